From an optimization exercise on the open Yosys and OpenROAD flow, aimed at small area, a short achievable clock period and few clock cycles; shortcuts taken in it are not production practice. At most, simulation tests tie the RTL to the original design; equivalence was not proved. Runs are listed by start time; runs that overlapped did not see each other's results, and the first one shown may already differ from the original design. Not every run is shown, and edits may drop behaviour that the tests do not exercise. Only the layout flow was run in runs 5, 6, 14, 21 and 22; the RTL was not checked for function there.

==> design/flow/design.v <==
package axi_ic_pkg;
    localparam int ID_W    = 4;
    localparam int CID_W   = 4;
    localparam int SID_W   = CID_W + ID_W;
    localparam int ADDR_W  = 32;
    localparam int DATA_W  = 32;
    localparam int LEN_W   = 8;
    localparam int N_MST   = 3;
    localparam int N_SLV   = 3;
    localparam int SEL_LSB = 30;      
    localparam int FIFO_AW = 2;
    localparam logic [1:0] RESP_OKAY   = 2'b00;
    localparam logic [1:0] RESP_DECERR = 2'b11;
    localparam int MAR_W = ID_W + ADDR_W + LEN_W + 3 + 2;
    localparam int SAR_W = SID_W + ADDR_W + LEN_W + 3 + 2;
    localparam int SR_W  = SID_W + DATA_W + 2 + 1;
    localparam int MR_W  = ID_W + DATA_W + 2 + 1;
endpackage
module axi_fifo_sync #(
    parameter int W = 1
) (
    input  logic         clk,
    input  logic         arst_n,
    input  logic         wr_vld,
    input  logic [W-1:0] wr_din,
    input  logic         rd_rdy,
    output logic         wr_rdy,
    output logic         rd_vld,
    output logic [W-1:0] rd_dout
);
    localparam int FIFO_AW = axi_ic_pkg::FIFO_AW;
    logic [W-1:0]       mem [1 << FIFO_AW];
    logic [FIFO_AW-1:0] wr_ptr;
    logic [FIFO_AW-1:0] rd_ptr;
    logic [FIFO_AW:0]   count;
    logic               push;
    logic               pop;
    assign wr_rdy  = !count[FIFO_AW];        
    assign rd_vld  = (count != '0);
    assign rd_dout = mem[rd_ptr];
    assign push    = wr_vld && wr_rdy;
    assign pop     = rd_vld && rd_rdy;
    always_ff @(posedge clk or negedge arst_n) begin
        if (!arst_n) begin
            wr_ptr <= '0;
            rd_ptr <= '0;
            count  <= '0;
        end else begin
            if (push) begin
                wr_ptr <= wr_ptr + 1'b1;
            end
            if (pop) begin
                rd_ptr <= rd_ptr + 1'b1;
            end
            case ({push, pop})
                2'b10:   count <= count + 1'b1;
                2'b01:   count <= count - 1'b1;
                default: count <= count;     
            endcase
        end
    end
    always_ff @(posedge clk) begin
        if (push) begin
            mem[wr_ptr] <= wr_din;
        end
    end
endmodule
module ar_router (
    input  logic                                                  clk,
    input  logic                                                  arst_n,
    input  logic [axi_ic_pkg::N_MST-1:0]                          m_vld,
    input  logic [axi_ic_pkg::N_MST*axi_ic_pkg::MAR_W-1:0]        m_ar,
    input  logic [axi_ic_pkg::N_SLV:0]                            s_rdy,
    output logic [axi_ic_pkg::N_MST-1:0]                          m_rdy,
    output logic [axi_ic_pkg::N_SLV:0]                            s_vld,
    output logic [(axi_ic_pkg::N_SLV+1)*axi_ic_pkg::SAR_W-1:0]    s_ar
);
    localparam int N_MST   = axi_ic_pkg::N_MST;
    localparam int N_SLV   = axi_ic_pkg::N_SLV;
    localparam int ID_W    = axi_ic_pkg::ID_W;
    localparam int CID_W   = axi_ic_pkg::CID_W;
    localparam int ADDR_W  = axi_ic_pkg::ADDR_W;
    localparam int SEL_LSB = axi_ic_pkg::SEL_LSB;
    localparam int MAR_W   = axi_ic_pkg::MAR_W;
    localparam int SAR_W   = axi_ic_pkg::SAR_W;
    localparam int SEL_W   = ADDR_W - SEL_LSB;
    localparam int REST_W  = MAR_W - ID_W;     
    logic [N_SLV:0][N_MST-1:0] req;
    logic [N_SLV:0][N_MST-1:0] gnt;
    logic [N_SLV:0][N_MST-1:0] rr_ptr;       
    for (genvar t = 0; t < N_SLV + 1; t++) begin : g_tgt
        for (genvar i = 0; i < N_MST; i++) begin : g_mst
            assign req[t][i] = m_vld[i]
                && (m_ar[i*MAR_W + REST_W - 1 -: SEL_W] == SEL_W'(t));
        end
    end
    always_comb begin : p_gnt
        logic [N_MST-1:0] upper;
        for (int t = 0; t < N_SLV + 1; t++) begin
            upper = req[t] & ~(rr_ptr[t] - 1'b1);    
            if (upper != '0) begin
                gnt[t] = upper & (~upper + 1'b1);
            end else begin
                gnt[t] = req[t] & (~req[t] + 1'b1);  
            end
        end
    end
    always_comb begin
        for (int t = 0; t < N_SLV + 1; t++) begin
            s_vld[t] = |gnt[t];
            s_ar[t*SAR_W +: SAR_W] = '0;
            for (int i = 0; i < N_MST; i++) begin
                if (gnt[t][i]) begin
                    s_ar[t*SAR_W +: SAR_W] = {CID_W'(i + 1), m_ar[i*MAR_W +: MAR_W]};
                end
            end
        end
    end
    always_comb begin
        for (int i = 0; i < N_MST; i++) begin
            m_rdy[i] = 1'b0;
            for (int t = 0; t < N_SLV + 1; t++) begin
                if (gnt[t][i] && s_rdy[t]) begin
                    m_rdy[i] = 1'b1;
                end
            end
        end
    end
    always_ff @(posedge clk or negedge arst_n) begin
        if (!arst_n) begin
            for (int t = 0; t < N_SLV + 1; t++) begin
                rr_ptr[t] <= N_MST'(1);
            end
        end else begin
            for (int t = 0; t < N_SLV + 1; t++) begin
                if (s_vld[t] && s_rdy[t]) begin
                    rr_ptr[t] <= {gnt[t][N_MST-2:0], gnt[t][N_MST-1]};   
                end
            end
        end
    end
endmodule
module decerr_slave (
    input  logic                         clk,
    input  logic                         arst_n,
    input  logic                         ar_vld,
    input  logic [axi_ic_pkg::SAR_W-1:0] ar,
    input  logic                         r_rdy,
    output logic                         ar_rdy,
    output logic                         r_vld,
    output logic [axi_ic_pkg::SR_W-1:0]  r
);
    localparam int SID_W  = axi_ic_pkg::SID_W;
    localparam int LEN_W  = axi_ic_pkg::LEN_W;
    localparam int DATA_W = axi_ic_pkg::DATA_W;
    localparam int SAR_W  = axi_ic_pkg::SAR_W;
    logic             busy;
    logic [LEN_W-1:0] beats_left;
    logic [SID_W-1:0] sid_q;
    logic             last;
    assign ar_rdy = !busy;
    assign r_vld  = busy;
    assign last   = (beats_left == '0);
    assign r = {sid_q, DATA_W'(0), axi_ic_pkg::RESP_DECERR, last};
    always_ff @(posedge clk or negedge arst_n) begin
        if (!arst_n) begin
            busy       <= 1'b0;
            beats_left <= '0;
        end else if (ar_vld && ar_rdy) begin
            busy       <= 1'b1;
            beats_left <= ar[5 +: LEN_W];    
        end else if (r_vld && r_rdy) begin
            if (last) begin
                busy <= 1'b0;
            end else begin
                beats_left <= beats_left - 1'b1;
            end
        end
    end
    always_ff @(posedge clk) begin
        if (ar_vld && ar_rdy) begin
            sid_q <= ar[SAR_W-1 -: SID_W];
        end
    end
endmodule
module r_router (
    input  logic                                               clk,
    input  logic                                               arst_n,
    input  logic [axi_ic_pkg::N_SLV:0]                         s_vld,
    input  logic [(axi_ic_pkg::N_SLV+1)*axi_ic_pkg::SR_W-1:0]  s_r,
    input  logic [axi_ic_pkg::N_MST-1:0]                       m_rdy,
    output logic [axi_ic_pkg::N_SLV:0]                         s_rdy,
    output logic [axi_ic_pkg::N_MST-1:0]                       m_vld,
    output logic [axi_ic_pkg::N_MST*axi_ic_pkg::MR_W-1:0]      m_r
);
    localparam int N_MST = axi_ic_pkg::N_MST;
    localparam int N_SLV = axi_ic_pkg::N_SLV;
    localparam int CID_W = axi_ic_pkg::CID_W;
    localparam int SR_W  = axi_ic_pkg::SR_W;
    localparam int MR_W  = axi_ic_pkg::MR_W;
    logic [N_MST-1:0][N_SLV:0] req;
    logic [N_MST-1:0][N_SLV:0] gnt;
    logic [N_MST-1:0][N_SLV:0] rr_ptr;
    logic [N_MST-1:0][N_SLV:0] lock_src;
    logic [N_MST-1:0]          lock;         
    for (genvar m = 0; m < N_MST; m++) begin : g_mst
        for (genvar s = 0; s < N_SLV + 1; s++) begin : g_src
            assign req[m][s] = s_vld[s] && (s_r[s*SR_W + SR_W - 1 -: CID_W] == CID_W'(m + 1));
        end
    end
    always_comb begin : p_gnt
        logic [N_SLV:0] upper;
        for (int m = 0; m < N_MST; m++) begin
            upper = req[m] & ~(rr_ptr[m] - 1'b1);
            if (lock[m]) begin
                gnt[m] = lock_src[m] & req[m];   
            end else if (upper != '0) begin
                gnt[m] = upper & (~upper + 1'b1);
            end else begin
                gnt[m] = req[m] & (~req[m] + 1'b1);
            end
        end
    end
    always_comb begin
        for (int m = 0; m < N_MST; m++) begin
            m_vld[m] = |gnt[m];
            m_r[m*MR_W +: MR_W] = '0;
            for (int s = 0; s < N_SLV + 1; s++) begin
                if (gnt[m][s]) begin
                    m_r[m*MR_W +: MR_W] = s_r[s*SR_W +: MR_W];    
                end
            end
        end
        for (int s = 0; s < N_SLV + 1; s++) begin
            s_rdy[s] = 1'b0;
            for (int m = 0; m < N_MST; m++) begin
                if (gnt[m][s] && m_rdy[m]) begin
                    s_rdy[s] = 1'b1;
                end
            end
        end
    end
    always_ff @(posedge clk or negedge arst_n) begin
        if (!arst_n) begin
            for (int m = 0; m < N_MST; m++) begin
                lock[m]     <= 1'b0;
                lock_src[m] <= '0;
                rr_ptr[m]   <= (N_SLV + 1)'(1);
            end
        end else begin
            for (int m = 0; m < N_MST; m++) begin
                if (m_vld[m] && m_rdy[m] && m_r[m*MR_W]) begin
                    lock[m]   <= 1'b0;
                    rr_ptr[m] <= {gnt[m][N_SLV-1:0], gnt[m][N_SLV]};
                end else if (m_vld[m]) begin
                    lock[m]     <= 1'b1;
                    lock_src[m] <= gnt[m];
                end
            end
        end
    end
endmodule
module axi_interconnect (
    input  logic                                         axi_clk,
    input  logic                                         arst_n,
    input  logic [axi_ic_pkg::N_MST*axi_ic_pkg::ID_W-1:0]   m_axi_arid,
    input  logic [axi_ic_pkg::N_MST*axi_ic_pkg::ADDR_W-1:0] m_axi_araddr,
    input  logic [axi_ic_pkg::N_MST*axi_ic_pkg::LEN_W-1:0]  m_axi_arlen,
    input  logic [axi_ic_pkg::N_MST*3-1:0]                  m_axi_arsize,
    input  logic [axi_ic_pkg::N_MST*2-1:0]                  m_axi_arburst,
    input  logic [axi_ic_pkg::N_MST-1:0]                    m_axi_arvalid,
    output logic [axi_ic_pkg::N_MST-1:0]                    m_axi_arready,
    output logic [axi_ic_pkg::N_MST*axi_ic_pkg::ID_W-1:0]   m_axi_rid,
    output logic [axi_ic_pkg::N_MST*axi_ic_pkg::DATA_W-1:0] m_axi_rdata,
    output logic [axi_ic_pkg::N_MST*2-1:0]                  m_axi_rresp,
    output logic [axi_ic_pkg::N_MST-1:0]                    m_axi_rlast,
    output logic [axi_ic_pkg::N_MST-1:0]                    m_axi_rvalid,
    input  logic [axi_ic_pkg::N_MST-1:0]                    m_axi_rready,
    output logic [axi_ic_pkg::N_SLV*axi_ic_pkg::SID_W-1:0]  s_axi_arid,
    output logic [axi_ic_pkg::N_SLV*axi_ic_pkg::ADDR_W-1:0] s_axi_araddr,
    output logic [axi_ic_pkg::N_SLV*axi_ic_pkg::LEN_W-1:0]  s_axi_arlen,
    output logic [axi_ic_pkg::N_SLV*3-1:0]                  s_axi_arsize,
    output logic [axi_ic_pkg::N_SLV*2-1:0]                  s_axi_arburst,
    output logic [axi_ic_pkg::N_SLV-1:0]                    s_axi_arvalid,
    input  logic [axi_ic_pkg::N_SLV-1:0]                    s_axi_arready,
    input  logic [axi_ic_pkg::N_SLV*axi_ic_pkg::SID_W-1:0]  s_axi_rid,
    input  logic [axi_ic_pkg::N_SLV*axi_ic_pkg::DATA_W-1:0] s_axi_rdata,
    input  logic [axi_ic_pkg::N_SLV*2-1:0]                  s_axi_rresp,
    input  logic [axi_ic_pkg::N_SLV-1:0]                    s_axi_rlast,
    input  logic [axi_ic_pkg::N_SLV-1:0]                    s_axi_rvalid,
    output logic [axi_ic_pkg::N_SLV-1:0]                    s_axi_rready
);
    localparam int N_MST  = axi_ic_pkg::N_MST;
    localparam int N_SLV  = axi_ic_pkg::N_SLV;
    localparam int ID_W   = axi_ic_pkg::ID_W;
    localparam int SID_W  = axi_ic_pkg::SID_W;
    localparam int ADDR_W = axi_ic_pkg::ADDR_W;
    localparam int DATA_W = axi_ic_pkg::DATA_W;
    localparam int LEN_W  = axi_ic_pkg::LEN_W;
    localparam int MAR_W  = axi_ic_pkg::MAR_W;
    localparam int SAR_W  = axi_ic_pkg::SAR_W;
    localparam int SR_W   = axi_ic_pkg::SR_W;
    localparam int MR_W   = axi_ic_pkg::MR_W;
    logic [N_MST*MAR_W-1:0]     m_ar_q;
    logic [N_MST-1:0]           m_ar_vld;
    logic [N_MST-1:0]           m_ar_rdy;
    logic [(N_SLV+1)*SAR_W-1:0] s_ar_d;      
    logic [N_SLV:0]             s_ar_vld;
    logic [N_SLV:0]             s_ar_rdy;
    logic [(N_SLV+1)*SR_W-1:0]  s_r_q;
    logic [N_SLV:0]             s_r_vld;
    logic [N_SLV:0]             s_r_rdy;
    logic [N_MST*MR_W-1:0]      m_r_d;
    logic [N_MST-1:0]           m_r_vld;
    logic [N_MST-1:0]           m_r_rdy;
    for (genvar i = 0; i < N_MST; i++) begin : g_mst
        logic [MR_W-1:0] m_r_q;
        axi_fifo_sync #(.W(MAR_W)) u_fifo_ar_m (
            .clk     (axi_clk),
            .arst_n  (arst_n),
            .wr_vld  (m_axi_arvalid[i]),
            .wr_din  ({m_axi_arid[i*ID_W +: ID_W], m_axi_araddr[i*ADDR_W +: ADDR_W],
                       m_axi_arlen[i*LEN_W +: LEN_W], m_axi_arsize[i*3 +: 3],
                       m_axi_arburst[i*2 +: 2]}),
            .rd_rdy  (m_ar_rdy[i]),
            .wr_rdy  (m_axi_arready[i]),
            .rd_vld  (m_ar_vld[i]),
            .rd_dout (m_ar_q[i*MAR_W +: MAR_W])
        );
        axi_fifo_sync #(.W(MR_W)) u_fifo_r_m (
            .clk     (axi_clk),
            .arst_n  (arst_n),
            .wr_vld  (m_r_vld[i]),
            .wr_din  (m_r_d[i*MR_W +: MR_W]),
            .rd_rdy  (m_axi_rready[i]),
            .wr_rdy  (m_r_rdy[i]),
            .rd_vld  (m_axi_rvalid[i]),
            .rd_dout (m_r_q)
        );
        assign {m_axi_rid[i*ID_W +: ID_W], m_axi_rdata[i*DATA_W +: DATA_W],
                m_axi_rresp[i*2 +: 2], m_axi_rlast[i]} = m_r_q;
    end
    for (genvar i = 0; i < N_SLV; i++) begin : g_slv
        logic [SAR_W-1:0] s_ar_q;
        axi_fifo_sync #(.W(SAR_W)) u_fifo_ar_s (
            .clk     (axi_clk),
            .arst_n  (arst_n),
            .wr_vld  (s_ar_vld[i]),
            .wr_din  (s_ar_d[i*SAR_W +: SAR_W]),
            .rd_rdy  (s_axi_arready[i]),
            .wr_rdy  (s_ar_rdy[i]),
            .rd_vld  (s_axi_arvalid[i]),
            .rd_dout (s_ar_q)
        );
        assign {s_axi_arid[i*SID_W +: SID_W], s_axi_araddr[i*ADDR_W +: ADDR_W],
                s_axi_arlen[i*LEN_W +: LEN_W], s_axi_arsize[i*3 +: 3],
                s_axi_arburst[i*2 +: 2]} = s_ar_q;
        axi_fifo_sync #(.W(SR_W)) u_fifo_r_s (
            .clk     (axi_clk),
            .arst_n  (arst_n),
            .wr_vld  (s_axi_rvalid[i]),
            .wr_din  ({s_axi_rid[i*SID_W +: SID_W], s_axi_rdata[i*DATA_W +: DATA_W],
                       s_axi_rresp[i*2 +: 2], s_axi_rlast[i]}),
            .rd_rdy  (s_r_rdy[i]),
            .wr_rdy  (s_axi_rready[i]),
            .rd_vld  (s_r_vld[i]),
            .rd_dout (s_r_q[i*SR_W +: SR_W])
        );
    end
    ar_router u_ar_router (
        .clk    (axi_clk),
        .arst_n (arst_n),
        .m_vld  (m_ar_vld),
        .m_ar   (m_ar_q),
        .s_rdy  (s_ar_rdy),
        .m_rdy  (m_ar_rdy),
        .s_vld  (s_ar_vld),
        .s_ar   (s_ar_d)
    );
    decerr_slave u_decerr_slave (
        .clk    (axi_clk),
        .arst_n (arst_n),
        .ar_vld (s_ar_vld[N_SLV]),
        .ar     (s_ar_d[N_SLV*SAR_W +: SAR_W]),
        .r_rdy  (s_r_rdy[N_SLV]),
        .ar_rdy (s_ar_rdy[N_SLV]),
        .r_vld  (s_r_vld[N_SLV]),
        .r      (s_r_q[N_SLV*SR_W +: SR_W])
    );
    r_router u_r_router (
        .clk    (axi_clk),
        .arst_n (arst_n),
        .s_vld  (s_r_vld),
        .s_r    (s_r_q),
        .m_rdy  (m_r_rdy),
        .s_rdy  (s_r_rdy),
        .m_vld  (m_r_vld),
        .m_r    (m_r_d)
    );
endmodule
==> design/flow/run.sh <==
#!/bin/bash
# synth_recipe.tcl (not shown) runs the flow's synth.tcl, then flattens the netlist and writes it again
# the make line also repeats each setting of config.mk as NAME=value (left out here)
make -C /OpenROAD-flow-scripts/flow DESIGN_CONFIG=/design/flow/config.mk WORK_HOME=/design/flow/orfs CLKGATE_MAP_FILE= SYNTH_SCRIPT=/design/flow/synth_recipe.tcl finish
==> design/flow/config.mk <==
export PLATFORM = sky130hd
export DESIGN_NAME = axi_interconnect
export DESIGN_NICKNAME = axi_interconnect
export VERILOG_FILES = /design/flow/design.v
export SDC_FILE = /design/flow/constraint.sdc
export NUM_CORES = 4
export LEC_CHECK = 0
export CAP_MARGIN = 20
export CORE_MARGIN = 2
export CORE_UTILIZATION = 40
export SLEW_MARGIN = 20
==> design/flow/constraint.sdc <==
create_clock -name core_clock -period 4.5 [get_ports {axi_clk}]
set_input_delay 0.9000 -clock core_clock [delete_from_list [all_inputs] [get_ports {axi_clk}]]
set_output_delay 0.9000 -clock core_clock [all_outputs]
set_load 0.01 [all_outputs]
==> impl_metrics.toml, run 1 <==
[finish]
drive_above_1_share_pct = 21.5
fin_util_pct = 48.1
fillers = 19000
area_growth_pct = 19.7
instances_no_fill = 8650
nets = 5776
seqCellArea_um2 = 69100
multi_input_area_um2 = 21600

[synthesis]
yosysMostFrequentCell = "edfxtp_1"
ys_top_cells_by_area = "edfxtp_1 (71%), mux4_2 (13%), dfrtp_1 (3.4%), a222oi_1 (1.2%), ha_1 (0.92%)"
synth.yosys.seq_area_share_pct = 74.8
yosysTopAreaCell = "edfxtp_1"
syn_avg_cell_area_um2 = 19.7
synth_edf_count = 2190
yosys.area.top_type_share_pct = 71.2
async_flop_share_pct = 5.68
syn_inst = 4683
yosys_register_bits = 2322
ys_top_cells_by_count = "edfxtp_1 (2,190), mux4_2 (544), inv_1 (211), nand2_1 (200), clkbuf_1 (193)"
synth_cell_types = 92
yosysWarnings = 7
ys.flop_type = "edfxtp_1"
synth_area_um2 = 92400

[clocking]
htree_levels = 4
worstSkewPairLatency_ns = 0.91
cts_buffers = 233
cts_tree = "done"
clock_path_buffers = 3
cts_setup_buffers = 0
cts_sinks = 2322
cts_root_buf = "clkbuf_16"
clk_pin_slew_ns = 0.06

[setup_path]
end_kind = "register"
arrival_ns = 4.95
worstSetupPathType = "register to register"
cp_max_fo = 7
path_common_cell = "inv_1"
startpoint_type = "register"
cp_data_required_time_ns = 5.28
crit_chain = "mux4_2, nor2b_1, nand3_1, a31oi_1, or2_0, nand4_1, and2_1, inv_1, ha_1, inv_1, fa_1, xor2_1, nor2_1, xnor2_1"
slowest_delay_ns = 0.54
slowest_stage = "mux4_2"

[die]
die_h_um = 485
die_area_um2 = 235000
rows = 176
pin_count = 578
core_um2 = 230000
fp.dieW_um = 485
initial_core_util_pct = 40.2

[timing]
drv_slew = 0
fmax_mhz = 240
rsz0062_at_grt = "false"
tns_ns = 0
final.period_utilization_pct = 92.7
relSlewSlack_pct = 32.5
worst_pin_slew_ns = 1.00
setup_viol = 0
min_period_ns = 4.17
hold_viol = 0
fin_skew_ns = 0.137
layout_setup_ws_ns = 0.330

[placement]
dp_cells = 8196
post-place-ws_ns = 0.245
gp_congestion = 0.868
port_buffers = 571
dp_hpwl_um = 179000

[grt]
grt_pass1_vias = 48600
grt_usage_pct = 21.4
globalRouteOverflowTotal = 0
grt_max_degree = 77
grt_first_pass_wirelength_um = 359000
antenna_found_initial = 72

[drt]
wl_per_cell_um = 29.5
drt_iter0_drc = 6111
drc_errors = 0
wl_um = 255000
avgViaCountPerCell = 5.67
via_count = 49100
ant_nets = 0
first_pass_iters = 10

[run]
max-cap-violations = 0

[run_status]
outcome = "finished clean"

[min_path]
hold_path_class = "register to register"
## logic make-up after synthesis
kind of cell             synth area share [%]
adder cells (fa/ha/maj)                  1.18
flip-flops                               74.8
buffers and inverters                    2.13
AO/OA/AOI/OAI                            4.02
AND/OR/NAND/NOR                          3.60
XOR/XNOR                                0.759
other                                 0.00406
multiplexers                             13.5
## critical path: cells and delay by family (launching register included)
kind | cells | cell delay (ns)
compound gates | 1 | 0.44
xor+xnor | 2 | 0.27
fa+ha+maj | 2 | 0.54
buf+inv | 2 | 0.13
flops | 1 | 0.45
mux | 1 | 0.54
simple gates | 6 | 1.73
## layout by cell type (no fill, tap or decap), types with 16 or more instances in the layout
| cell | count |
|---|---|
| a221oi_1 | 73 |
| nand2_1 | 200 |
| ha_1 | 68 |
| clkbuf_1 | 48 |
| a21oi_1 | 23 |
| xnor2_1 | 55 |
| bufinv_16 | 23 |
| conb_1 | 22 |
| clkinv_2 | 49 |
| inv_1 | 211 |
| clkbuf_16 | 234 |
| nor3_1 | 78 |
| a222oi_1 | 107 |
| dfrtp_1 | 104 |
| nor2_1 | 164 |
| clkinv_1 | 46 |
| xor2_1 | 25 |
| buf_4 | 132 |
| and2_2 | 41 |
| or3_1 | 16 |
| a311oi_1 | 42 |
| o21ai_0 | 44 |
| buf_12 | 44 |
| diode_2 | 19 |
| mux4_2 | 544 |
| and2_1 | 18 |
| a22oi_1 | 49 |
| edfxtp_1 | 2190 |
| nand3_1 | 65 |
| clkdlybuf4s50_1 | 570 |
## cell type report
cell class | instances | share of cell area (%)
flip-flops and latches | 2322 | 62.5
multi-input cells | 1888 | 19.5
repair buffers | 748 | 6.87
clock buffers | 286 | 5.51
well taps | 3026 | 3.42
clock inverters | 148 | 1.45
inverters | 213 | 0.723
diodes | 19 | 0.0430
## flip-flops by register name, summed over array words and instances (netlist names), 3 cells and up
signal and flops:
g_slv.u_fifo_r_s.count 9, g_slv.u_fifo_ar_s.rd_ptr 6, u_r_router.rr_ptr 12, g_slv.u_fifo_r_s.mem 516, g_mst.u_fifo_ar_m.wr_ptr 6, u_ar_router.rr_ptr 12
g_mst.u_fifo_ar_m.rd_ptr 6, u_decerr_slave.beats_left 8, g_mst.u_fifo_ar_m.count 9, g_mst.u_fifo_r_m.rd_ptr 6, g_mst.u_fifo_r_m.wr_ptr 6, g_mst.u_fifo_r_m.mem 468
u_decerr_slave.sid_q 6, g_slv.u_fifo_ar_s.wr_ptr 6, g_mst.u_fifo_ar_m.mem 588, g_slv.u_fifo_r_s.wr_ptr 6, u_r_router.lock 3, g_slv.u_fifo_r_s.rd_ptr 6
g_slv.u_fifo_ar_s.mem 612, u_r_router.lock_src 12, g_slv.u_fifo_ar_s.count 9, g_mst.u_fifo_r_m.count 9
## path summary, 6_finish.rpt
kind | cells past startpoint | end | slack (ns) | from
max | 14 | g_mst[0].u_fifo_r_m.count[2]$_DFFE_PN0P_ | 0.33 | g_slv[2].u_fifo_r_s.rd_ptr[0]$_DFFE_PN0P_
min reg2reg | 1 | g_slv[0].u_fifo_ar_s.count[0]$_DFFE_PN0P_ | 0.48 | g_slv[0].u_fifo_ar_s.count[0]$_DFFE_PN0P_
min in group asynchronous | 2 | g_mst[0].u_fifo_ar_m.wr_ptr[0]$_DFFE_PN0P_ | 0.58 | arst_n
max in group asynchronous | 3 | g_slv[0].u_fifo_ar_s.rd_ptr[0]$_DFFE_PN0P_ | 2.76 | arst_n
min | 1 | g_slv[0].u_fifo_ar_s.count[0]$_DFFE_PN0P_ | 0.48 | g_slv[0].u_fifo_ar_s.count[0]$_DFFE_PN0P_
max reg2reg | 14 | g_mst[0].u_fifo_r_m.count[2]$_DFFE_PN0P_ | 0.33 | g_slv[2].u_fifo_r_s.rd_ptr[0]$_DFFE_PN0P_
## routing by layer
layer,vias up,GRT usage [%],wire [um]
li1,20700,-,-
met1,25700,28.8,101000
met2,2088,34.2,122000
met3,487,5.74,23600
met4,100,6.55,7970
met5,-,0,640
## timing repair
| item | in CTS | in global routing |
|---|---|---|
| endpoints found under the hold margin | 34 | 0 |
| hold buffers | 1 | 0 |
| gates resized for setup | 0 | 1 |
| endpoints found under the setup margin | 0 | 1 |
## through the flow
stage          hold slack [ns]  cell area, um^2
6_report                 0.476           111000
5_1_grt                  0.494           111000
4_1_cts                  0.478           111000
3_5_place_dp             0.464           103000
3_3_place_gp             0.463           103000
2_1_floorplan            0.446            92400
Testbench counts, summed over its fixed seeds: cycles 7,254.
Power of run 1 is not shown: the default activity estimate is doubtful for this run.
==> run 2, diff against run 1 <==
--- a/design/flow/design.v
+++ b/design/flow/design.v
@@ -111,7 +111,8 @@
             s_ar[t*SAR_W +: SAR_W] = '0;
             for (int i = 0; i < N_MST; i++) begin
                 if (gnt[t][i]) begin
-                    s_ar[t*SAR_W +: SAR_W] = {CID_W'(i + 1), m_ar[i*MAR_W +: MAR_W]};
+                    s_ar[t*SAR_W +: SAR_W] = s_ar[t*SAR_W +: SAR_W]
+                                           | {CID_W'(i + 1), m_ar[i*MAR_W +: MAR_W]};
                 end
             end
         end
@@ -135,6 +136,8 @@
             for (int t = 0; t < N_SLV + 1; t++) begin
                 if (s_vld[t] && s_rdy[t]) begin
                     rr_ptr[t] <= {gnt[t][N_MST-2:0], gnt[t][N_MST-1]};   
+                end else if (s_vld[t]) begin
+                    rr_ptr[t] <= gnt[t];                                 
                 end
             end
         end
@@ -164,22 +167,19 @@
     assign r = {sid_q, DATA_W'(0), axi_ic_pkg::RESP_DECERR, last};
     always_ff @(posedge clk or negedge arst_n) begin
         if (!arst_n) begin
-            busy       <= 1'b0;
-            beats_left <= '0;
+            busy <= 1'b0;
         end else if (ar_vld && ar_rdy) begin
-            busy       <= 1'b1;
-            beats_left <= ar[5 +: LEN_W];    
-        end else if (r_vld && r_rdy) begin
-            if (last) begin
-                busy <= 1'b0;
-            end else begin
-                beats_left <= beats_left - 1'b1;
-            end
+            busy <= 1'b1;
+        end else if (r_vld && r_rdy && last) begin
+            busy <= 1'b0;
         end
     end
     always_ff @(posedge clk) begin
         if (ar_vld && ar_rdy) begin
-            sid_q <= ar[SAR_W-1 -: SID_W];
+            sid_q      <= ar[SAR_W-1 -: SID_W];
+            beats_left <= ar[5 +: LEN_W];    
+        end else if (r_vld && r_rdy) begin
+            beats_left <= beats_left - 1'b1;
         end
     end
 endmodule
@@ -200,8 +200,7 @@
     localparam int MR_W  = axi_ic_pkg::MR_W;
     logic [N_MST-1:0][N_SLV:0] req;
     logic [N_MST-1:0][N_SLV:0] gnt;
-    logic [N_MST-1:0][N_SLV:0] rr_ptr;
-    logic [N_MST-1:0][N_SLV:0] lock_src;
+    logic [N_MST-1:0][N_SLV:0] rr_ptr;       
     logic [N_MST-1:0]          lock;         
     for (genvar m = 0; m < N_MST; m++) begin : g_mst
         for (genvar s = 0; s < N_SLV + 1; s++) begin : g_src
@@ -213,7 +212,7 @@
         for (int m = 0; m < N_MST; m++) begin
             upper = req[m] & ~(rr_ptr[m] - 1'b1);
             if (lock[m]) begin
-                gnt[m] = lock_src[m] & req[m];   
+                gnt[m] = rr_ptr[m] & req[m];     
             end else if (upper != '0) begin
                 gnt[m] = upper & (~upper + 1'b1);
             end else begin
@@ -227,7 +226,7 @@
             m_r[m*MR_W +: MR_W] = '0;
             for (int s = 0; s < N_SLV + 1; s++) begin
                 if (gnt[m][s]) begin
-                    m_r[m*MR_W +: MR_W] = s_r[s*SR_W +: MR_W];    
+                    m_r[m*MR_W +: MR_W] = m_r[m*MR_W +: MR_W] | s_r[s*SR_W +: MR_W];    
                 end
             end
         end
@@ -243,9 +242,8 @@
     always_ff @(posedge clk or negedge arst_n) begin
         if (!arst_n) begin
             for (int m = 0; m < N_MST; m++) begin
-                lock[m]     <= 1'b0;
-                lock_src[m] <= '0;
-                rr_ptr[m]   <= (N_SLV + 1)'(1);
+                lock[m]   <= 1'b0;
+                rr_ptr[m] <= (N_SLV + 1)'(1);
             end
         end else begin
             for (int m = 0; m < N_MST; m++) begin
@@ -253,8 +251,8 @@
                     lock[m]   <= 1'b0;
                     rr_ptr[m] <= {gnt[m][N_SLV-1:0], gnt[m][N_SLV]};
                 end else if (m_vld[m]) begin
-                    lock[m]     <= 1'b1;
-                    lock_src[m] <= gnt[m];
+                    lock[m]   <= 1'b1;
+                    rr_ptr[m] <= gnt[m];
                 end
             end
         end
@@ -314,58 +312,26 @@
     logic [N_MST-1:0]           m_r_vld;
     logic [N_MST-1:0]           m_r_rdy;
     for (genvar i = 0; i < N_MST; i++) begin : g_mst
-        logic [MR_W-1:0] m_r_q;
-        axi_fifo_sync #(.W(MAR_W)) u_fifo_ar_m (
-            .clk     (axi_clk),
-            .arst_n  (arst_n),
-            .wr_vld  (m_axi_arvalid[i]),
-            .wr_din  ({m_axi_arid[i*ID_W +: ID_W], m_axi_araddr[i*ADDR_W +: ADDR_W],
-                       m_axi_arlen[i*LEN_W +: LEN_W], m_axi_arsize[i*3 +: 3],
-                       m_axi_arburst[i*2 +: 2]}),
-            .rd_rdy  (m_ar_rdy[i]),
-            .wr_rdy  (m_axi_arready[i]),
-            .rd_vld  (m_ar_vld[i]),
-            .rd_dout (m_ar_q[i*MAR_W +: MAR_W])
-        );
-        axi_fifo_sync #(.W(MR_W)) u_fifo_r_m (
-            .clk     (axi_clk),
-            .arst_n  (arst_n),
-            .wr_vld  (m_r_vld[i]),
-            .wr_din  (m_r_d[i*MR_W +: MR_W]),
-            .rd_rdy  (m_axi_rready[i]),
-            .wr_rdy  (m_r_rdy[i]),
-            .rd_vld  (m_axi_rvalid[i]),
-            .rd_dout (m_r_q)
-        );
+        assign m_ar_q[i*MAR_W +: MAR_W] = {m_axi_arid[i*ID_W +: ID_W], m_axi_araddr[i*ADDR_W +: ADDR_W],
+                                           m_axi_arlen[i*LEN_W +: LEN_W], m_axi_arsize[i*3 +: 3],
+                                           m_axi_arburst[i*2 +: 2]};
+        assign m_ar_vld[i]      = m_axi_arvalid[i];
+        assign m_axi_arready[i] = m_ar_rdy[i];
         assign {m_axi_rid[i*ID_W +: ID_W], m_axi_rdata[i*DATA_W +: DATA_W],
-                m_axi_rresp[i*2 +: 2], m_axi_rlast[i]} = m_r_q;
+                m_axi_rresp[i*2 +: 2], m_axi_rlast[i]} = m_r_d[i*MR_W +: MR_W];
+        assign m_axi_rvalid[i]  = m_r_vld[i];
+        assign m_r_rdy[i]       = m_axi_rready[i];
     end
     for (genvar i = 0; i < N_SLV; i++) begin : g_slv
-        logic [SAR_W-1:0] s_ar_q;
-        axi_fifo_sync #(.W(SAR_W)) u_fifo_ar_s (
-            .clk     (axi_clk),
-            .arst_n  (arst_n),
-            .wr_vld  (s_ar_vld[i]),
-            .wr_din  (s_ar_d[i*SAR_W +: SAR_W]),
-            .rd_rdy  (s_axi_arready[i]),
-            .wr_rdy  (s_ar_rdy[i]),
-            .rd_vld  (s_axi_arvalid[i]),
-            .rd_dout (s_ar_q)
-        );
         assign {s_axi_arid[i*SID_W +: SID_W], s_axi_araddr[i*ADDR_W +: ADDR_W],
                 s_axi_arlen[i*LEN_W +: LEN_W], s_axi_arsize[i*3 +: 3],
-                s_axi_arburst[i*2 +: 2]} = s_ar_q;
-        axi_fifo_sync #(.W(SR_W)) u_fifo_r_s (
-            .clk     (axi_clk),
-            .arst_n  (arst_n),
-            .wr_vld  (s_axi_rvalid[i]),
-            .wr_din  ({s_axi_rid[i*SID_W +: SID_W], s_axi_rdata[i*DATA_W +: DATA_W],
-                       s_axi_rresp[i*2 +: 2], s_axi_rlast[i]}),
-            .rd_rdy  (s_r_rdy[i]),
-            .wr_rdy  (s_axi_rready[i]),
-            .rd_vld  (s_r_vld[i]),
-            .rd_dout (s_r_q[i*SR_W +: SR_W])
-        );
+                s_axi_arburst[i*2 +: 2]} = s_ar_d[i*SAR_W +: SAR_W];
+        assign s_axi_arvalid[i] = s_ar_vld[i];
+        assign s_ar_rdy[i]      = s_axi_arready[i];
+        assign s_r_q[i*SR_W +: SR_W] = {s_axi_rid[i*SID_W +: SID_W], s_axi_rdata[i*DATA_W +: DATA_W],
+                                        s_axi_rresp[i*2 +: 2], s_axi_rlast[i]};
+        assign s_r_vld[i]       = s_axi_rvalid[i];
+        assign s_axi_rready[i]  = s_r_rdy[i];
     end
     ar_router u_ar_router (
         .clk    (axi_clk),
==> impl_metrics.toml, run 2 <==
[run_status]
outcome = "did not finish"
stop_stage = "I/O pin placement (3_2_place_iop)"
error = "[ERROR PPL-0024] Number of IO pins (578) exceeds maximum number of available positions (544). Increase the die perimeter from 610.08um to 786.08um."

[synthesis]
synth-simple-area-share_pct = 14.2
synth_xor_area_share_pct = 1.19
syn_inst = 1233
synth_cell_types = 73
ys.flop_type = "dfrtp_1"
synth_compound_area_share_pct = 40.0
synth_edf_count = 14
ys_top_cells_by_count = "inv_1 (270), a222oi_1 (263), buf_4 (159), clkbuf_1 (96), nand2_1 (81)"
yosysMostFrequentCell = "inv_1"
synth_comb_area_leader = "compound AO/OA/AOI/OAI gates"
ys_top_cells_by_area = "a222oi_1 (30%), buf_4 (14%), inv_1 (11%), dfrtp_1 (6.0%), edfxtp_1 (4.8%)"
synth.area.mux_share_pct = 0.794
yosysWarnings = 3
async_flop_share_pct = 66.7
syn_avg_cell_area_um2 = 7.16
synth_area_um2 = 8820
synth.yosys.seq_area_share_pct = 12.8
synthAdderAreaFrac_pct = 1.28
yosys_register_bits = 42
yosys.area.top_type_share_pct = 29.8
yosysTopAreaCell = "a222oi_1"

[die]
die_h_um = 153
fp.dieW_um = 153
initial_core_util_pct = 40.6
rows = 54
-- run 2: cell count changes after synthesis, sizes merged, moves of 97 or more --
cell,change
nor2,-137
mux4,-544
dfrtp,-104
nand2,-119
clkbuf,-97
a222oi,+156
edfxtp,-2176
-- run 2: cells by family after synthesis --
group	Yosys count
other cells	1
fa+ha+maj	9
simple gates	237
flops	42
buf+inv	536
mux	7
xor+xnor	12
compound gates	389
Testbench counts for the RTL of run 2, summed over its fixed seeds: cycles 7,505.
==> run 3, diff against run 2 <==
--- a/design/flow/config.mk
+++ b/design/flow/config.mk
@@ -6,6 +6,6 @@
 export NUM_CORES = 4
 export LEC_CHECK = 0
 export CAP_MARGIN = 20
-export CORE_MARGIN = 2
-export CORE_UTILIZATION = 40
+export CORE_AREA = 45 45 155 155
+export DIE_AREA = 0 0 200 200
 export SLEW_MARGIN = 20
==> impl_metrics.toml, run 3 <==
[run_status]
outcome = "did not finish"
stop_stage = "global placement (3_3_place_gp)"
error = "[ERROR GPL-0301] Utilization 128.846 % exceeds 100%."

[synthesis]
synth.yosys.seq_area_share_pct = 12.8
yosysTopAreaCell = "a222oi_1"
yosys_register_bits = 42
yosys.area.top_type_share_pct = 29.8
synth_edf_count = 14
yosysWarnings = 3
ys_top_cells_by_area = "a222oi_1 (30%), buf_4 (14%), inv_1 (11%), dfrtp_1 (6.0%), edfxtp_1 (4.8%)"
syn_inst = 1233
syn_avg_cell_area_um2 = 7.16
ys.flop_type = "dfrtp_1"
yosysMostFrequentCell = "inv_1"
async_flop_share_pct = 66.7
synth_cell_types = 73
synth_area_um2 = 8820
ys_top_cells_by_count = "inv_1 (270), a222oi_1 (263), buf_4 (159), clkbuf_1 (96), nand2_1 (81)"

[die]
rows = 39
pin_count = 578
fp.dieW_um = 200
die_h_um = 200
initial_core_util_pct = 76.0

[placement]
port_buffers = 567
[run 3: cell counts after synthesis]
No cell type changed its count.
[run 3: kinds of logic after synthesis]
family	synth area share, %
fa+ha+maj	1.28
xor+xnor	1.19
compound gates	40.0
other cells	0.0425
buf+inv	29.7
mux	0.794
flops	12.8
simple gates	14.2
==> run 4, diff against run 3 <==
--- a/design/flow/design.v
+++ b/design/flow/design.v
@@ -73,7 +73,8 @@
     input  logic [axi_ic_pkg::N_SLV:0]                            s_rdy,
     output logic [axi_ic_pkg::N_MST-1:0]                          m_rdy,
     output logic [axi_ic_pkg::N_SLV:0]                            s_vld,
-    output logic [(axi_ic_pkg::N_SLV+1)*axi_ic_pkg::SAR_W-1:0]    s_ar
+    output logic [(axi_ic_pkg::N_SLV+1)*axi_ic_pkg::SAR_W-1:0]    s_ar,
+    output logic [axi_ic_pkg::N_MST-1:0]                          err_src    
 );
     localparam int N_MST   = axi_ic_pkg::N_MST;
     localparam int N_SLV   = axi_ic_pkg::N_SLV;
@@ -85,32 +86,35 @@
     localparam int SAR_W   = axi_ic_pkg::SAR_W;
     localparam int SEL_W   = ADDR_W - SEL_LSB;
     localparam int REST_W  = MAR_W - ID_W;     
+    logic [N_SLV:0][N_MST-1:0] hit;          
     logic [N_SLV:0][N_MST-1:0] req;
-    logic [N_SLV:0][N_MST-1:0] gnt;
-    logic [N_SLV:0][N_MST-1:0] rr_ptr;       
+    logic [N_SLV:0][N_MST-1:0] cand;         
+    logic [N_SLV:0][N_MST-1:0] nxt;
     for (genvar t = 0; t < N_SLV + 1; t++) begin : g_tgt
         for (genvar i = 0; i < N_MST; i++) begin : g_mst
-            assign req[t][i] = m_vld[i]
-                && (m_ar[i*MAR_W + REST_W - 1 -: SEL_W] == SEL_W'(t));
+            assign hit[t][i] = (m_ar[i*MAR_W + REST_W - 1 -: SEL_W] == SEL_W'(t));
+            assign req[t][i] = m_vld[i] && hit[t][i];
         end
     end
-    always_comb begin : p_gnt
-        logic [N_MST-1:0] upper;
+    assign err_src = cand[N_SLV];
+    always_comb begin
         for (int t = 0; t < N_SLV + 1; t++) begin
-            upper = req[t] & ~(rr_ptr[t] - 1'b1);    
-            if (upper != '0) begin
-                gnt[t] = upper & (~upper + 1'b1);
-            end else begin
-                gnt[t] = req[t] & (~req[t] + 1'b1);  
+            nxt[t] = cand[t];
+            for (int k = N_MST; k >= 1; k--) begin
+                for (int i = 0; i < N_MST; i++) begin
+                    if (cand[t][i] && req[t][(i + k) % N_MST]) begin
+                        nxt[t] = N_MST'(1) << ((i + k) % N_MST);
+                    end
+                end
             end
         end
     end
     always_comb begin
         for (int t = 0; t < N_SLV + 1; t++) begin
-            s_vld[t] = |gnt[t];
+            s_vld[t] = |(cand[t] & req[t]);
             s_ar[t*SAR_W +: SAR_W] = '0;
             for (int i = 0; i < N_MST; i++) begin
-                if (gnt[t][i]) begin
+                if (cand[t][i]) begin
                     s_ar[t*SAR_W +: SAR_W] = s_ar[t*SAR_W +: SAR_W]
                                            | {CID_W'(i + 1), m_ar[i*MAR_W +: MAR_W]};
                 end
@@ -121,7 +125,7 @@
         for (int i = 0; i < N_MST; i++) begin
             m_rdy[i] = 1'b0;
             for (int t = 0; t < N_SLV + 1; t++) begin
-                if (gnt[t][i] && s_rdy[t]) begin
+                if (cand[t][i] && hit[t][i] && s_rdy[t]) begin
                     m_rdy[i] = 1'b1;
                 end
             end
@@ -130,14 +134,12 @@
     always_ff @(posedge clk or negedge arst_n) begin
         if (!arst_n) begin
             for (int t = 0; t < N_SLV + 1; t++) begin
-                rr_ptr[t] <= N_MST'(1);
+                cand[t] <= N_MST'(1) << (t % N_MST);
             end
         end else begin
             for (int t = 0; t < N_SLV + 1; t++) begin
-                if (s_vld[t] && s_rdy[t]) begin
-                    rr_ptr[t] <= {gnt[t][N_MST-2:0], gnt[t][N_MST-1]};   
-                end else if (s_vld[t]) begin
-                    rr_ptr[t] <= gnt[t];                                 
+                if (!(s_vld[t] && !s_rdy[t])) begin    
+                    cand[t] <= nxt[t];
                 end
             end
         end
@@ -148,23 +150,29 @@
     input  logic                         arst_n,
     input  logic                         ar_vld,
     input  logic [axi_ic_pkg::SAR_W-1:0] ar,
+    input  logic [axi_ic_pkg::N_MST-1:0] ar_src,   
     input  logic                         r_rdy,
     output logic                         ar_rdy,
     output logic                         r_vld,
-    output logic [axi_ic_pkg::SR_W-1:0]  r
+    output logic [axi_ic_pkg::SR_W-1:0]  r,
+    output logic [axi_ic_pkg::N_MST-1:0] r_dst     
 );
-    localparam int SID_W  = axi_ic_pkg::SID_W;
+    localparam int N_MST  = axi_ic_pkg::N_MST;
+    localparam int ID_W   = axi_ic_pkg::ID_W;
+    localparam int CID_W  = axi_ic_pkg::CID_W;
     localparam int LEN_W  = axi_ic_pkg::LEN_W;
     localparam int DATA_W = axi_ic_pkg::DATA_W;
     localparam int SAR_W  = axi_ic_pkg::SAR_W;
     logic             busy;
     logic [LEN_W-1:0] beats_left;
-    logic [SID_W-1:0] sid_q;
+    logic [ID_W-1:0]  id_q;
+    logic [N_MST-1:0] dst_q;
     logic             last;
     assign ar_rdy = !busy;
     assign r_vld  = busy;
+    assign r_dst  = dst_q;
     assign last   = (beats_left == '0);
-    assign r = {sid_q, DATA_W'(0), axi_ic_pkg::RESP_DECERR, last};
+    assign r = {CID_W'(0), id_q, DATA_W'(0), axi_ic_pkg::RESP_DECERR, last};
     always_ff @(posedge clk or negedge arst_n) begin
         if (!arst_n) begin
             busy <= 1'b0;
@@ -176,7 +184,8 @@
     end
     always_ff @(posedge clk) begin
         if (ar_vld && ar_rdy) begin
-            sid_q      <= ar[SAR_W-1 -: SID_W];
+            id_q       <= ar[SAR_W-CID_W-1 -: ID_W];
+            dst_q      <= ar_src;
             beats_left <= ar[5 +: LEN_W];    
         end else if (r_vld && r_rdy) begin
             beats_left <= beats_left - 1'b1;
@@ -188,6 +197,7 @@
     input  logic                                               arst_n,
     input  logic [axi_ic_pkg::N_SLV:0]                         s_vld,
     input  logic [(axi_ic_pkg::N_SLV+1)*axi_ic_pkg::SR_W-1:0]  s_r,
+    input  logic [axi_ic_pkg::N_MST-1:0]                       err_dst,   
     input  logic [axi_ic_pkg::N_MST-1:0]                       m_rdy,
     output logic [axi_ic_pkg::N_SLV:0]                         s_rdy,
     output logic [axi_ic_pkg::N_MST-1:0]                       m_vld,
@@ -195,45 +205,50 @@
 );
     localparam int N_MST = axi_ic_pkg::N_MST;
     localparam int N_SLV = axi_ic_pkg::N_SLV;
+    localparam int N_SRC = N_SLV + 1;
     localparam int CID_W = axi_ic_pkg::CID_W;
     localparam int SR_W  = axi_ic_pkg::SR_W;
     localparam int MR_W  = axi_ic_pkg::MR_W;
+    logic [N_MST-1:0][N_SLV:0] hit;          
     logic [N_MST-1:0][N_SLV:0] req;
-    logic [N_MST-1:0][N_SLV:0] gnt;
-    logic [N_MST-1:0][N_SLV:0] rr_ptr;       
+    logic [N_MST-1:0][N_SLV:0] cand;         
+    logic [N_MST-1:0][N_SLV:0] nxt;
     logic [N_MST-1:0]          lock;         
+    logic [N_MST-1:0]          done;         
     for (genvar m = 0; m < N_MST; m++) begin : g_mst
-        for (genvar s = 0; s < N_SLV + 1; s++) begin : g_src
-            assign req[m][s] = s_vld[s] && (s_r[s*SR_W + SR_W - 1 -: CID_W] == CID_W'(m + 1));
+        for (genvar s = 0; s < N_SLV; s++) begin : g_src
+            assign hit[m][s] = (s_r[s*SR_W + SR_W - CID_W +: 2] == 2'(m + 1));
         end
+        assign hit[m][N_SLV] = err_dst[m];
+        assign req[m] = hit[m] & s_vld;
     end
-    always_comb begin : p_gnt
-        logic [N_SLV:0] upper;
+    always_comb begin
         for (int m = 0; m < N_MST; m++) begin
-            upper = req[m] & ~(rr_ptr[m] - 1'b1);
-            if (lock[m]) begin
-                gnt[m] = rr_ptr[m] & req[m];     
-            end else if (upper != '0) begin
-                gnt[m] = upper & (~upper + 1'b1);
-            end else begin
-                gnt[m] = req[m] & (~req[m] + 1'b1);
+            nxt[m] = cand[m];
+            for (int k = N_SRC; k >= 1; k--) begin
+                for (int s = 0; s < N_SRC; s++) begin
+                    if (cand[m][s] && req[m][(s + k) % N_SRC]) begin
+                        nxt[m] = N_SRC'(1) << ((s + k) % N_SRC);
+                    end
+                end
             end
         end
     end
     always_comb begin
         for (int m = 0; m < N_MST; m++) begin
-            m_vld[m] = |gnt[m];
+            m_vld[m] = |(cand[m] & req[m]);
             m_r[m*MR_W +: MR_W] = '0;
-            for (int s = 0; s < N_SLV + 1; s++) begin
-                if (gnt[m][s]) begin
+            for (int s = 0; s < N_SRC; s++) begin
+                if (cand[m][s]) begin
                     m_r[m*MR_W +: MR_W] = m_r[m*MR_W +: MR_W] | s_r[s*SR_W +: MR_W];    
                 end
             end
+            done[m] = m_vld[m] && m_rdy[m] && m_r[m*MR_W];
         end
-        for (int s = 0; s < N_SLV + 1; s++) begin
+        for (int s = 0; s < N_SRC; s++) begin
             s_rdy[s] = 1'b0;
             for (int m = 0; m < N_MST; m++) begin
-                if (gnt[m][s] && m_rdy[m]) begin
+                if (cand[m][s] && hit[m][s] && m_rdy[m]) begin
                     s_rdy[s] = 1'b1;
                 end
             end
@@ -242,17 +257,18 @@
     always_ff @(posedge clk or negedge arst_n) begin
         if (!arst_n) begin
             for (int m = 0; m < N_MST; m++) begin
-                lock[m]   <= 1'b0;
-                rr_ptr[m] <= (N_SLV + 1)'(1);
+                lock[m] <= 1'b0;
+                cand[m] <= N_SRC'(1) << m;
             end
         end else begin
             for (int m = 0; m < N_MST; m++) begin
-                if (m_vld[m] && m_rdy[m] && m_r[m*MR_W]) begin
-                    lock[m]   <= 1'b0;
-                    rr_ptr[m] <= {gnt[m][N_SLV-1:0], gnt[m][N_SLV]};
+                if (done[m]) begin
+                    lock[m] <= 1'b0;
                 end else if (m_vld[m]) begin
-                    lock[m]   <= 1'b1;
-                    rr_ptr[m] <= gnt[m];
+                    lock[m] <= 1'b1;
+                end
+                if (done[m] || !(lock[m] || m_vld[m])) begin
+                    cand[m] <= nxt[m];
                 end
             end
         end
@@ -311,6 +327,8 @@
     logic [N_MST*MR_W-1:0]      m_r_d;
     logic [N_MST-1:0]           m_r_vld;
     logic [N_MST-1:0]           m_r_rdy;
+    logic [N_MST-1:0]           err_src;     
+    logic [N_MST-1:0]           err_dst;     
     for (genvar i = 0; i < N_MST; i++) begin : g_mst
         assign m_ar_q[i*MAR_W +: MAR_W] = {m_axi_arid[i*ID_W +: ID_W], m_axi_araddr[i*ADDR_W +: ADDR_W],
                                            m_axi_arlen[i*LEN_W +: LEN_W], m_axi_arsize[i*3 +: 3],
@@ -341,23 +359,27 @@
         .s_rdy  (s_ar_rdy),
         .m_rdy  (m_ar_rdy),
         .s_vld  (s_ar_vld),
-        .s_ar   (s_ar_d)
+        .s_ar   (s_ar_d),
+        .err_src(err_src)
     );
     decerr_slave u_decerr_slave (
         .clk    (axi_clk),
         .arst_n (arst_n),
         .ar_vld (s_ar_vld[N_SLV]),
         .ar     (s_ar_d[N_SLV*SAR_W +: SAR_W]),
+        .ar_src (err_src),
         .r_rdy  (s_r_rdy[N_SLV]),
         .ar_rdy (s_ar_rdy[N_SLV]),
         .r_vld  (s_r_vld[N_SLV]),
-        .r      (s_r_q[N_SLV*SR_W +: SR_W])
+        .r      (s_r_q[N_SLV*SR_W +: SR_W]),
+        .r_dst  (err_dst)
     );
     r_router u_r_router (
         .clk    (axi_clk),
         .arst_n (arst_n),
         .s_vld  (s_r_vld),
         .s_r    (s_r_q),
+        .err_dst(err_dst),
         .m_rdy  (m_r_rdy),
         .s_rdy  (s_r_rdy),
         .m_vld  (m_r_vld),
==> design/flow/flow/run.sh (new file) <==
#!/bin/bash
# The standard layout, with plain buf_1 cells as the port buffers instead of
# the delay buffers buffer_ports picks by default.
set -euo pipefail
export BUFFER_PORTS_ARGS="-buffer_cell sky130_fd_sc_hd__buf_1"
bash standard.sh finish > standard.log 2>&1
==> design/flow/standard.sh (new file) <==
#!/bin/bash
# synth_recipe.tcl (not shown) runs the flow's synth.tcl, then flattens the netlist and writes it again
# the make line also repeats each setting of config.mk as NAME=value (left out here)
make -C /OpenROAD-flow-scripts/flow DESIGN_CONFIG=/design/flow/config.mk WORK_HOME=/design/flow/orfs CLKGATE_MAP_FILE= SYNTH_SCRIPT=/design/flow/synth_recipe.tcl "${@:-finish}"
--- a/design/flow/config.mk
+++ b/design/flow/config.mk
@@ -6,6 +6,7 @@
 export NUM_CORES = 4
 export LEC_CHECK = 0
 export CAP_MARGIN = 20
-export CORE_AREA = 45 45 155 155
+export CORE_AREA = 25 25 175 175
 export DIE_AREA = 0 0 200 200
+export SETUP_SLACK_MARGIN = 1.8
 export SLEW_MARGIN = 20
removed: design/flow/run.sh
==> impl_metrics.toml, run 4 <==
[setup_path]
startpoint_type = "register"
cp_max_fo = 15
arrival_ns = 1.82
worstSetupPathType = "register to output pin"
slowest_stage = "dfrtp_4"
cp_data_required_time_ns = 3.60
end_kind = "output pin"
crit_chain = "buf_6, a222oi_1, inv_1, buf_1"
slowest_delay_ns = 0.61

[timing]
relSlewSlack_pct = 49.1
tns_ns = 0
setup_viol = 0
fmax_mhz = 368
min_period_ns = 2.72
rsz0062_at_grt = "true"
fin_skew_ns = 0.00303
worst_pin_slew_ns = 0.763
hold_viol = 0
drv_slew = 0
final.period_utilization_pct = 60.4

[die]
initial_core_util_pct = 40.6
rows = 54
die_area_um2 = 40000
die_h_um = 200
pin_count = 578
fp.dieW_um = 200
core_um2 = 22000

[placement]
dp_hpwl_um = 41900
gp_congestion = 0.852
dp_cells = 1799
port_buffers = 565
place_area_um2 = 9780

[finish]
instances_no_fill = 1863
most-common-layout-cells = "buf_1 (534), a222oi_1 (258), inv_1 (255)"
design_area_um2 = 10800
fillers = 2323
nets = 1867
drive_above_1_share_pct = 9.84
area_growth_pct = 21.3
reg.largest.list = "u_ar_router.cand (12), u_r_router.cand (12), u_decerr_slave.beats_left (8)"
final_common_cell = "buf_1"

[grt]
grt_usage_pct = 24.0
grt_pass1_vias = 10800
grt_max_degree = 57
grt_first_pass_wirelength_um = 76200
globalRouteOverflowTotal = 0
antenna_found_initial = 6

[synthesis]
synth.yosys.seq_area_share_pct = 13.0
synth_edf_count = 15
synth_cell_types = 85
yosysTopAreaCell = "a222oi_1"
yosys_register_bits = 43
yosys.area.top_type_share_pct = 29.0
ys_top_cells_by_area = "a222oi_1 (29%), buf_4 (14%), inv_1 (11%), dfrtp_1 (5.9%), edfxtp_1 (5.1%)"
synth_area_um2 = 8920
yosysWarnings = 3
ys.flop_type = "dfrtp_1"
syn_inst = 1223
async_flop_share_pct = 65.1
syn_avg_cell_area_um2 = 7.29
ys_top_cells_by_count = "a222oi_1 (258), inv_1 (256), buf_4 (163), clkbuf_1 (84), nand2_1 (57)"
yosysMostFrequentCell = "a222oi_1"

[clocking]
cts_tree = "done"
cts_buffers = 5
cts_root_buf = "clkbuf_16"
cts_sinks = 43
htree_levels = 2
worstSkewPairLatency_ns = 0.28
clock_path_buffers = 2
clk_pin_slew_ns = 0.07

[drt]
drt_iter0_drc = 2886
avgViaCountPerCell = 6.61
via_count = 12300
wl_per_cell_um = 31.2
wl_um = 58100
ant_nets = 0
drc_errors = 0
first_pass_iters = 12

[min_path]
hold_path_class = "register to register"

[run_status]
outcome = "finished clean"

[run]
max-cap-violations = 0
run 4: worst max-delay path, delay by kind of cell, from the launching register on:
family          cells  cell delay (ns)
buf+inv             3             0.45
compound gates      1             0.47
flops               1             0.61
run 4: layer usage:
metal | global-route usage [%] | vias to the layer above | wire (um)
li1 | - | 5336 | -
met1 | 26.3 | 5775 | 18600
met2 | 41.6 | 1064 | 28300
met3 | 10.5 | 132 | 9370
met4 | 5.71 | 2 | 1880
met5 | 0 | - | 7
run 4: path summary, 6_finish.rpt:
path                       slack (ns)                              from                                      to  depth (start not counted)
setup / recovery                 1.78    u_r_router.cand[6]$_DFFE_PN0P_                         m_axi_rdata[54]                          4
hold / removal                   0.51    u_r_router.lock[1]$_DFFE_PN0P_          u_r_router.lock[1]$_DFFE_PN0P_                          2
setup reg to reg                 1.99  u_ar_router.cand[10]$_DFFE_PN0P_  u_decerr_slave.beats_left[2]$_DFFE_PP_                          4
hold reg to reg                  0.51    u_r_router.lock[1]$_DFFE_PN0P_          u_r_router.lock[1]$_DFFE_PN0P_                          2
max in group asynchronous        3.25                            arst_n          u_r_router.cand[6]$_DFFE_PN0P_                          1
min in group asynchronous        0.68                            arst_n         u_ar_router.cand[5]$_DFFE_PN0P_                          1
run 4: kinds of logic after synthesis:
kind of cell	after synthesis	share of synthesized area, %
AO/OA/AOI/OAI	407	41.2
XOR/XNOR	5	0.491
adder cells (fa/ha/maj)	2	0.281
buffers and inverters	542	30.2
flip-flops	43	13.0
multiplexers	14	1.87
other	1	0.0420
AND/OR/NAND/NOR	209	12.9
run 4: what timing repair did:
action / in CTS / in global routing
endpoints found under the hold margin: 0 / 0
endpoints found under the setup margin: 287 / 106
hold buffers: 0 / 0
setup buffers: 15 / 34
pin swaps: 2 / 8
resized for setup: 57 / 35
run 4: final cells by class:
class                           instances  area, um^2  share of cell area (%)
Antenna cell                            7        17.5                   0.162
Clock buffer                            5         125                    1.16
Clock inverter                          3        42.5                   0.393
Inverter                              256         961                    8.88
Multi-Input combinational cell        643        5150                    47.6
Sequential cell                        43        1230                    11.4
Tap cell                              280         350                    3.24
Timing Repair Buffer                  626        2940                    27.2
run 4: stage by stage:
step                hold WS [ns]  worst slack, ns  utilization, %
detailed placement         0.498             1.33            44.5
global route               0.572             1.74            49.2
CTS                        0.513             1.79            47.0
global placement           0.488             1.36            44.5
finish                     0.507             1.78            49.3
floorplan                  0.423             1.95               -
Testbench counts for the RTL of run 4, summed over its fixed seeds: cycles 7,526.
Power of run 4 is not shown: the default activity estimate is doubtful for this run.
==> run 5, diff against run 4 <==
--- a/design/flow/design.v
+++ b/design/flow/design.v
@@ -71,6 +71,7 @@
     input  logic [axi_ic_pkg::N_MST-1:0]                          m_vld,
     input  logic [axi_ic_pkg::N_MST*axi_ic_pkg::MAR_W-1:0]        m_ar,
     input  logic [axi_ic_pkg::N_SLV:0]                            s_rdy,
+    input  logic                                                  err_done,  
     output logic [axi_ic_pkg::N_MST-1:0]                          m_rdy,
     output logic [axi_ic_pkg::N_SLV:0]                            s_vld,
     output logic [(axi_ic_pkg::N_SLV+1)*axi_ic_pkg::SAR_W-1:0]    s_ar,
@@ -89,7 +90,7 @@
     logic [N_SLV:0][N_MST-1:0] hit;          
     logic [N_SLV:0][N_MST-1:0] req;
     logic [N_SLV:0][N_MST-1:0] cand;         
-    logic [N_SLV:0][N_MST-1:0] nxt;
+    logic [N_SLV:0]            step;         
     for (genvar t = 0; t < N_SLV + 1; t++) begin : g_tgt
         for (genvar i = 0; i < N_MST; i++) begin : g_mst
             assign hit[t][i] = (m_ar[i*MAR_W + REST_W - 1 -: SEL_W] == SEL_W'(t));
@@ -99,18 +100,6 @@
     assign err_src = cand[N_SLV];
     always_comb begin
         for (int t = 0; t < N_SLV + 1; t++) begin
-            nxt[t] = cand[t];
-            for (int k = N_MST; k >= 1; k--) begin
-                for (int i = 0; i < N_MST; i++) begin
-                    if (cand[t][i] && req[t][(i + k) % N_MST]) begin
-                        nxt[t] = N_MST'(1) << ((i + k) % N_MST);
-                    end
-                end
-            end
-        end
-    end
-    always_comb begin
-        for (int t = 0; t < N_SLV + 1; t++) begin
             s_vld[t] = |(cand[t] & req[t]);
             s_ar[t*SAR_W +: SAR_W] = '0;
             for (int i = 0; i < N_MST; i++) begin
@@ -131,6 +120,11 @@
             end
         end
     end
+    for (genvar t = 0; t < N_SLV; t++) begin : g_step
+        assign step[t] = |(req[t] & ~cand[t]) && !(s_vld[t] && !s_rdy[t]);
+    end
+    assign step[N_SLV] = |(req[N_SLV] & ~cand[N_SLV])
+                      && (s_rdy[N_SLV] ? !s_vld[N_SLV] : err_done);
     always_ff @(posedge clk or negedge arst_n) begin
         if (!arst_n) begin
             for (int t = 0; t < N_SLV + 1; t++) begin
@@ -138,8 +132,8 @@
             end
         end else begin
             for (int t = 0; t < N_SLV + 1; t++) begin
-                if (!(s_vld[t] && !s_rdy[t])) begin    
-                    cand[t] <= nxt[t];
+                if (step[t]) begin
+                    cand[t] <= {cand[t][N_MST-2:0], cand[t][N_MST-1]};
                 end
             end
         end
@@ -155,7 +149,8 @@
     output logic                         ar_rdy,
     output logic                         r_vld,
     output logic [axi_ic_pkg::SR_W-1:0]  r,
-    output logic [axi_ic_pkg::N_MST-1:0] r_dst     
+    output logic [axi_ic_pkg::N_MST-1:0] r_dst,    
+    output logic                         r_done    
 );
     localparam int N_MST  = axi_ic_pkg::N_MST;
     localparam int ID_W   = axi_ic_pkg::ID_W;
@@ -166,11 +161,11 @@
     logic             busy;
     logic [LEN_W-1:0] beats_left;
     logic [ID_W-1:0]  id_q;
-    logic [N_MST-1:0] dst_q;
     logic             last;
     assign ar_rdy = !busy;
     assign r_vld  = busy;
-    assign r_dst  = dst_q;
+    assign r_dst  = ar_src;
+    assign r_done = r_vld && r_rdy && last;
     assign last   = (beats_left == '0);
     assign r = {CID_W'(0), id_q, DATA_W'(0), axi_ic_pkg::RESP_DECERR, last};
     always_ff @(posedge clk or negedge arst_n) begin
@@ -178,14 +173,13 @@
             busy <= 1'b0;
         end else if (ar_vld && ar_rdy) begin
             busy <= 1'b1;
-        end else if (r_vld && r_rdy && last) begin
+        end else if (r_done) begin
             busy <= 1'b0;
         end
     end
     always_ff @(posedge clk) begin
         if (ar_vld && ar_rdy) begin
             id_q       <= ar[SAR_W-CID_W-1 -: ID_W];
-            dst_q      <= ar_src;
             beats_left <= ar[5 +: LEN_W];    
         end else if (r_vld && r_rdy) begin
             beats_left <= beats_left - 1'b1;
@@ -212,7 +206,7 @@
     logic [N_MST-1:0][N_SLV:0] hit;          
     logic [N_MST-1:0][N_SLV:0] req;
     logic [N_MST-1:0][N_SLV:0] cand;         
-    logic [N_MST-1:0][N_SLV:0] nxt;
+    logic [N_MST-1:0]          step;         
     logic [N_MST-1:0]          lock;         
     logic [N_MST-1:0]          done;         
     for (genvar m = 0; m < N_MST; m++) begin : g_mst
@@ -224,18 +218,6 @@
     end
     always_comb begin
         for (int m = 0; m < N_MST; m++) begin
-            nxt[m] = cand[m];
-            for (int k = N_SRC; k >= 1; k--) begin
-                for (int s = 0; s < N_SRC; s++) begin
-                    if (cand[m][s] && req[m][(s + k) % N_SRC]) begin
-                        nxt[m] = N_SRC'(1) << ((s + k) % N_SRC);
-                    end
-                end
-            end
-        end
-    end
-    always_comb begin
-        for (int m = 0; m < N_MST; m++) begin
             m_vld[m] = |(cand[m] & req[m]);
             m_r[m*MR_W +: MR_W] = '0;
             for (int s = 0; s < N_SRC; s++) begin
@@ -254,6 +236,9 @@
             end
         end
     end
+    for (genvar m = 0; m < N_MST; m++) begin : g_step
+        assign step[m] = |(req[m] & ~cand[m]) && (done[m] || !(lock[m] || m_vld[m]));
+    end
     always_ff @(posedge clk or negedge arst_n) begin
         if (!arst_n) begin
             for (int m = 0; m < N_MST; m++) begin
@@ -267,8 +252,8 @@
                 end else if (m_vld[m]) begin
                     lock[m] <= 1'b1;
                 end
-                if (done[m] || !(lock[m] || m_vld[m])) begin
-                    cand[m] <= nxt[m];
+                if (step[m]) begin
+                    cand[m] <= {cand[m][N_SLV-1:0], cand[m][N_SLV]};
                 end
             end
         end
@@ -329,6 +314,7 @@
     logic [N_MST-1:0]           m_r_rdy;
     logic [N_MST-1:0]           err_src;     
     logic [N_MST-1:0]           err_dst;     
+    logic                       err_done;    
     for (genvar i = 0; i < N_MST; i++) begin : g_mst
         assign m_ar_q[i*MAR_W +: MAR_W] = {m_axi_arid[i*ID_W +: ID_W], m_axi_araddr[i*ADDR_W +: ADDR_W],
                                            m_axi_arlen[i*LEN_W +: LEN_W], m_axi_arsize[i*3 +: 3],
@@ -357,6 +343,7 @@
         .m_vld  (m_ar_vld),
         .m_ar   (m_ar_q),
         .s_rdy  (s_ar_rdy),
+        .err_done(err_done),
         .m_rdy  (m_ar_rdy),
         .s_vld  (s_ar_vld),
         .s_ar   (s_ar_d),
@@ -372,7 +359,8 @@
         .ar_rdy (s_ar_rdy[N_SLV]),
         .r_vld  (s_r_vld[N_SLV]),
         .r      (s_r_q[N_SLV*SR_W +: SR_W]),
-        .r_dst  (err_dst)
+        .r_dst  (err_dst),
+        .r_done (err_done)
     );
     r_router u_r_router (
         .clk    (axi_clk),
==> design/flow/flow/run.sh (replaced) <==
#!/bin/bash
# The standard layout with two changes:
#  - plain buf_1 cells as the port buffers, instead of the delay buffers that
#    buffer_ports picks by default;
#  - a222oi_1 is not used: its three-high pull-up stack is slow, and the
#    one-hot multiplexers map to a22oi + nand2 instead.
set -euo pipefail
export BUFFER_PORTS_ARGS="-buffer_cell sky130_fd_sc_hd__buf_1"
cp config.mk own_config.mk
echo 'export DONT_USE_CELLS = sky130_fd_sc_hd__a222oi_1' >> own_config.mk
sed "s#DESIGN_CONFIG=[^ ]*#DESIGN_CONFIG=$PWD/own_config.mk#" standard.sh > own_standard.sh
bash own_standard.sh finish > standard.log 2>&1
--- a/design/flow/config.mk
+++ b/design/flow/config.mk
@@ -8,5 +8,5 @@
 export CAP_MARGIN = 20
 export CORE_AREA = 25 25 175 175
 export DIE_AREA = 0 0 200 200
-export SETUP_SLACK_MARGIN = 1.8
+export SETUP_SLACK_MARGIN = 1.9
 export SLEW_MARGIN = 20
==> impl_metrics.toml, run 5 <==
[timing]
tns_ns = 0
final.period_utilization_pct = 59.7
layout_setup_ws_ns = 1.81
min_period_ns = 2.69
worst_pin_slew_ns = 0.532
rsz0062_at_grt = "true"
fin_skew_ns = 0.00840
setup_viol = 0
drv_slew = 0
hold_viol = 0
relSlewSlack_pct = 64.4
fmax_mhz = 372

[synthesis]
syn_avg_cell_area_um2 = 6.13
synthAdderAreaFrac_pct = 0.297
synth_comb_area_leader = "compound AO/OA/AOI/OAI gates"
synth_compound_area_share_pct = 32.9
synth_xor_area_share_pct = 0.520
yosysWarnings = 3
yosys.area.top_type_share_pct = 25.5
ys.flop_type = "dfrtp_1"
yosys_register_bits = 40
synth-simple-area-share_pct = 31.2
synth_area_um2 = 8420
ys_top_cells_by_area = "a22oi_1 (26%), nand2_1 (24%), buf_4 (14%), dfrtp_1 (6.2%), clkbuf_1 (4.6%)"
async_flop_share_pct = 70.0
synth.area.mux_share_pct = 1.92
yosysTopAreaCell = "a22oi_1"
yosysMostFrequentCell = "nand2_1"
synth_edf_count = 12
ys_top_cells_by_count = "nand2_1 (549), a22oi_1 (286), buf_4 (159), clkbuf_1 (103), nor2_1 (25)"
synth_cell_types = 62
syn_inst = 1372
synth.yosys.seq_area_share_pct = 12.7

[clocking]
cts_root_buf = "clkbuf_16"
cts_buffers = 5
worstSkewPairLatency_ns = 0.28
clk_pin_slew_ns = 0.06
cts_hold_buffers = 0
htree_levels = 2
cts_sinks = 40
cts_tree = "done"
clock_path_buffers = 2

[finish]
final_common_cell = "nand2_1"
instances_no_fill = 2043
nets = 2047
area_growth_pct = 26.4
most-common-layout-cells = "nand2_1 (548), buf_1 (522), a22oi_1 (283)"
design_area_um2 = 10600
drive_above_1_share_pct = 10.8
reg.largest.list = "u_ar_router.cand (12), u_r_router.cand (12), u_decerr_slave.beats_left (8)"
fillers = 2351

[min_path]
min_to = "u_r_router.lock[1]$_DFFE_PN0P_"
hold_depth = 2
worstHoldStart = "u_r_router.lock[1]$_DFFE_PN0P_"
hold_path_class = "register to register"

[setup_path]
worstReg2RegEnd = "u_decerr_slave.beats_left[7]$_DFFE_PP_"
worstSetupPathType = "primary input to output pin"
r2r_cells = 4
arrival_ns = 1.79
reg2reg_slack_ns = 2.22
crit_chain = "buf_12, and3b_2, a32oi_2, a21boi_2, inv_1, buf_6"
slowest_stage = "and3b_2"
cp_data_required_time_ns = 3.60
startpoint_type = "primary input"
cp_num_buf_inv = 3
slowest_delay_ns = 0.22
r2r-start = "u_ar_router.cand[11]$_DFFE_PN0P_"
cp_max_fo = 6
end_kind = "output pin"
crit_family = "compound AO/OA/AOI/OAI gates"

[placement]
dp_cells = 1967
post-place-ws_ns = 1.26
port_buffers = 565
gp_congestion = 0.910
dp_hpwl_um = 45900
place_area_um2 = 9430

[grt]
gr-usage-met2_pct = 45.9
use_met3_pct = 9.16
globalRouteOverflowTotal = 0
grt_pass1_vias = 11100
grtUsageMet1_pct = 29.5
gr-max-usage-layer = "met2"
grt_usage_pct = 26.1
grt_max_degree = 45
grt_first_pass_wirelength_um = 82300
antenna_found_initial = 5

[die]
initial_core_util_pct = 38.3
pin_count = 578
rows = 54
fp.dieW_um = 200
die_h_um = 200
core_um2 = 22000
die_area_um2 = 40000

[drt]
first_pass_iters = 6
avgViaCountPerCell = 6.03
ant_nets = 0
drc_errors = 0
wl_per_cell_um = 29.3
drt_iter0_drc = 1521
via_count = 12300
wl_um = 59800

[run]
max-cap-violations = 0

[run_status]
outcome = "finished clean"
## run 5: how the worst max path moves through the flow
stage | startpoint | to | depth (start not counted)
2_1_floorplan | m_axi_araddr[31] | s_axi_arvalid[1] | 5
3_3_place_gp | m_axi_araddr[63] | s_axi_arvalid[1] | 6
3_5_place_dp | m_axi_araddr[63] | s_axi_arvalid[1] | 6
4_1_cts | m_axi_araddr[63] | s_axi_arvalid[1] | 6
5_1_grt | s_axi_rid[20] | m_axi_rvalid[2] | 6
6_report | m_axi_arvalid[1] | s_axi_arvalid[1] | 6
## run 5: per-layer routing
layer | part of all wire, % | vias up
li1 | - | 5446
met1 | 34 | 5718
met2 | 49 | 1022
met3 | 14 | 129
met4 | 3.0 | 0
met5 | 0 | -
## run 5: area by class of cell
type	instances	area [um^2]	share of cell area [%]
Inverter	21	78.8	0.741
Antenna cell	7	17.5	0.165
Tap cell	280	350	3.29
Sequential cell	40	1130	10.6
Clock inverter	3	23.8	0.224
Multi-Input combinational cell	1042	5760	54.2
Timing Repair Buffer	645	3150	29.6
Clock buffer	5	125	1.18
## run 5: timing repair
action	4_1_cts	5_1_grt
pin swaps	7	13
gates resized for setup	103	37
setup endpoints to repair	273	90
gates cloned	0	0
setup buffers	28	33
## run 5: cell families after synthesis
kind of cell | after synthesis
AOI/OAI and AO/OA | 372
xor gates and xnor gates | 5
adders and majority gates | 2
buffers and inverters | 295
DFF | 40
muxes | 14
other | 1
and+or+nand+nor | 643
## run 5: tightest hold or removal path: stages (launching register included)
cell and delay (ns):
dfrtp_1 0.35, nor2_1 0.05, a21oi_1 0.10
## run 5: metrics by stage
step                utilization [%]  hold WS, ns
global route                   48.4        0.574
detailed placement             42.9        0.532
floorplan                         -        0.495
finish                         48.4        0.538
global placement               42.9        0.518
CTS                            46.5        0.544
Power of run 5 is not shown: the default activity estimate is doubtful for this run.
==> run 6, diff against run 5 <==
--- a/design/flow/config.mk
+++ b/design/flow/config.mk
@@ -8,5 +8,5 @@
 export CAP_MARGIN = 20
 export CORE_AREA = 25 25 175 175
 export DIE_AREA = 0 0 200 200
-export SETUP_SLACK_MARGIN = 1.9
+export SETUP_SLACK_MARGIN = 2.2
 export SLEW_MARGIN = 20
==> impl_metrics.toml, run 6 <==
[synthesis]
synth_xor_area_share_pct = 0.520
synth-simple-area-share_pct = 31.2
yosysTopAreaCell = "a22oi_1"
synth_compound_area_share_pct = 32.9
async_flop_share_pct = 70.0
synthAdderAreaFrac_pct = 0.297
syn_avg_cell_area_um2 = 6.13
ys_top_cells_by_area = "a22oi_1 (26%), nand2_1 (24%), buf_4 (14%), dfrtp_1 (6.2%), clkbuf_1 (4.6%)"
synth.yosys.seq_area_share_pct = 12.7
synth_comb_area_leader = "compound AO/OA/AOI/OAI gates"
synth_cell_types = 62
ys_top_cells_by_count = "nand2_1 (549), a22oi_1 (286), buf_4 (159), clkbuf_1 (103), nor2_1 (25)"
syn_inst = 1372
yosysMostFrequentCell = "nand2_1"
yosys.area.top_type_share_pct = 25.5
synth_edf_count = 12
yosys_register_bits = 40
ys.flop_type = "dfrtp_1"
synth_area_um2 = 8420
yosysWarnings = 3
synth.area.mux_share_pct = 1.92

[finish]
nets = 2226
design_area_um2 = 18000
reg.largest.list = "u_ar_router.cand (12), u_r_router.cand (12), u_decerr_slave.beats_left (8)"
fillers = 1142
most-common-layout-cells = "nand2_1 (441), buf_6 (358), a22oi_2 (249)"
seqCellArea_um2 = 1140
area_growth_pct = 113
multi_input_area_um2 = 7800
final_common_cell = "nand2_1"
drive_above_1_share_pct = 55.1

[clocking]
worstSkewPairLatency_ns = 0.29
clock_path_buffers = 2
cts_sinks = 40
cts_tree = "done"
htree_levels = 2
clk_pin_slew_ns = 0.07
cts_root_buf = "clkbuf_16"
cts_buffers = 5

[timing]
fmax_mhz = 352
hold_viol = 0
min_period_ns = 2.84
setup_viol = 0
drv_slew = 0
tns_ns = 0
final.period_utilization_pct = 63.2
fin_skew_ns = 0.00575
whs_ns = 0.615
rsz0062_at_grt = "true"

[die]
rows = 54
die_h_um = 200
die_area_um2 = 40000
fp.dieW_um = 200
initial_core_util_pct = 38.3
core_um2 = 22000
pin_count = 578

[drt]
wl_per_cell_um = 37.5
ant_nets = 0
first_pass_iters = 13
wl_um = 83500
drc_errors = 0
drt_iter0_drc = 2041
via_count = 15300
avgViaCountPerCell = 6.87

[placement]
gp_congestion = 0.889
port_buffers = 565
place_area_um2 = 9500
dp_hpwl_um = 44200

[setup_path]
cp_max_fo = 2
startpoint_type = "primary input"
worstSetupPathType = "primary input to output pin"
end_kind = "output pin"
cp_data_required_time_ns = 3.60
arrival_ns = 1.94

[min_path]
hold_path_class = "register to register"

[run_status]
outcome = "finished clean"

[grt]
antenna_found_initial = 12
grt_max_degree = 34
grt_pass1_vias = 13900
grt_first_pass_wirelength_um = 99300
globalRouteOverflowTotal = 0
grt_usage_pct = 31.8

[run]
max-cap-violations = 0
-- run 6: path summary, 6_finish.rpt --
check                      slack (ns)                            from                              end  cells past startpoint
max                              1.66                m_axi_araddr[62]                 s_axi_arvalid[1]                      7
min                              0.62  u_r_router.lock[1]$_DFFE_PN0P_   u_r_router.lock[1]$_DFFE_PN0P_                      2
max reg2reg                      1.85  u_r_router.cand[8]$_DFFE_PN0P_   u_r_router.lock[2]$_DFFE_PN0P_                     16
min reg2reg                      0.62  u_r_router.lock[1]$_DFFE_PN0P_   u_r_router.lock[1]$_DFFE_PN0P_                      2
max in group asynchronous        3.54                          arst_n  u_ar_router.cand[8]$_DFFE_PN1P_                      2
min in group asynchronous        0.63                          arst_n  u_r_router.cand[11]$_DFFE_PN0P_                      2
-- run 6: layout make-up --
type | instances | share of cell area, %
multi-input cells | 1043 | 43.4
inverters | 21 | 0.481
flip-flops and latches | 40 | 6.36
clock buffers | 6 | 0.836
clock inverters | 2 | 0.0906
well taps | 280 | 1.95
repair buffers | 823 | 46.7
diodes | 13 | 0.181
-- run 6: worst max-delay path, cell delays in order --
cell	delay [ns]
buf_1	0.08
buf_6	0.12
and3b_2	0.22
a32oi_2	0.20
a21boi_4	0.22
inv_2	0.07
buf_6	0.12
-- run 6: metrics by stage --
stage | instances | utilization, % | worst slack, ns
after detailed placement | 1968 | 43.3 | 1.37
after floorplan | 1377 | - | 2.02
after global placement | 1968 | 43.3 | 1.39
after CTS | 2174 | 74.6 | 1.66
after global routing | 2225 | 81.7 | 1.62
final | 2228 | 81.8 | 1.66
-- run 6: metal layers --
layer	up-vias	part of all wire [%]	GRT usage, %	wire, um
li1	5853	-	-	-
met1	7094	28	30.9	23800
met2	1674	45	56.5	37900
met3	670	15	11.2	12600
met4	6	11	19.1	9080
met5	-	0.053	0	44
-- run 6: cells by family (layout without fill, tap and decap cells) --
group	count (synthesis)	count (layout)
and+or+nand+nor	643	643
AOI/OAI and AO/OA	372	373
buffers and inverters	295	852
DFF	40	40
muxes	14	14
xor gates and xnor gates	5	5
adders and majority gates	2	2
other	1	19
-- run 6: what timing repair did --
item,4_1_cts,5_1_grt
endpoints found under the setup margin,310,294
setup buffers,159,40
pin swaps,356,207
hold buffers,0,0
gates cloned,39,1
resized for setup,1243,292
Power of run 6 is not shown: the default activity estimate is doubtful for this run.
==> run 7, diff against run 6 <==
--- a/design/flow/design.v
+++ b/design/flow/design.v
@@ -323,14 +323,14 @@
         assign m_axi_arready[i] = m_ar_rdy[i];
         assign {m_axi_rid[i*ID_W +: ID_W], m_axi_rdata[i*DATA_W +: DATA_W],
                 m_axi_rresp[i*2 +: 2], m_axi_rlast[i]} = m_r_d[i*MR_W +: MR_W];
-        assign m_axi_rvalid[i]  = m_r_vld[i];
+        assign m_axi_rvalid[i]  = m_r_vld[i] && arst_n;      
         assign m_r_rdy[i]       = m_axi_rready[i];
     end
     for (genvar i = 0; i < N_SLV; i++) begin : g_slv
         assign {s_axi_arid[i*SID_W +: SID_W], s_axi_araddr[i*ADDR_W +: ADDR_W],
                 s_axi_arlen[i*LEN_W +: LEN_W], s_axi_arsize[i*3 +: 3],
                 s_axi_arburst[i*2 +: 2]} = s_ar_d[i*SAR_W +: SAR_W];
-        assign s_axi_arvalid[i] = s_ar_vld[i];
+        assign s_axi_arvalid[i] = s_ar_vld[i] && arst_n;     
         assign s_ar_rdy[i]      = s_axi_arready[i];
         assign s_r_q[i*SR_W +: SR_W] = {s_axi_rid[i*SID_W +: SID_W], s_axi_rdata[i*DATA_W +: DATA_W],
                                         s_axi_rresp[i*2 +: 2], s_axi_rlast[i]};
--- a/design/flow/config.mk
+++ b/design/flow/config.mk
@@ -6,7 +6,7 @@
 export NUM_CORES = 4
 export LEC_CHECK = 0
 export CAP_MARGIN = 20
-export CORE_AREA = 25 25 175 175
+export CORE_AREA = 40 40 160 160
 export DIE_AREA = 0 0 200 200
-export SETUP_SLACK_MARGIN = 2.2
+export SETUP_SLACK_MARGIN = 2.0
 export SLEW_MARGIN = 20
==> impl_metrics.toml, run 7 <==
[clocking]
cts_sinks = 40
htree_levels = 2
cts_tree = "done"
clock_path_buffers = 2
clk_pin_slew_ns = 0.06
cts_buffers = 5
cts_root_buf = "clkbuf_16"
worstSkewPairLatency_ns = 0.29

[timing]
relSlewSlack_pct = 61.0
rsz0062_at_grt = "true"
worst_pin_slew_ns = 0.584
tns_ns = 0
hold_viol = 0
fmax_mhz = 374
drv_slew = 0
final.period_utilization_pct = 59.4
fin_skew_ns = 0.00603
min_period_ns = 2.67
setup_viol = 0

[finish]
area_growth_pct = 34.4
nets = 2088
drive_above_1_share_pct = 20.1
seqCellArea_um2 = 1130
multi_input_area_um2 = 5990
reg.largest.list = "u_ar_router.cand (12), u_r_router.cand (12), u_decerr_slave.beats_left (8)"
fillers = 1034
fin_util_pct = 81.3
most-common-layout-cells = "nand2_1 (546), buf_1 (409), a22oi_1 (282)"
final_common_cell = "nand2_1"

[drt]
ant_nets = 0
wl_um = 70300
via_count = 13300
drc_errors = 0
drt_iter0_drc = 2693
first_pass_iters = 8
avgViaCountPerCell = 6.67
wl_per_cell_um = 35.2

[grt]
grt_usage_pct = 28.6
grt_pass1_vias = 11100
grt_first_pass_wirelength_um = 90100
grt_max_degree = 46
antenna_found_initial = 21
globalRouteOverflowTotal = 0

[synthesis]
ys_top_cells_by_area = "a22oi_1 (25%), nand2_1 (24%), buf_4 (14%), dfrtp_1 (6.2%), clkbuf_1 (4.5%)"
ys.flop_type = "dfrtp_1"
async_flop_share_pct = 70.0
synth.yosys.seq_area_share_pct = 12.6
yosysWarnings = 3
ys_top_cells_by_count = "nand2_1 (548), a22oi_1 (284), buf_4 (160), clkbuf_1 (102), nor2_1 (27)"
syn_avg_cell_area_um2 = 6.15
yosysTopAreaCell = "a22oi_1"
syn_inst = 1376
yosys_register_bits = 40
synth_edf_count = 12
yosys.area.top_type_share_pct = 25.2
yosysMostFrequentCell = "nand2_1"
synth_area_um2 = 8460
synth_cell_types = 57

[setup_path]
slowest_delay_ns = 0.24
cp_max_fo = 8
cp_data_required_time_ns = 3.60
slowest_stage = "and3_4"
r2r_cells = 6
worstSetupPathType = "primary input to output pin"
arrival_ns = 1.77
startpoint_type = "primary input"
path_common_cell = "buf_6"
crit_chain = "buf_6, and4b_1, a31oi_2, and3_4, nor2_4, buf_6"
end_kind = "output pin"

[run]
max-cap-violations = 0

[die]
die_area_um2 = 40000
rows = 43
initial_core_util_pct = 60.5
die_h_um = 200
pin_count = 578
core_um2 = 14000
fp.dieW_um = 200

[placement]
port_buffers = 565
gp_congestion = 0.919
dp_hpwl_um = 52800

[min_path]
hold_depth = 1
hold_path_class = "register to register"

[run_status]
outcome = "finished clean"
==> run 7: metal layers <==
layer / GRT usage [%] / part of all wire, % / vias to the layer above
li1: - / - / 5576
met1: 26.0 / 27 / 5941
met2: 49.4 / 47 / 1461
met3: 19.8 / 20 / 341
met4: 9.65 / 5.6 / 22
met5: 0 / 0.19 / -
==> run 7: through the flow <==
stage	instance area, um^2	hold slack (ns)	setup slack, ns	std cells
2_1_floorplan	8510	0.481	2.00	1381
3_3_place_gp	9360	0.494	1.41	1869
3_5_place_dp	9360	0.513	1.36	1869
4_1_cts	10500	0.511	1.83	1932
5_1_grt	11300	0.556	1.82	1985
6_report	11400	0.533	1.83	2000
==> run 7: cell type report <==
type,count,area share [%]
diodes,23,0.506
clock inverters,3,0.363
flip-flops and latches,40,9.98
multi-input cells,1053,52.7
clock buffers,5,1.10
inverters,13,0.462
repair buffers,683,32.9
well taps,180,1.98
==> run 7: cell families after synthesis <==
family | share of synthesized area [%]
buffers and inverters | 19.9
AO/OA/AOI/OAI | 31.7
other | 0.0443
XOR/XNOR | 0.518
multiplexers | 2.20
flip-flops | 12.6
adder cells (fa/ha/maj) | 0.296
AND/OR/NAND/NOR | 32.7
==> run 7: path summary, 6_finish.rpt <==
check / to / slack (ns) / from
max in group asynchronous: u_r_router.cand[2]$_DFFE_PN0P_ / 3.54 / arst_n
hold / removal: u_r_router.lock[2]$_DFFE_PN0P_ / 0.53 / u_r_router.lock[2]$_DFFE_PN0P_
hold reg to reg: u_r_router.lock[2]$_DFFE_PN0P_ / 0.53 / u_r_router.lock[2]$_DFFE_PN0P_
min in group asynchronous: u_ar_router.cand[7]$_DFFE_PN0P_ / 0.64 / arst_n
setup reg to reg: u_r_router.cand[6]$_DFFE_PN0P_ / 2.04 / u_decerr_slave.beats_left[4]$_DFFE_PP_
setup / recovery: m_axi_rvalid[0] / 1.83 / s_axi_rid[12]
==> run 7: worst max-delay path: cells and delay by family <==
family	cells	cell delay (ns)
buffers and inverters	2	0.23
AO/OA/AOI/OAI	1	0.18
AND/OR/NAND/NOR	3	0.46
==> run 7: timing repair <==
action	in CTS	in global routing
hold endpoints to repair	0	0
pin swaps	16	25
endpoints found under the setup margin	289	150
gates cloned	1	2
resized for setup	190	141
setup buffers	54	43
hold buffers	0	0
Testbench counts for the RTL of run 7, summed over its fixed seeds: cycles 7,526.
Power of run 7 is not shown: the default activity estimate is doubtful for this run.
==> run 8, diff against run 7 <==
--- a/design/flow/config.mk
+++ b/design/flow/config.mk
@@ -6,7 +6,7 @@
 export NUM_CORES = 4
 export LEC_CHECK = 0
 export CAP_MARGIN = 20
-export CORE_AREA = 40 40 160 160
+export CORE_AREA = 25 25 175 175
 export DIE_AREA = 0 0 200 200
 export SETUP_SLACK_MARGIN = 2.0
 export SLEW_MARGIN = 20
==> impl_metrics.toml, run 8 <==
[setup_path]
cp_max_fo = 5
slowest_delay_ns = 0.23
cp_data_required_time_ns = 3.60
endpoint = "m_axi_rvalid[0]"
worstReg2RegEnd = "u_ar_router.cand[6]$_DFFE_PN0P_"
critical_path_depth = 6
r2r-start = "u_ar_router.cand[8]$_DFFE_PN1P_"
slowest_stage = "and3_4"
startpoint_type = "primary input"
reg2reg_slack_ns = 2.03
cp_num_buf_inv = 2
end_kind = "output pin"
crit_start = "s_axi_rvalid[1]"
crit_family = "simple AND/OR/NAND/NOR gates"
crit_chain = "buf_8, and4b_1, a31oi_2, and3_4, nor2_4, buf_6"
r2r_cells = 13
arrival_ns = 1.77
worstSetupPathType = "primary input to output pin"

[clocking]
cts_buffers = 5
cts_sinks = 40
clk_pin_slew_ns = 0.07
worstSkewPairLatency_ns = 0.30
cts_hold_buffers = 0
htree_levels = 2
clock_path_buffers = 2
cts_root_buf = "clkbuf_16"
cts_tree = "done"

[synthesis]
yosys_register_bits = 40
syn_inst = 1376
yosys.area.top_type_share_pct = 25.2
ys.flop_type = "dfrtp_1"
syn_avg_cell_area_um2 = 6.15
synth_area_um2 = 8460
synth_edf_count = 12
synth_cell_types = 57
yosysTopAreaCell = "a22oi_1"
synth.yosys.seq_area_share_pct = 12.6
async_flop_share_pct = 70.0
yosysWarnings = 3
ys_top_cells_by_area = "a22oi_1 (25%), nand2_1 (24%), buf_4 (14%), dfrtp_1 (6.2%), clkbuf_1 (4.5%)"
ys_top_cells_by_count = "nand2_1 (548), a22oi_1 (284), buf_4 (160), clkbuf_1 (102), nor2_1 (27)"
yosysMostFrequentCell = "nand2_1"

[grt]
grt_pass1_vias = 11900
grt_first_pass_wirelength_um = 83200
grt_usage_pct = 26.5
antenna_found_initial = 8
globalRouteOverflowTotal = 0
grt_max_degree = 47

[drt]
wl_um = 63300
drc_errors = 0
first_pass_iters = 6
via_count = 12800
wl_per_cell_um = 29.9
drt_iter0_drc = 1445
ant_nets = 0
avgViaCountPerCell = 6.06

[timing]
hold_viol = 0
fin_skew_ns = 0.0116
min_period_ns = 2.67
final.period_utilization_pct = 59.4
fmax_mhz = 374
rsz0062_at_grt = "true"
whs_ns = 0.531
drv_slew = 0
tns_ns = 0
setup_viol = 0

[die]
die_h_um = 200
pin_count = 578
core_um2 = 22000
rows = 54
die_area_um2 = 40000
fp.dieW_um = 200
initial_core_util_pct = 38.5

[finish]
fin_util_pct = 55.9
reg.largest.list = "u_ar_router.cand (12), u_r_router.cand (12), u_decerr_slave.beats_left (8)"
most-common-layout-cells = "nand2_1 (542), buf_1 (410), a22oi_1 (269)"
nets = 2118
area_growth_pct = 45.0
final_common_cell = "nand2_1"
fillers = 2132
drive_above_1_share_pct = 22.6
design_area_um2 = 12300

[placement]
dp_hpwl_um = 44200
place_area_um2 = 9500
gp_congestion = 0.868
port_buffers = 565

[run_status]
outcome = "finished clean"

[min_path]
hold_path_class = "register to register"
worstHoldStart = "u_r_router.lock[1]$_DFFE_PN0P_"

[run]
max-cap-violations = 0
-- run 8: cell counts after synthesis --
Identical to the previous run, type by type.
-- run 8: kinds of logic after synthesis --
| kind of cell | count (synthesis) | synth area share (%) |
|---|---|---|
| and+or+nand+nor | 656 | 32.7 |
| AOI/OAI and AO/OA | 367 | 31.7 |
| buffers and inverters | 288 | 19.9 |
| DFF | 40 | 12.6 |
| muxes | 17 | 2.20 |
| xor gates and xnor gates | 5 | 0.518 |
| adders and majority gates | 2 | 0.296 |
| other | 1 | 0.0443 |
-- run 8: tightest hold or removal path: stages (launching register included) --
cell	delay [ns]
dfrtp_1	0.38
inv_1	0.05
mux2i_1	0.06
-- run 8: worst min path at each step --
stage / endpoint / slack, ns / cells after the start
after floorplan: u_r_router.lock[2]$_DFFE_PN0P_ / 0.48 / 1
after global placement: u_r_router.lock[2]$_DFFE_PN0P_ / 0.50 / 1
after detailed placement: u_r_router.lock[2]$_DFFE_PN0P_ / 0.52 / 1
after CTS: u_r_router.lock[2]$_DFFE_PN0P_ / 0.53 / 1
after global routing: u_r_router.lock[2]$_DFFE_PN0P_ / 0.57 / 1
final: u_r_router.lock[1]$_DFFE_PN0P_ / 0.53 / 2
-- run 8: final cells by class --
cell class	count	area, um^2	area share (%)
antenna	10	25.0	0.204
clock buffer	5	125	1.02
clock inverter	3	45.0	0.367
inverter	13	52.6	0.428
multi-input combinational	1053	6110	49.9
sequential	40	1130	9.19
tap	280	350	2.86
timing repair buffer	713	4430	36.1
-- run 8: metrics by stage --
| step | worst slack [ns] | std cells |
|---|---|---|
| floorplan | 2.00 | 1381 |
| global placement | 1.36 | 1970 |
| detailed placement | 1.34 | 1970 |
| finish | 1.83 | 2117 |
| CTS | 1.83 | 2062 |
| global route | 1.81 | 2112 |
-- run 8: routing by layer --
layer  GRT usage (%)  up-vias  part of all wire [%]
li1                -     5628                     -
met1            27.4     5976                    33
met2            47.8     1040                    50
met3            10.1      192                    13
met4            8.69        2                   4.8
met5               0        -                 0.021
-- run 8: timing repair --
action	in CTS	in global routing
cloned	7	8
setup endpoints to repair	278	158
pin swaps	25	44
hold endpoints to repair	0	0
setup buffers	77	37
gates resized for setup	232	174
Power of run 8 is not shown: the default activity estimate is doubtful for this run.
==> run 9, diff against run 8 <==
--- a/design/flow/config.mk
+++ b/design/flow/config.mk
@@ -8,5 +8,5 @@
 export CAP_MARGIN = 20
 export CORE_AREA = 25 25 175 175
 export DIE_AREA = 0 0 200 200
-export SETUP_SLACK_MARGIN = 2.0
+export SETUP_SLACK_MARGIN = 1.6
 export SLEW_MARGIN = 20
==> impl_metrics.toml, run 9 <==
[die]
pin_count = 578
core_um2 = 22000
fp.dieW_um = 200
initial_core_util_pct = 38.5
rows = 54
die_h_um = 200
die_area_um2 = 40000

[synthesis]
yosys.area.top_type_share_pct = 25.2
ys.flop_type = "dfrtp_1"
synth.yosys.seq_area_share_pct = 12.6
syn_avg_cell_area_um2 = 6.15
synth_edf_count = 12
yosysMostFrequentCell = "nand2_1"
async_flop_share_pct = 70.0
yosysTopAreaCell = "a22oi_1"
synth_cell_types = 57
synth_area_um2 = 8460
syn_inst = 1376
yosys_register_bits = 40
yosysWarnings = 3
ys_top_cells_by_count = "nand2_1 (548), a22oi_1 (284), buf_4 (160), clkbuf_1 (102), nor2_1 (27)"
ys_top_cells_by_area = "a22oi_1 (25%), nand2_1 (24%), buf_4 (14%), dfrtp_1 (6.2%), clkbuf_1 (4.5%)"

[drt]
drt_iter0_drc = 1252
ant_nets = 0
via_count = 11700
avgViaCountPerCell = 5.86
drc_errors = 0
wl_um = 54500
first_pass_iters = 8
wl_per_cell_um = 27.3

[finish]
reg.largest.list = "u_ar_router.cand (12), u_r_router.cand (12), u_decerr_slave.beats_left (8)"
drive_above_1_share_pct = 5.58
design_area_um2 = 9860
seqCellArea_um2 = 1110
multi_input_area_um2 = 5750
nets = 1995
area_growth_pct = 16.6
most-common-layout-cells = "buf_1 (551), nand2_1 (548), a22oi_1 (284)"
fillers = 2467
final_common_cell = "buf_1"

[setup_path]
arrival_ns = 1.95
end_kind = "output pin"
worstSetupPathType = "register to output pin"
cp_data_required_time_ns = 3.60
cp_max_fo = 27
startpoint_type = "register"

[min_path]
hold_path_class = "register to register"

[timing]
fmax_mhz = 351
fin_skew_ns = 0.00468
final.period_utilization_pct = 63.2
tns_ns = 0
rsz0062_at_grt = "true"
relSlewSlack_pct = 51.1
drv_slew = 0
min_period_ns = 2.85
setup_viol = 0
hold_viol = 0
worst_pin_slew_ns = 0.731

[clocking]
cts_hold_buffers = 0
cts_root_buf = "clkbuf_16"
cts_sinks = 40
worstSkewPairLatency_ns = 0.29
clock_path_buffers = 2
cts_buffers = 5
clk_pin_slew_ns = 0.06
htree_levels = 2
cts_tree = "done"

[grt]
grt_first_pass_wirelength_um = 76100
grt_pass1_vias = 10900
grt_max_degree = 54
antenna_found_initial = 11
grt_usage_pct = 23.9
globalRouteOverflowTotal = 0

[run]
max-cap-violations = 0

[run_status]
outcome = "finished clean"

[placement]
gp_congestion = 0.904
dp_hpwl_um = 43800
port_buffers = 565
place_area_um2 = 9480
run 9: logic make-up (layout without fill, tap and decap cells):
| logic type | after synthesis | in the layout | share of synthesized area (%) |
|---|---|---|---|
| AO/OA/AOI/OAI | 367 | 367 | 31.7 |
| XOR/XNOR | 5 | 5 | 0.518 |
| adder cells (fa/ha/maj) | 2 | 2 | 0.296 |
| buffers and inverters | 288 | 611 | 19.9 |
| flip-flops | 40 | 40 | 12.6 |
| multiplexers | 17 | 17 | 2.20 |
| other | 1 | 18 | 0.0443 |
| AND/OR/NAND/NOR | 656 | 656 | 32.7 |
run 9: layout make-up:
class | instances | share of cell area (%)
Sequential cell | 40 | 11.3
Timing Repair Buffer | 590 | 24.2
Inverter | 13 | 0.533
Antenna cell | 12 | 0.305
Multi-Input combinational cell | 1053 | 58.4
Clock buffer | 5 | 1.27
Tap cell | 280 | 3.55
Clock inverter | 3 | 0.457
run 9: metal layers:
| metal | track usage (%) | wire (um) | vias up | part of all wire, % |
|---|---|---|---|---|
| met2 | 42.5 | 27400 | 749 | 50 |
| li1 | - | - | 5366 | - |
| met3 | 10.1 | 7060 | 69 | 13 |
| met1 | 25.5 | 18800 | 5506 | 35 |
| met5 | 0 | 41 | - | 0.075 |
| met4 | 5.56 | 1200 | 6 | 2.2 |
run 9: path summary, 6_finish.rpt:
kind,from,end,slack (ns),cells after the start
max reg2reg,u_ar_router.cand[9]$_DFFE_PN1P_,u_decerr_slave.beats_left[1]$_DFFE_PP_,2.10,3
min reg2reg,u_r_router.cand[10]$_DFFE_PN1P_,u_r_router.cand[10]$_DFFE_PN1P_,0.52,2
min,u_r_router.cand[10]$_DFFE_PN1P_,u_r_router.cand[10]$_DFFE_PN1P_,0.52,2
max,u_r_router.cand[6]$_DFFE_PN0P_,m_axi_rdata[50],1.65,4
max in group asynchronous,arst_n,u_ar_router.cand[0]$_DFFE_PN1P_,3.69,2
min in group asynchronous,arst_n,u_ar_router.cand[3]$_DFFE_PN0P_,0.60,2
run 9: repair_timing:
| action | CTS | global route |
|---|---|---|
| endpoints found under the setup margin | 117 | 15 |
| pin swaps | 1 | 0 |
| gates resized for setup | 24 | 19 |
| gates cloned | 0 | 1 |
| setup buffers | 2 | 1 |
run 9: worst max-delay path, cell delays in order (launching register included):
cell,delay (ns)
dfrtp_2,0.76
buf_4,0.37
a22oi_1,0.12
nand2_1,0.10
buf_1,0.30
run 9: stage by stage:
step | cells | setup WS [ns] | hold WS (ns) | util [%]
CTS | 1982 | 1.51 | 0.504 | 44.3
finish | 1996 | 1.65 | 0.522 | 44.9
floorplan | 1381 | 1.82 | 0.481 | -
detailed placement | 1972 | 1.37 | 0.494 | 43.2
global placement | 1972 | 1.35 | 0.484 | 43.2
global route | 1992 | 1.56 | 0.538 | 44.8
Power of run 9 is not shown: the default activity estimate is doubtful for this run.
==> run 10, diff against run 9 <==
--- a/design/flow/config.mk
+++ b/design/flow/config.mk
@@ -8,5 +8,5 @@
 export CAP_MARGIN = 20
 export CORE_AREA = 25 25 175 175
 export DIE_AREA = 0 0 200 200
-export SETUP_SLACK_MARGIN = 1.6
+export SETUP_SLACK_MARGIN = 1.45
 export SLEW_MARGIN = 20
==> impl_metrics.toml, run 10 <==
[run_status]
outcome = "finished clean"

[clocking]
cts_tree = "done"
cts_hold_buffers = 0
cts_buffers = 5
cts_root_buf = "clkbuf_16"
clock_path_buffers = 2
worstSkewPairLatency_ns = 0.29
htree_levels = 2
clk_pin_slew_ns = 0.06
cts_sinks = 40

[finish]
final_common_cell = "buf_1"
nets = 1992
drive_above_1_share_pct = 4.76
instances_no_fill = 1992
most-common-layout-cells = "buf_1 (555), nand2_1 (548), a22oi_1 (284)"
reg.largest.list = "u_ar_router.cand (12), u_r_router.cand (12), u_decerr_slave.beats_left (8)"
area_growth_pct = 15.1

[die]
pin_count = 578
fp.dieW_um = 200
die_area_um2 = 40000
rows = 54
initial_core_util_pct = 38.5
die_h_um = 200
core_um2 = 22000

[grt]
gr-usage-met2_pct = 42.2
use_met3_pct = 10.1
grt_first_pass_wirelength_um = 75800
grt_pass1_vias = 10900
globalRouteOverflowTotal = 0
gr-max-usage-layer = "met2"
grtUsageMet1_pct = 25.5
grt_usage_pct = 23.8
grt_max_degree = 54
antenna_found_initial = 9

[setup_path]
end_kind = "output pin"
startpoint_type = "register"
cp_max_fo = 42
arrival_ns = 2.05
worstSetupPathType = "register to output pin"
r2r-start = "u_ar_router.cand[10]$_DFFE_PN0P_"
crit_start = "u_ar_router.cand[1]$_DFFE_PN0P_"
reg2reg_slack_ns = 2.10
r2r_cells = 3
cp_data_required_time_ns = 3.60
worstReg2RegEnd = "u_decerr_slave.beats_left[7]$_DFFE_PP_"

[synthesis]
synth_edf_count = 12
async_flop_share_pct = 70.0
synth-simple-area-share_pct = 32.7
synthAdderAreaFrac_pct = 0.296
ys.flop_type = "dfrtp_1"
syn_inst = 1376
synth_comb_area_leader = "simple AND/OR/NAND/NOR gates"
yosys.area.top_type_share_pct = 25.2
yosysWarnings = 3
yosys_register_bits = 40
synth_xor_area_share_pct = 0.518
syn_avg_cell_area_um2 = 6.15
synth_cell_types = 57
synth.area.mux_share_pct = 2.20
ys_top_cells_by_count = "nand2_1 (548), a22oi_1 (284), buf_4 (160), clkbuf_1 (102), nor2_1 (27)"
ys_top_cells_by_area = "a22oi_1 (25%), nand2_1 (24%), buf_4 (14%), dfrtp_1 (6.2%), clkbuf_1 (4.5%)"
synth_compound_area_share_pct = 31.7
synth_area_um2 = 8460
synth.yosys.seq_area_share_pct = 12.6
yosysTopAreaCell = "a22oi_1"
yosysMostFrequentCell = "nand2_1"

[timing]
tns_ns = 0
relSlewSlack_pct = 41.4
fmax_mhz = 339
drv_slew = 0
setup_viol = 0
fin_skew_ns = 0.00394
hold_viol = 0
final.period_utilization_pct = 65.5
worst_pin_slew_ns = 0.879
whs_ns = 0.506
min_period_ns = 2.95
rsz0062_at_grt = "true"

[drt]
ant_nets = 0
avgViaCountPerCell = 5.83
drc_errors = 0
wl_um = 53800
wl_per_cell_um = 27.0
drt_iter0_drc = 1293
first_pass_iters = 7
via_count = 11600

[placement]
port_buffers = 565
dp_hpwl_um = 43800
gp_congestion = 0.904
dp_cells = 1972

[run]
max-cap-violations = 0

[min_path]
hold_path_class = "register to register"
min_to = "u_r_router.cand[10]$_DFFE_PN1P_"
hold_depth = 2
worstHoldStart = "u_r_router.cand[10]$_DFFE_PN1P_"
## run 10: cell counts after synthesis
Identical to the previous run, type by type.
## run 10: timing repair
item,in CTS,in global routing
setup buffers,0,1
pin swaps,0,1
setup endpoints to repair,55,27
gates resized for setup,10,12
## run 10: cell families (layout without fill, tap and decap cells)
kind of cell | count (synthesis) | in the layout
buffers and inverters | 288 | 608
AO/OA/AOI/OAI | 367 | 367
XOR/XNOR | 5 | 5
adder cells (fa/ha/maj) | 2 | 2
multiplexers | 17 | 17
AND/OR/NAND/NOR | 656 | 656
other | 1 | 17
flip-flops | 40 | 40
## run 10: critical path, stage by stage (launching register included)
cell,delay (ns)
dfrtp_2,0.93
buf_4,0.37
a22oi_1,0.10
nand2_1,0.08
buf_1,0.24
## run 10: routing by layer
metal	part of all wire (%)	routed length, um	vias up
li1	-	-	5357
met1	34	18400	5422
met2	50	27100	775
met3	13	7260	65
met4	2.1	1130	4
met5	0.063	34	-
## run 10: layout make-up
class	instances	area, um^2
fill	2474	12200
multi-input combinational	1053	5730
timing repair buffer	587	2310
sequential	40	1100
tap	280	350
clock buffer	5	125
inverter	13	48.8
clock inverter	3	45.0
antenna	11	27.5
## run 10: through the flow
stage / setup slack [ns] / utilization [%] / area (um^2)
2_1_floorplan: 1.82 / - / 8480
3_3_place_gp: 1.35 / 43.2 / 9480
3_5_place_dp: 1.37 / 43.2 / 9480
4_1_cts: 1.47 / 44.1 / 9670
5_1_grt: 1.42 / 44.3 / 9720
6_report: 1.55 / 44.3 / 9730
## run 10: how the worst max path moves through the flow
stage          slack, ns                to
3_5_place_dp        1.37   m_axi_rvalid[2]
3_3_place_gp        1.35   m_axi_rvalid[2]
6_report            1.55   s_axi_araddr[5]
2_1_floorplan       1.82  s_axi_arvalid[0]
5_1_grt             1.42   m_axi_rvalid[2]
4_1_cts             1.47   m_axi_rdata[51]
Power of run 10 is not shown: the default activity estimate is doubtful for this run.
==> run 11, diff against run 10 <==
--- a/design/flow/config.mk
+++ b/design/flow/config.mk
@@ -8,5 +8,5 @@
 export CAP_MARGIN = 20
 export CORE_AREA = 25 25 175 175
 export DIE_AREA = 0 0 200 200
-export SETUP_SLACK_MARGIN = 1.45
+export SETUP_SLACK_MARGIN = 1.2
 export SLEW_MARGIN = 20
==> impl_metrics.toml, run 11 <==
[grt]
grt_max_degree = 54
grt_pass1_vias = 10900
grt_usage_pct = 23.8
globalRouteOverflowTotal = 0
grt_first_pass_wirelength_um = 75800
antenna_found_initial = 8

[min_path]
hold_path_class = "register to register"

[setup_path]
crit_family = "flip-flops"
cp_num_buf_inv = 2
slowest_stage = "dfrtp_1"
crit_chain = "buf_4, a22oi_1, nand2_1, buf_1"
cp_max_fo = 27
worstSetupPathType = "register to output pin"
slowest_delay_ns = 1.07
startpoint_type = "register"
cp_data_required_time_ns = 3.60
arrival_ns = 2.30
end_kind = "output pin"

[timing]
fin_skew_ns = 0.00470
rsz0062_at_grt = "false"
final.period_utilization_pct = 71.0
hold_viol = 0
worst_pin_slew_ns = 1.10
setup_viol = 0
min_period_ns = 3.20
relSlewSlack_pct = 26.5
tns_ns = 0
drv_slew = 0
fmax_mhz = 313

[synthesis]
synth_comb_area_leader = "simple AND/OR/NAND/NOR gates"
synth_area_um2 = 8460
yosysMostFrequentCell = "nand2_1"
synth_compound_area_share_pct = 31.7
yosysTopAreaCell = "a22oi_1"
ys_top_cells_by_count = "nand2_1 (548), a22oi_1 (284), buf_4 (160), clkbuf_1 (102), nor2_1 (27)"
yosys.area.top_type_share_pct = 25.2
synth_edf_count = 12
synth_cell_types = 57
ys_top_cells_by_area = "a22oi_1 (25%), nand2_1 (24%), buf_4 (14%), dfrtp_1 (6.2%), clkbuf_1 (4.5%)"
synth_xor_area_share_pct = 0.518
synth.yosys.seq_area_share_pct = 12.6
yosysWarnings = 3
synth-simple-area-share_pct = 32.7
syn_avg_cell_area_um2 = 6.15
yosys_register_bits = 40
synth.area.mux_share_pct = 2.20
syn_inst = 1376
synthAdderAreaFrac_pct = 0.296
async_flop_share_pct = 70.0
ys.flop_type = "dfrtp_1"

[die]
fp.dieW_um = 200
pin_count = 578
rows = 54
die_h_um = 200
core_um2 = 22000
initial_core_util_pct = 38.5
die_area_um2 = 40000

[clocking]
clk_pin_slew_ns = 0.06
cts_setup_buffers = 0
cts_tree = "done"
clock_path_buffers = 2
cts_sinks = 40
cts_buffers = 5
worstSkewPairLatency_ns = 0.29
htree_levels = 2
cts_root_buf = "clkbuf_16"

[drt]
via_count = 11600
drc_errors = 0
wl_um = 53900
ant_nets = 0
drt_iter0_drc = 1243
wl_per_cell_um = 27.1
first_pass_iters = 6
avgViaCountPerCell = 5.85

[finish]
final_common_cell = "buf_1"
multi_input_area_um2 = 5730
seqCellArea_um2 = 1080
area_growth_pct = 14.5
nets = 1991
fillers = 2476
drive_above_1_share_pct = 3.94
reg.largest.list = "u_ar_router.cand (12), u_r_router.cand (12), u_decerr_slave.beats_left (8)"
most-common-layout-cells = "buf_1 (565), nand2_1 (548), a22oi_1 (284)"

[placement]
port_buffers = 565
gp_congestion = 0.904
dp_hpwl_um = 43800

[run_status]
outcome = "finished clean"

[run]
max-cap-violations = 0
-- run 11: path summary, 6_finish.rpt --
path	slack, ns	cells after the start	to	startpoint
worst max register to register	2.03	5	u_r_router.cand[4]$_DFFE_PN0P_	u_r_router.cand[4]$_DFFE_PN0P_
max in group asynchronous	3.56	2	u_ar_router.cand[0]$_DFFE_PN1P_	arst_n
worst max-delay path	1.30	4	m_axi_rdata[50]	u_r_router.cand[6]$_DFFE_PN0P_
worst min register to register	0.50	2	u_r_router.cand[10]$_DFFE_PN1P_	u_r_router.cand[10]$_DFFE_PN1P_
min in group asynchronous	0.61	2	u_r_router.cand[11]$_DFFE_PN0P_	arst_n
worst min-delay path	0.50	2	u_r_router.cand[10]$_DFFE_PN1P_	u_r_router.cand[10]$_DFFE_PN1P_
-- run 11: per-stage QoR --
step	hold slack (ns)	std cells	area (um^2)	setup slack (ns)	util, %
floorplan	0.481	1381	8480	1.82	-
global placement	0.484	1972	9480	1.35	43.2
detailed placement	0.494	1972	9480	1.37	43.2
global route	0.536	1986	9670	1.21	44.0
CTS	0.504	1980	9650	1.30	43.9
finish	0.503	1990	9680	1.30	44.1
-- run 11: what timing repair did --
action	CTS	global route
gates resized for setup	0	1
hold buffers	0	0
endpoints found under the setup margin	0	1
-- run 11: area by class of cell --
| cell class | instances | area share [%] |
|---|---|---|
| sequential | 40 | 11.1 |
| clock buffer | 5 | 1.29 |
| antenna | 10 | 0.258 |
| inverter | 13 | 0.504 |
| timing repair buffer | 586 | 23.5 |
| multi-input combinational | 1053 | 59.2 |
| tap | 280 | 3.62 |
| clock inverter | 3 | 0.465 |
-- run 11: cells by family (layout without fill, tap and decap cells) --
family	Yosys count	in the layout
buf+inv	288	607
simple gates	656	656
xor+xnor	5	5
mux	17	17
compound gates	367	367
other cells	1	16
fa+ha+maj	2	2
flops	40	40
-- run 11: worst min-delay path: stages (launching register included) --
cell,delay (ns)
dfstp_2,0.37
inv_1,0.07
mux2i_1,0.07
-- run 11: routing by layer --
metal	vias up	GRT usage [%]	share of wire [%]
met5	-	0	0.043
met2	775	42.1	50
met4	4	5.79	2.1
met3	67	10.0	14
li1	5354	-	-
met1	5435	25.5	34
Power of run 11 is not shown: the default activity estimate is doubtful for this run.
==> run 12, diff against run 11 <==
--- a/design/flow/config.mk
+++ b/design/flow/config.mk
@@ -8,5 +8,5 @@
 export CAP_MARGIN = 20
 export CORE_AREA = 25 25 175 175
 export DIE_AREA = 0 0 200 200
-export SETUP_SLACK_MARGIN = 1.2
+export SETUP_SLACK_MARGIN = 1.75
 export SLEW_MARGIN = 20
==> impl_metrics.toml, run 12 <==
[synthesis]
yosys.area.top_type_share_pct = 25.2
synth-simple-area-share_pct = 32.7
synth_comb_area_leader = "simple AND/OR/NAND/NOR gates"
yosys_register_bits = 40
syn_avg_cell_area_um2 = 6.15
ys_top_cells_by_area = "a22oi_1 (25%), nand2_1 (24%), buf_4 (14%), dfrtp_1 (6.2%), clkbuf_1 (4.5%)"
async_flop_share_pct = 70.0
yosysMostFrequentCell = "nand2_1"
synth_cell_types = 57
synth.area.mux_share_pct = 2.20
yosysWarnings = 3
synth_edf_count = 12
ys_top_cells_by_count = "nand2_1 (548), a22oi_1 (284), buf_4 (160), clkbuf_1 (102), nor2_1 (27)"
synth_compound_area_share_pct = 31.7
synth_area_um2 = 8460
synth.yosys.seq_area_share_pct = 12.6
synth_xor_area_share_pct = 0.518
ys.flop_type = "dfrtp_1"
synthAdderAreaFrac_pct = 0.296
yosysTopAreaCell = "a22oi_1"
syn_inst = 1376

[clocking]
worstSkewPairLatency_ns = 0.29
cts_tree = "done"
clock_path_buffers = 2
htree_levels = 2
cts_sinks = 40
cts_root_buf = "clkbuf_16"
cts_buffers = 5
clk_pin_slew_ns = 0.06

[min_path]
worstHoldStart = "u_r_router.lock[2]$_DFFE_PN0P_"
hold_path_class = "register to register"
min_to = "u_r_router.lock[2]$_DFFE_PN0P_"
hold_depth = 1

[die]
rows = 54
die_h_um = 200
core_um2 = 22000
fp.dieW_um = 200
initial_core_util_pct = 38.5
die_area_um2 = 40000
pin_count = 578

[setup_path]
arrival_ns = 1.88
cp_data_required_time_ns = 3.60
r2r_cells = 5
r2r-start = "u_r_router.cand[0]$_DFFE_PN1P_"
end_kind = "output pin"
cp_max_fo = 15
worstReg2RegEnd = "u_r_router.cand[3]$_DFFE_PN0P_"
startpoint_type = "primary input"
worstSetupPathType = "primary input to output pin"
reg2reg_slack_ns = 2.10

[timing]
relSlewSlack_pct = 50.3
drv_slew = 0
min_period_ns = 2.78
tns_ns = 0
setup_viol = 0
final.period_utilization_pct = 61.7
worst_pin_slew_ns = 0.743
fmax_mhz = 360
rsz0062_at_grt = "true"
fin_skew_ns = 0.00566
hold_viol = 0

[drt]
first_pass_iters = 5
via_count = 11900
wl_per_cell_um = 27.8
drt_iter0_drc = 1299
ant_nets = 0
wl_um = 55800
drc_errors = 0
avgViaCountPerCell = 5.94

[placement]
port_buffers = 565
dp_hpwl_um = 43800
gp_congestion = 0.904

[finish]
final_common_cell = "nand2_1"
most-common-layout-cells = "nand2_1 (548), buf_1 (540), a22oi_1 (284)"
drive_above_1_share_pct = 7.23
nets = 2005
reg.largest.list = "u_ar_router.cand (12), u_r_router.cand (12), u_decerr_slave.beats_left (8)"
area_growth_pct = 19.8

[run]
max-cap-violations = 0

[run_status]
outcome = "finished clean"

[grt]
grt_first_pass_wirelength_um = 77400
grt_max_degree = 54
grt_pass1_vias = 11000
grt_usage_pct = 24.4
antenna_found_initial = 10
globalRouteOverflowTotal = 0
-- run 12: what timing repair did --
item                                   CTS  global route
setup buffers                            5             8
hold buffers                             0             0
pin swaps                                0             6
setup endpoints to repair              197            43
endpoints found under the hold margin    0             0
gates resized for setup                 56            29
gates cloned                             1             0
-- run 12: cell type report --
cell class,instances,area (um^2)
Antenna cell,11,27.5
Multi-Input combinational cell,1053,5810
Inverter,13,52.6
Fill cell,2431,11800
Clock inverter,3,45.0
Sequential cell,40,1120
Clock buffer,5,125
Tap cell,280,350
Timing Repair Buffer,600,2610
-- run 12: cells by family (layout without fill, tap and decap cells) --
logic type               Yosys count  count (layout)
AO/OA/AOI/OAI                    367             367
XOR/XNOR                           5               5
adder cells (fa/ha/maj)            2               2
buffers and inverters            288             621
flip-flops                        40              40
multiplexers                      17              17
other                              1              17
AND/OR/NAND/NOR                  656             656
-- run 12: stage by stage --
step	instance area, um^2	utilization [%]	cells	hold slack, ns	setup slack, ns
after floorplan	8480	-	1381	0.481	1.82
after global placement	9480	43.2	1972	0.484	1.35
after detailed placement	9480	43.2	1972	0.494	1.37
after CTS	9910	45.1	1986	0.517	1.58
after global routing	10100	46.1	2001	0.538	1.66
final	10100	46.1	2005	0.517	1.72
-- run 12: worst max path at each step --
stage,from,to,slack [ns],depth (start not counted)
CTS,m_axi_arvalid[0],s_axi_arvalid[0],1.58,5
floorplan,m_axi_araddr[30],s_axi_arvalid[0],1.82,4
global placement,arst_n,m_axi_rvalid[2],1.35,5
detailed placement,arst_n,m_axi_rvalid[2],1.37,5
global route,m_axi_arvalid[2],s_axi_arvalid[0],1.66,5
finish,arst_n,s_axi_arvalid[1],1.72,5
-- run 12: routing by layer --
metal | share of wire [%] | track usage (%) | vias to the layer above
met3 | 13 | 9.62 | 84
li1 | - | - | 5389
met2 | 50 | 43.5 | 803
met5 | 0.056 | 0 | -
met1 | 34 | 26.4 | 5627
met4 | 2.2 | 5.63 | 6
-- run 12: worst max-delay path, stage by stage --
cell and delay (ns):
buf_2 0.14, buf_12 0.17, clkinvlp_4 0.22, a31oi_1 0.24
buf_2 0.20
Power of run 12 is not shown: the default activity estimate is doubtful for this run.
==> run 13, diff against run 12 <==
--- a/design/flow/config.mk
+++ b/design/flow/config.mk
@@ -7,6 +7,8 @@
 export LEC_CHECK = 0
 export CAP_MARGIN = 20
 export CORE_AREA = 25 25 175 175
+export CTS_CLUSTER_DIAMETER = 400
+export CTS_CLUSTER_SIZE = 60
 export DIE_AREA = 0 0 200 200
-export SETUP_SLACK_MARGIN = 1.75
+export SETUP_SLACK_MARGIN = 1.6
 export SLEW_MARGIN = 20
==> impl_metrics.toml, run 13 <==
[run_status]
outcome = "finished clean"

[grt]
grtUsageMet1_pct = 25.5
grt_usage_pct = 23.9
gr-max-usage-layer = "met2"
gr-usage-met2_pct = 42.5
grt_pass1_vias = 10900
grt_first_pass_wirelength_um = 76100
use_met3_pct = 10.1
grt_max_degree = 54
antenna_found_initial = 11
globalRouteOverflowTotal = 0

[finish]
area_growth_pct = 16.6
final_common_cell = "buf_1"
reg.largest.list = "u_ar_router.cand (12), u_r_router.cand (12), u_decerr_slave.beats_left (8)"
most-common-layout-cells = "buf_1 (551), nand2_1 (548), a22oi_1 (284)"
fillers = 2467
drive_above_1_share_pct = 5.58
nets = 1995

[drt]
avgViaCountPerCell = 5.86
drc_errors = 0
drt_iter0_drc = 1252
first_pass_iters = 8
wl_per_cell_um = 27.3
ant_nets = 0
via_count = 11700
wl_um = 54500

[setup_path]
r2r-start = "u_ar_router.cand[9]$_DFFE_PN1P_"
endpoint = "m_axi_rdata[50]"
arrival_ns = 1.95
startpoint_type = "register"
r2r_cells = 3
worstReg2RegEnd = "u_decerr_slave.beats_left[1]$_DFFE_PP_"
cp_max_fo = 27
end_kind = "output pin"
worstSetupPathType = "register to output pin"
cp_data_required_time_ns = 3.60
reg2reg_slack_ns = 2.10
crit_start = "u_r_router.cand[6]$_DFFE_PN0P_"

[synthesis]
yosysMostFrequentCell = "nand2_1"
synth-simple-area-share_pct = 32.7
async_flop_share_pct = 70.0
ys.flop_type = "dfrtp_1"
synth_edf_count = 12
ys_top_cells_by_count = "nand2_1 (548), a22oi_1 (284), buf_4 (160), clkbuf_1 (102), nor2_1 (27)"
yosysWarnings = 3
synth.area.mux_share_pct = 2.20
synth.yosys.seq_area_share_pct = 12.6
yosysTopAreaCell = "a22oi_1"
syn_avg_cell_area_um2 = 6.15
synth_compound_area_share_pct = 31.7
ys_top_cells_by_area = "a22oi_1 (25%), nand2_1 (24%), buf_4 (14%), dfrtp_1 (6.2%), clkbuf_1 (4.5%)"
synthAdderAreaFrac_pct = 0.296
yosys_register_bits = 40
synth_comb_area_leader = "simple AND/OR/NAND/NOR gates"
synth_area_um2 = 8460
yosys.area.top_type_share_pct = 25.2
syn_inst = 1376
synth_cell_types = 57
synth_xor_area_share_pct = 0.518

[clocking]
cts_root_buf = "clkbuf_16"
cts_sinks = 40
clock_path_buffers = 2
cts_tree = "done"
clk_pin_slew_ns = 0.06
cts_hold_buffers = 0
cts_buffers = 5
worstSkewPairLatency_ns = 0.29
htree_levels = 2

[timing]
tns_ns = 0
fmax_mhz = 351
relSlewSlack_pct = 51.1
fin_skew_ns = 0.00468
final.period_utilization_pct = 63.2
min_period_ns = 2.85
worst_pin_slew_ns = 0.731
setup_viol = 0
rsz0062_at_grt = "true"
drv_slew = 0
hold_viol = 0

[die]
pin_count = 578
die_area_um2 = 40000
fp.dieW_um = 200
rows = 54
die_h_um = 200
core_um2 = 22000
initial_core_util_pct = 38.5

[run]
max-cap-violations = 0

[min_path]
hold_path_class = "register to register"
worstHoldStart = "u_r_router.cand[10]$_DFFE_PN1P_"

[placement]
dp_hpwl_um = 43800
port_buffers = 565
gp_congestion = 0.904
==> run 13: changes by cell type in the layout (fill, tap and decap cells not counted), sizes merged <==
cell and change:
buf -8, bufbuf -1, clkbuf -1, diode +1
==> run 13: logic make-up (layout without fill, tap and decap cells) <==
group                      Yosys count  after routing
AOI/OAI and AO/OA                  367            367
xor gates and xnor gates             5              5
adders and majority gates            2              2
buffers and inverters              288            611
DFF                                 40             40
muxes                               17             17
other                                1             18
and+or+nand+nor                    656            656
==> run 13: per-layer routing <==
layer	vias to the layer above	part of all wire, %
met1	5506	35
met4	6	2.2
met2	749	50
li1	5366	-
met3	69	13
met5	-	0.075
==> run 13: how the worst min path moves through the flow <==
stage / endpoint / cells after the start
floorplan: u_r_router.lock[2]$_DFFE_PN0P_ / 1
global placement: u_r_router.cand[10]$_DFFE_PN1P_ / 2
detailed placement: u_r_router.cand[10]$_DFFE_PN1P_ / 2
CTS: u_r_router.cand[10]$_DFFE_PN1P_ / 2
global route: u_r_router.lock[2]$_DFFE_PN0P_ / 1
finish: u_r_router.cand[10]$_DFFE_PN1P_ / 2
==> run 13: area by class of cell <==
class	count	area, um^2	share of cell area [%]
clock buffers	5	125	1.27
flip-flops and latches	40	1110	11.3
repair buffers	590	2390	24.2
diodes	12	30.0	0.305
well taps	280	350	3.55
clock inverters	3	45.0	0.457
multi-input cells	1053	5750	58.4
inverters	13	52.6	0.533
==> run 13: what timing repair did <==
action,CTS,global route
endpoints found under the setup margin,117,15
hold endpoints to repair,0,0
setup buffers,2,1
cloned,0,1
resized for setup,24,19
pin swaps,1,0
==> run 13: through the flow <==
stage	instances	hold WS, ns	setup slack [ns]	instance area (um^2)	util [%]
4_1_cts	1982	0.504	1.51	9740	44.3
3_3_place_gp	1972	0.484	1.35	9480	43.2
2_1_floorplan	1381	0.481	1.82	8480	-
3_5_place_dp	1972	0.494	1.37	9480	43.2
6_report	1996	0.522	1.65	9860	44.9
5_1_grt	1992	0.538	1.56	9850	44.8
==> run 13: worst max-delay path: stages (launching register included) <==
cell and delay, ns:
dfrtp_2 0.76, buf_4 0.37, a22oi_1 0.12, nand2_1 0.10, buf_1 0.30
Power of run 13 is not shown: the default activity estimate is doubtful for this run.
==> run 14, diff against run 13 <==
--- a/design/flow/design.v
+++ b/design/flow/design.v
@@ -91,6 +91,9 @@
     logic [N_SLV:0][N_MST-1:0] req;
     logic [N_SLV:0][N_MST-1:0] cand;         
     logic [N_SLV:0]            step;         
+    localparam int LO_W = SAR_W / 2;
+    localparam int HI_W = SAR_W - LO_W;
+    logic [N_SLV-1:0][N_MST-1:0] candn;
     for (genvar t = 0; t < N_SLV + 1; t++) begin : g_tgt
         for (genvar i = 0; i < N_MST; i++) begin : g_mst
             assign hit[t][i] = (m_ar[i*MAR_W + REST_W - 1 -: SEL_W] == SEL_W'(t));
@@ -101,11 +104,21 @@
     always_comb begin
         for (int t = 0; t < N_SLV + 1; t++) begin
             s_vld[t] = |(cand[t] & req[t]);
-            s_ar[t*SAR_W +: SAR_W] = '0;
-            for (int i = 0; i < N_MST; i++) begin
-                if (cand[t][i]) begin
+            if (t < N_SLV) begin
+                s_ar[t*SAR_W +: LO_W]         = '0;
+                s_ar[t*SAR_W + LO_W +: HI_W]  = '1;
+                for (int i = 0; i < N_MST; i++) begin
+                    s_ar[t*SAR_W +: LO_W] = s_ar[t*SAR_W +: LO_W]
+                        | ({LO_W{cand[t][i]}} & m_ar[i*MAR_W +: LO_W]);
+                    s_ar[t*SAR_W + LO_W +: HI_W] = s_ar[t*SAR_W + LO_W +: HI_W]
+                        & ({HI_W{candn[t % N_SLV][i]}}
+                           | {CID_W'(i + 1), m_ar[i*MAR_W + LO_W +: MAR_W - LO_W]});
+                end
+            end else begin
+                s_ar[t*SAR_W +: SAR_W] = '0;
+                for (int i = 0; i < N_MST; i++) begin
                     s_ar[t*SAR_W +: SAR_W] = s_ar[t*SAR_W +: SAR_W]
-                                           | {CID_W'(i + 1), m_ar[i*MAR_W +: MAR_W]};
+                        | ({SAR_W{cand[t][i]}} & {CID_W'(i + 1), m_ar[i*MAR_W +: MAR_W]});
                 end
             end
         end
@@ -130,12 +143,20 @@
             for (int t = 0; t < N_SLV + 1; t++) begin
                 cand[t] <= N_MST'(1) << (t % N_MST);
             end
+            for (int t = 0; t < N_SLV; t++) begin
+                candn[t] <= ~(N_MST'(1) << (t % N_MST));
+            end
         end else begin
             for (int t = 0; t < N_SLV + 1; t++) begin
                 if (step[t]) begin
                     cand[t] <= {cand[t][N_MST-2:0], cand[t][N_MST-1]};
                 end
             end
+            for (int t = 0; t < N_SLV; t++) begin
+                if (step[t]) begin
+                    candn[t] <= {candn[t][N_MST-2:0], candn[t][N_MST-1]};
+                end
+            end
         end
     end
 endmodule
@@ -207,6 +228,9 @@
     logic [N_MST-1:0][N_SLV:0] req;
     logic [N_MST-1:0][N_SLV:0] cand;         
     logic [N_MST-1:0]          step;         
+    localparam int HI_LSB = 3 + 16;          
+    localparam int HI_W   = 16;
+    logic [N_MST-1:0][N_SLV-1:0] candn;
     logic [N_MST-1:0]          lock;         
     logic [N_MST-1:0]          done;         
     for (genvar m = 0; m < N_MST; m++) begin : g_mst
@@ -221,9 +245,13 @@
             m_vld[m] = |(cand[m] & req[m]);
             m_r[m*MR_W +: MR_W] = '0;
             for (int s = 0; s < N_SRC; s++) begin
-                if (cand[m][s]) begin
-                    m_r[m*MR_W +: MR_W] = m_r[m*MR_W +: MR_W] | s_r[s*SR_W +: MR_W];    
-                end
+                m_r[m*MR_W +: MR_W] = m_r[m*MR_W +: MR_W]
+                    | ({MR_W{cand[m][s]}} & s_r[s*SR_W +: MR_W]);    
+            end
+            m_r[m*MR_W + HI_LSB +: HI_W] = ~{HI_W{cand[m][N_SLV]}};
+            for (int s = 0; s < N_SLV; s++) begin
+                m_r[m*MR_W + HI_LSB +: HI_W] = m_r[m*MR_W + HI_LSB +: HI_W]
+                    & ({HI_W{candn[m][s]}} | s_r[s*SR_W + HI_LSB +: HI_W]);
             end
             done[m] = m_vld[m] && m_rdy[m] && m_r[m*MR_W];
         end
@@ -242,8 +270,9 @@
     always_ff @(posedge clk or negedge arst_n) begin
         if (!arst_n) begin
             for (int m = 0; m < N_MST; m++) begin
-                lock[m] <= 1'b0;
-                cand[m] <= N_SRC'(1) << m;
+                lock[m]  <= 1'b0;
+                cand[m]  <= N_SRC'(1) << m;
+                candn[m] <= ~(N_SLV'(1) << m);
             end
         end else begin
             for (int m = 0; m < N_MST; m++) begin
@@ -253,7 +282,8 @@
                     lock[m] <= 1'b1;
                 end
                 if (step[m]) begin
-                    cand[m] <= {cand[m][N_SLV-1:0], cand[m][N_SLV]};
+                    cand[m]  <= {cand[m][N_SLV-1:0], cand[m][N_SLV]};
+                    candn[m] <= {candn[m][N_SLV-2:0], !cand[m][N_SLV]};
                 end
             end
         end
--- a/design/flow/config.mk
+++ b/design/flow/config.mk
@@ -7,8 +7,6 @@
 export LEC_CHECK = 0
 export CAP_MARGIN = 20
 export CORE_AREA = 25 25 175 175
-export CTS_CLUSTER_DIAMETER = 400
-export CTS_CLUSTER_SIZE = 60
 export DIE_AREA = 0 0 200 200
 export SETUP_SLACK_MARGIN = 1.6
 export SLEW_MARGIN = 20
==> impl_metrics.toml, run 14 <==
[run_status]
outcome = "finished clean"

[die]
initial_core_util_pct = 41.0
die_area_um2 = 40000
core_um2 = 22000
fp.dieW_um = 200
die_h_um = 200
pin_count = 578
rows = 54

[finish]
reg.largest.list = "u_ar_router.cand (12), u_r_router.cand (12)"
area_growth_pct = 14.6
most-common-layout-cells = "buf_1 (562), nand2_1 (310), nor2_1 (209)"
nets = 1993
fillers = 2447
drive_above_1_share_pct = 7.27
seqCellArea_um2 = 1580
final_common_cell = "buf_1"
multi_input_area_um2 = 5750

[drt]
drt_iter0_drc = 1263
first_pass_iters = 6
avgViaCountPerCell = 5.90
wl_per_cell_um = 27.8
ant_nets = 0
via_count = 11800
wl_um = 55400
drc_errors = 0

[synthesis]
synth_edf_count = 12
yosysTopAreaCell = "a22oi_1"
syn_inst = 1388
ys_top_cells_by_count = "nand2_1 (310), nor2_1 (209), a22oi_1 (168), buf_4 (159), o22ai_1 (122)"
syn_avg_cell_area_um2 = 6.49
yosys_register_bits = 58
async_flop_share_pct = 79.3
ys.flop_type = "dfrtp_1"
synth_cell_types = 56
synth.yosys.seq_area_share_pct = 17.0
yosysWarnings = 3
yosysMostFrequentCell = "nand2_1"
ys_top_cells_by_area = "a22oi_1 (14%), buf_4 (13%), nand2_1 (13%), nor2_1 (8.7%), o22ai_1 (8.5%)"
synth_area_um2 = 9010
yosys.area.top_type_share_pct = 14.0

[clocking]
htree_levels = 3
cts_hold_buffers = 0
cts_tree = "done"
cts_sinks = 58
cts_buffers = 9
clk_pin_slew_ns = 0.06
worstSkewPairLatency_ns = 0.32
clock_path_buffers = 2
cts_root_buf = "clkbuf_16"

[timing]
rsz0062_at_grt = "true"
relSlewSlack_pct = 52.9
drv_slew = 0
min_period_ns = 2.94
worst_pin_slew_ns = 0.706
tns_ns = 0
hold_viol = 0
final.period_utilization_pct = 65.4
setup_viol = 0
fin_skew_ns = 0.00907
fmax_mhz = 340

[setup_path]
r2r_cells = 8
worstReg2RegEnd = "u_r_router.cand[8]$_DFFE_PN0P_"
cp_data_required_time_ns = 3.60
startpoint_type = "primary input"
reg2reg_slack_ns = 2.11
end_kind = "output pin"
arrival_ns = 2.04
worstSetupPathType = "primary input to output pin"
cp_max_fo = 14
r2r-start = "u_decerr_slave.beats_left[0]$_DFFE_PP_"

[placement]
dp_hpwl_um = 44400
port_buffers = 571
gp_congestion = 0.923

[grt]
grt_max_degree = 34
antenna_found_initial = 8
globalRouteOverflowTotal = 0
grt_usage_pct = 24.4
grt_first_pass_wirelength_um = 78000
grt_pass1_vias = 11000

[run]
max-cap-violations = 0

[min_path]
hold_path_class = "primary input to asynchronous set/reset pin"
[run 14: cell types whose count changed after synthesis, sizes merged, moves of 5 or more]
cell / previous run / this run
nand2: 548 / 310
nor2: 27 / 209
o22ai: 5 / 125
a22oi: 284 / 168
nor3: 0 / 52
mux2: 13 / 36
buf: 173 / 191
dfstp: 7 / 19
clkbuf: 102 / 91
a21oi: 23 / 13
dfrtp: 21 / 27
o21ai: 13 / 8
[run 14: worst max path at each step]
stage / slack, ns / from / end / cells after the start
floorplan: 1.97 / s_axi_rid[20] / m_axi_rvalid[2] / 4
global placement: 1.38 / m_axi_araddr[63] / s_axi_arvalid[2] / 5
detailed placement: 1.34 / m_axi_araddr[31] / s_axi_arvalid[2] / 5
CTS: 1.54 / m_axi_araddr[62] / s_axi_arvalid[2] / 5
global route: 1.49 / m_axi_araddr[30] / s_axi_arvalid[2] / 5
finish: 1.56 / m_axi_araddr[30] / s_axi_arvalid[2] / 5
[run 14: area by class of cell]
| class | count | area share (%) |
|---|---|---|
| Inverter | 11 | 0.400 |
| Clock inverter | 7 | 0.993 |
| Clock buffer | 9 | 2.18 |
| Multi-Input combinational cell | 1037 | 55.6 |
| Tap cell | 280 | 3.39 |
| Antenna cell | 9 | 0.218 |
| Timing Repair Buffer | 584 | 21.9 |
| Sequential cell | 58 | 15.3 |
[run 14: kinds of logic after synthesis]
kind of cell / count (synthesis) / synth area share (%)
AO/OA/AOI/OAI: 350 / 27.4
flip-flops: 58 / 17.0
buffers and inverters: 293 / 19.3
XOR/XNOR: 6 / 0.583
adder cells (fa/ha/maj): 2 / 0.278
multiplexers: 41 / 5.30
AND/OR/NAND/NOR: 638 / 30.1
[run 14: through the flow]
step | setup WS (ns) | util, % | hold slack [ns] | cell area [um^2] | cells
detailed placement | 1.34 | 45.0 | 0.507 | 9880 | 1966
finish | 1.56 | 47.0 | 0.479 | 10300 | 1995
global placement | 1.38 | 45.0 | 0.495 | 9880 | 1966
CTS | 1.54 | 46.7 | 0.473 | 10200 | 1982
global route | 1.49 | 47.0 | 0.480 | 10300 | 1994
floorplan | 1.97 | - | 0.477 | 9010 | 1388
[run 14: worst max-delay path, stage by stage]
cell and delay [ns]:
buf_2 0.19, nand3b_1 0.23, or2_2 0.32, a21oi_1 0.17
buf_1 0.24
[run 14: what timing repair did]
action                     4_1_cts  5_1_grt
pin swaps                        0        0
setup buffers                    0        4
gates resized for setup         20       12
setup endpoints to repair       18       21
[run 14: per-layer routing]
metal | wire length [um] | track usage [%] | vias up
li1 | - | - | 5426
met1 | 19900 | 26.9 | 5609
met2 | 28300 | 42.7 | 684
met3 | 6350 | 9.14 | 55
met4 | 929 | 6.49 | 0
met5 | 0 | 0 | -
Power of run 14 is not shown: the default activity estimate is doubtful for this run.
==> run 15, diff against run 14 <==
==> design/flow/design.v: back to that of run 7 <==
--- a/design/flow/config.mk
+++ b/design/flow/config.mk
@@ -6,7 +6,7 @@
 export NUM_CORES = 4
 export LEC_CHECK = 0
 export CAP_MARGIN = 20
-export CORE_AREA = 25 25 175 175
+export CORE_AREA = 40 40 160 160
 export DIE_AREA = 0 0 200 200
 export SETUP_SLACK_MARGIN = 1.6
 export SLEW_MARGIN = 20
==> impl_metrics.toml, run 15 <==
[run_status]
outcome = "finished clean"

[grt]
grt_max_degree = 57
grt_pass1_vias = 10300
grt_usage_pct = 26.6
grt_first_pass_wirelength_um = 84200
globalRouteOverflowTotal = 0
antenna_found_initial = 20

[drt]
wl_per_cell_um = 33.1
ant_nets = 0
via_count = 11900
wl_um = 63100
avgViaCountPerCell = 6.27
drt_iter0_drc = 2161
first_pass_iters = 7
drc_errors = 0

[die]
fp.dieW_um = 200
die_h_um = 200
die_area_um2 = 40000
core_um2 = 14000
initial_core_util_pct = 60.5
rows = 43
pin_count = 578

[setup_path]
r2r_cells = 4
startpoint_type = "primary input"
slowest_delay_ns = 0.26
worstReg2RegEnd = "u_r_router.cand[1]$_DFFE_PN0P_"
end_kind = "output pin"
critical_path_depth = 6
cp_data_required_time_ns = 3.60
reg2reg_slack_ns = 2.02
cp_max_fo = 7
arrival_ns = 2.03
r2r-start = "u_r_router.cand[0]$_DFFE_PN1P_"
slowest_stage = "o21ai_0"
cp_num_buf_inv = 2
worstSetupPathType = "primary input to output pin"
crit_chain = "buf_1, nand3_1, o21ai_0, nor2_1, nor2_1, buf_2"
path_common_cell = "nor2_1"
crit_family = "buffers and inverters"

[placement]
post-place-ws_ns = 1.33
port_buffers = 565
dp_hpwl_um = 53000
gp_congestion = 0.936

[finish]
nets = 1988
final_common_cell = "buf_1"
reg.largest.list = "u_ar_router.cand (12), u_r_router.cand (12), u_decerr_slave.beats_left (8)"
drive_above_1_share_pct = 5.07
area_growth_pct = 14.3
most-common-layout-cells = "buf_1 (549), nand2_1 (548), a22oi_1 (284)"

[synthesis]
yosys_register_bits = 40
yosysMostFrequentCell = "nand2_1"
synth_edf_count = 12
ys.flop_type = "dfrtp_1"
synth_cell_types = 57
yosys.area.top_type_share_pct = 25.2
async_flop_share_pct = 70.0
ys_top_cells_by_count = "nand2_1 (548), a22oi_1 (284), buf_4 (160), clkbuf_1 (102), nor2_1 (27)"
syn_inst = 1376
yosysTopAreaCell = "a22oi_1"
yosysWarnings = 3
synth_area_um2 = 8460
ys_top_cells_by_area = "a22oi_1 (25%), nand2_1 (24%), buf_4 (14%), dfrtp_1 (6.2%), clkbuf_1 (4.5%)"
syn_avg_cell_area_um2 = 6.15
synth.yosys.seq_area_share_pct = 12.6

[timing]
drv_slew = 0
relSlewSlack_pct = 40.5
setup_viol = 0
rsz0062_at_grt = "true"
hold_viol = 0
worst_pin_slew_ns = 0.890
layout_setup_ws_ns = 1.57
fmax_mhz = 341
tns_ns = 0
min_period_ns = 2.93
fin_skew_ns = 0.00456
whs_ns = 0.504
final.period_utilization_pct = 65.1

[clocking]
clock_path_buffers = 2
cts_hold_buffers = 0
cts_sinks = 40
htree_levels = 2
cts_root_buf = "clkbuf_16"
cts_buffers = 5
cts_tree = "done"
clk_pin_slew_ns = 0.05
worstSkewPairLatency_ns = 0.28

[min_path]
hold_path_class = "register to register"
hold_depth = 1
worstHoldStart = "u_r_router.lock[2]$_DFFE_PN0P_"
min_to = "u_r_router.lock[2]$_DFFE_PN0P_"

[run]
max-cap-violations = 0
## run 15: timing repair
item | CTS | global route
resized for setup | 23 | 15
setup buffers | 1 | 2
endpoints found under the setup margin | 116 | 37
hold endpoints to repair | 0 | 0
## run 15: logic make-up (layout without fill, tap and decap cells)
family | Yosys count | count (layout) | share of synthesized area (%)
AND/OR/NAND/NOR | 656 | 656 | 32.7
AO/OA/AOI/OAI | 367 | 367 | 31.7
buffers and inverters | 288 | 604 | 19.9
flip-flops | 40 | 40 | 12.6
multiplexers | 17 | 17 | 2.20
XOR/XNOR | 5 | 5 | 0.518
adder cells (fa/ha/maj) | 2 | 2 | 0.296
other | 1 | 34 | 0.0443
## run 15: worst max-delay path by stage
| stage | startpoint | end | slack [ns] |
|---|---|---|---|
| 6_report | s_axi_rid[5] | m_axi_rvalid[2] | 1.57 |
| 3_5_place_dp | m_axi_araddr[31] | s_axi_arvalid[0] | 1.33 |
| 5_1_grt | s_axi_rid[5] | m_axi_rvalid[2] | 1.49 |
| 4_1_cts | u_ar_router.cand[4]$_DFFE_PN1P_ | s_axi_arvalid[1] | 1.59 |
| 2_1_floorplan | m_axi_araddr[30] | s_axi_arvalid[0] | 1.82 |
| 3_3_place_gp | m_axi_araddr[31] | s_axi_arvalid[0] | 1.33 |
## run 15: layout make-up
class | instances | area, um^2
antenna | 28 | 70.1
clock buffer | 7 | 154
clock inverter | 1 | 5.00
fill | 1342 | 4320
inverter | 13 | 48.8
multi-input combinational | 1053 | 5750
sequential | 40 | 1110
tap | 180 | 225
timing repair buffer | 583 | 2310
## run 15: layer usage
metal | routed length [um] | global-route usage [%] | up-vias
met5 | 102 | 0 | -
met4 | 1910 | 8.39 | 18
met3 | 11600 | 17.7 | 142
met2 | 30700 | 45.5 | 963
met1 | 18800 | 25.2 | 5443
li1 | - | - | 5379
## run 15: per-stage QoR
stage	std cells	instance area (um^2)	util (%)
2_1_floorplan	1381	8480	-
3_3_place_gp	1866	9310	66.6
3_5_place_dp	1866	9310	66.6
4_1_cts	1875	9540	68.2
5_1_grt	1886	9620	68.8
6_report	1905	9670	69.1
Testbench counts for the RTL of run 15, summed over its fixed seeds: cycles 7,526.
Power of run 15 is not shown: the default activity estimate is doubtful for this run.
==> run 16, diff against run 15 <==
--- a/design/flow/config.mk
+++ b/design/flow/config.mk
@@ -6,7 +6,7 @@
 export NUM_CORES = 4
 export LEC_CHECK = 0
 export CAP_MARGIN = 20
-export CORE_AREA = 40 40 160 160
+export CORE_AREA = 45 45 155 155
 export DIE_AREA = 0 0 200 200
-export SETUP_SLACK_MARGIN = 1.6
+export SETUP_SLACK_MARGIN = 1.7
 export SLEW_MARGIN = 20
==> impl_metrics.toml, run 16 <==
[grt]
gr-usage-met2_pct = 49.5
grtUsageMet1_pct = 25.5
grt_usage_pct = 28.9
gr-max-usage-layer = "met2"
grt_first_pass_wirelength_um = 91500
use_met3_pct = 20.6
grt_pass1_vias = 11300
antenna_found_initial = 25
grt_max_degree = 57
globalRouteOverflowTotal = 0

[synthesis]
yosysMostFrequentCell = "nand2_1"
async_flop_share_pct = 70.0
synth_area_um2 = 8460
yosys_register_bits = 40
synth_edf_count = 12
yosysWarnings = 3
syn_inst = 1376
yosys.area.top_type_share_pct = 25.2
ys.flop_type = "dfrtp_1"
ys_top_cells_by_area = "a22oi_1 (25%), nand2_1 (24%), buf_4 (14%), dfrtp_1 (6.2%), clkbuf_1 (4.5%)"
synth.yosys.seq_area_share_pct = 12.6
synth_cell_types = 57
ys_top_cells_by_count = "nand2_1 (548), a22oi_1 (284), buf_4 (160), clkbuf_1 (102), nor2_1 (27)"
syn_avg_cell_area_um2 = 6.15
yosysTopAreaCell = "a22oi_1"

[setup_path]
cp_max_fo = 4
cp_data_required_time_ns = 3.60
end_kind = "output pin"
arrival_ns = 1.92
worstSetupPathType = "register to output pin"
startpoint_type = "register"

[clocking]
cts_buffers = 5
cts_root_buf = "clkbuf_16"
cts_tree = "done"
cts_sinks = 40
clk_pin_slew_ns = 0.06
clock_path_buffers = 2
htree_levels = 2
worstSkewPairLatency_ns = 0.28
cts_hold_buffers = 0

[timing]
drv_slew = 0
tns_ns = 0
worst_pin_slew_ns = 0.755
relSlewSlack_pct = 49.7
rsz0062_at_grt = "true"
fin_skew_ns = 0.00349
fmax_mhz = 354
hold_viol = 0
min_period_ns = 2.82
final.period_utilization_pct = 62.7
setup_viol = 0

[die]
die_area_um2 = 40000
pin_count = 578
die_h_um = 200
fp.dieW_um = 200
initial_core_util_pct = 72.8
core_um2 = 11600
rows = 39

[finish]
area_growth_pct = 15.6
reg.largest.list = "u_ar_router.cand (12), u_r_router.cand (12), u_decerr_slave.beats_left (8)"
drive_above_1_share_pct = 6.53
fillers = 843
nets = 1992
final_common_cell = "nand2_1"
most-common-layout-cells = "nand2_1 (548), buf_1 (536), a22oi_1 (284)"

[placement]
dp_hpwl_um = 57400
port_buffers = 565
gp_congestion = 0.953

[drt]
wl_per_cell_um = 37.4
wl_um = 69800
drt_iter0_drc = 2773
avgViaCountPerCell = 6.97
first_pass_iters = 9
ant_nets = 0
drc_errors = 0
via_count = 13000

[run]
max-cap-violations = 0

[run_status]
outcome = "finished clean"

[min_path]
hold_path_class = "register to register"
-- run 16: final timing paths --
path                       depth (start not counted)  slack (ns)                              end                              startpoint
max                                                5        1.68                   m_axi_rlast[2]  u_decerr_slave.beats_left[0]$_DFFE_PP_
min                                                1        0.53   u_r_router.lock[2]$_DFFE_PN0P_          u_r_router.lock[2]$_DFFE_PN0P_
max reg2reg                                        7        2.12  u_r_router.cand[11]$_DFFE_PN0P_  u_decerr_slave.beats_left[0]$_DFFE_PP_
min reg2reg                                        1        0.53   u_r_router.lock[2]$_DFFE_PN0P_          u_r_router.lock[2]$_DFFE_PN0P_
max in group asynchronous                          2        3.66   u_r_router.cand[0]$_DFFE_PN1P_                                  arst_n
min in group asynchronous                          2        0.63  u_ar_router.cand[6]$_DFFE_PN0P_                                  arst_n
-- run 16: cells by family after synthesis --
group	synth area share (%)
other cells	0.0443
xor+xnor	0.518
buf+inv	19.9
flops	12.6
simple gates	32.7
mux	2.20
fa+ha+maj	0.296
compound gates	31.7
-- run 16: final cells by class --
type | count | area, um^2 | share of cell area [%]
multi-input cells | 1053 | 5780 | 59.1
repair buffers | 587 | 2440 | 25.0
flip-flops and latches | 40 | 1120 | 11.5
well taps | 143 | 179 | 1.83
clock buffers | 6 | 139 | 1.42
diodes | 23 | 57.6 | 0.589
inverters | 13 | 52.6 | 0.537
clock inverters | 2 | 10.0 | 0.102
-- run 16: layer usage --
layer	part of all wire, %	routed length [um]
met2	47	32900
met3	20	14200
met5	0.22	157
met1	27	18700
met4	5.5	3870
-- run 16: repair_timing --
item                                    4_1_cts  5_1_grt
setup buffers                                 5        3
gates resized for setup                      37       35
endpoints found under the setup margin      179       26
pin swaps                                     1        3
gates cloned                                  0        1
-- run 16: metrics by stage --
| step | util (%) | worst slack [ns] | instance area, um^2 | hold slack (ns) | instances |
|---|---|---|---|---|---|
| global route | 83.9 | 1.62 | 9750 | 0.550 | 1856 |
| floorplan | - | 1.82 | 8480 | 0.481 | 1381 |
| detailed placement | 79.6 | 1.33 | 9250 | 0.497 | 1827 |
| finish | 84.2 | 1.68 | 9780 | 0.535 | 1867 |
| global placement | 79.6 | 1.39 | 9250 | 0.499 | 1827 |
| CTS | 82.2 | 1.63 | 9550 | 0.510 | 1840 |
-- run 16: critical path, cell delays in order (launching register included) --
cell      delay (ns)
edfxtp_1        0.45
inv_1           0.14
ha_1            0.25
nor4bb_2        0.34
a211o_1         0.25
clkbuf_2        0.20
Power of run 16 is not shown: the default activity estimate is doubtful for this run.
==> run 17, diff against run 16 <==
--- a/design/flow/config.mk
+++ b/design/flow/config.mk
@@ -6,7 +6,7 @@
 export NUM_CORES = 4
 export LEC_CHECK = 0
 export CAP_MARGIN = 20
-export CORE_AREA = 45 45 155 155
+export CORE_AREA = 40 40 160 160
 export DIE_AREA = 0 0 200 200
 export SETUP_SLACK_MARGIN = 1.7
 export SLEW_MARGIN = 20
==> impl_metrics.toml, run 17 <==
[synthesis]
yosysTopAreaCell = "a22oi_1"
yosys_register_bits = 40
synth_area_um2 = 8460
ys_top_cells_by_count = "nand2_1 (548), a22oi_1 (284), buf_4 (160), clkbuf_1 (102), nor2_1 (27)"
synth_cell_types = 57
synth_xor_area_share_pct = 0.518
synth_compound_area_share_pct = 31.7
synth_comb_area_leader = "simple AND/OR/NAND/NOR gates"
synth-simple-area-share_pct = 32.7
ys_top_cells_by_area = "a22oi_1 (25%), nand2_1 (24%), buf_4 (14%), dfrtp_1 (6.2%), clkbuf_1 (4.5%)"
syn_inst = 1376
synthAdderAreaFrac_pct = 0.296
synth_edf_count = 12
yosysWarnings = 3
synth.yosys.seq_area_share_pct = 12.6
async_flop_share_pct = 70.0
yosysMostFrequentCell = "nand2_1"
yosys.area.top_type_share_pct = 25.2
syn_avg_cell_area_um2 = 6.15
ys.flop_type = "dfrtp_1"
synth.area.mux_share_pct = 2.20

[die]
fp.dieW_um = 200
core_um2 = 14000
initial_core_util_pct = 60.5
rows = 43
die_area_um2 = 40000
die_h_um = 200
pin_count = 578

[timing]
tns_ns = 0
relSlewSlack_pct = 38.4
hold_viol = 0
rsz0062_at_grt = "true"
final.period_utilization_pct = 61.2
drv_slew = 0
min_period_ns = 2.76
fmax_mhz = 363
setup_viol = 0
worst_pin_slew_ns = 0.920
fin_skew_ns = 0.00593

[setup_path]
cp_max_fo = 19
startpoint_type = "register"
worstSetupPathType = "register to output pin"
crit_chain = "buf_4, nand2_1, nand2_1, buf_1"
slowest_delay_ns = 0.79
arrival_ns = 1.86
cp_data_required_time_ns = 3.60
path_common_cell = "nand2_1"
slowest_stage = "dfstp_4"
end_kind = "output pin"

[finish]
final_common_cell = "nand2_1"
drive_above_1_share_pct = 6.16
nets = 1995
reg.largest.list = "u_ar_router.cand (12), u_r_router.cand (12), u_decerr_slave.beats_left (8)"
area_growth_pct = 16.3
most-common-layout-cells = "nand2_1 (548), buf_1 (541), a22oi_1 (284)"

[grt]
grt_max_degree = 57
globalRouteOverflowTotal = 0
antenna_found_initial = 17
grt_pass1_vias = 10400
grt_usage_pct = 26.9
grt_first_pass_wirelength_um = 85000

[drt]
via_count = 12200
avgViaCountPerCell = 6.38
drt_iter0_drc = 2081
ant_nets = 0
wl_um = 64300
drc_errors = 0
first_pass_iters = 7
wl_per_cell_um = 33.7

[clocking]
cts_hold_buffers = 0
cts_tree = "done"
clock_path_buffers = 2
cts_buffers = 5
cts_root_buf = "clkbuf_16"
cts_sinks = 40
worstSkewPairLatency_ns = 0.28
clk_pin_slew_ns = 0.05
htree_levels = 2

[placement]
gp_congestion = 0.936
dp_hpwl_um = 53000
port_buffers = 565

[min_path]
hold_path_class = "register to register"

[run_status]
outcome = "finished clean"

[run]
max-cap-violations = 0
-- run 17: cell counts after synthesis --
No cell type changed its count.
-- run 17: through the flow --
stage               hold slack (ns)  cell area, um^2  setup slack, ns  cells  utilization (%)
detailed placement            0.496             9310             1.33   1866             66.6
finish                        0.507             9830             1.74   1906             70.3
floorplan                     0.481             8480             1.82   1381                -
global route                  0.543             9800             1.67   1891             70.0
global placement              0.491             9310             1.33   1866             66.6
CTS                           0.508             9620             1.70   1878             68.7
-- run 17: final timing paths --
path / startpoint / endpoint / slack [ns] / cells after the start
setup / recovery: u_ar_router.cand[0]$_DFFE_PN1P_ / s_axi_araddr[28] / 1.74 / 4
hold / removal: u_r_router.lock[2]$_DFFE_PN0P_ / u_r_router.lock[2]$_DFFE_PN0P_ / 0.51 / 1
setup reg to reg: u_r_router.cand[0]$_DFFE_PN1P_ / u_r_router.cand[1]$_DFFE_PN0P_ / 1.98 / 5
hold reg to reg: u_r_router.lock[2]$_DFFE_PN0P_ / u_r_router.lock[2]$_DFFE_PN0P_ / 0.51 / 1
max in group asynchronous: arst_n / u_ar_router.cand[9]$_DFFE_PN1P_ / 3.66 / 2
min in group asynchronous: arst_n / u_r_router.lock[2]$_DFFE_PN0P_ / 0.60 / 2
-- run 17: worst max-delay path: cells and delay by family (launching register included) --
kind,cells,cell delay (ns)
and+or+nand+nor,2,0.16
DFF,1,0.79
buffers and inverters,2,0.63
-- run 17: kinds of logic (layout without fill, tap and decap cells) --
| logic type | after synthesis | count (layout) |
|---|---|---|
| adder cells (fa/ha/maj) | 2 | 2 |
| AO/OA/AOI/OAI | 367 | 367 |
| other | 1 | 28 |
| multiplexers | 17 | 17 |
| XOR/XNOR | 5 | 5 |
| buffers and inverters | 288 | 611 |
| AND/OR/NAND/NOR | 656 | 656 |
| flip-flops | 40 | 40 |
-- run 17: layer usage --
layer	wire (um)	GRT usage, %	vias up
met3	11900	17.9	162
met4	1970	8.02	18
met2	31200	46.1	1088
li1	-	-	5380
met5	108	0	-
met1	19100	25.4	5518
-- run 17: layout make-up --
type                       count  area, um^2
clock buffer                   7         154
clock inverter                 1        5.00
tap                          180         225
multi-input combinational   1053        5760
inverter                      13        48.8
sequential                    40        1110
antenna                       22        55.1
fill                        1312        4160
timing repair buffer         590        2470
-- run 17: repair_timing --
item / 4_1_cts / 5_1_grt
endpoints found under the hold margin: 0 / 0
endpoints found under the setup margin: 209 / 15
resized for setup: 38 / 25
pin swaps: 0 / 1
setup buffers: 4 / 6
Power of run 17 is not shown: the default activity estimate is doubtful for this run.
==> run 18, diff against run 17 <==
--- a/design/flow/config.mk
+++ b/design/flow/config.mk
@@ -5,8 +5,9 @@
 export SDC_FILE = /design/flow/constraint.sdc
 export NUM_CORES = 4
 export LEC_CHECK = 0
+export ABC_AREA = 1
 export CAP_MARGIN = 20
 export CORE_AREA = 40 40 160 160
 export DIE_AREA = 0 0 200 200
-export SETUP_SLACK_MARGIN = 1.7
+export SETUP_SLACK_MARGIN = 1.8
 export SLEW_MARGIN = 20
==> impl_metrics.toml, run 18 <==
[finish]
fillers = 1428
reg.largest.list = "u_ar_router.cand (12), u_r_router.cand (12), u_decerr_slave.beats_left (8)"
nets = 1950
final_common_cell = "buf_1"
area_growth_pct = 18.9
drive_above_1_share_pct = 11.8
most-common-layout-cells = "buf_1 (494), o21ai_0 (270), a22oi_1 (245)"
multi_input_area_um2 = 5000
seqCellArea_um2 = 1120

[drt]
drt_iter0_drc = 2417
wl_per_cell_um = 35.6
avgViaCountPerCell = 6.49
via_count = 12100
wl_um = 66200
first_pass_iters = 8
ant_nets = 0
drc_errors = 0

[grt]
grt_first_pass_wirelength_um = 87700
grt_pass1_vias = 10600
grt_max_degree = 53
globalRouteOverflowTotal = 0
grt_usage_pct = 28.1
antenna_found_initial = 26

[synthesis]
ys.flop_type = "dfrtp_1"
ys_top_cells_by_area = "a22oi_1 (22%), o21ai_0 (17%), buf_4 (15%), inv_1 (6.7%), dfrtp_1 (6.4%)"
syn_avg_cell_area_um2 = 6.37
synth.yosys.seq_area_share_pct = 13.0
yosysTopAreaCell = "a22oi_1"
syn_inst = 1295
yosysWarnings = 3
synth_edf_count = 12
yosys.area.top_type_share_pct = 22.3
yosys_register_bits = 40
synth_area_um2 = 8250
async_flop_share_pct = 70.0
synth_cell_types = 39
yosysMostFrequentCell = "o21ai_0"
ys_top_cells_by_count = "o21ai_0 (272), a22oi_1 (245), buf_4 (166), inv_1 (148), nand2_1 (118)"

[die]
initial_core_util_pct = 59.0
pin_count = 578
rows = 43
core_um2 = 14000
die_area_um2 = 40000
die_h_um = 200
fp.dieW_um = 200

[timing]
fmax_mhz = 365
relSlewSlack_pct = 63.9
setup_viol = 0
tns_ns = 0
drv_slew = 0
worst_pin_slew_ns = 0.541
rsz0062_at_grt = "true"
fin_skew_ns = 0.00866
min_period_ns = 2.74
hold_viol = 0
final.period_utilization_pct = 60.9

[placement]
gp_congestion = 0.956
dp_hpwl_um = 54900
port_buffers = 565

[clocking]
clk_pin_slew_ns = 0.07
clock_path_buffers = 2
cts_tree = "done"
worstSkewPairLatency_ns = 0.29
cts_sinks = 40
htree_levels = 2
cts_buffers = 5
cts_hold_buffers = 0
cts_root_buf = "clkbuf_16"

[setup_path]
worstSetupPathType = "register to output pin"
cp_max_fo = 15
worstReg2RegEnd = "u_decerr_slave.beats_left[5]$_DFFE_PP_"
r2r_cells = 4
startpoint_type = "register"
arrival_ns = 1.84
cp_data_required_time_ns = 3.60
end_kind = "output pin"
r2r-start = "u_ar_router.cand[9]$_DFFE_PN1P_"
reg2reg_slack_ns = 2.46

[run]
max-cap-violations = 0

[min_path]
hold_path_class = "primary input to asynchronous set/reset pin"

[run_status]
outcome = "finished clean"
run 18: cell count changes after synthesis, sizes merged, moves of 12 or more:
cell / previous run / this run
nand2: 548 / 128
o21ai: 13 / 279
inv: 13 / 153
nand3: 16 / 60
a22oi: 284 / 245
clkbuf: 102 / 63
nand4: 8 / 37
buf: 173 / 199
a31oi: 15 / 1
mux2: 13 / 0
nand3b: 12 / 0
run 18: how the worst max path moves through the flow:
stage	start	endpoint	slack (ns)
floorplan	m_axi_araddr[95]	m_axi_arready[2]	1.97
global placement	m_axi_araddr[63]	s_axi_arvalid[0]	1.47
detailed placement	m_axi_araddr[63]	s_axi_arvalid[0]	1.48
CTS	arst_n	m_axi_rvalid[0]	1.81
global route	m_axi_araddr[31]	m_axi_arready[0]	1.70
finish	u_r_router.cand[0]$_DFFE_PN1P_	m_axi_rdata[9]	1.76
run 18: logic make-up (layout without fill, tap and decap cells):
family,Yosys count,count (layout),synth area share (%)
xor+xnor,6,6,0.637
other cells,1,26,0.0455
buf+inv,415,774,27.4
compound gates,578,578,43.7
flops,40,40,13.0
simple gates,253,253,14.9
fa+ha+maj,2,2,0.303
run 18: area by class of cell:
class | instances | area share [%]
clock inverters | 2 | 0.153
diodes | 20 | 0.511
repair buffers | 610 | 26.9
multi-input cells | 845 | 51.0
inverters | 153 | 6.05
clock buffers | 6 | 1.53
repair inverters | 3 | 0.230
flip-flops and latches | 40 | 11.4
well taps | 180 | 2.30
run 18: per-layer routing:
metal  vias up  track usage [%]  share of wire (%)
li1       5252                -                  -
met1      5451             25.6                 28
met2      1114             48.4                 48
met3       218             20.0                 19
met4        34             9.03                3.9
met5         -                0               0.31
run 18: stage by stage:
| step | hold WS (ns) | area (um^2) | cells | util (%) | setup slack, ns |
|---|---|---|---|---|---|
| global route | 0.513 | 9770 | 1846 | 69.8 | 1.70 |
| global placement | 0.511 | 9030 | 1796 | 64.5 | 1.47 |
| finish | 0.502 | 9800 | 1859 | 70.1 | 1.76 |
| detailed placement | 0.510 | 9030 | 1796 | 64.5 | 1.48 |
| floorplan | 0.483 | 8270 | 1300 | - | 1.97 |
| CTS | 0.520 | 9500 | 1824 | 67.9 | 1.81 |
run 18: what timing repair did:
item,CTS,global route
endpoints found under the setup margin,255,99
pin swaps,0,4
resized for setup,68,62
gates cloned,3,0
setup buffers,17,15
run 18: worst max-delay path, cell delays in order, from the launching register on:
cell	delay (ns)
dfstp_4	0.74
buf_4	0.26
a22oi_1	0.12
o21ai_0	0.11
buf_1	0.32
Power of run 18 is not shown: the default activity estimate is doubtful for this run.
==> run 19, diff against run 18 <==
--- a/design/flow/config.mk
+++ b/design/flow/config.mk
@@ -9,5 +9,5 @@
 export CAP_MARGIN = 20
 export CORE_AREA = 40 40 160 160
 export DIE_AREA = 0 0 200 200
-export SETUP_SLACK_MARGIN = 1.8
+export SETUP_SLACK_MARGIN = 1.6
 export SLEW_MARGIN = 20
==> impl_metrics.toml, run 19 <==
[clocking]
clk_pin_slew_ns = 0.06
cts_tree = "done"
cts_buffers = 5
htree_levels = 2
worstSkewPairLatency_ns = 0.29
cts_sinks = 40
cts_root_buf = "clkbuf_16"
cts_hold_buffers = 0
clock_path_buffers = 2

[finish]
area_growth_pct = 14.8
reg.largest.list = "u_ar_router.cand (12), u_r_router.cand (12), u_decerr_slave.beats_left (8)"
final_common_cell = "buf_1"
fillers = 1462
most-common-layout-cells = "buf_1 (553), o21ai_0 (272), a22oi_1 (245)"
drive_above_1_share_pct = 6.28
nets = 1931

[setup_path]
crit_family = "flip-flops"
crit_start = "u_ar_router.cand[7]$_DFFE_PN0P_"
reg2reg_slack_ns = 2.37
slowest_stage = "dfrtp_4"
crit_chain = "nand2_1, o32ai_1, nand2_1, nand3_1, buf_1"
path_common_cell = "nand2_1"
end_kind = "output pin"
cp_max_fo = 52
slowest_delay_ns = 0.84
arrival_ns = 1.96
startpoint_type = "register"
worstSetupPathType = "register to output pin"
r2r-start = "u_ar_router.cand[10]$_DFFE_PN0P_"
cp_num_buf_inv = 1
cp_data_required_time_ns = 3.60

[run_status]
outcome = "finished clean"

[min_path]
worstHoldStart = "u_ar_router.cand[8]$_DFFE_PN1P_"
hold_path_class = "register to register"

[timing]
fmax_mhz = 350
final.period_utilization_pct = 63.5
rsz0062_at_grt = "false"
tns_ns = 0
setup_viol = 0
drv_slew = 0
hold_viol = 0
worst_pin_slew_ns = 0.763
relSlewSlack_pct = 49.1
fin_skew_ns = 0.00644
min_period_ns = 2.86

[drt]
via_count = 11900
wl_um = 65000
first_pass_iters = 8
drc_errors = 0
drt_iter0_drc = 2061
ant_nets = 0
wl_per_cell_um = 35.3
avgViaCountPerCell = 6.45

[synthesis]
yosysTopAreaCell = "a22oi_1"
ys_top_cells_by_area = "a22oi_1 (22%), o21ai_0 (17%), buf_4 (15%), inv_1 (6.7%), dfrtp_1 (6.4%)"
synth_cell_types = 39
syn_avg_cell_area_um2 = 6.37
yosys_register_bits = 40
synth_edf_count = 12
ys_top_cells_by_count = "o21ai_0 (272), a22oi_1 (245), buf_4 (166), inv_1 (148), nand2_1 (118)"
yosys.area.top_type_share_pct = 22.3
syn_inst = 1295
yosysMostFrequentCell = "o21ai_0"
yosysWarnings = 3
synth.yosys.seq_area_share_pct = 13.0
synth_area_um2 = 8250
async_flop_share_pct = 70.0
ys.flop_type = "dfrtp_1"

[grt]
grt_first_pass_wirelength_um = 86600
grt_usage_pct = 27.7
globalRouteOverflowTotal = 0
grt_max_degree = 53
antenna_found_initial = 29
grt_pass1_vias = 10500

[die]
initial_core_util_pct = 59.0
fp.dieW_um = 200
die_area_um2 = 40000
pin_count = 578
core_um2 = 14000
die_h_um = 200
rows = 43

[placement]
dp_hpwl_um = 54900
port_buffers = 565
gp_congestion = 0.956

[run]
max-cap-violations = 0
==> run 19: cell counts after synthesis <==
No cell type changed its count.
==> run 19: stage by stage <==
stage	cell area (um^2)	hold WS (ns)	std cells	utilization (%)	worst slack [ns]
2_1_floorplan	8270	0.483	1300	-	1.97
4_1_cts	9320	0.520	1814	66.6	1.43
3_5_place_dp	9030	0.510	1796	64.5	1.48
6_report	9470	0.520	1841	67.7	1.64
5_1_grt	9440	0.553	1829	67.5	1.59
3_3_place_gp	9030	0.511	1796	64.5	1.47
==> run 19: cells by family after synthesis <==
logic type	Yosys count	synth area share (%)
AOI/OAI and AO/OA	578	43.7
buffers and inverters	415	27.4
and+or+nand+nor	253	14.9
DFF	40	13.0
xor gates and xnor gates	6	0.637
adders and majority gates	2	0.303
other	1	0.0455
==> run 19: repair_timing <==
action                                  CTS  global route
endpoints found under the hold margin     0             0
gates cloned                              3             0
pin swaps                                 0             0
gates resized for setup                  18            15
setup buffers                             7             6
endpoints found under the setup margin  140            75
==> run 19: path summary, 6_finish.rpt <==
check                                                         endpoint  cells after the start
worst max-delay path                                  m_axi_arready[1]                      5
worst min-delay path                   u_ar_router.cand[8]$_DFFE_PN1P_                      2
worst max register to register  u_decerr_slave.beats_left[5]$_DFFE_PP_                      4
worst min register to register         u_ar_router.cand[8]$_DFFE_PN1P_                      2
max in group asynchronous              u_ar_router.cand[9]$_DFFE_PN1P_                      2
min in group asynchronous               u_r_router.cand[1]$_DFFE_PN0P_                      1
==> run 19: tightest hold or removal path, stage by stage (launching register included) <==
cell and delay [ns]:
dfstp_2 0.38, nand2_1 0.05, o21ai_0 0.08
==> run 19: cell type report <==
cell class	count	area, um^2	share of cell area (%)
Antenna cell	21	52.6	0.555
Clock inverter	2	15.0	0.159
Clock buffer	6	150	1.59
Timing Repair inverter	3	22.5	0.238
Timing Repair Buffer	591	2370	25.0
Sequential cell	40	1110	11.7
Multi-Input combinational cell	845	4940	52.2
Inverter	153	586	6.18
Tap cell	180	225	2.38
==> run 19: metal layers <==
layer | GRT usage, % | vias up | part of all wire (%)
li1 | - | 5221 | -
met1 | 25.4 | 5352 | 29
met2 | 47.8 | 1071 | 48
met3 | 19.3 | 200 | 19
met4 | 8.74 | 38 | 3.6
met5 | 0 | - | 0.36
Power of run 19 is not shown: the default activity estimate is doubtful for this run.
==> run 20, diff against run 19 <==
--- a/design/flow/config.mk
+++ b/design/flow/config.mk
@@ -9,5 +9,5 @@
 export CAP_MARGIN = 20
 export CORE_AREA = 40 40 160 160
 export DIE_AREA = 0 0 200 200
-export SETUP_SLACK_MARGIN = 1.6
+export SETUP_SLACK_MARGIN = 1.7
 export SLEW_MARGIN = 20
==> impl_metrics.toml, run 20 <==
[drt]
via_count = 12000
wl_per_cell_um = 35.8
drc_errors = 0
first_pass_iters = 8
ant_nets = 0
avgViaCountPerCell = 6.54
drt_iter0_drc = 2113
wl_um = 66000

[finish]
most-common-layout-cells = "buf_1 (538), o21ai_0 (272), a22oi_1 (245)"
final_common_cell = "buf_1"
reg.largest.list = "u_ar_router.cand (12), u_r_router.cand (12), u_decerr_slave.beats_left (8)"
drive_above_1_share_pct = 7.65
area_growth_pct = 15.9
nets = 1937
fillers = 1459
fin_util_pct = 68.3
instances_no_fill = 1841

[clocking]
worstSkewPairLatency_ns = 0.29
htree_levels = 2
cts_sinks = 40
cts_buffers = 5
clock_path_buffers = 2
cts_tree = "done"
cts_root_buf = "clkbuf_16"
clk_pin_slew_ns = 0.07

[grt]
globalRouteOverflowTotal = 0
grt_pass1_vias = 10500
grt_max_degree = 53
grt_usage_pct = 27.8
grt_first_pass_wirelength_um = 86800
antenna_found_initial = 28

[timing]
fin_skew_ns = 0.00700
drv_slew = 0
fmax_mhz = 359
hold_viol = 0
min_period_ns = 2.79
worst_pin_slew_ns = 0.761
tns_ns = 0
relSlewSlack_pct = 49.2
final.period_utilization_pct = 61.9
setup_viol = 0
rsz0062_at_grt = "true"

[placement]
dp_cells = 1796
port_buffers = 565
gp_congestion = 0.956
dp_hpwl_um = 54900

[setup_path]
end_kind = "output pin"
r2r-start = "u_ar_router.cand[10]$_DFFE_PN0P_"
crit_start = "m_axi_araddr[95]"
worstSetupPathType = "primary input to output pin"
cp_max_fo = 9
cp_data_required_time_ns = 3.60
arrival_ns = 1.89
startpoint_type = "primary input"

[synthesis]
yosysMostFrequentCell = "o21ai_0"
ys.flop_type = "dfrtp_1"
ys_top_cells_by_area = "a22oi_1 (22%), o21ai_0 (17%), buf_4 (15%), inv_1 (6.7%), dfrtp_1 (6.4%)"
synth_edf_count = 12
syn_avg_cell_area_um2 = 6.37
synth.yosys.seq_area_share_pct = 13.0
syn_inst = 1295
yosysTopAreaCell = "a22oi_1"
synth_area_um2 = 8250
yosys_register_bits = 40
async_flop_share_pct = 70.0
yosys.area.top_type_share_pct = 22.3
yosysWarnings = 3
ys_top_cells_by_count = "o21ai_0 (272), a22oi_1 (245), buf_4 (166), inv_1 (148), nand2_1 (118)"
synth_cell_types = 39

[run_status]
outcome = "finished clean"

[die]
die_area_um2 = 40000
initial_core_util_pct = 59.0
die_h_um = 200
core_um2 = 14000
pin_count = 578
fp.dieW_um = 200
rows = 43

[min_path]
worstHoldStart = "u_ar_router.cand[8]$_DFFE_PN1P_"
hold_path_class = "register to register"

[run]
max-cap-violations = 0
[run 20: cell count changes in the layout (fill, tap and decap cells not counted), moves of 2 or more]
cell      before  now
buf_1        553  538
buf_4         21   23
buf_2          4   11
clkbuf_2       8   16
dfrtp_4        4    6
diode_2       21   15
[run 20: per-layer routing]
metal / vias to the layer above / wire length [um] / global-route usage [%]
met4: 38 / 2480 / 8.47
met5: - / 232 / 0
li1: 5220 / - / -
met2: 1118 / 31700 / 48.0
met1: 5457 / 18900 / 25.5
met3: 205 / 12700 / 19.5
[run 20: cell type report]
type                    count  area [um^2]  share of cell area (%)
flip-flops and latches     40         1110                    11.7
well taps                 180          225                    2.36
clock buffers               6          150                    1.57
clock inverters             2         15.0                   0.157
repair inverters            3         22.5                   0.236
diodes                     15         37.5                   0.393
repair buffers            597         2460                    25.8
inverters                 153          586                    6.12
multi-input cells         845         4950                    51.7
[run 20: path summary, 6_finish.rpt]
path / endpoint / slack (ns) / depth (start not counted)
worst max-delay path: s_axi_arvalid[0] / 1.71 / 7
worst min-delay path: u_ar_router.cand[8]$_DFFE_PN1P_ / 0.52 / 2
worst max register to register: u_decerr_slave.beats_left[1]$_DFFE_PP_ / 2.35 / 4
worst min register to register: u_ar_router.cand[8]$_DFFE_PN1P_ / 0.52 / 2
max in group asynchronous: u_ar_router.cand[9]$_DFFE_PN1P_ / 3.33 / 2
min in group asynchronous: u_r_router.cand[1]$_DFFE_PN0P_ / 0.54 / 1
[run 20: per-stage QoR]
| step | area (um^2) | setup slack (ns) | hold slack [ns] |
|---|---|---|---|
| final | 9560 | 1.71 | 0.522 |
| after global routing | 9540 | 1.65 | 0.553 |
| after CTS | 9380 | 1.70 | 0.520 |
| after floorplan | 8270 | 1.97 | 0.483 |
| after detailed placement | 9030 | 1.48 | 0.510 |
| after global placement | 9030 | 1.47 | 0.511 |
[run 20: cells by family after synthesis]
family,share of synthesized area [%]
XOR/XNOR,0.637
other,0.0455
flip-flops,13.0
AO/OA/AOI/OAI,43.7
adder cells (fa/ha/maj),0.303
AND/OR/NAND/NOR,14.9
buffers and inverters,27.4
[run 20: critical path, cell delays in order]
cell     delay [ns]
buf_2          0.17
nor2_1         0.25
nand3_1        0.11
nand3_1        0.16
nand2_1        0.07
inv_1          0.06
buf_2          0.16
[run 20: timing repair]
item | 4_1_cts | 5_1_grt
endpoints found under the setup margin | 212 | 84
gates resized for setup | 33 | 23
endpoints found under the hold margin | 0 | 0
setup buffers | 9 | 10
cloned | 3 | 0
hold buffers | 0 | 0
Power of run 20 is not shown: the default activity estimate is doubtful for this run.
==> run 21, diff against run 20 <==
--- a/design/flow/design.v
+++ b/design/flow/design.v
@@ -319,22 +319,22 @@
         assign m_ar_q[i*MAR_W +: MAR_W] = {m_axi_arid[i*ID_W +: ID_W], m_axi_araddr[i*ADDR_W +: ADDR_W],
                                            m_axi_arlen[i*LEN_W +: LEN_W], m_axi_arsize[i*3 +: 3],
                                            m_axi_arburst[i*2 +: 2]};
-        assign m_ar_vld[i]      = m_axi_arvalid[i];
+        assign m_ar_vld[i]      = m_axi_arvalid[i] && arst_n;    
         assign m_axi_arready[i] = m_ar_rdy[i];
         assign {m_axi_rid[i*ID_W +: ID_W], m_axi_rdata[i*DATA_W +: DATA_W],
                 m_axi_rresp[i*2 +: 2], m_axi_rlast[i]} = m_r_d[i*MR_W +: MR_W];
-        assign m_axi_rvalid[i]  = m_r_vld[i] && arst_n;      
+        assign m_axi_rvalid[i]  = m_r_vld[i];
         assign m_r_rdy[i]       = m_axi_rready[i];
     end
     for (genvar i = 0; i < N_SLV; i++) begin : g_slv
         assign {s_axi_arid[i*SID_W +: SID_W], s_axi_araddr[i*ADDR_W +: ADDR_W],
                 s_axi_arlen[i*LEN_W +: LEN_W], s_axi_arsize[i*3 +: 3],
                 s_axi_arburst[i*2 +: 2]} = s_ar_d[i*SAR_W +: SAR_W];
-        assign s_axi_arvalid[i] = s_ar_vld[i] && arst_n;     
+        assign s_axi_arvalid[i] = s_ar_vld[i];
         assign s_ar_rdy[i]      = s_axi_arready[i];
         assign s_r_q[i*SR_W +: SR_W] = {s_axi_rid[i*SID_W +: SID_W], s_axi_rdata[i*DATA_W +: DATA_W],
                                         s_axi_rresp[i*2 +: 2], s_axi_rlast[i]};
-        assign s_r_vld[i]       = s_axi_rvalid[i];
+        assign s_r_vld[i]       = s_axi_rvalid[i] && arst_n;     
         assign s_axi_rready[i]  = s_r_rdy[i];
     end
     ar_router u_ar_router (
==> impl_metrics.toml, run 21 <==
[run_status]
outcome = "finished clean"

[clocking]
cts_sinks = 40
cts_hold_buffers = 0
clk_pin_slew_ns = 0.06
worstSkewPairLatency_ns = 0.28
clock_path_buffers = 2
htree_levels = 2
cts_root_buf = "clkbuf_16"
cts_buffers = 5
cts_tree = "done"

[setup_path]
cp_data_required_time_ns = 3.60
r2r-start = "u_r_router.cand[10]$_DFFE_PN1P_"
crit_chain = "buf_4, a22oi_1, o21ai_0, buf_1"
arrival_ns = 1.89
startpoint_type = "register"
crit_start = "u_ar_router.cand[0]$_DFFE_PN1P_"
slowest_stage = "dfstp_4"
cp_num_buf_inv = 2
end_kind = "output pin"
crit_family = "flip-flops"
slowest_delay_ns = 0.82
r2r_cells = 8
cp_max_fo = 22
worstSetupPathType = "register to output pin"
critical_path_depth = 4

[drt]
dr_wl_met2_um = 30800
ant_nets = 0
drt_iter0_drc = 2200
avgViaCountPerCell = 6.53
first_pass_iters = 7
wl_um = 66000
wl_met3_um = 11900
wl_per_cell_um = 35.4
drc_errors = 0
via_count = 12200
wl_met1_um = 20200
top_layer_used = "met5"

[finish]
nets = 1961
final_common_cell = "buf_1"
seqCellArea_um2 = 1110
instances_no_fill = 1862
reg.largest.list = "u_ar_router.cand (12), u_r_router.cand (12), u_decerr_slave.beats_left (8)"
drive_above_1_share_pct = 7.19
most-common-layout-cells = "buf_1 (551), o21ai_0 (271), a22oi_1 (245)"
multi_input_area_um2 = 4910
fillers = 1380
area_growth_pct = 17.7

[die]
rows = 43
core_um2 = 14000
die_area_um2 = 40000
die_h_um = 200
pin_count = 578
initial_core_util_pct = 58.3
fp.dieW_um = 200

[timing]
fin_skew_ns = 0.00669
rsz0062_at_grt = "false"
drv_slew = 0
whs_ns = 0.455
fmax_mhz = 359
min_period_ns = 2.79
hold_viol = 0
worst_pin_slew_ns = 0.676
tns_ns = 0
relSlewSlack_pct = 54.9
final.period_utilization_pct = 62.0
setup_viol = 0

[placement]
dp_cells = 1813
dp_hpwl_um = 55400
port_buffers = 565
gp_congestion = 0.982

[synthesis]
yosys.area.top_type_share_pct = 22.5
ys.flop_type = "dfrtp_1"
yosys_register_bits = 40
yosysWarnings = 3
async_flop_share_pct = 70.0
ys_top_cells_by_area = "a22oi_1 (23%), o21ai_0 (17%), buf_4 (15%), inv_1 (6.9%), dfrtp_1 (6.4%)"
synth.yosys.seq_area_share_pct = 13.1
yosysMostFrequentCell = "o21ai_0"
yosysTopAreaCell = "a22oi_1"
ys_top_cells_by_count = "o21ai_0 (273), a22oi_1 (245), buf_4 (166), inv_1 (150), nand2_1 (137)"
synth_cell_types = 35
synth_area_um2 = 8160
synth_edf_count = 12
syn_inst = 1303
syn_avg_cell_area_um2 = 6.26

[grt]
grt_usage_pct = 28.0
antenna_found_initial = 18
globalRouteOverflowTotal = 0
grt_pass1_vias = 10700
grt_max_degree = 54
grt_first_pass_wirelength_um = 87400

[run]
max-cap-violations = 0

[min_path]
hold_path_class = "primary input to asynchronous set/reset pin"
-- run 21: cell types whose count changed in the layout (fill, tap and decap cells not counted), moves of 3 or more --
cell | previous run | this run
clkbuf_2 | 16 | 8
diode_2 | 15 | 12
o21ai_2 | 5 | 1
buf_4 | 23 | 34
buf_1 | 538 | 551
nand2_1 | 118 | 136
clkinvlp_4 | 6 | 9
buf_2 | 11 | 5
nand3_1 | 53 | 49
o21ai_1 | 2 | 5
o2111ai_1 | 0 | 3
-- run 21: worst paths after layout --
kind / end / slack [ns]
setup / recovery: s_axi_arlen[3] / 1.71
min in group core_clock: u_r_router.lock[1]$_DFFE_PN0P_ / 0.55
setup reg to reg: u_r_router.cand[11]$_DFFE_PN0P_ / 2.60
hold / removal: u_ar_router.cand[11]$_DFFE_PN0P_ / 0.46
hold reg to reg: u_r_router.lock[1]$_DFFE_PN0P_ / 0.55
max in group asynchronous: u_ar_router.cand[0]$_DFFE_PN1P_ / 3.46
-- run 21: final cells by class --
class	instances	area share [%]
flip-flops and latches	40	11.6
repair buffers	606	26.1
repair inverters	4	0.313
well taps	180	2.34
multi-input cells	855	51.2
clock buffers	8	1.85
inverters	157	6.34
diodes	12	0.313
-- run 21: through the flow --
step	util, %	area [um^2]	setup WS (ns)
after floorplan	-	8180	2.23
after global routing	68.5	9580	1.66
after detailed placement	64.5	9030	1.50
final	68.7	9600	1.71
after CTS	67.5	9440	1.48
after global placement	64.5	9030	1.53
-- run 21: routing by layer --
layer,global-route usage [%],vias up
met5,0,-
li1,-,5262
met2,47.4,1091
met1,26.8,5571
met4,9.50,26
met3,18.1,218
-- run 21: timing repair --
item / CTS / global route
setup endpoints to repair: 240 / 118
setup buffers: 15 / 10
cloned: 4 / 0
resized for setup: 27 / 23
-- run 21: worst reg2reg max path, delay by kind of cell, from the launching register on --
| kind | cells | cell delay [ns] |
|---|---|---|
| buf+inv | 3 | 0.45 |
| simple gates | 4 | 0.50 |
| flops | 1 | 0.73 |
| compound gates | 1 | 0.16 |
-- run 21: cell families (layout without fill, tap and decap cells) --
group                    after synthesis  in the layout  synth area share (%)
AO/OA/AOI/OAI                        575            575                  43.6
other                                  1             18                0.0460
buffers and inverters                413            775                  27.1
AND/OR/NAND/NOR                      266            266                  15.2
XOR/XNOR                               6              6                 0.644
flip-flops                            40             40                  13.1
adder cells (fa/ha/maj)                2              2                 0.307
Power of run 21 is not shown: the default activity estimate is doubtful for this run.
==> run 22, diff against run 21 <==
--- a/design/flow/config.mk
+++ b/design/flow/config.mk
@@ -9,5 +9,5 @@
 export CAP_MARGIN = 20
 export CORE_AREA = 40 40 160 160
 export DIE_AREA = 0 0 200 200
-export SETUP_SLACK_MARGIN = 1.7
+export SETUP_SLACK_MARGIN = 1.9
 export SLEW_MARGIN = 20
==> impl_metrics.toml, run 22 <==
[finish]
reg.largest.list = "u_ar_router.cand (12), u_r_router.cand (12), u_decerr_slave.beats_left (8)"
nets = 2003
fin_util_pct = 73.6
most-common-layout-cells = "buf_1 (437), o21ai_0 (265), a22oi_1 (245)"
design_area_um2 = 10300
area_growth_pct = 26.3
final_common_cell = "buf_1"
drive_above_1_share_pct = 18.0
fillers = 1295

[setup_path]
cp_data_required_time_ns = 3.60
reg2reg_slack_ns = 2.62
slowest_stage = "dfstp_4"
end_kind = "output pin"
cp_max_fo = 12
cp_num_buf_inv = 2
worstSetupPathType = "register to output pin"
arrival_ns = 1.74
crit_family = "flip-flops"
slowest_delay_ns = 0.76
crit_chain = "buf_6, a22oi_1, o21ai_0, buf_1"
startpoint_type = "register"

[min_path]
hold_path_class = "primary input to asynchronous set/reset pin"

[synthesis]
yosys_register_bits = 40
synth_xor_area_share_pct = 0.644
yosysTopAreaCell = "a22oi_1"
async_flop_share_pct = 70.0
synth_comb_area_leader = "compound AO/OA/AOI/OAI gates"
yosys.area.top_type_share_pct = 22.5
synthAdderAreaFrac_pct = 0.307
synth_compound_area_share_pct = 43.6
syn_avg_cell_area_um2 = 6.26
syn_inst = 1303
synth_edf_count = 12
synth_area_um2 = 8160
synth.yosys.seq_area_share_pct = 13.1
ys.flop_type = "dfrtp_1"
yosysMostFrequentCell = "o21ai_0"
synth-simple-area-share_pct = 15.2
yosysWarnings = 3
ys_top_cells_by_area = "a22oi_1 (23%), o21ai_0 (17%), buf_4 (15%), inv_1 (6.9%), dfrtp_1 (6.4%)"
ys_top_cells_by_count = "o21ai_0 (273), a22oi_1 (245), buf_4 (166), inv_1 (150), nand2_1 (137)"
synth.area.mux_share_pct = 0
synth_cell_types = 35

[grt]
globalRouteOverflowTotal = 0
grt_max_degree = 53
grt_first_pass_wirelength_um = 90400
antenna_found_initial = 18
grt_pass1_vias = 11000
grt_usage_pct = 29.0

[drt]
first_pass_iters = 9
wl_per_cell_um = 35.7
wl_um = 68300
via_count = 12600
avgViaCountPerCell = 6.58
drt_iter0_drc = 2321
ant_nets = 0
drc_errors = 0

[timing]
fin_skew_ns = 0.00809
fmax_mhz = 379
setup_viol = 0
tns_ns = 0
min_period_ns = 2.64
hold_viol = 0
final.period_utilization_pct = 58.6
drv_slew = 0
rsz0062_at_grt = "true"

[die]
die_area_um2 = 40000
initial_core_util_pct = 58.3
core_um2 = 14000
pin_count = 578
rows = 43
fp.dieW_um = 200
die_h_um = 200

[clocking]
clock_path_buffers = 2
cts_sinks = 40
clk_pin_slew_ns = 0.06
htree_levels = 2
cts_tree = "done"
cts_buffers = 5
cts_hold_buffers = 0
cts_root_buf = "clkbuf_16"
worstSkewPairLatency_ns = 0.28

[run]
max-cap-violations = 0

[run_status]
outcome = "finished clean"

[placement]
place_area_um2 = 9030
gp_congestion = 0.982
port_buffers = 565
dp_hpwl_um = 55400
==> run 22: cell counts after synthesis <==
No cell type changed its count.
==> run 22: routing by layer <==
metal | track usage (%) | wire, um | up-vias
met3 | 18.3 | 12700 | 241
met1 | 27.9 | 20200 | 5733
met4 | 9.03 | 2940 | 22
li1 | - | - | 5357
met5 | 0 | 137 | -
met2 | 49.7 | 32300 | 1221
==> run 22: through the flow <==
step                hold WS (ns)  std cells  setup slack, ns
floorplan                  0.475       1308             2.23
global placement           0.500       1813             1.53
detailed placement         0.513       1813             1.50
CTS                        0.436       1868             1.84
global route               0.438       1896             1.86
finish                     0.443       1912             1.86
==> run 22: cell type report <==
cell class                 count  area, um^2  share of cell area, %
sequential                    40        1120                   10.9
clock buffer                   8         178                   1.72
tap                          180         225                   2.19
antenna                       20        50.0                  0.486
timing repair inverter         4        30.0                  0.291
multi-input combinational    855        5010                   48.6
inverter                     157         617                   5.99
timing repair buffer         648        3080                   29.9
==> run 22: cell families after synthesis <==
kind of cell / Yosys count
compound gates: 575
xor+xnor: 6
fa+ha+maj: 2
buf+inv: 413
flops: 40
other cells: 1
simple gates: 266
==> run 22: final timing paths <==
kind / start / end / cells after the start
worst max-delay path: u_ar_router.cand[0]$_DFFE_PN1P_ / s_axi_araddr[17] / 4
worst min-delay path: arst_n / u_ar_router.cand[11]$_DFFE_PN0P_ / 1
worst max register to register: u_r_router.cand[10]$_DFFE_PN1P_ / u_r_router.cand[11]$_DFFE_PN0P_ / 8
worst min register to register: u_r_router.lock[1]$_DFFE_PN0P_ / u_r_router.lock[1]$_DFFE_PN0P_ / 2
max in group asynchronous: arst_n / u_ar_router.cand[0]$_DFFE_PN1P_ / 2
min in group core_clock: u_r_router.lock[1]$_DFFE_PN0P_ / u_r_router.lock[1]$_DFFE_PN0P_ / 2
==> run 22: what timing repair did <==
item                       in CTS  in global routing
setup buffers                  43                 24
resized for setup             128                115
setup endpoints to repair     282                132
pin swaps                       3                  7
gates cloned                    4                  0
Power of run 22 is not shown: the default activity estimate is doubtful for this run.
==> run 23, diff against run 22 <==
--- a/design/flow/design.v
+++ b/design/flow/design.v
@@ -319,22 +319,22 @@
         assign m_ar_q[i*MAR_W +: MAR_W] = {m_axi_arid[i*ID_W +: ID_W], m_axi_araddr[i*ADDR_W +: ADDR_W],
                                            m_axi_arlen[i*LEN_W +: LEN_W], m_axi_arsize[i*3 +: 3],
                                            m_axi_arburst[i*2 +: 2]};
-        assign m_ar_vld[i]      = m_axi_arvalid[i] && arst_n;    
+        assign m_ar_vld[i]      = m_axi_arvalid[i];
         assign m_axi_arready[i] = m_ar_rdy[i];
         assign {m_axi_rid[i*ID_W +: ID_W], m_axi_rdata[i*DATA_W +: DATA_W],
                 m_axi_rresp[i*2 +: 2], m_axi_rlast[i]} = m_r_d[i*MR_W +: MR_W];
-        assign m_axi_rvalid[i]  = m_r_vld[i];
+        assign m_axi_rvalid[i]  = m_r_vld[i] && arst_n;      
         assign m_r_rdy[i]       = m_axi_rready[i];
     end
     for (genvar i = 0; i < N_SLV; i++) begin : g_slv
         assign {s_axi_arid[i*SID_W +: SID_W], s_axi_araddr[i*ADDR_W +: ADDR_W],
                 s_axi_arlen[i*LEN_W +: LEN_W], s_axi_arsize[i*3 +: 3],
                 s_axi_arburst[i*2 +: 2]} = s_ar_d[i*SAR_W +: SAR_W];
-        assign s_axi_arvalid[i] = s_ar_vld[i];
+        assign s_axi_arvalid[i] = s_ar_vld[i] && arst_n;     
         assign s_ar_rdy[i]      = s_axi_arready[i];
         assign s_r_q[i*SR_W +: SR_W] = {s_axi_rid[i*SID_W +: SID_W], s_axi_rdata[i*DATA_W +: DATA_W],
                                         s_axi_rresp[i*2 +: 2], s_axi_rlast[i]};
-        assign s_r_vld[i]       = s_axi_rvalid[i] && arst_n;     
+        assign s_r_vld[i]       = s_axi_rvalid[i];
         assign s_axi_rready[i]  = s_r_rdy[i];
     end
     ar_router u_ar_router (
--- a/design/flow/config.mk
+++ b/design/flow/config.mk
@@ -7,7 +7,7 @@
 export LEC_CHECK = 0
 export ABC_AREA = 1
 export CAP_MARGIN = 20
-export CORE_AREA = 40 40 160 160
+export CORE_AREA = 35 35 165 165
 export DIE_AREA = 0 0 200 200
-export SETUP_SLACK_MARGIN = 1.9
+export SETUP_SLACK_MARGIN = 1.7
 export SLEW_MARGIN = 20
==> impl_metrics.toml, run 23 <==
[run_status]
outcome = "finished clean"

[drt]
avgViaCountPerCell = 6.33
wl_um = 64200
wl_per_cell_um = 33.9
wl_met1_um = 20700
ant_nets = 0
drt_iter0_drc = 1866
dr_wl_met2_um = 31000
wl_met3_um = 10200
via_count = 12000
first_pass_iters = 9
top_layer_used = "met5"
drc_errors = 0

[synthesis]
async_flop_share_pct = 70.0
yosysWarnings = 3
ys.flop_type = "dfrtp_1"
syn_avg_cell_area_um2 = 6.37
synth_area_um2 = 8250
ys_top_cells_by_count = "o21ai_0 (272), a22oi_1 (245), buf_4 (166), inv_1 (148), nand2_1 (118)"
yosysMostFrequentCell = "o21ai_0"
syn_inst = 1295
ys_top_cells_by_area = "a22oi_1 (22%), o21ai_0 (17%), buf_4 (15%), inv_1 (6.7%), dfrtp_1 (6.4%)"
synth_cell_types = 39
yosys.area.top_type_share_pct = 22.3
yosysTopAreaCell = "a22oi_1"
yosys_register_bits = 40
synth_edf_count = 12
synth.yosys.seq_area_share_pct = 13.0

[placement]
port_buffers = 565
dp_hpwl_um = 52500
dp_cells = 1837
gp_congestion = 0.939
place_area_um2 = 9090

[timing]
min_period_ns = 2.76
fmax_mhz = 362
rsz0062_at_grt = "true"
fin_skew_ns = 0.00813
tns_ns = 0
hold_viol = 0
relSlewSlack_pct = 51.2
drv_slew = 0
worst_pin_slew_ns = 0.732
setup_viol = 0
final.period_utilization_pct = 61.4

[run]
max-cap-violations = 0

[finish]
reg.largest.list = "u_ar_router.cand (12), u_r_router.cand (12), u_decerr_slave.beats_left (8)"
nets = 1948
most-common-layout-cells = "buf_1 (536), o21ai_0 (272), a22oi_1 (245)"
design_area_um2 = 9740
final_common_cell = "buf_1"
fillers = 1795
area_growth_pct = 18.1
instances_no_fill = 1892
drive_above_1_share_pct = 8.57

[die]
die_area_um2 = 40000
initial_core_util_pct = 49.9
core_um2 = 16500
die_h_um = 200
fp.dieW_um = 200
rows = 47
pin_count = 578

[setup_path]
cp_max_fo = 13
worstSetupPathType = "register to output pin"
cp_data_required_time_ns = 3.60
arrival_ns = 1.86
end_kind = "output pin"
startpoint_type = "register"

[clocking]
cts_tree = "done"
clock_path_buffers = 2
cts_sinks = 40
cts_root_buf = "clkbuf_16"
worstSkewPairLatency_ns = 0.29
htree_levels = 2
cts_hold_buffers = 0
clk_pin_slew_ns = 0.07
cts_buffers = 5

[grt]
grt_usage_pct = 27.3
antenna_found_initial = 19
grt_max_degree = 53
globalRouteOverflowTotal = 0
grt_pass1_vias = 10700
grt_first_pass_wirelength_um = 85000

[min_path]
hold_path_class = "primary input to asynchronous set/reset pin"
[run 23: cell types whose count changed after synthesis, sizes merged, moves of 2 or more]
cell	previous run	this run
clkbuf	67	63
inv	155	153
buf	189	199
clkinv	2	0
nand2	145	128
o2111ai	3	0
nand3	55	60
o32ai	0	2
o21ai	277	279
[run 23: kinds of logic (layout without fill, tap and decap cells)]
kind of cell / Yosys count / in the layout / synth area share (%)
simple gates: 253 / 253 / 14.9
fa+ha+maj: 2 / 2 / 0.303
compound gates: 578 / 578 / 43.7
xor+xnor: 6 / 6 / 0.637
flops: 40 / 40 / 13.0
other cells: 1 / 21 / 0.0455
buf+inv: 415 / 772 / 27.4
[run 23: repair_timing]
action | CTS | global route
endpoints found under the setup margin | 253 | 102
setup buffers | 16 | 11
gates cloned | 5 | 0
pin swaps | 1 | 0
resized for setup | 38 | 31
[run 23: layout make-up]
| cell class | instances | area (um^2) | area share (%) |
|---|---|---|---|
| multi-input cells | 845 | 4950 | 50.9 |
| well taps | 220 | 275 | 2.83 |
| clock buffers | 5 | 125 | 1.28 |
| clock inverters | 3 | 46.3 | 0.475 |
| diodes | 15 | 37.5 | 0.385 |
| repair inverters | 5 | 37.5 | 0.385 |
| repair buffers | 606 | 2560 | 26.3 |
| inverters | 153 | 593 | 6.09 |
| flip-flops and latches | 40 | 1110 | 11.4 |
[run 23: critical path, cell delays in order, from the launching register on]
cell        delay [ns]
dfrtp_2           0.59
clkinvlp_4        0.15
buf_4             0.18
buf_12            0.15
o21ai_0           0.13
buf_1             0.37
[run 23: through the flow]
stage	util, %	setup WS [ns]	hold slack (ns)
4_1_cts	57.6	1.59	0.557
3_5_place_dp	55.0	1.40	0.515
2_1_floorplan	-	1.97	0.483
5_1_grt	58.9	1.64	0.533
6_report	59.0	1.74	0.520
3_3_place_gp	55.0	1.41	0.506
[run 23: worst paths after layout]
kind | to | slack [ns] | cells past startpoint | startpoint
worst min-delay path | u_decerr_slave.busy$_DFFE_PN0P_ | 0.52 | 1 | arst_n
min in group core_clock | u_ar_router.cand[2]$_DFFE_PN0P_ | 0.56 | 2 | u_ar_router.cand[2]$_DFFE_PN0P_
worst max register to register | u_decerr_slave.beats_left[7]$_DFFE_PP_ | 2.37 | 4 | u_ar_router.cand[10]$_DFFE_PN0P_
max in group asynchronous | u_r_router.cand[10]$_DFFE_PN1P_ | 3.41 | 2 | arst_n
worst max-delay path | m_axi_rdata[34] | 1.74 | 5 | u_r_router.cand[6]$_DFFE_PN0P_
worst min register to register | u_ar_router.cand[2]$_DFFE_PN0P_ | 0.56 | 2 | u_ar_router.cand[2]$_DFFE_PN0P_
[run 23: layer usage]
layer  GRT usage (%)  up-vias
met4            7.70       14
met2            47.1      967
met3            14.8      152
met5               0        -
li1                -     5226
met1            27.7     5618
Testbench counts for the RTL of run 23, summed over its fixed seeds: cycles 7,526.
Power of run 23 is not shown: the default activity estimate is doubtful for this run.
==> run 24, diff against run 23 <==
--- a/design/flow/config.mk
+++ b/design/flow/config.mk
@@ -7,7 +7,8 @@
 export LEC_CHECK = 0
 export ABC_AREA = 1
 export CAP_MARGIN = 20
-export CORE_AREA = 35 35 165 165
+export CORE_AREA = 40 40 160 160
 export DIE_AREA = 0 0 200 200
+export GPL_ROUTABILITY_DRIVEN = 0
 export SETUP_SLACK_MARGIN = 1.7
 export SLEW_MARGIN = 20
==> impl_metrics.toml, run 24 <==
[synthesis]
synth.area.mux_share_pct = 0
async_flop_share_pct = 70.0
synth_compound_area_share_pct = 43.7
synth.yosys.seq_area_share_pct = 13.0
yosys.area.top_type_share_pct = 22.3
syn_inst = 1295
synth_edf_count = 12
yosysMostFrequentCell = "o21ai_0"
syn_avg_cell_area_um2 = 6.37
yosysWarnings = 3
synthAdderAreaFrac_pct = 0.303
ys_top_cells_by_area = "a22oi_1 (22%), o21ai_0 (17%), buf_4 (15%), inv_1 (6.7%), dfrtp_1 (6.4%)"
yosys_register_bits = 40
yosysTopAreaCell = "a22oi_1"
synth_area_um2 = 8250
synth_cell_types = 39
synth_xor_area_share_pct = 0.637
synth-simple-area-share_pct = 14.9
synth_comb_area_leader = "compound AO/OA/AOI/OAI gates"
ys.flop_type = "dfrtp_1"
ys_top_cells_by_count = "o21ai_0 (272), a22oi_1 (245), buf_4 (166), inv_1 (148), nand2_1 (118)"

[timing]
fmax_mhz = 356
drv_slew = 0
final.period_utilization_pct = 62.4
min_period_ns = 2.81
rsz0062_at_grt = "true"
whs_ns = 0.520
tns_ns = 0
fin_skew_ns = 0.00254
hold_viol = 0
setup_viol = 0
relSlewSlack_pct = 51.0
worst_pin_slew_ns = 0.734

[grt]
antenna_found_initial = 26
grt_usage_pct = 28.1
grt_max_degree = 53
grt_first_pass_wirelength_um = 87800
grt_pass1_vias = 10900
globalRouteOverflowTotal = 0

[finish]
final_common_cell = "buf_1"
fillers = 1360
nets = 1949
design_area_um2 = 9680
reg.largest.list = "u_ar_router.cand (12), u_r_router.cand (12), u_decerr_slave.beats_left (8)"
area_growth_pct = 17.4
fin_util_pct = 69.2
drive_above_1_share_pct = 8.99
most-common-layout-cells = "buf_1 (530), o21ai_0 (272), a22oi_1 (245)"

[die]
die_area_um2 = 40000
die_h_um = 200
rows = 43
fp.dieW_um = 200
pin_count = 578
initial_core_util_pct = 59.0
core_um2 = 14000

[clocking]
cts_hold_buffers = 0
htree_levels = 2
cts_tree = "done"
cts_sinks = 40
cts_buffers = 5
clk_pin_slew_ns = 0.06
cts_root_buf = "clkbuf_16"
clock_path_buffers = 2
worstSkewPairLatency_ns = 0.28

[placement]
place_area_um2 = 9030
dp_hpwl_um = 54800
port_buffers = 565

[setup_path]
cp_data_required_time_ns = 3.60
slowest_stage = "buf_1"
worstSetupPathType = "primary input to output pin"
r2r_cells = 4
arrival_ns = 1.91
crit_family = "buffers and inverters"
slowest_delay_ns = 0.20
startpoint_type = "primary input"
end_kind = "output pin"
reg2reg_slack_ns = 2.41
cp_num_buf_inv = 4
crit_chain = "buf_1, inv_1, nor2_2, nand3_1, nand3_1, nand2_1, inv_1, buf_2"
critical_path_depth = 8
cp_max_fo = 4

[drt]
first_pass_iters = 7
drt_iter0_drc = 2065
avgViaCountPerCell = 6.55
wl_per_cell_um = 35.8
ant_nets = 0
via_count = 12200
wl_um = 66500
drc_errors = 0

[run]
max-cap-violations = 0

[min_path]
hold_depth = 2
hold_path_class = "register to register"

[run_status]
outcome = "finished clean"
[run 24: cell counts after synthesis]
No cell type changed its count.
[run 24: per-stage QoR]
step	instances	setup WS [ns]
2_1_floorplan	1300	1.97
3_3_place_gp	1796	1.47
3_5_place_dp	1796	1.43
4_1_cts	1828	1.70
5_1_grt	1845	1.58
6_report	1859	1.69
[run 24: final cells by class]
type | count | area (um^2) | area share, %
Tap cell | 180 | 225 | 2.33
Sequential cell | 40 | 1110 | 11.5
Antenna cell | 21 | 52.6 | 0.543
Clock buffer | 6 | 129 | 1.33
Clock inverter | 2 | 12.5 | 0.129
Multi-Input combinational cell | 845 | 4940 | 51.1
Timing Repair Buffer | 605 | 2560 | 26.4
Timing Repair inverter | 7 | 52.6 | 0.543
Inverter | 153 | 593 | 6.13
[run 24: logic make-up (layout without fill, tap and decap cells)]
group,Yosys count,in the layout
AOI/OAI and AO/OA,578,578
xor gates and xnor gates,6,6
adders and majority gates,2,2
buffers and inverters,415,773
DFF,40,40
other,1,27
and+or+nand+nor,253,253
[run 24: final timing paths]
| path | from | to |
|---|---|---|
| hold / removal | u_ar_router.cand[8]$_DFFE_PN1P_ | u_ar_router.cand[8]$_DFFE_PN1P_ |
| setup reg to reg | u_ar_router.cand[10]$_DFFE_PN0P_ | u_decerr_slave.beats_left[5]$_DFFE_PP_ |
| hold reg to reg | u_ar_router.cand[8]$_DFFE_PN1P_ | u_ar_router.cand[8]$_DFFE_PN1P_ |
| max in group asynchronous | arst_n | u_ar_router.cand[9]$_DFFE_PN1P_ |
| min in group asynchronous | arst_n | u_r_router.cand[9]$_DFFE_PN0P_ |
| setup / recovery | m_axi_arvalid[1] | s_axi_arvalid[0] |
[run 24: worst register-to-register path, cell delays in order (launching register included)]
cell and delay, ns:
dfrtp_1 0.81, inv_1 0.12, o211ai_2 0.24, nand2_2 0.23, nand2_1 0.35
[run 24: timing repair]
action / 4_1_cts / 5_1_grt
resized for setup: 38 / 30
setup buffers: 18 / 9
cloned: 6 / 1
endpoints found under the setup margin: 224 / 83
pin swaps: 0 / 0
[run 24: metal layers]
| layer | vias to the layer above | global-route usage, % | part of all wire, % |
|---|---|---|---|
| li1 | 5252 | - | - |
| met1 | 5517 | 25.3 | 29 |
| met2 | 1133 | 48.0 | 48 |
| met3 | 229 | 20.0 | 19 |
| met4 | 38 | 10.4 | 4.3 |
| met5 | - | 0 | 0.31 |
Power of run 24 is not shown: the default activity estimate is doubtful for this run.
==> run 25, diff against run 24 <==
--- a/design/flow/design.v
+++ b/design/flow/design.v
@@ -90,6 +90,8 @@
     logic [N_SLV:0][N_MST-1:0] hit;          
     logic [N_SLV:0][N_MST-1:0] req;
     logic [N_SLV:0][N_MST-1:0] cand;         
+    logic [N_SLV:0][N_MST-1:0] cand_x;       
+    logic [N_SLV:0][N_MST-1:0] cand_rst;
     logic [N_SLV:0]            step;         
     for (genvar t = 0; t < N_SLV + 1; t++) begin : g_tgt
         for (genvar i = 0; i < N_MST; i++) begin : g_mst
@@ -125,15 +127,17 @@
     end
     assign step[N_SLV] = |(req[N_SLV] & ~cand[N_SLV])
                       && (s_rdy[N_SLV] ? !s_vld[N_SLV] : err_done);
+    for (genvar t = 0; t < N_SLV + 1; t++) begin : g_cand
+        assign cand_rst[t] = N_MST'(1) << (t % N_MST);
+        assign cand[t]     = cand_x[t] ^ cand_rst[t];
+    end
     always_ff @(posedge clk or negedge arst_n) begin
         if (!arst_n) begin
-            for (int t = 0; t < N_SLV + 1; t++) begin
-                cand[t] <= N_MST'(1) << (t % N_MST);
-            end
+            cand_x <= '0;
         end else begin
             for (int t = 0; t < N_SLV + 1; t++) begin
                 if (step[t]) begin
-                    cand[t] <= {cand[t][N_MST-2:0], cand[t][N_MST-1]};
+                    cand_x[t] <= {cand[t][N_MST-2:0], cand[t][N_MST-1]} ^ cand_rst[t];
                 end
             end
         end
@@ -206,6 +210,8 @@
     logic [N_MST-1:0][N_SLV:0] hit;          
     logic [N_MST-1:0][N_SLV:0] req;
     logic [N_MST-1:0][N_SLV:0] cand;         
+    logic [N_MST-1:0][N_SLV:0] cand_x;       
+    logic [N_MST-1:0][N_SLV:0] cand_rst;
     logic [N_MST-1:0]          step;         
     logic [N_MST-1:0]          lock;         
     logic [N_MST-1:0]          done;         
@@ -239,12 +245,14 @@
     for (genvar m = 0; m < N_MST; m++) begin : g_step
         assign step[m] = |(req[m] & ~cand[m]) && (done[m] || !(lock[m] || m_vld[m]));
     end
+    for (genvar m = 0; m < N_MST; m++) begin : g_cand
+        assign cand_rst[m] = N_SRC'(1) << m;
+        assign cand[m]     = cand_x[m] ^ cand_rst[m];
+    end
     always_ff @(posedge clk or negedge arst_n) begin
         if (!arst_n) begin
-            for (int m = 0; m < N_MST; m++) begin
-                lock[m] <= 1'b0;
-                cand[m] <= N_SRC'(1) << m;
-            end
+            lock   <= '0;
+            cand_x <= '0;
         end else begin
             for (int m = 0; m < N_MST; m++) begin
                 if (done[m]) begin
@@ -253,7 +261,7 @@
                     lock[m] <= 1'b1;
                 end
                 if (step[m]) begin
-                    cand[m] <= {cand[m][N_SLV-1:0], cand[m][N_SLV]};
+                    cand_x[m] <= {cand[m][N_SLV-1:0], cand[m][N_SLV]} ^ cand_rst[m];
                 end
             end
         end
==> design/flow/flow/run.sh (replaced) <==
#!/bin/bash
# The standard layout with two changes:
#  - plain buf_2 cells as the port buffers, instead of the delay buffers that
#    buffer_ports picks by default;
#  - a222oi_1 is not used: its three-high pull-up stack is slow, and the
#    one-hot multiplexers map to a22oi + nand2 instead.
set -euo pipefail
export BUFFER_PORTS_ARGS="-buffer_cell sky130_fd_sc_hd__buf_2"
cp config.mk own_config.mk
echo 'export DONT_USE_CELLS = sky130_fd_sc_hd__a222oi_1' >> own_config.mk
sed "s#DESIGN_CONFIG=[^ ]*#DESIGN_CONFIG=$PWD/own_config.mk#" standard.sh > own_standard.sh
bash own_standard.sh finish > standard.log 2>&1
--- a/design/flow/config.mk
+++ b/design/flow/config.mk
@@ -9,6 +9,5 @@
 export CAP_MARGIN = 20
 export CORE_AREA = 40 40 160 160
 export DIE_AREA = 0 0 200 200
-export GPL_ROUTABILITY_DRIVEN = 0
 export SETUP_SLACK_MARGIN = 1.7
 export SLEW_MARGIN = 20
==> impl_metrics.toml, run 25 <==
[run_status]
outcome = "finished clean"

[placement]
port_buffers = 565
gp_congestion = 1.00
dp_hpwl_um = 57600

[setup_path]
arrival_ns = 1.85
end_kind = "output pin"
cp_data_required_time_ns = 3.60
worstSetupPathType = "register to output pin"
slowest_stage = "dfrtp_1"
startpoint_type = "register"
r2r-start = "u_ar_router.cand_x[9]$_DFFE_PN0P_"
cp_num_buf_inv = 3
slowest_delay_ns = 0.64
crit_family = "buffers and inverters"
crit_chain = "clkinvlp_4, buf_4, o21ai_0, buf_2"
crit_start = "u_r_router.cand_x[6]$_DFFE_PN0P_"
cp_max_fo = 23

[die]
die_area_um2 = 40000
rows = 43
die_h_um = 200
fp.dieW_um = 200
pin_count = 578
initial_core_util_pct = 57.7
core_um2 = 14000

[synthesis]
yosysTopAreaCell = "a22oi_1"
synth.yosys.seq_area_share_pct = 13.1
yosys_register_bits = 40
yosysWarnings = 3
yosysMostFrequentCell = "o21ai_0"
synth_area_um2 = 8080
ys_top_cells_by_count = "o21ai_0 (255), a22oi_1 (254), buf_4 (161), inv_1 (136), nand2_1 (114)"
async_flop_share_pct = 70.0
synth_edf_count = 12
syn_inst = 1289
yosys.area.top_type_share_pct = 23.6
synth_cell_types = 36
ys_top_cells_by_area = "a22oi_1 (24%), o21ai_0 (16%), buf_4 (15%), dfrtp_1 (8.7%), inv_1 (6.3%)"
ys.flop_type = "dfrtp_1"
syn_avg_cell_area_um2 = 6.26

[timing]
worst_pin_slew_ns = 0.583
hold_viol = 0
fin_skew_ns = 0.00392
rsz0062_at_grt = "false"
fmax_mhz = 364
drv_slew = 0
final.period_utilization_pct = 61.1
whs_ns = 0.509
tns_ns = 0
setup_viol = 0
relSlewSlack_pct = 61.2
min_period_ns = 2.75

[finish]
most-common-layout-cells = "buf_2 (565), o21ai_0 (255), a22oi_1 (254)"
drive_above_1_share_pct = 39.2
fillers = 1336
nets = 1919
final_common_cell = "buf_2"
reg.largest.list = "u_ar_router.cand_x (12), u_r_router.cand_x (12), u_decerr_slave.beats_left (8)"
area_growth_pct = 24.7

[min_path]
hold_path_class = "primary input to asynchronous set/reset pin"

[drt]
top_layer_used = "met5"
drt_iter0_drc = 2287
avgViaCountPerCell = 6.64
dr_wl_met2_um = 32600
via_count = 12300
first_pass_iters = 7
wl_um = 68600
wl_per_cell_um = 37.0
wl_met3_um = 13000
ant_nets = 0
drc_errors = 0
wl_met1_um = 19900

[clocking]
cts_hold_buffers = 0
cts_root_buf = "clkbuf_16"
clock_path_buffers = 2
cts_buffers = 5
cts_tree = "done"
worstSkewPairLatency_ns = 0.28
clk_pin_slew_ns = 0.06
cts_sinks = 40
htree_levels = 2

[grt]
globalRouteOverflowTotal = 0
grt_usage_pct = 29.0
grt_pass1_vias = 10700
antenna_found_initial = 54
grt_max_degree = 54
grt_first_pass_wirelength_um = 90400

[run]
max-cap-violations = 0
## run 25: cell count changes after synthesis, moves of 7 or more
cell,delta
o21ai_0,-17
o21ai_1,+21
buf_1,+10
dfstp_2,-7
inv_2,+12
nand3_1,+11
dfrtp_1,+7
inv_1,-12
a22oi_1,+9
## run 25: worst paths after layout
kind / endpoint / slack, ns / depth (start not counted)
setup / recovery: m_axi_rdata[32] / 1.75 / 4
hold / removal: u_r_router.lock[0]$_DFFE_PN0P_ / 0.51 / 1
setup reg to reg: u_decerr_slave.beats_left[3]$_DFFE_PP_ / 2.44 / 5
hold reg to reg: u_ar_router.cand_x[5]$_DFFE_PN0P_ / 0.52 / 2
max in group asynchronous: u_ar_router.cand_x[1]$_DFFE_PN0P_ / 3.48 / 2
min in group core_clock: u_ar_router.cand_x[5]$_DFFE_PN0P_ / 0.52 / 2
## run 25: cells by family (layout without fill, tap and decap cells)
logic type / count (synthesis) / after routing / synth area share, %
AO/OA/AOI/OAI: 581 / 581 / 44.7
XOR/XNOR: 6 / 6 / 0.651
adder cells (fa/ha/maj): 2 / 2 / 0.310
buffers and inverters: 409 / 743 / 26.9
flip-flops: 40 / 40 / 13.1
other: 1 / 53 / 0.0464
AND/OR/NAND/NOR: 250 / 250 / 14.3
## run 25: timing repair
action                                 in CTS  in global routing
resized for setup                          13                 11
endpoints found under the hold margin       0                  0
setup endpoints to repair                 116                 20
gates cloned                                1                  0
setup buffers                               1                  4
## run 25: metrics by stage
| stage | setup slack, ns | util, % | instance area, um^2 | cells |
|---|---|---|---|---|
| global placement | 1.68 | 68.9 | 9640 | 1794 |
| finish | 1.75 | 72.0 | 10100 | 1855 |
| CTS | 1.65 | 70.5 | 9860 | 1804 |
| detailed placement | 1.70 | 68.9 | 9640 | 1794 |
| floorplan | 1.97 | - | 8090 | 1294 |
| global route | 1.70 | 71.6 | 10000 | 1834 |
## run 25: layer usage
layer / up-vias / track usage, %
li1: 5223 / -
met1: 5657 / 26.5
met2: 1133 / 48.0
met3: 247 / 21.4
met4: 48 / 11.8
met5: - / 0
## run 25: final cells by class
class                           count  area, um^2  area share (%)
Antenna cell                       47         118            1.17
Clock buffer                        7         164            1.63
Clock inverter                      1        8.76          0.0870
Inverter                          153         597            5.93
Multi-Input combinational cell    845        4880            48.5
Sequential cell                    40        1080            10.7
Tap cell                          180         225            2.24
Timing Repair Buffer              581        2990            29.7
Timing Repair inverter              1        7.51          0.0746
Testbench counts for the RTL of run 25, summed over its fixed seeds: cycles 7,526.
Power of run 25 is not shown: the default activity estimate is doubtful for this run.
==> run 26, diff against run 25 <==
==> design/flow/flow/run.sh (replaced) <==
#!/bin/bash
# The standard layout with two changes:
#  - plain buf_1 cells as the port buffers, instead of the delay buffers that
#    buffer_ports picks by default;
#  - a222oi_1 is not used: its three-high pull-up stack is slow, and the
#    one-hot multiplexers map to a22oi + nand2 instead.
set -euo pipefail
export BUFFER_PORTS_ARGS="-buffer_cell sky130_fd_sc_hd__buf_1"
cp config.mk own_config.mk
echo 'export DONT_USE_CELLS = sky130_fd_sc_hd__a222oi_1' >> own_config.mk
sed "s#DESIGN_CONFIG=[^ ]*#DESIGN_CONFIG=$PWD/own_config.mk#" standard.sh > own_standard.sh
bash own_standard.sh finish > standard.log 2>&1
==> impl_metrics.toml, run 26 <==
[setup_path]
end_kind = "output pin"
startpoint_type = "primary input"
r2r_cells = 4
worstSetupPathType = "primary input to output pin"
r2r-start = "u_ar_router.cand_x[10]$_DFFE_PN0P_"
cp_data_required_time_ns = 3.60
arrival_ns = 1.92
reg2reg_slack_ns = 2.25
worstReg2RegEnd = "u_decerr_slave.beats_left[3]$_DFFE_PP_"
cp_max_fo = 4

[timing]
rsz0062_at_grt = "true"
hold_viol = 0
worst_pin_slew_ns = 0.828
fmax_mhz = 354
min_period_ns = 2.82
layout_setup_ws_ns = 1.68
setup_viol = 0
drv_slew = 0
final.period_utilization_pct = 62.7
relSlewSlack_pct = 44.8
fin_skew_ns = 0.00521
tns_ns = 0

[synthesis]
yosys_register_bits = 40
synth_area_um2 = 8080
yosys.area.top_type_share_pct = 23.6
yosysMostFrequentCell = "o21ai_0"
yosysTopAreaCell = "a22oi_1"
yosysWarnings = 3
async_flop_share_pct = 70.0
syn_avg_cell_area_um2 = 6.26
synth.yosys.seq_area_share_pct = 13.1
synth_cell_types = 36
ys_top_cells_by_area = "a22oi_1 (24%), o21ai_0 (16%), buf_4 (15%), dfrtp_1 (8.7%), inv_1 (6.3%)"
syn_inst = 1289
ys_top_cells_by_count = "o21ai_0 (255), a22oi_1 (254), buf_4 (161), inv_1 (136), nand2_1 (114)"
ys.flop_type = "dfrtp_1"
synth_edf_count = 12

[die]
fp.dieW_um = 200
core_um2 = 14000
die_h_um = 200
pin_count = 578
initial_core_util_pct = 57.7
rows = 43
die_area_um2 = 40000

[placement]
dp_hpwl_um = 56500
dp_cells = 1795
gp_congestion = 1.00
post-place-ws_ns = 1.49
port_buffers = 565

[clocking]
htree_levels = 2
cts_sinks = 40
worstSkewPairLatency_ns = 0.28
clock_path_buffers = 2
cts_root_buf = "clkbuf_16"
cts_buffers = 5
clk_pin_slew_ns = 0.06
cts_tree = "done"
cts_hold_buffers = 0

[drt]
first_pass_iters = 8
wl_um = 66600
avgViaCountPerCell = 6.54
wl_per_cell_um = 36.4
via_count = 12000
ant_nets = 0
drt_iter0_drc = 2279
drc_errors = 0

[grt]
grt_pass1_vias = 10700
grt_first_pass_wirelength_um = 88900
grt_usage_pct = 28.5
antenna_found_initial = 25
grt_max_degree = 51
globalRouteOverflowTotal = 0

[min_path]
hold_path_class = "primary input to asynchronous set/reset pin"

[run]
max-cap-violations = 0

[finish]
final_common_cell = "buf_1"
drive_above_1_share_pct = 5.89
reg.largest.list = "u_ar_router.cand_x (12), u_r_router.cand_x (12), u_decerr_slave.beats_left (8)"
area_growth_pct = 15.8
instances_no_fill = 1830
most-common-layout-cells = "buf_1 (541), o21ai_0 (254), a22oi_1 (254)"
fin_util_pct = 66.9
nets = 1921

[run_status]
outcome = "finished clean"
==> run 26: cells by family after synthesis <==
| family | after synthesis | share of synthesized area (%) |
|---|---|---|
| fa+ha+maj | 2 | 0.310 |
| flops | 40 | 13.1 |
| simple gates | 250 | 14.3 |
| xor+xnor | 6 | 0.651 |
| compound gates | 581 | 44.7 |
| other cells | 1 | 0.0464 |
| buf+inv | 409 | 26.9 |
==> run 26: worst max-delay path, cell delays in order <==
cell and delay, ns:
buf_1 0.20, inv_2 0.05, nor2_2 0.13, nand3_1 0.07
and2_1 0.18, a21oi_1 0.20, buf_4 0.18
==> run 26: final cells by class <==
type	count	area [um^2]
Timing Repair Buffer	582	2320
Clock inverter	1	30.0
Fill cell	1396	4640
Sequential cell	40	1080
Timing Repair inverter	2	12.5
Antenna cell	20	50.0
Multi-Input combinational cell	845	4870
Tap cell	180	225
Clock buffer	7	154
Inverter	153	606
==> run 26: what timing repair did <==
action | in CTS | in global routing
setup buffers | 3 | 2
endpoints found under the setup margin | 148 | 39
resized for setup | 29 | 28
cloned | 2 | 0
==> run 26: how the worst max path moves through the flow <==
stage | endpoint | slack, ns | start
global placement | s_axi_arvalid[2] | 1.49 | m_axi_araddr[63]
CTS | m_axi_rvalid[1] | 1.60 | s_axi_rid[21]
detailed placement | s_axi_arvalid[2] | 1.49 | m_axi_araddr[63]
floorplan | m_axi_arready[0] | 1.97 | m_axi_araddr[30]
global route | m_axi_rvalid[1] | 1.59 | s_axi_rid[21]
finish | m_axi_rvalid[1] | 1.68 | s_axi_rid[5]
==> run 26: through the flow <==
stage / hold WS [ns] / cell area [um^2]
final: 0.508 / 9350
after global routing: 0.517 / 9320
after CTS: 0.537 / 9230
after detailed placement: 0.508 / 8940
after global placement: 0.498 / 8940
after floorplan: 0.475 / 8090
==> run 26: routing by layer <==
metal	vias up	wire [um]	global-route usage, %	part of all wire [%]
li1	5192	-	-	-
met1	5482	19700	26.2	30
met2	1076	31700	47.8	48
met3	194	12700	20.5	19
met4	28	2430	10.7	3.6
met5	-	164	0	0.25
Power of run 26 is not shown: the default activity estimate is doubtful for this run.
==> run 27, diff against run 26 <==
--- a/design/flow/config.mk
+++ b/design/flow/config.mk
@@ -9,5 +9,5 @@
 export CAP_MARGIN = 20
 export CORE_AREA = 40 40 160 160
 export DIE_AREA = 0 0 200 200
-export SETUP_SLACK_MARGIN = 1.7
+export SETUP_SLACK_MARGIN = 1.8
 export SLEW_MARGIN = 20
==> impl_metrics.toml, run 27 <==
[clocking]
cts_sinks = 40
cts_root_buf = "clkbuf_16"
worstSkewPairLatency_ns = 0.28
clock_path_buffers = 2
cts_tree = "done"
htree_levels = 2
cts_buffers = 5
clk_pin_slew_ns = 0.06

[min_path]
hold_path_class = "primary input to asynchronous set/reset pin"

[synthesis]
yosys_register_bits = 40
synth.yosys.seq_area_share_pct = 13.1
synth_edf_count = 12
ys_top_cells_by_count = "o21ai_0 (255), a22oi_1 (254), buf_4 (161), inv_1 (136), nand2_1 (114)"
synth_area_um2 = 8080
ys.flop_type = "dfrtp_1"
yosysTopAreaCell = "a22oi_1"
async_flop_share_pct = 70.0
yosys.area.top_type_share_pct = 23.6
yosysMostFrequentCell = "o21ai_0"
synth_cell_types = 36
ys_top_cells_by_area = "a22oi_1 (24%), o21ai_0 (16%), buf_4 (15%), dfrtp_1 (8.7%), inv_1 (6.3%)"
syn_avg_cell_area_um2 = 6.26
yosysWarnings = 3
syn_inst = 1289

[die]
core_um2 = 14000
pin_count = 578
rows = 43
die_h_um = 200
fp.dieW_um = 200
initial_core_util_pct = 57.7
die_area_um2 = 40000

[finish]
most-common-layout-cells = "buf_1 (531), o21ai_0 (255), a22oi_1 (254)"
design_area_um2 = 9530
drive_above_1_share_pct = 7.72
reg.largest.list = "u_ar_router.cand_x (12), u_r_router.cand_x (12), u_decerr_slave.beats_left (8)"
area_growth_pct = 18.1
fillers = 1371
final_common_cell = "buf_1"
nets = 1923

[timing]
final.period_utilization_pct = 61.5
min_period_ns = 2.77
rsz0062_at_grt = "true"
tns_ns = 0
relSlewSlack_pct = 43.8
setup_viol = 0
worst_pin_slew_ns = 0.843
fin_skew_ns = 0.00430
whs_ns = 0.510
hold_viol = 0
drv_slew = 0
fmax_mhz = 361

[grt]
grt_max_degree = 51
grt_first_pass_wirelength_um = 88900
grt_pass1_vias = 10700
grt_usage_pct = 28.5
antenna_found_initial = 25
globalRouteOverflowTotal = 0

[placement]
dp_hpwl_um = 56500
gp_congestion = 1.00
place_area_um2 = 8940
port_buffers = 565

[run_status]
outcome = "finished clean"

[setup_path]
startpoint_type = "primary input"
worstSetupPathType = "primary input to output pin"
arrival_ns = 1.87
end_kind = "output pin"
cp_max_fo = 3
cp_data_required_time_ns = 3.60

[drt]
wl_um = 67200
wl_met1_um = 19700
avgViaCountPerCell = 6.52
top_layer_used = "met5"
wl_met3_um = 12900
via_count = 12000
drt_iter0_drc = 2190
ant_nets = 0
wl_per_cell_um = 36.5
drc_errors = 0
first_pass_iters = 8
dr_wl_met2_um = 31900

[run]
max-cap-violations = 0
## run 27: cell counts after synthesis
Identical to the previous run, type by type.
## run 27: timing repair
action	4_1_cts	5_1_grt
setup buffers	3	4
resized for setup	45	60
pin swaps	0	3
gates cloned	2	0
endpoints found under the setup margin	248	99
hold buffers	0	0
## run 27: kinds of logic after synthesis
family                     Yosys count  share of synthesized area, %
AOI/OAI and AO/OA                  581                          44.7
xor gates and xnor gates             6                         0.651
adders and majority gates            2                         0.310
buffers and inverters              409                          26.9
DFF                                 40                          13.1
other                                1                        0.0464
and+or+nand+nor                    250                          14.3
## run 27: metal layers
layer  global-route usage [%]  up-vias
met5                        0        -
met4                     11.0       22
met3                     19.6      188
met2                     47.6     1094
met1                     26.7     5483
li1                         -     5207
## run 27: layout make-up
type | instances | area, um^2 | area share [%]
inverters | 153 | 609 | 6.39
repair inverters | 2 | 15.0 | 0.158
clock buffers | 7 | 154 | 1.61
clock inverters | 1 | 30.0 | 0.315
multi-input cells | 845 | 4950 | 52.0
well taps | 180 | 225 | 2.36
flip-flops and latches | 40 | 1080 | 11.3
diodes | 27 | 67.6 | 0.709
repair buffers | 584 | 2400 | 25.1
## run 27: worst paths after layout
| path | start | to | slack, ns | cells past startpoint |
|---|---|---|---|---|
| setup / recovery | s_axi_rid[21] | m_axi_rvalid[1] | 1.73 | 8 |
| hold / removal | arst_n | u_r_router.lock[0]$_DFFE_PN0P_ | 0.51 | 1 |
| setup reg to reg | u_ar_router.cand_x[10]$_DFFE_PN0P_ | u_decerr_slave.beats_left[3]$_DFFE_PP_ | 2.24 | 4 |
| hold reg to reg | u_ar_router.cand_x[9]$_DFFE_PN0P_ | u_ar_router.cand_x[9]$_DFFE_PN0P_ | 0.54 | 2 |
| max in group asynchronous | arst_n | u_ar_router.cand_x[3]$_DFFE_PN0P_ | 3.56 | 2 |
| min in group core_clock | u_ar_router.cand_x[9]$_DFFE_PN0P_ | u_ar_router.cand_x[9]$_DFFE_PN0P_ | 0.54 | 2 |
## run 27: stage by stage
step                setup slack (ns)  util [%]  std cells
finish                          1.73      68.1       1839
global route                    1.68      67.9       1823
CTS                             1.60      66.2       1808
detailed placement              1.49      63.9       1795
global placement                1.49      63.9       1795
floorplan                       1.97         -       1294
## run 27: critical path, cell delays in order
cell     delay [ns]
buf_1          0.14
inv_2          0.08
nor2_2         0.13
nand3_1        0.11
nand2_1        0.09
inv_1          0.07
a21oi_2        0.18
buf_4          0.17
Power of run 27 is not shown: the default activity estimate is doubtful for this run.
==> run 28, diff against run 27 <==
--- a/design/flow/config.mk
+++ b/design/flow/config.mk
@@ -9,5 +9,5 @@
 export CAP_MARGIN = 20
 export CORE_AREA = 40 40 160 160
 export DIE_AREA = 0 0 200 200
-export SETUP_SLACK_MARGIN = 1.8
+export SETUP_SLACK_MARGIN = 1.9
 export SLEW_MARGIN = 20
==> impl_metrics.toml, run 28 <==
[setup_path]
r2r-start = "u_ar_router.cand_x[9]$_DFFE_PN0P_"
arrival_ns = 1.77
endpoint = "m_axi_rvalid[2]"
startpoint_type = "primary input"
worstSetupPathType = "primary input to output pin"
cp_data_required_time_ns = 3.60
reg2reg_slack_ns = 2.45
r2r_cells = 5
cp_max_fo = 4
crit_start = "s_axi_rid[5]"
end_kind = "output pin"
worstReg2RegEnd = "u_decerr_slave.beats_left[7]$_DFFE_PP_"

[clocking]
clk_pin_slew_ns = 0.06
cts_buffers = 5
worstSkewPairLatency_ns = 0.28
cts_tree = "done"
cts_root_buf = "clkbuf_16"
cts_sinks = 40
htree_levels = 2
cts_hold_buffers = 0
clock_path_buffers = 2

[synthesis]
yosysMostFrequentCell = "o21ai_0"
syn_avg_cell_area_um2 = 6.26
ys_top_cells_by_count = "o21ai_0 (255), a22oi_1 (254), buf_4 (161), inv_1 (136), nand2_1 (114)"
yosysTopAreaCell = "a22oi_1"
async_flop_share_pct = 70.0
synth.yosys.seq_area_share_pct = 13.1
yosysWarnings = 3
synth-simple-area-share_pct = 14.3
ys_top_cells_by_area = "a22oi_1 (24%), o21ai_0 (16%), buf_4 (15%), dfrtp_1 (8.7%), inv_1 (6.3%)"
yosys.area.top_type_share_pct = 23.6
yosys_register_bits = 40
synth_cell_types = 36
synthAdderAreaFrac_pct = 0.310
synth_area_um2 = 8080
synth_edf_count = 12
synth_xor_area_share_pct = 0.651
synth_compound_area_share_pct = 44.7
synth_comb_area_leader = "compound AO/OA/AOI/OAI gates"
syn_inst = 1289
synth.area.mux_share_pct = 0
ys.flop_type = "dfrtp_1"

[grt]
grtUsageMet1_pct = 26.7
antenna_found_initial = 26
globalRouteOverflowTotal = 0
use_met3_pct = 20.1
grt_pass1_vias = 10700
grt_max_degree = 51
gr-usage-met2_pct = 47.9
grt_usage_pct = 28.7
gr-max-usage-layer = "met2"
grt_first_pass_wirelength_um = 89500

[timing]
fmax_mhz = 375
fin_skew_ns = 0.00341
min_period_ns = 2.67
final.period_utilization_pct = 59.3
setup_viol = 0
hold_viol = 0
rsz0062_at_grt = "true"
layout_setup_ws_ns = 1.83
tns_ns = 0
drv_slew = 0

[finish]
instances_no_fill = 1843
fillers = 1322
seqCellArea_um2 = 1090
multi_input_area_um2 = 5040
nets = 1934
area_growth_pct = 21.7
reg.largest.list = "u_ar_router.cand_x (12), u_r_router.cand_x (12), u_decerr_slave.beats_left (8)"
final_common_cell = "buf_1"
drive_above_1_share_pct = 10.8
most-common-layout-cells = "buf_1 (511), a22oi_1 (254), o21ai_0 (250)"

[die]
die_h_um = 200
fp.dieW_um = 200
rows = 43
core_um2 = 14000
initial_core_util_pct = 57.7
pin_count = 578
die_area_um2 = 40000

[placement]
dp_cells = 1795
port_buffers = 565
gp_congestion = 1.00
dp_hpwl_um = 56500
post-place-ws_ns = 1.49

[drt]
ant_nets = 0
wl_per_cell_um = 36.8
drc_errors = 0
first_pass_iters = 7
avgViaCountPerCell = 6.61
via_count = 12200
drt_iter0_drc = 2382
wl_um = 67800

[run_status]
outcome = "finished clean"

[run]
max-cap-violations = 0

[min_path]
hold_path_class = "primary input to asynchronous set/reset pin"
run 28: cell counts after synthesis:
Identical to the previous run, type by type.
run 28: per-stage QoR:
step / instance area, um^2 / hold WS (ns) / util, %
3_5_place_dp: 8940 / 0.508 / 63.9
3_3_place_gp: 8940 / 0.498 / 63.9
5_1_grt: 9810 / 0.482 / 70.1
2_1_floorplan: 8090 / 0.475 / -
4_1_cts: 9400 / 0.485 / 67.2
6_report: 9830 / 0.487 / 70.3
run 28: critical path, cell delays in order:
cell and delay (ns):
buf_2 0.15, nand3_1 0.12, nor2_1 0.10, nor2_1 0.06
nand2_1 0.10, inv_2 0.06, nor2_1 0.12, buf_4 0.16
run 28: worst min-delay path by stage:
stage | from | to
final | arst_n | u_r_router.cand_x[2]$_DFFE_PN0P_
after global routing | arst_n | u_r_router.lock[0]$_DFFE_PN0P_
after CTS | arst_n | u_r_router.cand_x[7]$_DFFE_PN0P_
after detailed placement | u_ar_router.cand_x[5]$_DFFE_PN0P_ | u_ar_router.cand_x[5]$_DFFE_PN0P_
after global placement | u_ar_router.cand_x[5]$_DFFE_PN0P_ | u_ar_router.cand_x[5]$_DFFE_PN0P_
after floorplan | u_ar_router.cand_x[5]$_DFFE_PN0P_ | u_ar_router.cand_x[5]$_DFFE_PN0P_
run 28: kinds of logic (layout without fill, tap and decap cells):
| family | after synthesis | in the layout |
|---|---|---|
| AOI/OAI and AO/OA | 581 | 581 |
| xor gates and xnor gates | 6 | 6 |
| adders and majority gates | 2 | 2 |
| buffers and inverters | 409 | 758 |
| DFF | 40 | 40 |
| other | 1 | 26 |
| and+or+nand+nor | 250 | 250 |
run 28: final cells by class:
type,count,share of cell area [%]
Clock buffer,7,1.57
Inverter,153,6.40
Sequential cell,40,11.1
Timing Repair Buffer,595,26.4
Tap cell,180,2.29
Clock inverter,1,0.305
Timing Repair inverter,2,0.153
Antenna cell,20,0.509
Multi-Input combinational cell,845,51.3
run 28: timing repair:
| action | CTS | global route |
|---|---|---|
| pin swaps | 3 | 13 |
| gates cloned | 2 | 1 |
| endpoints found under the setup margin | 256 | 145 |
| gates resized for setup | 92 | 102 |
| endpoints found under the hold margin | 0 | 0 |
| setup buffers | 6 | 11 |
run 28: layer usage:
metal | wire length (um) | share of wire, %
met1 | 20300 | 30
met2 | 32200 | 48
met3 | 12600 | 19
met4 | 2560 | 3.8
met5 | 130 | 0.19
Power of run 28 is not shown: the default activity estimate is doubtful for this run.

-- what the ideal ports hide --
Ports are ideal in the flow. The routed layouts listed here were re-timed in OpenROAD.
Step 1 (the two cells are an assumption about what drives the block):
set clk [get_ports {axi_clk}]
set_driving_cell -lib_cell sky130_fd_sc_hd__clkbuf_16 $clk
set_driving_cell -lib_cell sky130_fd_sc_hd__buf_2 [delete_from_list [all_inputs] $clk]
Step 2 also shifts input and output timing later by t, the mid clock arrival at the registers, as if the neighbouring blocks saw the same clock.
Three values: ideal ports, drivers, drivers and shift; two values: the first two.
run	shift t [ns]	setup WS [ns]	worst register clock-pin slew, ns
run 1	0.932	0.330 / 0.330 / 0.330	0.07 / 0.07
run 4	0.331	1.782 / 1.734 / 1.627	0.07 / 0.07
run 5	0.324	1.811 / 1.723 / 1.723	0.06 / 0.06
run 6	0.331	1.655 / 1.624 / 1.523	0.07 / 0.07
run 7	0.328	1.826 / 1.727 / 1.530	0.06 / 0.06
run 8	0.333	1.827 / 1.769 / 1.570	0.07 / 0.07
run 9	0.329	1.655 / 1.564 / 1.564	0.07 / 0.07
run 10	0.327	1.552 / 1.512 / 1.524	0.06 / 0.06
run 11	0.330	1.304 / 1.263 / 1.339	0.07 / 0.07
run 12	0.330	1.722 / 1.645 / 1.645	0.07 / 0.07
run 13	0.329	1.655 / 1.564 / 1.564	0.07 / 0.07
run 14	0.361	1.556 / 1.512 / 1.512	0.06 / 0.06
run 15	0.316	1.570 / 1.482 / 1.482	0.06 / 0.06
run 16	0.322	1.678 / 1.637 / 1.642	0.06 / 0.06
run 17	0.315	1.745 / 1.681 / 1.625	0.06 / 0.06
run 18	0.332	1.760 / 1.710 / 1.712	0.07 / 0.07
run 19	0.333	1.643 / 1.551 / 1.551	0.06 / 0.06
run 20	0.332	1.713 / 1.653 / 1.653	0.07 / 0.07
run 21	0.331	1.711 / 1.634 / 1.634	0.06 / 0.06
run 22	0.330	1.862 / 1.813 / 1.823	0.06 / 0.06
run 23	0.334	1.735 / 1.673 / 1.673	0.07 / 0.07
run 24	0.331	1.691 / 1.538 / 1.538	0.06 / 0.06
run 25	0.328	1.751 / 1.690 / 1.690	0.06 / 0.06
run 26	0.334	1.678 / 1.632 / 1.632	0.06 / 0.06
run 27	0.332	1.733 / 1.688 / 1.688	0.06 / 0.06
run 28	0.330	1.831 / 1.757 / 1.757	0.06 / 0.06
After both steps setup and hold are still met in every run listed. For run 7, which loses most, drivers alone change the setup slack by -0.099 ns; drivers and shift together by -0.296 ns.
